Context: an optimization exercise on an open-source flow, tuned for small area, a short achievable clock period and few clock cycles per item. The choices shown serve that exercise and are no tape-out recipe. At most, simulation tests tie the RTL to the original design; equivalence was not proved. Runs are listed by start time; runs that overlapped did not see each other's results, and the first one shown may already differ from the original design. Not every run is shown, and edits may drop behaviour that the tests do not exercise. Only the layout flow was run in runs 6 and 8; the RTL was not checked for function there. Power and IR drop assume default switching activity.

File: flow/run.sh
#!/bin/bash
# synth_recipe.tcl (not shown) runs the flow's synth.tcl, then flattens the netlist and writes it again
# the make line also repeats each setting of config.mk as NAME=value (left out here)
make -C /OpenROAD-flow-scripts/flow DESIGN_CONFIG=/design/flow/config.mk WORK_HOME=/design/flow/orfs CLKGATE_MAP_FILE= SYNTH_SCRIPT=/design/flow/synth_recipe.tcl finish
File: flow/config.mk
export PLATFORM = sky130hd
export DESIGN_NAME = waveform_oscillator_soft_ramp_core
export DESIGN_NICKNAME = waveform_oscillator_soft_ramp_core
export VERILOG_FILES = /design/flow/design.v
export SDC_FILE = /design/flow/constraint.sdc
export NUM_CORES = 4
export LEC_CHECK = 0
export CAP_MARGIN = 20
export CORE_MARGIN = 2
export CORE_UTILIZATION = 40
export SLEW_MARGIN = 20
File: flow/constraint.sdc
create_clock -name core_clock -period 12.0 [get_ports {clk}]
set_input_delay 2.4000 -clock core_clock [delete_from_list [all_inputs] [get_ports {clk}]]
set_output_delay 2.4000 -clock core_clock [all_outputs]
set_load 0.01 [all_outputs]
File: flow/design.v
`default_nettype none
package wosr_pkg;
  localparam int PHASE_BITS       = 24;
  localparam int SINE_TABLE_DEPTH = 1024;
  localparam int MIX_BITS         = 24;
  localparam int MIX_SUM_BITS     = MIX_BITS + 2;
  localparam int FIELD_BITS  = 24;
  localparam int SAMPLE_BITS = 16;
  localparam int WAVE_BITS   = SAMPLE_BITS + 1;
  localparam int MUL_A_BITS = 2 * WAVE_BITS;
  localparam int MUL_B_BITS = SAMPLE_BITS + 1;
  localparam int MUL_P_BITS = MUL_A_BITS + MUL_B_BITS;
  localparam logic [15:0] UNITY     = 16'd32768;
  localparam logic [15:0] RAMP_STEP = 16'd819;
  localparam logic [1:0] REG_WAVEFORM   = 2'd0;
  localparam logic [1:0] REG_PHASE_STEP = 2'd1;
  localparam logic [1:0] REG_GAIN       = 2'd2;
  localparam logic [1:0] WAVE_SINE     = 2'd0;
  localparam logic [1:0] WAVE_SAW      = 2'd1;
  localparam logic [1:0] WAVE_SQUARE   = 2'd2;
  localparam logic [1:0] WAVE_TRIANGLE = 2'd3;
  typedef struct packed {
    logic signed [FIELD_BITS-1:0] left_in;
    logic signed [FIELD_BITS-1:0] right_in;
    logic                         block_start;
    logic                         soft_start;
    logic                         soft_stop;
  } in_item_t;
  typedef struct packed {
    logic signed [FIELD_BITS-1:0]  left_out;
    logic signed [FIELD_BITS-1:0]  right_out;
    logic signed [SAMPLE_BITS-1:0] wave_sample;
  } out_item_t;
  typedef struct packed {
    logic                         load;
    logic signed [MUL_A_BITS-1:0] a;
    logic signed [MUL_B_BITS-1:0] b;
  } mul_req_t;
endpackage
`default_nettype wire
`default_nettype none
module wosr_wave (
  input  wire logic                                 clk,
  input  wire logic                                 load,
  input  wire logic [wosr_pkg::PHASE_BITS-1:0]      phase,
  input  wire logic [1:0]                           waveform,
  output logic signed [wosr_pkg::WAVE_BITS-1:0]     wave
);
  localparam int IDX_BITS  = $clog2(wosr_pkg::SINE_TABLE_DEPTH);
  localparam int QTR_BITS  = IDX_BITS - 2;
  localparam int QTR_DEPTH = wosr_pkg::SINE_TABLE_DEPTH / 4;
  localparam logic [wosr_pkg::PHASE_BITS-1:0] HALF_PHASE = {1'b1, {(wosr_pkg::PHASE_BITS-1){1'b0}}};
  localparam int WB = wosr_pkg::WAVE_BITS;
  localparam logic [15:0] UNITY = wosr_pkg::UNITY;
  localparam logic [15:0] SINE_PEAK = 16'd32768;
  logic [wosr_pkg::PHASE_BITS+IDX_BITS-1:0] idx_scaled;
  logic [wosr_pkg::PHASE_BITS+15:0]         top_scaled;
  logic [IDX_BITS-1:0]            sidx;
  logic [1:0]                     quad;
  logic [QTR_BITS:0]              qidx;
  logic [15:0]                    qval;
  logic [15:0]                    f16;
  logic signed [wosr_pkg::WAVE_BITS:0]      tri_offset;
  logic signed [wosr_pkg::WAVE_BITS:0]      tri_mag;
  logic signed [wosr_pkg::WAVE_BITS:0]      wide_val;
  logic signed [wosr_pkg::WAVE_BITS-1:0]    wave_sel;
  logic [15:0]                    rom_val;
  always_comb begin
    unique case (qidx[QTR_BITS-1:0])
      8'd0: rom_val = 16'd0;
      8'd1: rom_val = 16'd201;
      8'd2: rom_val = 16'd402;
      8'd3: rom_val = 16'd603;
      8'd4: rom_val = 16'd804;
      8'd5: rom_val = 16'd1005;
      8'd6: rom_val = 16'd1206;
      8'd7: rom_val = 16'd1407;
      8'd8: rom_val = 16'd1608;
      8'd9: rom_val = 16'd1809;
      8'd10: rom_val = 16'd2009;
      8'd11: rom_val = 16'd2210;
      8'd12: rom_val = 16'd2411;
      8'd13: rom_val = 16'd2611;
      8'd14: rom_val = 16'd2811;
      8'd15: rom_val = 16'd3012;
      8'd16: rom_val = 16'd3212;
      8'd17: rom_val = 16'd3412;
      8'd18: rom_val = 16'd3612;
      8'd19: rom_val = 16'd3812;
      8'd20: rom_val = 16'd4011;
      8'd21: rom_val = 16'd4211;
      8'd22: rom_val = 16'd4410;
      8'd23: rom_val = 16'd4609;
      8'd24: rom_val = 16'd4808;
      8'd25: rom_val = 16'd5007;
      8'd26: rom_val = 16'd5205;
      8'd27: rom_val = 16'd5404;
      8'd28: rom_val = 16'd5602;
      8'd29: rom_val = 16'd5800;
      8'd30: rom_val = 16'd5998;
      8'd31: rom_val = 16'd6195;
      8'd32: rom_val = 16'd6393;
      8'd33: rom_val = 16'd6590;
      8'd34: rom_val = 16'd6787;
      8'd35: rom_val = 16'd6983;
      8'd36: rom_val = 16'd7180;
      8'd37: rom_val = 16'd7376;
      8'd38: rom_val = 16'd7571;
      8'd39: rom_val = 16'd7767;
      8'd40: rom_val = 16'd7962;
      8'd41: rom_val = 16'd8157;
      8'd42: rom_val = 16'd8351;
      8'd43: rom_val = 16'd8546;
      8'd44: rom_val = 16'd8740;
      8'd45: rom_val = 16'd8933;
      8'd46: rom_val = 16'd9127;
      8'd47: rom_val = 16'd9319;
      8'd48: rom_val = 16'd9512;
      8'd49: rom_val = 16'd9704;
      8'd50: rom_val = 16'd9896;
      8'd51: rom_val = 16'd10088;
      8'd52: rom_val = 16'd10279;
      8'd53: rom_val = 16'd10469;
      8'd54: rom_val = 16'd10660;
      8'd55: rom_val = 16'd10850;
      8'd56: rom_val = 16'd11039;
      8'd57: rom_val = 16'd11228;
      8'd58: rom_val = 16'd11417;
      8'd59: rom_val = 16'd11605;
      8'd60: rom_val = 16'd11793;
      8'd61: rom_val = 16'd11980;
      8'd62: rom_val = 16'd12167;
      8'd63: rom_val = 16'd12354;
      8'd64: rom_val = 16'd12540;
      8'd65: rom_val = 16'd12725;
      8'd66: rom_val = 16'd12910;
      8'd67: rom_val = 16'd13095;
      8'd68: rom_val = 16'd13279;
      8'd69: rom_val = 16'd13463;
      8'd70: rom_val = 16'd13646;
      8'd71: rom_val = 16'd13828;
      8'd72: rom_val = 16'd14010;
      8'd73: rom_val = 16'd14192;
      8'd74: rom_val = 16'd14373;
      8'd75: rom_val = 16'd14553;
      8'd76: rom_val = 16'd14733;
      8'd77: rom_val = 16'd14912;
      8'd78: rom_val = 16'd15091;
      8'd79: rom_val = 16'd15269;
      8'd80: rom_val = 16'd15447;
      8'd81: rom_val = 16'd15624;
      8'd82: rom_val = 16'd15800;
      8'd83: rom_val = 16'd15976;
      8'd84: rom_val = 16'd16151;
      8'd85: rom_val = 16'd16326;
      8'd86: rom_val = 16'd16500;
      8'd87: rom_val = 16'd16673;
      8'd88: rom_val = 16'd16846;
      8'd89: rom_val = 16'd17018;
      8'd90: rom_val = 16'd17190;
      8'd91: rom_val = 16'd17361;
      8'd92: rom_val = 16'd17531;
      8'd93: rom_val = 16'd17700;
      8'd94: rom_val = 16'd17869;
      8'd95: rom_val = 16'd18037;
      8'd96: rom_val = 16'd18205;
      8'd97: rom_val = 16'd18372;
      8'd98: rom_val = 16'd18538;
      8'd99: rom_val = 16'd18703;
      8'd100: rom_val = 16'd18868;
      8'd101: rom_val = 16'd19032;
      8'd102: rom_val = 16'd19195;
      8'd103: rom_val = 16'd19358;
      8'd104: rom_val = 16'd19520;
      8'd105: rom_val = 16'd19681;
      8'd106: rom_val = 16'd19841;
      8'd107: rom_val = 16'd20001;
      8'd108: rom_val = 16'd20160;
      8'd109: rom_val = 16'd20318;
      8'd110: rom_val = 16'd20475;
      8'd111: rom_val = 16'd20632;
      8'd112: rom_val = 16'd20788;
      8'd113: rom_val = 16'd20943;
      8'd114: rom_val = 16'd21097;
      8'd115: rom_val = 16'd21251;
      8'd116: rom_val = 16'd21403;
      8'd117: rom_val = 16'd21555;
      8'd118: rom_val = 16'd21706;
      8'd119: rom_val = 16'd21856;
      8'd120: rom_val = 16'd22006;
      8'd121: rom_val = 16'd22154;
      8'd122: rom_val = 16'd22302;
      8'd123: rom_val = 16'd22449;
      8'd124: rom_val = 16'd22595;
      8'd125: rom_val = 16'd22740;
      8'd126: rom_val = 16'd22884;
      8'd127: rom_val = 16'd23028;
      8'd128: rom_val = 16'd23170;
      8'd129: rom_val = 16'd23312;
      8'd130: rom_val = 16'd23453;
      8'd131: rom_val = 16'd23593;
      8'd132: rom_val = 16'd23732;
      8'd133: rom_val = 16'd23870;
      8'd134: rom_val = 16'd24008;
      8'd135: rom_val = 16'd24144;
      8'd136: rom_val = 16'd24279;
      8'd137: rom_val = 16'd24414;
      8'd138: rom_val = 16'd24548;
      8'd139: rom_val = 16'd24680;
      8'd140: rom_val = 16'd24812;
      8'd141: rom_val = 16'd24943;
      8'd142: rom_val = 16'd25073;
      8'd143: rom_val = 16'd25202;
      8'd144: rom_val = 16'd25330;
      8'd145: rom_val = 16'd25457;
      8'd146: rom_val = 16'd25583;
      8'd147: rom_val = 16'd25708;
      8'd148: rom_val = 16'd25833;
      8'd149: rom_val = 16'd25956;
      8'd150: rom_val = 16'd26078;
      8'd151: rom_val = 16'd26199;
      8'd152: rom_val = 16'd26320;
      8'd153: rom_val = 16'd26439;
      8'd154: rom_val = 16'd26557;
      8'd155: rom_val = 16'd26674;
      8'd156: rom_val = 16'd26791;
      8'd157: rom_val = 16'd26906;
      8'd158: rom_val = 16'd27020;
      8'd159: rom_val = 16'd27133;
      8'd160: rom_val = 16'd27246;
      8'd161: rom_val = 16'd27357;
      8'd162: rom_val = 16'd27467;
      8'd163: rom_val = 16'd27576;
      8'd164: rom_val = 16'd27684;
      8'd165: rom_val = 16'd27791;
      8'd166: rom_val = 16'd27897;
      8'd167: rom_val = 16'd28002;
      8'd168: rom_val = 16'd28106;
      8'd169: rom_val = 16'd28209;
      8'd170: rom_val = 16'd28311;
      8'd171: rom_val = 16'd28411;
      8'd172: rom_val = 16'd28511;
      8'd173: rom_val = 16'd28610;
      8'd174: rom_val = 16'd28707;
      8'd175: rom_val = 16'd28803;
      8'd176: rom_val = 16'd28899;
      8'd177: rom_val = 16'd28993;
      8'd178: rom_val = 16'd29086;
      8'd179: rom_val = 16'd29178;
      8'd180: rom_val = 16'd29269;
      8'd181: rom_val = 16'd29359;
      8'd182: rom_val = 16'd29448;
      8'd183: rom_val = 16'd29535;
      8'd184: rom_val = 16'd29622;
      8'd185: rom_val = 16'd29707;
      8'd186: rom_val = 16'd29792;
      8'd187: rom_val = 16'd29875;
      8'd188: rom_val = 16'd29957;
      8'd189: rom_val = 16'd30038;
      8'd190: rom_val = 16'd30118;
      8'd191: rom_val = 16'd30196;
      8'd192: rom_val = 16'd30274;
      8'd193: rom_val = 16'd30350;
      8'd194: rom_val = 16'd30425;
      8'd195: rom_val = 16'd30499;
      8'd196: rom_val = 16'd30572;
      8'd197: rom_val = 16'd30644;
      8'd198: rom_val = 16'd30715;
      8'd199: rom_val = 16'd30784;
      8'd200: rom_val = 16'd30853;
      8'd201: rom_val = 16'd30920;
      8'd202: rom_val = 16'd30986;
      8'd203: rom_val = 16'd31050;
      8'd204: rom_val = 16'd31114;
      8'd205: rom_val = 16'd31177;
      8'd206: rom_val = 16'd31238;
      8'd207: rom_val = 16'd31298;
      8'd208: rom_val = 16'd31357;
      8'd209: rom_val = 16'd31415;
      8'd210: rom_val = 16'd31471;
      8'd211: rom_val = 16'd31527;
      8'd212: rom_val = 16'd31581;
      8'd213: rom_val = 16'd31634;
      8'd214: rom_val = 16'd31686;
      8'd215: rom_val = 16'd31737;
      8'd216: rom_val = 16'd31786;
      8'd217: rom_val = 16'd31834;
      8'd218: rom_val = 16'd31881;
      8'd219: rom_val = 16'd31927;
      8'd220: rom_val = 16'd31972;
      8'd221: rom_val = 16'd32015;
      8'd222: rom_val = 16'd32058;
      8'd223: rom_val = 16'd32099;
      8'd224: rom_val = 16'd32138;
      8'd225: rom_val = 16'd32177;
      8'd226: rom_val = 16'd32214;
      8'd227: rom_val = 16'd32251;
      8'd228: rom_val = 16'd32286;
      8'd229: rom_val = 16'd32319;
      8'd230: rom_val = 16'd32352;
      8'd231: rom_val = 16'd32383;
      8'd232: rom_val = 16'd32413;
      8'd233: rom_val = 16'd32442;
      8'd234: rom_val = 16'd32470;
      8'd235: rom_val = 16'd32496;
      8'd236: rom_val = 16'd32522;
      8'd237: rom_val = 16'd32546;
      8'd238: rom_val = 16'd32568;
      8'd239: rom_val = 16'd32590;
      8'd240: rom_val = 16'd32610;
      8'd241: rom_val = 16'd32629;
      8'd242: rom_val = 16'd32647;
      8'd243: rom_val = 16'd32664;
      8'd244: rom_val = 16'd32679;
      8'd245: rom_val = 16'd32693;
      8'd246: rom_val = 16'd32706;
      8'd247: rom_val = 16'd32718;
      8'd248: rom_val = 16'd32729;
      8'd249: rom_val = 16'd32738;
      8'd250: rom_val = 16'd32746;
      8'd251: rom_val = 16'd32753;
      8'd252: rom_val = 16'd32758;
      8'd253: rom_val = 16'd32762;
      8'd254: rom_val = 16'd32766;
      8'd255: rom_val = 16'd32767;
      default: rom_val = 16'd0;
    endcase
  end
  always_comb begin
    idx_scaled = {phase, {IDX_BITS{1'b0}}};
    top_scaled = {phase, 16'd0};
    sidx       = idx_scaled[wosr_pkg::PHASE_BITS+IDX_BITS-1 -: IDX_BITS];
    f16        = top_scaled[wosr_pkg::PHASE_BITS+15 -: 16];
    quad       = sidx[IDX_BITS-1 -: 2];
    qidx       = quad[0] ? (QTR_BITS+1)'(QTR_DEPTH) - {1'b0, sidx[QTR_BITS-1:0]}
                         : {1'b0, sidx[QTR_BITS-1:0]};
    qval       = qidx[QTR_BITS] ? SINE_PEAK : rom_val;
    tri_offset = $signed({2'b00, f16}) - $signed((WB+1)'(UNITY));
    tri_mag    = tri_offset[wosr_pkg::WAVE_BITS] ? -tri_offset : tri_offset;
  end
  always_comb begin
    wide_val = '0;
    unique case (waveform)
      wosr_pkg::WAVE_SINE: begin
        wide_val = quad[1] ? -$signed({2'b00, qval}) : $signed({2'b00, qval});
      end
      wosr_pkg::WAVE_SAW: begin
        wide_val = $signed((WB+1)'(UNITY)) - $signed({2'b00, f16});
      end
      wosr_pkg::WAVE_SQUARE: begin
        wide_val = (phase <= HALF_PHASE) ? $signed((WB+1)'(UNITY))
                                         : -$signed((WB+1)'(UNITY));
      end
      wosr_pkg::WAVE_TRIANGLE: begin
        wide_val = (tri_mag <<< 1) - $signed((WB+1)'(UNITY));
      end
      default: wide_val = '0;
    endcase
    wave_sel = wide_val[wosr_pkg::WAVE_BITS-1:0];
  end
  always_ff @(posedge clk) begin
    if (load) begin
      wave <= wave_sel;
    end
  end
endmodule
`default_nettype wire
`default_nettype none
module wosr_mul (
  input  wire logic                                  clk,
  input  wire logic                                  load,
  input  wire logic signed [wosr_pkg::MUL_A_BITS-1:0] a,
  input  wire logic signed [wosr_pkg::MUL_B_BITS-1:0] b,
  output logic signed [wosr_pkg::MUL_P_BITS-1:0]     prod
);
  localparam int P_BITS = wosr_pkg::MUL_P_BITS;
  logic signed [P_BITS-1:0] prod_next;
  always_comb begin
    prod_next = P_BITS'(a) * P_BITS'(b);
  end
  always_ff @(posedge clk) begin
    if (load) begin
      prod <= prod_next;
    end
  end
endmodule
`default_nettype wire
`default_nettype none
module waveform_oscillator_soft_ramp_core (
  input  wire logic                 clk,
  input  wire logic                 rst,
  input  wire logic                 in_valid,
  output logic                      in_ready,
  input  wire logic signed [23:0]   in_left,
  input  wire logic signed [23:0]   in_right,
  input  wire logic                 in_block_start,
  input  wire logic                 in_soft_start,
  input  wire logic                 in_soft_stop,
  output logic                      out_valid,
  input  wire logic                 out_ready,
  output logic signed [23:0]        out_left,
  output logic signed [23:0]        out_right,
  output logic signed [15:0]        out_wave,
  input  wire logic                 cfg_valid,
  output logic                      cfg_ready,
  input  wire logic [1:0]           cfg_index,
  input  wire logic [wosr_pkg::FIELD_BITS-1:0] cfg_data
);
  typedef enum logic [2:0] {
    ST_IDLE, ST_WAVE, ST_MUL1, ST_MUL2, ST_SCALE, ST_MIXL, ST_MIXR
  } state_t;
  typedef enum logic [1:0] {
    RAMP_NONE, RAMP_UP, RAMP_DOWN
  } ramp_t;
  localparam int A_BITS  = wosr_pkg::MUL_A_BITS;
  localparam int P_BITS  = wosr_pkg::MUL_P_BITS;
  localparam int S_BITS  = wosr_pkg::MIX_SUM_BITS;
  localparam int M_BITS  = wosr_pkg::MIX_BITS;
  localparam int F_BITS  = wosr_pkg::FIELD_BITS;
  localparam int PH_BITS = wosr_pkg::PHASE_BITS;
  localparam int Q_SHIFT = 30;
  localparam logic signed [wosr_pkg::MUL_P_BITS:0] ROUND_HALF =
    (P_BITS+1)'(64'sd1 <<< (Q_SHIFT - 1));
  localparam logic signed [wosr_pkg::MUL_P_BITS:0] SAMPLE_MAX = (P_BITS+1)'(32767);
  localparam logic signed [wosr_pkg::MUL_P_BITS:0] SAMPLE_MIN = -52'sd32768;
  localparam logic signed [wosr_pkg::MIX_SUM_BITS-1:0] MIX_MAX =
    S_BITS'((64'sd1 <<< (wosr_pkg::MIX_BITS - 1)) - 64'sd1);
  localparam logic signed [wosr_pkg::MIX_SUM_BITS-1:0] MIX_MIN = -MIX_MAX - S_BITS'(1);
  localparam logic signed [17:0] STEP_S = 18'($unsigned(wosr_pkg::RAMP_STEP));
  state_t                         state;
  ramp_t                          ramp_dir;
  logic [1:0]                     waveform;
  logic [wosr_pkg::FIELD_BITS-1:0]          phase_step;
  logic [15:0]                    gain;
  logic [wosr_pkg::PHASE_BITS-1:0]          phase;
  logic [15:0]                    damping;
  logic [15:0]                    damping_next;
  logic [15:0]                    ramp_target;
  logic signed [wosr_pkg::FIELD_BITS-1:0]   left_in;
  logic signed [wosr_pkg::FIELD_BITS-1:0]   right_in;
  logic signed [wosr_pkg::FIELD_BITS-1:0]   left_sum;
  logic signed [wosr_pkg::SAMPLE_BITS-1:0]  scaled;
  logic signed [wosr_pkg::SAMPLE_BITS-1:0]  scaled_next;
  logic signed [wosr_pkg::WAVE_BITS-1:0]    wave;
  logic signed [wosr_pkg::MUL_P_BITS-1:0]   prod;
  logic                           mul_load;
  logic signed [wosr_pkg::MUL_A_BITS-1:0] mul_a;
  logic signed [wosr_pkg::MUL_B_BITS-1:0] mul_b;
  logic signed [wosr_pkg::MUL_P_BITS:0]     rnd_sum;
  logic signed [wosr_pkg::MUL_P_BITS:0]     rnd_q;
  logic signed [17:0]             ramp_rem;
  logic signed [17:0]             ramp_nd;
  logic [wosr_pkg::FIELD_BITS-1:0]          mix_sel;
  logic signed [wosr_pkg::MIX_BITS-1:0]     mix_word;
  logic signed [wosr_pkg::MIX_SUM_BITS-1:0] mix_add;
  logic signed [wosr_pkg::MIX_SUM_BITS-1:0] mix_sum;
  logic signed [wosr_pkg::MIX_SUM_BITS-1:0] mix_sat;
  logic signed [wosr_pkg::FIELD_BITS-1:0]   mix_res;
  logic                           out_free;
  assign in_ready  = (state == ST_IDLE);
  assign cfg_ready = 1'b1;
  assign out_free  = !out_valid || out_ready;
  wosr_wave u_wave (
    .clk      (clk),
    .load     (state == ST_WAVE),
    .phase    (phase),
    .waveform (waveform),
    .wave     (wave)
  );
  always_comb begin
    mul_load = (state == ST_MUL1) || (state == ST_MUL2);
    mul_a    = A_BITS'(wave);
    mul_b    = $signed({1'b0, damping});
    if (state == ST_MUL2) begin
      mul_a = prod[A_BITS-1:0];
      mul_b = $signed({1'b0, gain});
    end
  end
  wosr_mul u_mul (
    .clk  (clk),
    .load (mul_load),
    .a    (mul_a),
    .b    (mul_b),
    .prod (prod)
  );
  always_comb begin
    rnd_sum = (P_BITS+1)'(prod) + ROUND_HALF;
    rnd_q   = rnd_sum >>> Q_SHIFT;
    priority if (rnd_q > SAMPLE_MAX) begin
      scaled_next = 16'sh7fff;
    end else if (rnd_q < SAMPLE_MIN) begin
      scaled_next = -16'sh7fff - 16'sh0001;
    end else begin
      scaled_next = rnd_q[wosr_pkg::SAMPLE_BITS-1:0];
    end
  end
  always_comb begin
    ramp_rem     = $signed({2'b00, ramp_target}) - $signed({2'b00, damping});
    ramp_nd      = (ramp_dir == RAMP_UP) ? $signed({2'b00, damping}) + STEP_S
                                         : $signed({2'b00, damping}) - STEP_S;
    damping_next = damping;
    if ((ramp_rem >= STEP_S || ramp_rem <= -STEP_S) &&
        (ramp_dir == RAMP_UP || ramp_dir == RAMP_DOWN)) begin
      priority if (ramp_nd < 18'sd0) begin
        damping_next = 16'd0;
      end else if (ramp_nd > 18'sd65535) begin
        damping_next = 16'hffff;
      end else begin
        damping_next = ramp_nd[15:0];
      end
    end
  end
  always_comb begin
    mix_sel  = (state == ST_MIXL) ? $unsigned(left_in) : $unsigned(right_in);
    mix_word = M_BITS'(mix_sel);
    mix_add  = S_BITS'(scaled) <<< (wosr_pkg::MIX_BITS - wosr_pkg::SAMPLE_BITS);
    mix_sum  = S_BITS'(mix_word) + mix_add;
    priority if (mix_sum > MIX_MAX) begin
      mix_sat = MIX_MAX;
    end else if (mix_sum < MIX_MIN) begin
      mix_sat = MIX_MIN;
    end else begin
      mix_sat = mix_sum;
    end
    mix_res = F_BITS'(mix_sat);
  end
  always_ff @(posedge clk) begin
    if (rst) begin
      state       <= ST_IDLE;
      out_valid   <= 1'b0;
      waveform    <= wosr_pkg::WAVE_SINE;
      phase_step  <= F_BITS'(153919);
      gain        <= wosr_pkg::UNITY;
      phase       <= '0;
      damping     <= wosr_pkg::UNITY;
      ramp_dir    <= RAMP_NONE;
      ramp_target <= wosr_pkg::UNITY;
    end else begin
      if (state == ST_MIXR && out_free) begin
        out_valid <= 1'b1;
      end else if (out_ready) begin
        out_valid <= 1'b0;
      end
      if (cfg_valid && cfg_ready) begin
        unique case (cfg_index)
          wosr_pkg::REG_WAVEFORM:   waveform   <= cfg_data[1:0];
          wosr_pkg::REG_PHASE_STEP: phase_step <= cfg_data;
          wosr_pkg::REG_GAIN:       gain       <= cfg_data[15:0];
          default: ;
        endcase
      end
      unique case (state)
        ST_IDLE: begin
          if (in_valid) begin
            left_in  <= in_left;
            right_in <= in_right;
            if (in_block_start) begin
              ramp_target <= in_soft_stop ? 16'd0 : wosr_pkg::UNITY;
              damping     <= in_soft_start ? 16'd0 : wosr_pkg::UNITY;
              ramp_dir    <= in_soft_start ? RAMP_UP :
                             (in_soft_stop ? RAMP_DOWN : RAMP_NONE);
            end
            state <= ST_WAVE;
          end
        end
        ST_WAVE:  state <= ST_MUL1;
        ST_MUL1:  state <= ST_MUL2;
        ST_MUL2:  state <= ST_SCALE;
        ST_SCALE: begin
          scaled  <= scaled_next;
          damping <= damping_next;
          phase   <= phase + PH_BITS'(phase_step);
          state   <= ST_MIXL;
        end
        ST_MIXL: begin
          left_sum <= mix_res;
          state    <= ST_MIXR;
        end
        ST_MIXR: begin
          if (out_free) begin
            out_left <= left_sum;
            out_right <= mix_res;
            out_wave <= scaled;
            state                <= ST_IDLE;
          end
        end
        default: state <= ST_IDLE;
      endcase
    end
  end
endmodule
`default_nettype wire
==> results of run 1 <==
## power by group through the flow
| stage | registers (mW) | clock network (mW) | logic [mW] |
|---|---|---|---|
| 2_1_floorplan | 1.34 | 0 | 1.69 |
| 3_3_place_gp | 1.37 | 0 | 2.27 |
| 3_5_place_dp | 1.37 | 0 | 2.29 |
| 4_1_cts | 1.35 | 1.15 | 2.31 |
| 5_1_grt | 1.35 | 1.19 | 2.63 |
| 6_report | 1.35 | 1.13 | 2.31 |
## area by class of cell
type,count,area share
Clock buffer,43,0.02197
Multi-Input combinational cell,3275,0.6358
Antenna cell,1,0.00005798
Inverter,675,0.05871
Tap cell,1287,0.03731
Timing Repair Buffer,218,0.04633
Sequential cell,309,0.1945
Clock inverter,20,0.005392
## sequential cells by signal, summed over array words and instances (netlist names)
| name | flops |
|---|---|
| u_mul.prod | 51 |
| left_in | 24 |
| left_sum | 24 |
| out_left | 24 |
| out_right | 24 |
| phase | 24 |
| phase_step | 24 |
| right_in | 24 |
| u_wave.wave | 17 |
| damping | 16 |
| gain | 16 |
| out_wave | 16 |
| scaled | 16 |
| state | 3 |
| ramp_dir | 2 |
| waveform | 2 |
| out_valid | 1 |
| ramp_target | 1 |
## per-layer routing
layer  vias to the layer above  routed length (microns)  global-route usage
met4                         0                     4441             0.08131
met3                       246                    10590             0.04363
met1                     16330                    53580              0.3446
li1                      15020                        -                   -
met2                      1497                    56180              0.3926
met5                         -                        0                   0
## how the worst max path moves through the flow
| stage | startpoint | endpoint | slack [ns] |
|---|---|---|---|
| floorplan | state[2] | u_mul.prod[49] | 1.39 |
| global placement | state[1] | u_mul.prod[49] | 2.08 |
| detailed placement | state[1] | u_mul.prod[49] | 1.95 |
| CTS | state[1] | u_mul.prod[49] | 1.94 |
| global route | state[1] | u_mul.prod[49] | 1.30 |
| finish | state[1] | u_mul.prod[49] | 1.90 |
## worst reg2reg max path, cell delays in order (launching register included)
cell	delay [ns]
sky130_fd_sc_hd__dfxtp_1	0.52
sky130_fd_sc_hd__nor2b_4	0.20
sky130_fd_sc_hd__buf_4	0.62
sky130_fd_sc_hd__and2_4	0.90
sky130_fd_sc_hd__buf_4	0.59
sky130_fd_sc_hd__mux2i_1	0.84
sky130_fd_sc_hd__nor2_1	0.22
sky130_fd_sc_hd__ha_1	0.29
sky130_fd_sc_hd__fa_1	0.48
sky130_fd_sc_hd__fa_1	0.57
sky130_fd_sc_hd__fa_1	0.45
sky130_fd_sc_hd__fa_1	0.58
sky130_fd_sc_hd__inv_1	0.06
sky130_fd_sc_hd__fa_1	0.54
sky130_fd_sc_hd__inv_1	0.04
sky130_fd_sc_hd__ha_1	0.35
sky130_fd_sc_hd__a21o_1	0.18
sky130_fd_sc_hd__a21o_1	0.17
sky130_fd_sc_hd__a21oi_1	0.28
sky130_fd_sc_hd__o21ai_0	0.21
sky130_fd_sc_hd__nor4_1	0.48
sky130_fd_sc_hd__o31a_1	0.36
sky130_fd_sc_hd__o21ai_0	0.21
sky130_fd_sc_hd__a41oi_1	0.33
sky130_fd_sc_hd__o21ai_0	0.13
sky130_fd_sc_hd__a21oi_1	0.19
sky130_fd_sc_hd__xnor2_1	0.08
## cells in the mapped netlist (14+ instances only)
cell | n | area share
sky130_fd_sc_hd__and2_1 | 14 | 0.0022
sky130_fd_sc_hd__o21bai_1 | 14 | 0.0027
sky130_fd_sc_hd__a21oi_1 | 286 | 0.036
sky130_fd_sc_hd__o211ai_1 | 48 | 0.0091
sky130_fd_sc_hd__mux2i_1 | 56 | 0.014
sky130_fd_sc_hd__o31ai_1 | 28 | 0.0053
sky130_fd_sc_hd__a31o_2 | 16 | 0.0035
sky130_fd_sc_hd__buf_4 | 26 | 0.0049
sky130_fd_sc_hd__clkbuf_1 | 182 | 0.017
sky130_fd_sc_hd__mux2_2 | 45 | 0.013
sky130_fd_sc_hd__buf_2 | 42 | 0.0053
sky130_fd_sc_hd__nand3_1 | 89 | 0.011
sky130_fd_sc_hd__nand4_1 | 17 | 0.0027
sky130_fd_sc_hd__a211oi_1 | 47 | 0.0089
sky130_fd_sc_hd__nor3_1 | 67 | 0.0085
sky130_fd_sc_hd__o21ai_0 | 177 | 0.022
sky130_fd_sc_hd__ha_1 | 183 | 0.058
sky130_fd_sc_hd__or3_1 | 22 | 0.0035
sky130_fd_sc_hd__and3_1 | 26 | 0.0041
sky130_fd_sc_hd__buf_1 | 22 | 0.0021
sky130_fd_sc_hd__a21o_1 | 72 | 0.014
sky130_fd_sc_hd__fa_1 | 519 | 0.26
sky130_fd_sc_hd__o221ai_1 | 14 | 0.0031
sky130_fd_sc_hd__nor2_1 | 373 | 0.035
sky130_fd_sc_hd__a311oi_1 | 14 | 0.0031
sky130_fd_sc_hd__dfxtp_1 | 89 | 0.045
sky130_fd_sc_hd__nand2b_1 | 48 | 0.0076
sky130_fd_sc_hd__inv_1 | 671 | 0.064
sky130_fd_sc_hd__o22ai_1 | 18 | 0.0028
sky130_fd_sc_hd__a31oi_1 | 37 | 0.0058
sky130_fd_sc_hd__xor2_1 | 45 | 0.010
sky130_fd_sc_hd__nor2b_1 | 30 | 0.0047
sky130_fd_sc_hd__edfxtp_1 | 220 | 0.17
sky130_fd_sc_hd__xnor2_1 | 103 | 0.023
sky130_fd_sc_hd__buf_6 | 14 | 0.0040
sky130_fd_sc_hd__nand2_1 | 623 | 0.059
## kinds of logic after synthesis
family	count (synthesis)
adder cells (fa/ha/maj)	703
buffers and inverters	961
other	1
multiplexers	102
XOR/XNOR	150
flip-flops	309
AND/OR/NAND/NOR	1393
AO/OA/AOI/OAI	926
## per-stage QoR
stage | total power, mW | utilization | hold WS [ns]
final | 4.788 | 0.4392 | 0.4177
after global routing | 5.177 | 0.4391 | 0.4225
after CTS | 4.809 | 0.4390 | 0.4170
after detailed placement | 3.658 | 0.4270 | 0.4045
after global placement | 3.642 | 0.4268 | 0.4007
after floorplan | 3.023 | - | 0.4003
==> parameters.txt, run 1 <==
Parameter                              Value

Timing
  Fin Clk Skew    slightly below 0.04 ns
  RSZ-0062 raised after global routing    false
  Final setup margin    approximately 1.9 ns
  Slew of the pin with the lowest slew margin    between 1 and 1.5 ns
  Time the final worst path needs with I/O delays and setup    ~10 ns
  Headroom to the max-slew limit    0.2423
  Final worst path period share    0.8418
  Final Hold Fails    0
  # setup viols final    0
  Count of final max-slew check failures    0
  Setup_tns    0 ns
  Timing-limited maximum frequency    between 90 and 100 MHz

Hold path
  Worst hold-check path type    flop to flop
  Min-Delay Startpoint    left_sum[0]
  Worst hold path stage count    0
  Endpoint of the worst hold-timing path    out_left[0]

Clock tree
  Root buffer selected by CTS    sky130_fd_sc_hd__clkbuf_16
  Clock tree sinks    309
  TritonCTS buffer count    35
  Count of buffers added by post-CTS timing repair for setup    0
  H-tree lvl count    2
  CTS clock-pin slew for the worst setup and hold paths    around 0.060 ns
  Number of buffers between clock root and the deepest sink    3
  Post-CTS sizing    0
  Clock tree from TritonCTS    done
  Clk Latency, worst-skew pair    0.59 ns
  Number of hold-repair buffers added at the cts stage    0

Pwr
  Static power due to leakage    between 15 and 20 nW
  Combinational share of power    0.482
  Power share of the sequential group    0.282
  Maximum vdd drop    0.08380 mV
  Net switching fraction of the power    0.4105
  Part of the power in the clock network    0.236
  Switching power summed over all nets    ~2.0 mW
  Internal power    2.823 mW
  Cell Pwr Density    ~110 nW/um^2

Logic synthesis
  Flip-flop and latch count after synthesis    just over 300
  Basic-gate share of the synthesized area counting and, or, nand and nor cells    0.1562
  Share of async-settable or async-resettable flops after synthesis    0
  Number of distinct standard cells referenced by the synthesized netlist    98
  EDFF count, synth    220
  Flip-flop cell with the highest count after synthesis    sky130_fd_sc_hd__edfxtp_1
  Area of the mapped netlist    39,590 sq um
  Synthesized area divided by synthesized cell count    just under 9 sq um
  Post-synthesis share of cell area spent on xor and xnor gates    0.03413
  Instance count of the mapped netlist    approximately 4,500
  Compound-cell area share of the yosys netlist    0.1522
  Synth Warn #    3
  Multiplexer fraction of the synthesized cell area    0.02752
  Largest family of logic cells by synthesized area    adder cells
  Arithmetic-cell share of the synthesized area counting full adders, half adders and majority gates    0.3205
  Share of synthesized area occupied by flip-flops and latches    0.2119

Critical path
  Critical setup path kind    flop to flop
  Worst setup EP type    flop
  Critical path fanouts, max    65
  Worst R2R Start    state[1]
  Depth of the worst register-to-register path    26
  Slowest stage delay, CP    ~0.9 ns
  Dominant delay contributor by cell family on the critical path    adder cells
  Logic depth of the worst setup path including buffers    26
  Worst path most repeated cell    sky130_fd_sc_hd__fa_1
  Endpoint arrival time on the critical path    10.44 ns
  Library cell contributing the largest single delay on the critical path    sky130_fd_sc_hd__and2_4
  Reg-to-reg slack, setup    ~1.9 ns
  Startpoint type of the worst setup path    flop
  End of the worst register-to-register path    u_mul.prod[49]
  Buffers and inverters on the worst path    4
  Critical path required time    roughly 12 ns

Floorplanning
  Floorplan core area    slightly below 100,000 sq um
  Die height    between 300 and 400 microns
  IO Pins    149
  Rows    around 120
  Die Footprint    ~100,000 sq um
  Die width    around 320 microns
  Starting utilization of the core area    0.4029

Route
  DR DRC count    0
  ANT nets after route    0
  Overall routed net length    ~120 mm
  Drt first pass iters    8
  Routed len/inst    approximately 21 microns
  Ratio of routed vias to standard cells    roughly 5.7
  Iter 0 DRT Violations    between 3,000 and 4,000
  Total number of vias    around 33,000

Cells and area
  Highest-count cells in the layout ignoring fill and taps    671 x sky130_fd_sc_hd__inv_1, 623 x sky130_fd_sc_hd__nand2_1, 519 x sky130_fd_sc_hd__fa_1
  Net total in the final layout    approximately 5,300
  Final instance area    roughly 43,000 sq um
  Area used by sequential logic in the layout    between 8000 and 9000 sq um
  Area growth, synth to finish    9.006%
  Share of post-route cells with drive strength above 1    0.05374
  Fill count    roughly 9,700
  Fin cells    5,828
  Leading cell type in the layout, fill and taps excluded    sky130_fd_sc_hd__inv_1
  Area of the multi-input gates    approximately 27,000 sq um

GRT
  Vias in the first global route    approximately 33,000
  Wire length of the first global-routing pass    between 150 and 200 mm
  GR Util All Layers    0.2482
  Number of antenna violations at the first check in global routing    0
  Maximum number of pins on one net before global-route repair    between 70 and 80
  Global route overflow    0

Outcome
  Result of the run  no timing/DRC/antenna violations

Placement
  Final RePlAce weighted congestion    between 0.9 and 1
  IO Port Bufs    147
  Placed Cells incl. Taps    just under 6,000
  DP HPWL    around 95 mm
  Instance area after placement    around 42,000 sq um
  Worst slack at placement    approximately 2 ns

Run
  Reported max-cap violation count    0
Testbench counts, summed over its fixed seeds: cycles 57,376, items 8,192.
==> inputs of run 2 (changes only) <==
==> flow/design.v (replaced) <==
`default_nettype none
package wosr_pkg;
  localparam int PHASE_BITS  = 24;
  localparam int FIELD_BITS  = 24;
  localparam int SAMPLE_BITS = 16;
  localparam logic [15:0] UNITY        = 16'd32768;
  localparam logic [23:0] DEFAULT_STEP = 24'd153919;
  localparam logic [5:0] KP_MAX = 6'd40;
  localparam logic [1:0] REG_WAVEFORM   = 2'd0;
  localparam logic [1:0] REG_PHASE_STEP = 2'd1;
  localparam logic [1:0] REG_GAIN       = 2'd2;
  localparam logic [1:0] WAVE_SINE     = 2'd0;
  localparam logic [1:0] WAVE_SAW      = 2'd1;
  localparam logic [1:0] WAVE_SQUARE   = 2'd2;
  localparam logic [1:0] WAVE_TRIANGLE = 2'd3;
endpackage
`default_nettype wire
`default_nettype none
module wosr_wave (
  input  wire logic [23:0] phase,
  input  wire logic [1:0]  waveform,
  output logic             sx,
  output logic [15:0]      wx,
  output logic             c
);
  logic [1:0]  quad;
  logic [7:0]  k;
  logic [7:0]  qidx;
  logic        peak;
  logic [14:0] rom_val;
  logic [15:0] m;
  logic [15:0] f;
  always_comb begin
    unique case (qidx)
      8'd0: rom_val = 15'd0;
      8'd1: rom_val = 15'd201;
      8'd2: rom_val = 15'd402;
      8'd3: rom_val = 15'd603;
      8'd4: rom_val = 15'd804;
      8'd5: rom_val = 15'd1005;
      8'd6: rom_val = 15'd1206;
      8'd7: rom_val = 15'd1407;
      8'd8: rom_val = 15'd1608;
      8'd9: rom_val = 15'd1809;
      8'd10: rom_val = 15'd2009;
      8'd11: rom_val = 15'd2210;
      8'd12: rom_val = 15'd2411;
      8'd13: rom_val = 15'd2611;
      8'd14: rom_val = 15'd2811;
      8'd15: rom_val = 15'd3012;
      8'd16: rom_val = 15'd3212;
      8'd17: rom_val = 15'd3412;
      8'd18: rom_val = 15'd3612;
      8'd19: rom_val = 15'd3812;
      8'd20: rom_val = 15'd4011;
      8'd21: rom_val = 15'd4211;
      8'd22: rom_val = 15'd4410;
      8'd23: rom_val = 15'd4609;
      8'd24: rom_val = 15'd4808;
      8'd25: rom_val = 15'd5007;
      8'd26: rom_val = 15'd5205;
      8'd27: rom_val = 15'd5404;
      8'd28: rom_val = 15'd5602;
      8'd29: rom_val = 15'd5800;
      8'd30: rom_val = 15'd5998;
      8'd31: rom_val = 15'd6195;
      8'd32: rom_val = 15'd6393;
      8'd33: rom_val = 15'd6590;
      8'd34: rom_val = 15'd6787;
      8'd35: rom_val = 15'd6983;
      8'd36: rom_val = 15'd7180;
      8'd37: rom_val = 15'd7376;
      8'd38: rom_val = 15'd7571;
      8'd39: rom_val = 15'd7767;
      8'd40: rom_val = 15'd7962;
      8'd41: rom_val = 15'd8157;
      8'd42: rom_val = 15'd8351;
      8'd43: rom_val = 15'd8546;
      8'd44: rom_val = 15'd8740;
      8'd45: rom_val = 15'd8933;
      8'd46: rom_val = 15'd9127;
      8'd47: rom_val = 15'd9319;
      8'd48: rom_val = 15'd9512;
      8'd49: rom_val = 15'd9704;
      8'd50: rom_val = 15'd9896;
      8'd51: rom_val = 15'd10088;
      8'd52: rom_val = 15'd10279;
      8'd53: rom_val = 15'd10469;
      8'd54: rom_val = 15'd10660;
      8'd55: rom_val = 15'd10850;
      8'd56: rom_val = 15'd11039;
      8'd57: rom_val = 15'd11228;
      8'd58: rom_val = 15'd11417;
      8'd59: rom_val = 15'd11605;
      8'd60: rom_val = 15'd11793;
      8'd61: rom_val = 15'd11980;
      8'd62: rom_val = 15'd12167;
      8'd63: rom_val = 15'd12354;
      8'd64: rom_val = 15'd12540;
      8'd65: rom_val = 15'd12725;
      8'd66: rom_val = 15'd12910;
      8'd67: rom_val = 15'd13095;
      8'd68: rom_val = 15'd13279;
      8'd69: rom_val = 15'd13463;
      8'd70: rom_val = 15'd13646;
      8'd71: rom_val = 15'd13828;
      8'd72: rom_val = 15'd14010;
      8'd73: rom_val = 15'd14192;
      8'd74: rom_val = 15'd14373;
      8'd75: rom_val = 15'd14553;
      8'd76: rom_val = 15'd14733;
      8'd77: rom_val = 15'd14912;
      8'd78: rom_val = 15'd15091;
      8'd79: rom_val = 15'd15269;
      8'd80: rom_val = 15'd15447;
      8'd81: rom_val = 15'd15624;
      8'd82: rom_val = 15'd15800;
      8'd83: rom_val = 15'd15976;
      8'd84: rom_val = 15'd16151;
      8'd85: rom_val = 15'd16326;
      8'd86: rom_val = 15'd16500;
      8'd87: rom_val = 15'd16673;
      8'd88: rom_val = 15'd16846;
      8'd89: rom_val = 15'd17018;
      8'd90: rom_val = 15'd17190;
      8'd91: rom_val = 15'd17361;
      8'd92: rom_val = 15'd17531;
      8'd93: rom_val = 15'd17700;
      8'd94: rom_val = 15'd17869;
      8'd95: rom_val = 15'd18037;
      8'd96: rom_val = 15'd18205;
      8'd97: rom_val = 15'd18372;
      8'd98: rom_val = 15'd18538;
      8'd99: rom_val = 15'd18703;
      8'd100: rom_val = 15'd18868;
      8'd101: rom_val = 15'd19032;
      8'd102: rom_val = 15'd19195;
      8'd103: rom_val = 15'd19358;
      8'd104: rom_val = 15'd19520;
      8'd105: rom_val = 15'd19681;
      8'd106: rom_val = 15'd19841;
      8'd107: rom_val = 15'd20001;
      8'd108: rom_val = 15'd20160;
      8'd109: rom_val = 15'd20318;
      8'd110: rom_val = 15'd20475;
      8'd111: rom_val = 15'd20632;
      8'd112: rom_val = 15'd20788;
      8'd113: rom_val = 15'd20943;
      8'd114: rom_val = 15'd21097;
      8'd115: rom_val = 15'd21251;
      8'd116: rom_val = 15'd21403;
      8'd117: rom_val = 15'd21555;
      8'd118: rom_val = 15'd21706;
      8'd119: rom_val = 15'd21856;
      8'd120: rom_val = 15'd22006;
      8'd121: rom_val = 15'd22154;
      8'd122: rom_val = 15'd22302;
      8'd123: rom_val = 15'd22449;
      8'd124: rom_val = 15'd22595;
      8'd125: rom_val = 15'd22740;
      8'd126: rom_val = 15'd22884;
      8'd127: rom_val = 15'd23028;
      8'd128: rom_val = 15'd23170;
      8'd129: rom_val = 15'd23312;
      8'd130: rom_val = 15'd23453;
      8'd131: rom_val = 15'd23593;
      8'd132: rom_val = 15'd23732;
      8'd133: rom_val = 15'd23870;
      8'd134: rom_val = 15'd24008;
      8'd135: rom_val = 15'd24144;
      8'd136: rom_val = 15'd24279;
      8'd137: rom_val = 15'd24414;
      8'd138: rom_val = 15'd24548;
      8'd139: rom_val = 15'd24680;
      8'd140: rom_val = 15'd24812;
      8'd141: rom_val = 15'd24943;
      8'd142: rom_val = 15'd25073;
      8'd143: rom_val = 15'd25202;
      8'd144: rom_val = 15'd25330;
      8'd145: rom_val = 15'd25457;
      8'd146: rom_val = 15'd25583;
      8'd147: rom_val = 15'd25708;
      8'd148: rom_val = 15'd25833;
      8'd149: rom_val = 15'd25956;
      8'd150: rom_val = 15'd26078;
      8'd151: rom_val = 15'd26199;
      8'd152: rom_val = 15'd26320;
      8'd153: rom_val = 15'd26439;
      8'd154: rom_val = 15'd26557;
      8'd155: rom_val = 15'd26674;
      8'd156: rom_val = 15'd26791;
      8'd157: rom_val = 15'd26906;
      8'd158: rom_val = 15'd27020;
      8'd159: rom_val = 15'd27133;
      8'd160: rom_val = 15'd27246;
      8'd161: rom_val = 15'd27357;
      8'd162: rom_val = 15'd27467;
      8'd163: rom_val = 15'd27576;
      8'd164: rom_val = 15'd27684;
      8'd165: rom_val = 15'd27791;
      8'd166: rom_val = 15'd27897;
      8'd167: rom_val = 15'd28002;
      8'd168: rom_val = 15'd28106;
      8'd169: rom_val = 15'd28209;
      8'd170: rom_val = 15'd28311;
      8'd171: rom_val = 15'd28411;
      8'd172: rom_val = 15'd28511;
      8'd173: rom_val = 15'd28610;
      8'd174: rom_val = 15'd28707;
      8'd175: rom_val = 15'd28803;
      8'd176: rom_val = 15'd28899;
      8'd177: rom_val = 15'd28993;
      8'd178: rom_val = 15'd29086;
      8'd179: rom_val = 15'd29178;
      8'd180: rom_val = 15'd29269;
      8'd181: rom_val = 15'd29359;
      8'd182: rom_val = 15'd29448;
      8'd183: rom_val = 15'd29535;
      8'd184: rom_val = 15'd29622;
      8'd185: rom_val = 15'd29707;
      8'd186: rom_val = 15'd29792;
      8'd187: rom_val = 15'd29875;
      8'd188: rom_val = 15'd29957;
      8'd189: rom_val = 15'd30038;
      8'd190: rom_val = 15'd30118;
      8'd191: rom_val = 15'd30196;
      8'd192: rom_val = 15'd30274;
      8'd193: rom_val = 15'd30350;
      8'd194: rom_val = 15'd30425;
      8'd195: rom_val = 15'd30499;
      8'd196: rom_val = 15'd30572;
      8'd197: rom_val = 15'd30644;
      8'd198: rom_val = 15'd30715;
      8'd199: rom_val = 15'd30784;
      8'd200: rom_val = 15'd30853;
      8'd201: rom_val = 15'd30920;
      8'd202: rom_val = 15'd30986;
      8'd203: rom_val = 15'd31050;
      8'd204: rom_val = 15'd31114;
      8'd205: rom_val = 15'd31177;
      8'd206: rom_val = 15'd31238;
      8'd207: rom_val = 15'd31298;
      8'd208: rom_val = 15'd31357;
      8'd209: rom_val = 15'd31415;
      8'd210: rom_val = 15'd31471;
      8'd211: rom_val = 15'd31527;
      8'd212: rom_val = 15'd31581;
      8'd213: rom_val = 15'd31634;
      8'd214: rom_val = 15'd31686;
      8'd215: rom_val = 15'd31737;
      8'd216: rom_val = 15'd31786;
      8'd217: rom_val = 15'd31834;
      8'd218: rom_val = 15'd31881;
      8'd219: rom_val = 15'd31927;
      8'd220: rom_val = 15'd31972;
      8'd221: rom_val = 15'd32015;
      8'd222: rom_val = 15'd32058;
      8'd223: rom_val = 15'd32099;
      8'd224: rom_val = 15'd32138;
      8'd225: rom_val = 15'd32177;
      8'd226: rom_val = 15'd32214;
      8'd227: rom_val = 15'd32251;
      8'd228: rom_val = 15'd32286;
      8'd229: rom_val = 15'd32319;
      8'd230: rom_val = 15'd32352;
      8'd231: rom_val = 15'd32383;
      8'd232: rom_val = 15'd32413;
      8'd233: rom_val = 15'd32442;
      8'd234: rom_val = 15'd32470;
      8'd235: rom_val = 15'd32496;
      8'd236: rom_val = 15'd32522;
      8'd237: rom_val = 15'd32546;
      8'd238: rom_val = 15'd32568;
      8'd239: rom_val = 15'd32590;
      8'd240: rom_val = 15'd32610;
      8'd241: rom_val = 15'd32629;
      8'd242: rom_val = 15'd32647;
      8'd243: rom_val = 15'd32664;
      8'd244: rom_val = 15'd32679;
      8'd245: rom_val = 15'd32693;
      8'd246: rom_val = 15'd32706;
      8'd247: rom_val = 15'd32718;
      8'd248: rom_val = 15'd32729;
      8'd249: rom_val = 15'd32738;
      8'd250: rom_val = 15'd32746;
      8'd251: rom_val = 15'd32753;
      8'd252: rom_val = 15'd32758;
      8'd253: rom_val = 15'd32762;
      8'd254: rom_val = 15'd32766;
      8'd255: rom_val = 15'd32767;
      default: rom_val = 15'd0;
    endcase
  end
  always_comb begin
    f    = phase[23:8];
    quad = phase[23:22];
    k    = phase[21:14];
    qidx = quad[0] ? (8'd0 - k) : k;
    peak = quad[0] && (k == 8'd0);
    m    = peak ? 16'h8000 : {1'b0, rom_val};
  end
  always_comb begin
    unique case (waveform)
      wosr_pkg::WAVE_SINE: begin
        sx = quad[1];
        wx = m ^ {16{quad[1]}};
        c  = quad[1];
      end
      wosr_pkg::WAVE_SAW: begin
        sx = f[15];
        wx = {f[15], ~f[14:0]};
        c  = 1'b1;
      end
      wosr_pkg::WAVE_SQUARE: begin
        sx = phase[23] && (phase[22:0] != 23'd0);
        wx = 16'h8000;
        c  = 1'b0;
      end
      default: begin
        if (f[15]) begin
          sx = ~f[14];
          wx = {~f[14], f[13:0], 1'b0};
          c  = 1'b0;
        end else begin
          sx = f[14];
          wx = {f[14], ~f[13:0], 1'b1};
          c  = 1'b1;
        end
      end
    endcase
  end
endmodule
`default_nettype wire
`default_nettype none
module wosr_mul_wg (
  input  wire logic               sx,
  input  wire logic [15:0]        wx,
  input  wire logic               c,
  input  wire logic [15:0]        g,
  output logic signed [31:0]      wg
);
  always_comb begin
    wg = 32'($signed({sx, wx}) * $signed({1'b0, g})) + (c ? {16'd0, g} : 32'd0);
  end
endmodule
module wosr_mul_819 (
  input  wire logic signed [31:0] wg,
  output logic signed [41:0]      w819
);
  logic signed [33:0] wg3;
  always_comb begin
    wg3  = 34'(wg) + (34'(wg) <<< 1);
    w819 = 42'(wg3) + (42'(wg3) <<< 4) + (42'(wg3) <<< 8);
  end
endmodule
`default_nettype wire
`default_nettype none
module waveform_oscillator_soft_ramp_core (
  input  wire logic                 clk,
  input  wire logic                 rst,
  input  wire logic                 in_valid,
  output logic                      in_ready,
  input  wire logic signed [23:0]   in_left,
  input  wire logic signed [23:0]   in_right,
  input  wire logic                 in_block_start,
  input  wire logic                 in_soft_start,
  input  wire logic                 in_soft_stop,
  output logic                      out_valid,
  input  wire logic                 out_ready,
  output logic signed [23:0]        out_left,
  output logic signed [23:0]        out_right,
  output logic signed [15:0]        out_wave,
  input  wire logic                 cfg_valid,
  output logic                      cfg_ready,
  input  wire logic [1:0]           cfg_index,
  input  wire logic [wosr_pkg::FIELD_BITS-1:0] cfg_data
);
  logic [1:0]  waveform;
  logic [23:0] phase_step;
  logic [15:0] gain;
  logic [23:0] p0;
  logic [23:0] pa;
  logic        hi;
  logic [5:0]  kp;
  logic        act;
  logic               v1, v2, v3;
  logic               s1_sx, s1_c;
  logic [15:0]        s1_wx;
  logic signed [31:0] s2_wg;
  logic signed [31:0] s3_wg;
  logic signed [41:0] s3_w819;
  logic               e0v, skv;
  logic signed [15:0] e0_s, sk_s;
  logic signed [23:0] e0_l, e0_r, sk_l, sk_r;
  logic        acc, flush, ld1, ld2, ld3, mv, e0_free;
  logic        w_sx, w_c;
  logic [15:0] w_wx;
  logic signed [31:0] wg_next;
  logic signed [41:0] w819_next;
  assign cfg_ready = 1'b1;
  assign in_ready  = v3 && !skv;
  assign acc       = in_valid && in_ready;
  assign flush     = cfg_valid;
  assign ld3       = !v3 || acc;
  assign ld2       = !v2 || ld3;
  assign ld1       = !v1 || ld2;
  assign mv        = e0v && (!out_valid || out_ready);
  assign e0_free   = !e0v || mv;
  wosr_wave u_wave (
    .phase    (pa),
    .waveform (waveform),
    .sx       (w_sx),
    .wx       (w_wx),
    .c        (w_c)
  );
  wosr_mul_wg u_mul_wg (
    .sx (s1_sx),
    .wx (s1_wx),
    .c  (s1_c),
    .g  (gain),
    .wg (wg_next)
  );
  wosr_mul_819 u_mul_819 (
    .wg   (s2_wg),
    .w819 (w819_next)
  );
  logic signed [46:0] x_d;
  logic signed [16:0] q_d;
  logic signed [31:0] x_f;
  logic signed [16:0] q_f;
  logic signed [15:0] s_d, s_f, s_new;
  always_comb begin
    x_d = 47'($signed({1'b0, kp})) * 47'(s3_w819) + (hi ? 47'(s3_wg) <<< 3 : 47'sd0)
          + 47'sd536870912;
    q_d = x_d[46:30];
    if (q_d > 17'sd32767)       s_d = 16'sh7fff;
    else if (q_d < -17'sd32768) s_d = -16'sh8000;
    else                        s_d = q_d[15:0];
    x_f = s3_wg + 32'sd16384;
    q_f = x_f[31:15];
    if (q_f > 17'sd32767)       s_f = 16'sh7fff;
    else if (q_f < -17'sd32768) s_f = -16'sh8000;
    else                        s_f = q_f[15:0];
    if (in_block_start) s_new = in_soft_start ? 16'sd0 : s_f;
    else                s_new = s_d;
  end
  logic       e_hi, e_act;
  logic [5:0] e_kp;
  always_comb begin
    e_hi  = hi;
    e_kp  = kp;
    e_act = act;
    if (in_block_start) begin
      e_hi  = !in_soft_start;
      e_kp  = in_soft_start ? 6'd0 : wosr_pkg::KP_MAX;
      e_act = in_soft_start ? !in_soft_stop : in_soft_stop;
    end
  end
  function automatic logic signed [23:0] mix(input logic signed [23:0] a,
                                             input logic signed [15:0] s);
    logic signed [16:0] hs;
    hs = 17'($signed(a[23:8])) + 17'(s);
    if (hs > 17'sd32767)       mix = 24'sh7fffff;
    else if (hs < -17'sd32768) mix = -24'sh800000;
    else                       mix = {hs[15:0], a[7:0]};
  endfunction
  always_ff @(posedge clk) begin
    if (rst) begin
      waveform   <= wosr_pkg::WAVE_SINE;
      phase_step <= wosr_pkg::DEFAULT_STEP;
      gain       <= wosr_pkg::UNITY;
      p0         <= '0;
      pa         <= '0;
      hi         <= 1'b1;
      kp         <= wosr_pkg::KP_MAX;
      act        <= 1'b0;
      v1         <= 1'b0;
      v2         <= 1'b0;
      v3         <= 1'b0;
      e0v        <= 1'b0;
      skv        <= 1'b0;
      out_valid  <= 1'b0;
    end else begin
      if (cfg_valid) begin
        unique case (cfg_index)
          wosr_pkg::REG_WAVEFORM:   waveform   <= cfg_data[1:0];
          wosr_pkg::REG_PHASE_STEP: phase_step <= cfg_data;
          wosr_pkg::REG_GAIN:       gain       <= cfg_data[15:0];
          default: ;
        endcase
      end
      if (flush) begin
        v1 <= 1'b0;
        v2 <= 1'b0;
        v3 <= 1'b0;
        pa <= p0;
      end else begin
        if (ld1) begin
          v1    <= 1'b1;
          pa    <= pa + phase_step;
        end
        if (ld2) v2 <= v1;
        if (ld3) v3 <= v2;
      end
      if (acc) begin
        p0  <= p0 + phase_step;
        hi  <= e_hi;
        act <= e_act;
        if (e_act && (e_hi ? (e_kp != 6'd0) : (e_kp != wosr_pkg::KP_MAX)))
          kp <= e_hi ? e_kp - 6'd1 : e_kp + 6'd1;
        else
          kp <= e_kp;
      end
      if (e0_free) e0v <= skv || acc;
      if (skv) begin
        if (e0_free) skv <= 1'b0;
      end else if (acc && !e0_free) begin
        skv <= 1'b1;
      end
      if (mv)             out_valid <= 1'b1;
      else if (out_ready) out_valid <= 1'b0;
    end
    if (ld1) begin
      s1_sx <= w_sx;
      s1_wx <= w_wx;
      s1_c  <= w_c;
    end
    if (ld2) s2_wg <= wg_next;
    if (ld3) begin
      s3_wg   <= s2_wg;
      s3_w819 <= w819_next;
    end
    if (e0_free) begin
      if (skv) begin
        e0_s <= sk_s;
        e0_l <= sk_l;
        e0_r <= sk_r;
      end else begin
        e0_s <= s_new;
        e0_l <= in_left;
        e0_r <= in_right;
      end
    end
    if (!skv && acc && !e0_free) begin
      sk_s <= s_new;
      sk_l <= in_left;
      sk_r <= in_right;
    end
    if (mv) begin
      out_left  <= mix(e0_l, e0_s);
      out_right <= mix(e0_r, e0_s);
      out_wave  <= e0_s;
    end
  end
endmodule
`default_nettype wire
==> run 2 against run 1 <==
Effect of this change:
- still clean
- core utilization grew 0.33 points
- final cell count grew 16%
- non-clock buffer count shrank 25
- hold slack gained 0.048 ns
- die area grew 20%
- synthesized area grew 20%
- clock skew shrank 0.0022 ns
- critical path type unchanged
- critical endpoint is now s2_wg[31]
==> parameters.txt, run 2 <==
Parameter                              Value

Floorplanning
  IO Pins    between 100 and 150
  Die Footprint    around 120,000 sq um
  Rows    around 130
  Floorplan core area    ~120,000 sq um
  Die width    349.1 microns
  Starting utilization of the core area    0.4034
  Die height    around 350 microns

Route
  Total length of routed met3 wires    6.749 mm
  Topmost layer with routed signal wires    met4
  Overall routed net length    around 130 mm
  Met2 Routed Length    around 60 mm
  ANT nets after route    0
  Iter 0 DRT Violations    roughly 2,400
  Routed len/inst    about 19 microns
  DR DRC count    0
  Post-route met1 wirelength    around 57 mm
  Total number of vias    36,190
  Ratio of routed vias to standard cells    around 5.4
  Drt first pass iters    6

Placement
  Final RePlAce weighted congestion    0.9251
  Placed Cells incl. Taps    6,664
  Instance area after placement    50,440 sq um
  DP HPWL    slightly below 100 mm
  IO Port Bufs    147

Timing
  Setup_tns    0 ns
  # setup viols final    0
  Final Hold Fails    0
  Fin Clk Skew    0.03744 ns
  Final worst path period share    0.6015
  Timing-limited maximum frequency    approximately 140 MHz
  Worst slack on hold paths    0.4654 ns
  Count of final max-slew check failures    0
  Slew of the pin with the lowest slew margin    1.159 ns
  RSZ-0062 raised after global routing    false
  Time the final worst path needs with I/O delays and setup    7.219 ns
  Headroom to the max-slew limit    0.2071

Critical path
  Critical setup path kind    flop to flop
  Startpoint type of the worst setup path    flop
  Reg-to-reg slack, setup    approximately 4.8 ns
  Endpoint arrival time on the critical path    roughly 7.6 ns
  Crit path from    gain[2]
  End of the worst register-to-register path    s2_wg[31]
  Worst setup EP type    flop
  Depth of the worst register-to-register path    23
  Critical path fanouts, max    19
  Worst R2R Start    gain[2]
  Critical path required time    around 12 ns

Clock tree
  Root buffer selected by CTS    sky130_fd_sc_hd__clkbuf_16
  TritonCTS buffer count    between 50 and 60
  Number of hold-repair buffers added at the cts stage    0
  Number of buffers between clock root and the deepest sink    3
  Post-CTS sizing    0
  CTS clock-pin slew for the worst setup and hold paths    0.07 ns
  H-tree lvl count    2
  Clk Latency, worst-skew pair    0.65 ns
  Clock tree sinks    419
  Clock tree from TritonCTS    done
  Count of buffers added by post-CTS timing repair for setup    0

GRT
  Vias in the first global route    between 30,000 and 40,000
  Maximum number of pins on one net before global-route repair    95
  Number of antenna violations at the first check in global routing    1
  Global route overflow    0
  Wire length of the first global-routing pass    roughly 200 mm
  GR Util All Layers    0.2101

Logic synthesis
  Number of distinct standard cells referenced by the synthesized netlist    92
  Biggest area contributors in the synthesized netlist    sky130_fd_sc_hd__fa_1 22%, sky130_fd_sc_hd__edfxtp_1 20%, sky130_fd_sc_hd__ha_1 10%, sky130_fd_sc_hd__inv_1 6.2%, sky130_fd_sc_hd__and2_1 5.0%
  Area of the mapped netlist    ~48,000 sq um
  Flip-flop and latch count after synthesis    approximately 420
  Instance count of the mapped netlist    5,183
  Synthesized area divided by synthesized cell count    slightly above 9 sq um
  Most frequent cell after synthesis    sky130_fd_sc_hd__inv_1
  Most numerous cell types in the synthesized netlist    788 x sky130_fd_sc_hd__inv_1, 526 x sky130_fd_sc_hd__fa_1, 490 x sky130_fd_sc_hd__nand2_1, 382 x sky130_fd_sc_hd__ha_1, 379 x sky130_fd_sc_hd__and2_1
  Flip-flop cell with the highest count after synthesis    sky130_fd_sc_hd__edfxtp_1
  Synth Warn #    4
  Fraction of synthesized cell area taken by the top area cell type    0.2210
  Share of synthesized area occupied by flip-flops and latches    0.2423
  Cell taking the most area after synthesis    sky130_fd_sc_hd__fa_1
  EDFF count, synth    315
  Share of async-settable or async-resettable flops after synthesis    0

Outcome
  Result of the run  no timing/DRC/antenna violations

Cells and area
  Top flop regs    s3_w819: 41 flops, s2_wg: 32 flops, s3_wg: 32 flops
  Area used by sequential logic in the layout    between 10,000 and 15,000 sq um
  Register with the highest flop count    s3_w819
  Highest-count cells in the layout ignoring fill and taps    788 x sky130_fd_sc_hd__inv_1, 526 x sky130_fd_sc_hd__fa_1, 488 x sky130_fd_sc_hd__nand2_1
  Area of the multi-input gates    32,180 sq um
  Final instance area    roughly 52,000 sq um
  Fin cells    just under 7,000
  Net total in the final layout    approximately 6,200
  Share of post-route cells with drive strength above 1    0.04922
  Fill count    ~11,000
  Area growth, synth to finish    9.665%
  Leading cell type in the layout, fill and taps excluded    sky130_fd_sc_hd__inv_1
  Max reg flops    slightly above 40

Hold path
  Endpoint of the worst hold-timing path    v2
  Worst hold path stage count    2
  Worst hold-check path type    flop to flop
  Min-Delay Startpoint    v1

Run
  Reported max-cap violation count    0
-- run 2: through the flow --
stage	setup slack, ns	util
after floorplan	4.581	-
after global placement	4.797	0.4270
after detailed placement	4.790	0.4271
after CTS	4.794	0.4423
after global routing	4.339	0.4424
final	4.782	0.4424
-- run 2: final cells by class --
class | count | share of cell area
clock inverter | 33 | 0.008454
inverter | 795 | 0.05712
multi-input combinational | 3721 | 0.6160
sequential | 419 | 0.2211
antenna | 2 | 0.00009580
tap | 1536 | 0.03679
timing repair buffer | 193 | 0.03463
clock buffer | 60 | 0.02587
-- run 2: cells by family after synthesis --
family	share of synthesized area
AO/OA/AOI/OAI	0.1354
XOR/XNOR	0.04276
adder cells (fa/ha/maj)	0.3214
buffers and inverters	0.08475
flip-flops	0.2423
multiplexers	0.02309
other	0.00007872
AND/OR/NAND/NOR	0.1503
-- run 2: worst max path at each step --
| stage | end |
|---|---|
| after floorplan | sk_l[0] |
| after global placement | s2_wg[31] |
| after detailed placement | s2_wg[31] |
| after CTS | s2_wg[31] |
| after global routing | s2_wg[31] |
| final | s2_wg[31] |
-- run 2: routing by layer --
metal / vias up / GRT usage
met5: - / 0
met4: 0 / 0.06272
met3: 230 / 0.02757
met2: 992 / 0.3546
met1: 17740 / 0.2808
li1: 17230 / -
-- run 2: worst max-delay path: stages, from the launching register on --
cell	delay, ns
sky130_fd_sc_hd__dfxtp_1	0.78
sky130_fd_sc_hd__nand2_1	0.17
sky130_fd_sc_hd__fa_1	0.56
sky130_fd_sc_hd__inv_1	0.05
sky130_fd_sc_hd__fa_1	0.52
sky130_fd_sc_hd__inv_1	0.05
sky130_fd_sc_hd__fa_1	0.51
sky130_fd_sc_hd__inv_1	0.06
sky130_fd_sc_hd__fa_1	0.52
sky130_fd_sc_hd__inv_1	0.05
sky130_fd_sc_hd__fa_1	0.47
sky130_fd_sc_hd__inv_1	0.05
sky130_fd_sc_hd__fa_1	0.43
sky130_fd_sc_hd__ha_1	0.35
sky130_fd_sc_hd__a21o_1	0.20
sky130_fd_sc_hd__a221o_1	0.36
sky130_fd_sc_hd__a21oi_1	0.14
sky130_fd_sc_hd__o21ai_0	0.17
sky130_fd_sc_hd__a221oi_1	0.52
sky130_fd_sc_hd__o21ai_0	0.37
sky130_fd_sc_hd__a41oi_1	0.32
sky130_fd_sc_hd__o21bai_1	0.10
sky130_fd_sc_hd__a21oi_1	0.17
sky130_fd_sc_hd__xnor2_1	0.08
Testbench counts for the RTL of run 2, summed over its fixed seeds: cycles 8,352, items 8,192.
Power of run 2 is not shown: the default activity estimate is doubtful for this run.
--- run 3: outline of the changes from run 2 ---
flow/design.v: 556 -> 4615 lines; modules unchanged: 1
  wosr_fa: new, 10 lines
  wosr_ha: new, 9 lines
  wosr_mul_wg: edited, 11 -> 1770 lines, shown in part
  wosr_mul_819: edited, 10 -> 918 lines, not shown
  wosr_mul_x: new, 1322 lines, not shown
  waveform_oscillator_soft_ramp_core: edited, 198 -> 249 lines
==> module wosr_fa as of run 3 <==
module wosr_fa (
  input  wire logic a,
  input  wire logic b,
  input  wire logic ci,
  output logic      s,
  output logic      co
);
  assign s  = a ^ b ^ ci;
  assign co = (a & b) | (a & ci) | (b & ci);
endmodule
==> module wosr_ha as of run 3 <==
module wosr_ha (
  input  wire logic a,
  input  wire logic b,
  output logic      s,
  output logic      co
);
  assign s  = a ^ b;
  assign co = a & b;
endmodule
==> module wosr_mul_wg, changes in run 3, first 92 of 1779 lines <==
@@ -1,11 +1,1770 @@
 module wosr_mul_wg (
-  input  wire logic               sx,
-  input  wire logic [15:0]        wx,
-  input  wire logic               c,
-  input  wire logic [15:0]        g,
-  output logic signed [31:0]      wg
+  input  wire logic        sx,
+  input  wire logic [15:0] wx,
+  input  wire logic        c,
+  input  wire logic [15:0] g,
+  output logic [31:0]      wg
 );
-  always_comb begin
-    wg = 32'($signed({sx, wx}) * $signed({1'b0, g})) + (c ? {16'd0, g} : 32'd0);
-  end
+  logic wg_a1;
+  logic wg_a2;
+  logic wg_a3;
+  logic wg_a4;
+  logic wg_a5;
+  logic wg_a6;
+  logic wg_a7;
+  logic wg_a8;
+  logic wg_a9;
+  logic wg_a10;
+  logic wg_a11;
+  logic wg_a12;
+  logic wg_a13;
+  logic wg_a14;
+  logic wg_a15;
+  logic wg_a16;
+  logic wg_a17;
+  logic wg_a18;
+  logic wg_a19;
+  logic wg_a20;
+  logic wg_a21;
+  logic wg_a22;
+  logic wg_a23;
+  logic wg_a24;
+  logic wg_a25;
+  logic wg_a26;
+  logic wg_a27;
+  logic wg_a28;
+  logic wg_a29;
+  logic wg_a30;
+  logic wg_a31;
+  logic wg_a32;
+  logic wg_a33;
+  logic wg_a34;
+  logic wg_a35;
+  logic wg_a36;
+  logic wg_a37;
+  logic wg_a38;
+  logic wg_a39;
+  logic wg_a40;
+  logic wg_a41;
+  logic wg_a42;
+  logic wg_a43;
+  logic wg_a44;
+  logic wg_a45;
+  logic wg_a46;
+  logic wg_a47;
+  logic wg_a48;
+  logic wg_a49;
+  logic wg_a50;
+  logic wg_a51;
+  logic wg_a52;
+  logic wg_a53;
+  logic wg_a54;
+  logic wg_a55;
+  logic wg_a56;
+  logic wg_a57;
+  logic wg_a58;
+  logic wg_a59;
+  logic wg_a60;
+  logic wg_a61;
+  logic wg_a62;
+  logic wg_a63;
+  logic wg_a64;
+  logic wg_a65;
+  logic wg_a66;
+  logic wg_a67;
+  logic wg_a68;
+  logic wg_a69;
+  logic wg_a70;
+  logic wg_a71;
+  logic wg_a72;
+  logic wg_a73;
+  logic wg_a74;
+  logic wg_a75;
+  logic wg_a76;
==> module waveform_oscillator_soft_ramp_core as of run 3 <==
module waveform_oscillator_soft_ramp_core (
  input  wire logic                 clk,
  input  wire logic                 rst,
  input  wire logic                 in_valid,
  output logic                      in_ready,
  input  wire logic signed [23:0]   in_left,
  input  wire logic signed [23:0]   in_right,
  input  wire logic                 in_block_start,
  input  wire logic                 in_soft_start,
  input  wire logic                 in_soft_stop,
  output logic                      out_valid,
  input  wire logic                 out_ready,
  output logic signed [23:0]        out_left,
  output logic signed [23:0]        out_right,
  output logic signed [15:0]        out_wave,
  input  wire logic                 cfg_valid,
  output logic                      cfg_ready,
  input  wire logic [1:0]           cfg_index,
  input  wire logic [wosr_pkg::FIELD_BITS-1:0] cfg_data
);
  logic [1:0]  waveform;
  logic [23:0] phase_step;
  logic [15:0] gain;
  logic [23:0] p0;
  logic [23:0] pa;
  logic        hi;
  logic [5:0]  kp;
  logic        act;
  logic [8:0]  kd;
  logic        v1, v2, v3;
  logic        s1_sx, s1_c;
  logic [15:0] s1_wx;
  logic [31:0] s2_wg;
  logic [31:0] s3_wg;
  logic [41:0] s3_w819;
  logic               e0v, skv;
  logic signed [15:0] e0_s, sk_s;
  logic signed [23:0] e0_l, e0_r, sk_l, sk_r;
  logic        acc, flush, ld1, ld2, ld3, mv, e0_free;
  logic        w_sx, w_c;
  logic [15:0] w_wx;
  logic [31:0] wg_next;
  logic [41:0] w819_next;
  logic [16:0] q_d;
  assign cfg_ready = 1'b1;
  assign in_ready  = v3 && !skv;
  assign acc       = in_valid && in_ready;
  assign flush     = cfg_valid;
  assign ld3       = !v3 || acc;
  assign ld2       = !v2 || ld3;
  assign ld1       = !v1 || ld2;
  assign mv        = e0v && (!out_valid || out_ready);
  assign e0_free   = !e0v || mv;
  wosr_wave u_wave (
    .phase    (pa),
    .waveform (waveform),
    .sx       (w_sx),
    .wx       (w_wx),
    .c        (w_c)
  );
  wosr_mul_wg u_mul_wg (
    .sx (s1_sx),
    .wx (s1_wx),
    .c  (s1_c),
    .g  (gain),
    .wg (wg_next)
  );
  wosr_mul_819 u_mul_819 (
    .wg   (s2_wg),
    .w819 (w819_next)
  );
  wosr_mul_x u_mul_x (
    .w819 (s3_w819),
    .wg   (s3_wg),
    .hi   (hi),
    .one  (kd[2:0]),
    .two  (kd[5:3]),
    .neg  (kd[8:6]),
    .q    (q_d)
  );
  logic signed [16:0] q_f;
  logic signed [15:0] s_d, s_f, s_new;
  always_comb begin
    if (q_d[16] != q_d[15]) s_d = q_d[16] ? -16'sh8000 : 16'sh7fff;
    else                    s_d = q_d[15:0];
    q_f = $signed(s3_wg[31:15]) + 17'(s3_wg[14]);
    if (q_f[16] != q_f[15]) s_f = q_f[16] ? -16'sh8000 : 16'sh7fff;
    else                    s_f = q_f[15:0];
    if (in_block_start) s_new = in_soft_start ? 16'sd0 : s_f;
    else                s_new = s_d;
  end
  logic       e_hi, e_act;
  logic [5:0] e_kp, n_kp;
  logic [8:0] kd_next;
  always_comb begin
    e_hi  = hi;
    e_kp  = kp;
    e_act = act;
    if (in_block_start) begin
      e_hi  = !in_soft_start;
      e_kp  = in_soft_start ? 6'd0 : wosr_pkg::KP_MAX;
      e_act = in_soft_start ? !in_soft_stop : in_soft_stop;
    end
    if (e_act && (e_hi ? (e_kp != 6'd0) : (e_kp != wosr_pkg::KP_MAX)))
      n_kp = e_hi ? e_kp - 6'd1 : e_kp + 6'd1;
    else
      n_kp = e_kp;
  end
  always_comb begin
    unique case (n_kp)
      6'd0: kd_next = 9'b000000000;
      6'd1: kd_next = 9'b000000001;
      6'd2: kd_next = 9'b001001010;
      6'd3: kd_next = 9'b001000011;
      6'd4: kd_next = 9'b000000010;
      6'd5: kd_next = 9'b000000011;
      6'd6: kd_next = 9'b001011000;
      6'd7: kd_next = 9'b001010001;
      6'd8: kd_next = 9'b010010100;
      6'd9: kd_next = 9'b010010101;
      6'd10: kd_next = 9'b010011100;
      6'd11: kd_next = 9'b011000111;
      6'd12: kd_next = 9'b010000110;
      6'd13: kd_next = 9'b010000111;
      6'd14: kd_next = 9'b010001110;
      6'd15: kd_next = 9'b001000101;
      6'd16: kd_next = 9'b000000100;
      6'd17: kd_next = 9'b000000101;
      6'd18: kd_next = 9'b001001110;
      6'd19: kd_next = 9'b001000111;
      6'd20: kd_next = 9'b000000110;
      6'd21: kd_next = 9'b000000111;
      6'd22: kd_next = 9'b001011100;
      6'd23: kd_next = 9'b001010101;
      6'd24: kd_next = 9'b010110000;
      6'd25: kd_next = 9'b010110001;
      6'd26: kd_next = 9'b010111000;
      6'd27: kd_next = 9'b011100011;
      6'd28: kd_next = 9'b010100010;
      6'd29: kd_next = 9'b010100011;
      6'd30: kd_next = 9'b010101010;
      6'd31: kd_next = 9'b001100001;
      6'd32: kd_next = 9'b000100000;
      6'd33: kd_next = 9'b000100001;
      6'd34: kd_next = 9'b001101010;
      6'd35: kd_next = 9'b001100011;
      6'd36: kd_next = 9'b000100010;
      6'd37: kd_next = 9'b000100011;
      6'd38: kd_next = 9'b001111000;
      6'd39: kd_next = 9'b001110001;
      6'd40: kd_next = 9'b000110000;
      default: kd_next = 9'd0;
    endcase
  end
  function automatic logic signed [23:0] mix(input logic signed [23:0] a,
                                             input logic signed [15:0] s);
    logic signed [16:0] hs;
    hs = 17'($signed(a[23:8])) + 17'(s);
    if (hs[16] != hs[15]) mix = hs[16] ? -24'sh800000 : 24'sh7fffff;
    else                  mix = {hs[15:0], a[7:0]};
  endfunction
  always_ff @(posedge clk) begin
    if (rst) begin
      waveform   <= wosr_pkg::WAVE_SINE;
      phase_step <= wosr_pkg::DEFAULT_STEP;
      gain       <= wosr_pkg::UNITY;
      p0         <= '0;
      pa         <= '0;
      hi         <= 1'b1;
      kp         <= wosr_pkg::KP_MAX;
      kd         <= 9'b000110000;
      act        <= 1'b0;
      v1         <= 1'b0;
      v2         <= 1'b0;
      v3         <= 1'b0;
      e0v        <= 1'b0;
      skv        <= 1'b0;
      out_valid  <= 1'b0;
    end else begin
      if (cfg_valid) begin
        unique case (cfg_index)
          wosr_pkg::REG_WAVEFORM:   waveform   <= cfg_data[1:0];
          wosr_pkg::REG_PHASE_STEP: phase_step <= cfg_data;
          wosr_pkg::REG_GAIN:       gain       <= cfg_data[15:0];
          default: ;
        endcase
      end
      if (flush) begin
        v1 <= 1'b0;
        v2 <= 1'b0;
        v3 <= 1'b0;
        pa <= p0;
      end else begin
        if (ld1) begin
          v1 <= 1'b1;
          pa <= pa + phase_step;
        end
        if (ld2) v2 <= v1;
        if (ld3) v3 <= v2;
      end
      if (acc) begin
        p0  <= p0 + phase_step;
        hi  <= e_hi;
        act <= e_act;
        kp  <= n_kp;
        kd  <= kd_next;
      end
      if (e0_free) e0v <= skv || acc;
      if (skv) begin
        if (e0_free) skv <= 1'b0;
      end else if (acc && !e0_free) begin
        skv <= 1'b1;
      end
      if (mv)             out_valid <= 1'b1;
      else if (out_ready) out_valid <= 1'b0;
    end
    if (ld1) begin
      s1_sx <= w_sx;
      s1_wx <= w_wx;
      s1_c  <= w_c;
    end
    if (ld2) s2_wg <= wg_next;
    if (ld3) begin
      s3_wg   <= s2_wg;
      s3_w819 <= w819_next;
    end
    if (e0_free) begin
      if (skv) begin
        e0_s <= sk_s;
        e0_l <= sk_l;
        e0_r <= sk_r;
      end else begin
        e0_s <= s_new;
        e0_l <= in_left;
        e0_r <= in_right;
      end
    end
    if (!skv && acc && !e0_free) begin
      sk_s <= s_new;
      sk_l <= in_left;
      sk_r <= in_right;
    end
    if (mv) begin
      out_left  <= mix(e0_l, e0_s);
      out_right <= mix(e0_r, e0_s);
      out_wave  <= e0_s;
    end
  end
endmodule
--- a/flow/config.mk
+++ b/flow/config.mk
@@ -9,3 +9,4 @@
 export CORE_MARGIN = 2
 export CORE_UTILIZATION = 40
 export SLEW_MARGIN = 20
+export SYNTH_HIERARCHICAL = 1
==> run 3 against run 2 <==
Effect of this change:
- first-iteration DRC count grew 16%
- final cell count shrank 17%
- clock skew shrank 0.0083 ns
- die area shrank 7.7%
- still clean on timing, DRC and antenna
- setup slack gained 0.85 ns
- core utilization shrank 0.55 points
- final area shrank 9.0%
- highest routed layer unchanged
- wire length shrank 3.6%
- count of clock-buffer cells in the layout grew 5
- hold slack lost 0.011 ns
- global-route usage grew 0.76 points
==> parameters.txt, run 3 <==
Parameter                              Value

Clock tree
  Post-CTS sizing    0
  Clock tree from TritonCTS    done
  Clock tree sinks    around 430
  CTS clock-pin slew for the worst setup and hold paths    approximately 0.06 ns
  Clk Latency, worst-skew pair    0.64 ns
  H-tree lvl count    2
  Number of hold-repair buffers added at the cts stage    0
  Number of buffers between clock root and the deepest sink    3
  Count of buffers added by post-CTS timing repair for setup    0
  Root buffer selected by CTS    sky130_fd_sc_hd__clkbuf_16
  TritonCTS buffer count    53

Floorplanning
  Starting utilization of the core area    0.4037
  IO Pins    roughly 150
  Floorplan core area    108,900 sq um
  Die Footprint    112,500 sq um
  Die height    335.5 microns
  Die width    around 340 microns
  Rows    around 120

Hold path
  Worst hold path stage count    2
  Worst hold-check path type    flop to flop

Logic synthesis
  Fraction of synthesized cell area taken by the top area cell type    0.2159
  Biggest area contributors in the synthesized netlist    sky130_fd_sc_hd__edfxtp_1 22%, sky130_fd_sc_hd__fa_1 21%, sky130_fd_sc_hd__ha_1 8.4%, sky130_fd_sc_hd__dfxtp_1 5.1%, sky130_fd_sc_hd__and2_1 4.6%
  Share of async-settable or async-resettable flops after synthesis    0
  Flip-flop cell with the highest count after synthesis    sky130_fd_sc_hd__edfxtp_1
  EDFF count, synth    316
  Area of the mapped netlist    43,940 sq um
  Synthesized area divided by synthesized cell count    roughly 10 sq um
  Synth Warn #    16
  Most numerous cell types in the synthesized netlist    470 x sky130_fd_sc_hd__fa_1, 333 x sky130_fd_sc_hd__nand2_1, 321 x sky130_fd_sc_hd__and2_1, 316 x sky130_fd_sc_hd__edfxtp_1, 296 x sky130_fd_sc_hd__ha_1
  Instance count of the mapped netlist    4,266
  Cell taking the most area after synthesis    sky130_fd_sc_hd__edfxtp_1
  Number of distinct standard cells referenced by the synthesized netlist    approximately 120
  Share of synthesized area occupied by flip-flops and latches    0.2670
  Flip-flop and latch count after synthesis    ~430
  Most frequent cell after synthesis    sky130_fd_sc_hd__fa_1

Cells and area
  Top flop regs    s3_w819: 42 flops, s2_wg: 32 flops, s3_wg: 32 flops
  Area growth, synth to finish    8.234%
  Fill count    approximately 10,000
  Leading cell type in the layout, fill and taps excluded    sky130_fd_sc_hd__fa_1
  Max reg flops    42
  Share of post-route cells with drive strength above 1    0.06877
  Highest-count cells in the layout ignoring fill and taps    470 x sky130_fd_sc_hd__fa_1, 330 x sky130_fd_sc_hd__nand2_1, 321 x sky130_fd_sc_hd__and2_1
  Register with the highest flop count    s3_w819
  Fin cells    between 5,000 and 6,000
  Net total in the final layout    ~5,000

Timing
  RSZ-0062 raised after global routing    false
  Count of final max-slew check failures    0
  Fin Clk Skew    slightly below 0.03 ns
  Setup_tns    0 ns
  Final Hold Fails    0
  Slew of the pin with the lowest slew margin    between 1 and 1.5 ns
  Time the final worst path needs with I/O delays and setup    6.372 ns
  # setup viols final    0
  Headroom to the max-slew limit    0.2714
  Final setup margin    5.628 ns
  Final worst path period share    0.5310
  Timing-limited maximum frequency    156.9 MHz

Route
  Routed len/inst    approximately 22 microns
  Iter 0 DRT Violations    approximately 2,800
  ANT nets after route    0
  Overall routed net length    between 100 and 150 mm
  Drt first pass iters    5
  Total number of vias    32,720
  DR DRC count    0
  Ratio of routed vias to standard cells    approximately 5.8

Placement
  Worst slack at placement    5.595 ns
  Final RePlAce weighted congestion    about 0.94
  DP HPWL    between 80 and 90 mm
  Placed Cells incl. Taps    5,532
  IO Port Bufs    about 150

GRT
  Maximum number of pins on one net before global-route repair    86
  Vias in the first global route    approximately 33,000
  Global route overflow    0
  GR Util All Layers    0.2178
  Wire length of the first global-routing pass    just under 200 mm
  Number of antenna violations at the first check in global routing    2

Critical path
  Critical setup path kind    flop to flop
  Endpoint arrival time on the critical path    roughly 6.8 ns
  Worst setup EP type    flop
  Critical path required time    between 10 and 15 ns
  Critical path fanouts, max    19
  Startpoint type of the worst setup path    flop
  Logic depth of the worst setup path including buffers    14
  Buffers and inverters on the worst path    0
  Dominant delay contributor by cell family on the critical path    adder cells
  Cell chain of the critical path    and2_1, fa_1, fa_1, fa_1, fa_1, fa_1, fa_1, ha_1, nand4_1, a2111o_1, o22ai_2, o21ai_2, o31ai_2, fa_1
  Slowest stage delay, CP    slightly above 0.8 ns
  Library cell contributing the largest single delay on the critical path    sky130_fd_sc_hd__dfxtp_1
  Depth of the worst register-to-register path    14
  Worst path most repeated cell    sky130_fd_sc_hd__fa_1

Run
  Reported max-cap violation count    0

Outcome
  Result of the run  no timing/DRC/antenna violations
[run 3: cell count changes after synthesis, sizes merged, moves of 86 or more]
cell,delta
inv,-639
nand2,-161
a22oi,+121
a21oi,-100
buf,+98
nor2,-94
ha,-86
[run 3: cell type report]
class	instances	area, sq um	area share
Inverter	157	589.3	0.01239
Clock inverter	33	347.8	0.007313
Timing Repair Buffer	192	1810	0.03807
Antenna cell	2	5.005	0.0001052
Clock buffer	65	1381	0.02904
Sequential cell	428	11740	0.2468
Multi-Input combinational cell	3342	29920	0.6291
Tap cell	1414	1769	0.03720
[run 3: cell families after synthesis]
group,count (synthesis),share of synthesized area
adder cells (fa/ha/maj),768,0.2989
AO/OA/AOI/OAI,1082,0.1686
XOR/XNOR,266,0.05438
multiplexers,97,0.02520
flip-flops,428,0.2670
other,2,0.0001709
AND/OR/NAND/NOR,1126,0.1316
buffers and inverters,497,0.05421
[run 3: stage by stage]
| stage | cell area, sq um | util | hold slack, ns |
|---|---|---|---|
| 3_3_place_gp | 45810 | 0.4209 | 0.4411 |
| 3_5_place_dp | 45810 | 0.4209 | 0.4513 |
| 6_report | 47560 | 0.4369 | 0.4547 |
| 4_1_cts | 47540 | 0.4368 | 0.4594 |
| 2_1_floorplan | 43950 | - | 0.4307 |
| 5_1_grt | 47560 | 0.4369 | 0.4843 |
[run 3: path summary, 6_finish.rpt]
| check | end | slack, ns | start |
|---|---|---|---|
| max | s2_wg[30] | 5.63 | gain[8] |
| min | kd[2] | 0.45 | kd[2] |
| max reg2reg | s2_wg[30] | 5.63 | gain[8] |
| min reg2reg | kd[2] | 0.45 | kd[2] |
[run 3: worst register-to-register path: stages, from the launching register on]
cell	delay [ns]
sky130_fd_sc_hd__dfxtp_1	0.82
sky130_fd_sc_hd__and2_1	0.25
sky130_fd_sc_hd__fa_1	0.45
sky130_fd_sc_hd__fa_1	0.50
sky130_fd_sc_hd__fa_1	0.53
sky130_fd_sc_hd__fa_1	0.53
sky130_fd_sc_hd__fa_1	0.53
sky130_fd_sc_hd__fa_1	0.50
sky130_fd_sc_hd__ha_1	0.36
sky130_fd_sc_hd__nand4_1	0.16
sky130_fd_sc_hd__a2111o_1	0.32
sky130_fd_sc_hd__o22ai_2	0.23
sky130_fd_sc_hd__o21ai_2	0.17
sky130_fd_sc_hd__o31ai_2	0.32
sky130_fd_sc_hd__fa_1	0.46
[run 3: routing by layer]
layer,track usage,vias up,wire (microns)
met5,0,-,0
met4,0.08530,0,4755
met2,0.3657,1096,58900
met1,0.2851,16310,52420
met3,0.02812,285,6893
li1,-,15020,-
[run 3: per-module statistics from Yosys (local to each module, per instance)]
module / times used / flip-flops and latches / cells
waveform_oscillator_soft_ramp_core: 1 / 428 / 1615
wosr_wave: 1 / 0 / 886
wosr_mul_x: 1 / 0 / 522
wosr_mul_wg: 1 / 0 / 495
wosr_mul_819: 1 / 0 / 248
wosr_fa: 421 / 0 / 1
wosr_ha: 79 / 0 / 1
Testbench counts for the RTL of run 3, summed over its fixed seeds: cycles 8,352, items 8,192.
Power of run 3 is not shown: the default activity estimate is doubtful for this run.
## Run 4: large edit since run 3, in outline
flow/design.v: 4615 -> 6321 lines; modules unchanged: 2
  wosr_wave: edited, 314 -> 665 lines, not shown
  wosr_mul_wg: edited, 1770 -> 796 lines, not shown
  wosr_mul_819: edited, 918 -> 1553 lines, not shown
  wosr_mul_x: edited, 1322 -> 1482 lines, not shown
  waveform_oscillator_soft_ramp_core: edited, 249 -> 1783 lines, shown in part
==> module waveform_oscillator_soft_ramp_core, changes in run 4, first 84 of 1818 lines <==
@@ -21,8 +21,11 @@
   logic [1:0]  waveform;
   logic [23:0] phase_step;
   logic [15:0] gain;
+  logic [17:0] gain3;
   logic [23:0] p0;
   logic [23:0] pa;
+  logic [7:0]  pa_qidx;
+  logic        pa_peak;
   logic        hi;
   logic [5:0]  kp;
   logic        act;
@@ -30,18 +33,1528 @@
   logic        v1, v2, v3;
   logic        s1_sx, s1_c;
   logic [15:0] s1_wx;
-  logic [31:0] s2_wg;
+  logic [31:0] s2_wa, s2_wb;
   logic [31:0] s3_wg;
   logic [41:0] s3_w819;
   logic               e0v, skv;
-  logic signed [15:0] e0_s, sk_s;
+  logic signed [16:0] e0_q, sk_q;
   logic signed [23:0] e0_l, e0_r, sk_l, sk_r;
   logic        acc, flush, ld1, ld2, ld3, mv, e0_free;
   logic        w_sx, w_c;
   logic [15:0] w_wx;
-  logic [31:0] wg_next;
+  logic [31:0] wa_next, wb_next, wg_next;
   logic [41:0] w819_next;
   logic [16:0] q_d;
+  logic [23:0] pa_next, p0_next;
+  logic [16:0] q_f_sum;
+  logic [15:0] hl_sum, hr_sum;
+  logic [17:0] gain3_next;
+  logic ad_p1;
+  logic ad_g2;
+  logic ad_p3;
+  logic ad_g4;
+  logic ad_p5;
+  logic ad_g6;
+  logic ad_p7;
+  logic ad_g8;
+  logic ad_p9;
+  logic ad_g10;
+  logic ad_p11;
+  logic ad_g12;
+  logic ad_p13;
+  logic ad_g14;
+  logic ad_p15;
+  logic ad_g16;
+  logic ad_p17;
+  logic ad_g18;
+  logic ad_p19;
+  logic ad_g20;
+  logic ad_p21;
+  logic ad_g22;
+  logic ad_p23;
+  logic ad_g24;
+  logic ad_p25;
+  logic ad_g26;
+  logic ad_p27;
+  logic ad_g28;
+  logic ad_p29;
+  logic ad_g30;
+  logic ad_p31;
+  logic ad_g32;
+  logic ad_p33;
+  logic ad_g34;
+  logic ad_p35;
+  logic ad_g36;
+  logic ad_p37;
+  logic ad_g38;
+  logic ad_p39;
+  logic ad_g40;
+  logic ad_p41;
+  logic ad_g42;
+  logic ad_p43;
+  logic ad_g44;
+  logic ad_p45;
+  logic ad_g46;
+  logic ad_p47;
+  logic ad_g48;
+  logic ad_G49;
==> run 4 against run 3 <==
Effect of this change:
- via count decreased by 7.6%
- flip-flop and latch count increased by 60
- die area about the same
- clock skew increased by 0.058 ns
- wire length decreased by 12%
- core utilization decreased by 0.34 points
- setup slack got worse by 0.97 ns
- first-iteration DRC count decreased by 12%
- hold slack got worse by 0.0042 ns
- critical path type unchanged
- critical endpoint is now s3_w819[40]
==> parameters.txt, run 4 <==
Parameter                              Value

Logic synthesis
  Basic-gate share of the synthesized area counting and, or, nand and nor cells    0.09536
  Area of the mapped netlist    approximately 44,000 sq um
  Flip-flop and latch count after synthesis    between 400 and 500
  Share of synthesized area occupied by flip-flops and latches    0.3021
  Arithmetic-cell share of the synthesized area counting full adders, half adders and majority gates    0.2620
  Synthesized area divided by synthesized cell count    around 11 sq um
  Number of distinct standard cells referenced by the synthesized netlist    between 100 and 150
  Cell taking the most area after synthesis    sky130_fd_sc_hd__edfxtp_1
  Multiplexer fraction of the synthesized cell area    0.06588
  Biggest area contributors in the synthesized netlist    sky130_fd_sc_hd__edfxtp_1 24%, sky130_fd_sc_hd__fa_1 17%, sky130_fd_sc_hd__ha_1 9.2%, sky130_fd_sc_hd__dfxtp_1 6.3%, sky130_fd_sc_hd__xnor2_1 4.1%
  Largest family of logic cells by synthesized area    adder cells
  Share of async-settable or async-resettable flops after synthesis    0
  EDFF count, synth    350
  Compound-cell area share of the yosys netlist    0.1572
  Fraction of synthesized cell area taken by the top area cell type    0.2393
  Most frequent cell after synthesis    sky130_fd_sc_hd__fa_1
  Post-synthesis share of cell area spent on xor and xnor gates    0.05284
  Most numerous cell types in the synthesized netlist    372 x sky130_fd_sc_hd__fa_1, 350 x sky130_fd_sc_hd__edfxtp_1, 323 x sky130_fd_sc_hd__ha_1, 260 x sky130_fd_sc_hd__nand2_1, 237 x sky130_fd_sc_hd__a21oi_1
  Instance count of the mapped netlist    between 4,000 and 5,000
  Flip-flop cell with the highest count after synthesis    sky130_fd_sc_hd__edfxtp_1
  Synth Warn #    8

Route
  Ratio of routed vias to standard cells    5.623
  Iter 0 DRT Violations    2,437
  Drt first pass iters    6
  DR DRC count    0
  Total number of vias    about 30,000
  Overall routed net length    between 100 and 150 mm
  Routed len/inst    approximately 20 microns
  ANT nets after route    0

GRT
  Wire length of the first global-routing pass    roughly 170 mm
  Number of antenna violations at the first check in global routing    1
  Maximum number of pins on one net before global-route repair    95
  Global route overflow    0
  GR Util All Layers    0.1916
  Vias in the first global route    about 30,000

Floorplanning
  Die height    335.4 microns
  Die Footprint    around 110,000 sq um
  Starting utilization of the core area    0.4036
  Floorplan core area    roughly 110,000 sq um
  Rows    roughly 120
  Die width    about 340 microns
  IO Pins    149

Critical path
  Endpoint arrival time on the critical path    between 7 and 8 ns
  Critical path required time    between 10 and 15 ns
  Critical setup path kind    flop to flop
  Worst setup EP type    flop
  Startpoint type of the worst setup path    flop
  Critical path fanouts, max    7

Cells and area
  Net total in the final layout    4,693
  Highest-count cells in the layout ignoring fill and taps    372 x sky130_fd_sc_hd__fa_1, 350 x sky130_fd_sc_hd__edfxtp_1, 323 x sky130_fd_sc_hd__ha_1
  Max reg flops    42
  Share of post-route cells with drive strength above 1    0.1032
  Leading cell type in the layout, fill and taps excluded    sky130_fd_sc_hd__fa_1
  Register with the highest flop count    s3_w819
  Fin cells    5,376
  Area growth, synth to finish    7.428%
  Antenna Diode Count    0

Timing
  # setup viols final    0
  Fin Clk Skew    slightly below 0.09 ns
  Count of final max-slew check failures    0
  Slew of the pin with the lowest slew margin    1.133 ns
  Timing-limited maximum frequency    approximately 140 MHz
  Final setup margin    about 4.7 ns
  Time the final worst path needs with I/O delays and setup    about 7.3 ns
  Final Hold Fails    0
  RSZ-0062 raised after global routing    false
  Headroom to the max-slew limit    0.2435
  Setup_tns    0 ns
  Final worst path period share    0.6115

Clock tree
  Clock tree sinks    between 400 and 500
  TritonCTS buffer count    55
  Clk Latency, worst-skew pair    ~0.7 ns
  Root buffer selected by CTS    sky130_fd_sc_hd__clkbuf_16
  Clock tree from TritonCTS    done
  Count of buffers added by post-CTS timing repair for setup    0
  Post-CTS sizing    0
  H-tree lvl count    2
  Number of hold-repair buffers added at the cts stage    0
  Number of buffers between clock root and the deepest sink    3
  CTS clock-pin slew for the worst setup and hold paths    around 0.06 ns

Outcome
  Result of the run  no timing/DRC/antenna violations

Run
  Reported max-cap violation count    0

Placement
  Worst slack at placement    about 4.6 ns
  DP HPWL    77.18 mm
  IO Port Bufs    between 100 and 150
  Final RePlAce weighted congestion    between 0.8 and 0.9
  Placed Cells incl. Taps    roughly 5,300

Hold path
  Worst hold-check path type    flop to flop
==> run 4: changes by cell type after synthesis, moves of 41 or more <==
| cell | change |
|---|---|
| sky130_fd_sc_hd__a22o_1 | +134 |
| sky130_fd_sc_hd__nor2_1 | +41 |
| sky130_fd_sc_hd__fa_1 | -98 |
| sky130_fd_sc_hd__and2_1 | -252 |
| sky130_fd_sc_hd__mux2_2 | +62 |
| sky130_fd_sc_hd__mux2_4 | +56 |
| sky130_fd_sc_hd__nand2_1 | -73 |
| sky130_fd_sc_hd__buf_4 | +60 |
==> run 4: final timing paths <==
kind                 start           to  cells past startpoint  slack [ns]
setup / recovery  s2_wa[0]  s3_w819[40]                     24        4.66
setup reg to reg  s2_wa[0]  s3_w819[40]                     24        4.66
hold / removal       kd[2]        kd[2]                      2        0.45
hold reg to reg      kd[2]        kd[2]                      2        0.45
==> run 4: logic make-up (layout without fill, tap and decap cells) <==
| kind of cell | count (synthesis) | count (layout) |
|---|---|---|
| AO/OA/AOI/OAI | 987 | 987 |
| other | 2 | 3 |
| flip-flops | 488 | 488 |
| XOR/XNOR | 265 | 265 |
| buffers and inverters | 525 | 429 |
| AND/OR/NAND/NOR | 852 | 852 |
| multiplexers | 241 | 241 |
| adder cells (fa/ha/maj) | 697 | 697 |
==> run 4: layout make-up <==
cell class | count | area, sq um
Multi-Input combinational cell | 3045 | 27900
Inverter | 124 | 465.4
Sequential cell | 488 | 13290
Timing Repair Buffer | 202 | 1877
Tap cell | 1414 | 1769
Clock inverter | 36 | 457.9
Clock buffer | 67 | 1431
Fill cell | 10160 | 61660
==> run 4: worst max-delay path, stage by stage, from the launching register on <==
cell	delay, ns
sky130_fd_sc_hd__edfxtp_1	0.32
sky130_fd_sc_hd__ha_1	0.14
sky130_fd_sc_hd__inv_1	0.05
sky130_fd_sc_hd__fa_1	0.40
sky130_fd_sc_hd__nor2b_1	0.20
sky130_fd_sc_hd__o2111ai_2	0.15
sky130_fd_sc_hd__a32oi_2	0.38
sky130_fd_sc_hd__a21oi_1	0.19
sky130_fd_sc_hd__nor2b_1	0.24
sky130_fd_sc_hd__a31oi_1	0.18
sky130_fd_sc_hd__o21bai_1	0.19
sky130_fd_sc_hd__fa_1	0.20
sky130_fd_sc_hd__xor2_1	0.79
sky130_fd_sc_hd__fa_1	0.58
sky130_fd_sc_hd__fa_1	0.49
sky130_fd_sc_hd__fa_1	0.48
sky130_fd_sc_hd__ha_1	0.34
sky130_fd_sc_hd__a21oi_1	0.15
sky130_fd_sc_hd__o21ai_1	0.09
sky130_fd_sc_hd__o41ai_1	0.37
sky130_fd_sc_hd__o211ai_1	0.25
sky130_fd_sc_hd__o311ai_4	0.43
sky130_fd_sc_hd__o211a_1	0.23
sky130_fd_sc_hd__nor3_2	0.05
sky130_fd_sc_hd__xor2_1	0.15
==> run 4: per-layer routing <==
metal  share of wire  track usage  wire length [microns]  vias up
met3           0.050      0.02270                   5392      161
met1            0.46       0.2697                  49920    14980
li1                -            -                      -    14230
met2            0.47       0.3115                  50680      862
met5               0            0                      0        -
met4           0.022      0.05190                   2389        0
==> run 4: stage by stage <==
stage | utilization | hold slack [ns] | area (sq um)
2_1_floorplan | - | 0.3665 | 43930
3_3_place_gp | 0.4159 | 0.4409 | 45270
3_5_place_dp | 0.4159 | 0.4476 | 45270
4_1_cts | 0.4332 | 0.4555 | 47160
5_1_grt | 0.4335 | 0.4846 | 47190
6_report | 0.4335 | 0.4505 | 47190
==> run 4: Yosys stat by module (local to each module, per instance) <==
module / area (sq um) / flip-flops and latches / cells inside / copies in the design
wosr_mul_x: 3911 / 0 / 530 / 1
wosr_mul_wg: 4252 / 0 / 460 / 1
wosr_fa: 20.02 / 0 / 1 / 317
waveform_oscillator_soft_ramp_core: 21270 / 488 / 1614 / 1
wosr_mul_819: 3557 / 0 / 459 / 1
wosr_wave: 3696 / 0 / 605 / 1
wosr_ha: 12.51 / 0 / 1 / 72
Testbench counts for the RTL of run 4, summed over its fixed seeds: cycles 8,352, items 8,192.
Power of run 4 is not shown: the default activity estimate is doubtful for this run.
==> inputs of run 5 (changes only) <==
--- a/flow/config.mk
+++ b/flow/config.mk
@@ -7,6 +7,6 @@
 export LEC_CHECK = 0
 export CAP_MARGIN = 20
 export CORE_MARGIN = 2
-export CORE_UTILIZATION = 40
+export CORE_UTILIZATION = 65
 export SLEW_MARGIN = 20
 export SYNTH_HIERARCHICAL = 1
==> run 5 against run 4 <==
Effect of this change:
- synthesized cell count unchanged
- wire length up 3.3%
- via count up 4.7%
- hold slack better by 0.0011 ns
- core utilization up 26 points
- final area down 1.8%
- final cell count down 10%
- sequential share of layout area up 0.51 points
==> parameters.txt, run 5 <==
Parameter                              Value

Clock tree
  Clock tree sinks    roughly 490
  Clk Latency, worst-skew pair    ~0.64 ns
  Root buffer selected by CTS    sky130_fd_sc_hd__clkbuf_16
  H-tree lvl count    2
  Number of hold-repair buffers added at the cts stage    0
  Count of buffers added by post-CTS timing repair for setup    0
  Number of buffers between clock root and the deepest sink    3
  CTS clock-pin slew for the worst setup and hold paths    0.06 ns
  Post-CTS sizing    0
  TritonCTS buffer count    53
  Clock tree from TritonCTS    done

Hold path
  Min-Delay Startpoint    kd[7]
  Worst hold-check path type    flop to flop
  Worst hold path stage count    2
  Endpoint of the worst hold-timing path    kd[7]

Cells and area
  Leading cell type in the layout, fill and taps excluded    sky130_fd_sc_hd__fa_1
  Highest-count cells in the layout ignoring fill and taps    372 x sky130_fd_sc_hd__fa_1, 350 x sky130_fd_sc_hd__edfxtp_1, 323 x sky130_fd_sc_hd__ha_1
  Utilization after layout    0.6912
  Area growth, synth to finish    5.491%
  Net total in the final layout    between 4,000 and 5,000
  Register with the highest flop count    s3_w819
  Fin cells    between 4,000 and 5,000
  Max reg flops    42
  Share of post-route cells with drive strength above 1    0.1036

Route
  Drt first pass iters    6
  Routed len/inst    ~23 microns
  Total number of vias    around 32,000
  ANT nets after route    0
  Ratio of routed vias to standard cells    approximately 6.6
  DR DRC count    0
  Overall routed net length    approximately 110 mm
  Iter 0 DRT Violations    roughly 3,300

Logic synthesis
  Most numerous cell types in the synthesized netlist    372 x sky130_fd_sc_hd__fa_1, 350 x sky130_fd_sc_hd__edfxtp_1, 323 x sky130_fd_sc_hd__ha_1, 260 x sky130_fd_sc_hd__nand2_1, 237 x sky130_fd_sc_hd__a21oi_1
  Instance count of the mapped netlist    4,057
  Flip-flop and latch count after synthesis    a little under 500
  Fraction of synthesized cell area taken by the top area cell type    0.2393
  Share of async-settable or async-resettable flops after synthesis    0
  Synth Warn #    8
  Area of the mapped netlist    between 40,000 and 50,000 sq um
  Number of distinct standard cells referenced by the synthesized netlist    110
  Share of synthesized area occupied by flip-flops and latches    0.3021
  Biggest area contributors in the synthesized netlist    sky130_fd_sc_hd__edfxtp_1 24%, sky130_fd_sc_hd__fa_1 17%, sky130_fd_sc_hd__ha_1 9.2%, sky130_fd_sc_hd__dfxtp_1 6.3%, sky130_fd_sc_hd__xnor2_1 4.1%
  Cell taking the most area after synthesis    sky130_fd_sc_hd__edfxtp_1
  Most frequent cell after synthesis    sky130_fd_sc_hd__fa_1
  EDFF count, synth    between 300 and 400
  Flip-flop cell with the highest count after synthesis    sky130_fd_sc_hd__edfxtp_1
  Synthesized area divided by synthesized cell count    around 11 sq um

Floorplanning
  Rows    between 90 and 100
  Starting utilization of the core area    0.6553
  IO Pins    roughly 150
  Die width    ~260 microns
  Die Footprint    roughly 70,000 sq um
  Die height    approximately 260 microns
  Floorplan core area    67,040 sq um

GRT
  Maximum number of pins on one net before global-route repair    between 80 and 90
  Global route overflow    0
  GR Util All Layers    0.3195
  Number of antenna violations at the first check in global routing    7
  Vias in the first global route    roughly 32,000
  Wire length of the first global-routing pass    ~180 mm

Timing
  Fin Clk Skew    ~0.041 ns
  RSZ-0062 raised after global routing    false
  Time the final worst path needs with I/O delays and setup    approximately 7.4 ns
  # setup viols final    0
  Setup_tns    0 ns
  Final Hold Fails    0
  Slew of the pin with the lowest slew margin    1.153 ns
  Timing-limited maximum frequency    roughly 130 MHz
  Final worst path period share    0.6186
  Headroom to the max-slew limit    0.2305
  Count of final max-slew check failures    0

Placement
  IO Port Bufs    approximately 150
  Final RePlAce weighted congestion    slightly above 0.9
  Placed Cells incl. Taps    4,726
  DP HPWL    between 80 and 90 mm

Critical path
  Critical path fanouts, max    7
  Depth of the worst register-to-register path    24
  Worst R2R Start    s2_wa[0]
  End of the worst register-to-register path    s3_w819[33]
  Worst setup EP type    flop
  Critical setup path kind    flop to flop
  Endpoint arrival time on the critical path    a little under 8 ns
  Critical path required time    between 10 and 15 ns
  Startpoint type of the worst setup path    flop
  Reg-to-reg slack, setup    4.58 ns

Run
  Reported max-cap violation count    0

Outcome
  Result of the run  no timing/DRC/antenna violations
==> run 5: cell counts after synthesis <==
No cell type changed its count.
==> run 5: worst max-delay path by stage <==
stage | from | end | depth (start not counted)
6_report | s2_wa[0] | s3_w819[33] | 24
5_1_grt | s2_wa[0] | s3_w819[39] | 24
4_1_cts | s2_wa[0] | s3_w819[33] | 23
3_5_place_dp | s2_wa[0] | s3_w819[33] | 23
3_3_place_gp | s2_wa[0] | s3_w819[33] | 23
2_1_floorplan | out_ready | sk_l[0] | 3
==> run 5: metrics by stage <==
step | setup slack (ns) | hold WS, ns | area [sq um]
after floorplan | 4.513 | 0.3665 | 43930
after global placement | 4.789 | 0.4421 | 44530
after detailed placement | 4.623 | 0.4427 | 44550
after CTS | 4.612 | 0.4513 | 46220
after global routing | 4.036 | 0.4768 | 46340
final | 4.577 | 0.4516 | 46340
==> run 5: critical path, cell delays in order (launching register included) <==
cell	delay, ns
sky130_fd_sc_hd__edfxtp_1	0.33
sky130_fd_sc_hd__ha_1	0.14
sky130_fd_sc_hd__inv_1	0.05
sky130_fd_sc_hd__fa_1	0.41
sky130_fd_sc_hd__nor2b_1	0.21
sky130_fd_sc_hd__o2111ai_2	0.14
sky130_fd_sc_hd__a32oi_2	0.36
sky130_fd_sc_hd__a21oi_1	0.18
sky130_fd_sc_hd__nor2b_1	0.23
sky130_fd_sc_hd__a31oi_1	0.18
sky130_fd_sc_hd__o21bai_1	0.20
sky130_fd_sc_hd__fa_1	0.21
sky130_fd_sc_hd__xor2_1	0.77
sky130_fd_sc_hd__fa_1	0.60
sky130_fd_sc_hd__fa_1	0.51
sky130_fd_sc_hd__fa_1	0.50
sky130_fd_sc_hd__ha_1	0.35
sky130_fd_sc_hd__a21oi_1	0.15
sky130_fd_sc_hd__o21ai_1	0.09
sky130_fd_sc_hd__o41ai_1	0.37
sky130_fd_sc_hd__o211ai_1	0.26
sky130_fd_sc_hd__nor2_1	0.19
sky130_fd_sc_hd__o21bai_1	0.13
sky130_fd_sc_hd__fa_1	0.45
sky130_fd_sc_hd__xor2_1	0.16
==> run 5: layout make-up <==
type / count / area, sq um
tap: 873 / 1092
clock inverter: 30 / 289.0
sequential: 488 / 13280
timing repair buffer: 198 / 1849
clock buffer: 63 / 1388
inverter: 124 / 465.4
fill: 4972 / 20700
multi-input combinational: 3045 / 27960
antenna: 7 / 17.52
==> run 5: routing by layer <==
metal,up-vias,GRT usage,part of all wire
met5,-,0,0
met4,0,0.1003,0.030
met3,229,0.05145,0.075
met2,1390,0.5075,0.47
met1,15800,0.4525,0.43
li1,14220,-,-
==> run 5: kinds of logic after synthesis <==
logic type / share of synthesized area
other cells: 0.0001710
xor+xnor: 0.05284
simple gates: 0.09536
flops: 0.3021
compound gates: 0.1572
fa+ha+maj: 0.2620
buf+inv: 0.06446
mux: 0.06588
==> run 5: Yosys stat by module, one instance, submodules excluded <==
module,cells inside,flops+latches,times used,cell area (sq um)
waveform_oscillator_soft_ramp_core,1614,488,1,21270
wosr_mul_wg,460,0,1,4252
wosr_mul_x,530,0,1,3911
wosr_wave,605,0,1,3696
wosr_mul_819,459,0,1,3557
wosr_fa,1,0,317,20.02
wosr_ha,1,0,72,12.51
Power of run 5 is not shown: the default activity estimate is doubtful for this run.
==> run 6: too many edits to list; what changed since run 5 <==
flow/design.v: 6321 -> 6143 lines; modules unchanged: 6
  waveform_oscillator_soft_ramp_core: edited, 1783 -> 1605 lines, shown in part
==> module waveform_oscillator_soft_ramp_core as of run 6, first 55 of 1605 lines <==
module waveform_oscillator_soft_ramp_core (
  input  wire logic                 clk,
  input  wire logic                 rst,
  input  wire logic                 in_valid,
  output logic                      in_ready,
  input  wire logic signed [23:0]   in_left,
  input  wire logic signed [23:0]   in_right,
  input  wire logic                 in_block_start,
  input  wire logic                 in_soft_start,
  input  wire logic                 in_soft_stop,
  output logic                      out_valid,
  input  wire logic                 out_ready,
  output logic signed [23:0]        out_left,
  output logic signed [23:0]        out_right,
  output logic signed [15:0]        out_wave,
  input  wire logic                 cfg_valid,
  output logic                      cfg_ready,
  input  wire logic [1:0]           cfg_index,
  input  wire logic [wosr_pkg::FIELD_BITS-1:0] cfg_data
);
  logic [1:0]  waveform;
  logic [23:0] phase_step;
  logic [15:0] gain;
  logic [17:0] gain3;
  logic [23:0] pa;
  logic [7:0]  pa_qidx;
  logic        pa_peak;
  logic        hi;
  logic [5:0]  kp;
  logic        act;
  logic [8:0]  kd;
  logic        v1, v2, v3;
  logic        s1_sx, s1_c;
  logic [15:0] s1_wx;
  logic [31:0] s2_wa, s2_wb;
  logic [31:0] s3_wg;
  logic [41:0] s3_w819;
  logic               e0v, skv;
  logic signed [16:0] e0_q, sk_q;
  logic signed [23:0] e0_l, e0_r, sk_l, sk_r;
  logic        acc, flush, ld1, ld2, ld3, mv, e0_free;
  logic        w_sx, w_c;
  logic [15:0] w_wx;
  logic [31:0] wa_next, wb_next, wg_next;
  logic [41:0] w819_next;
  logic [16:0] q_d;
  logic [23:0] pa_next, pa_b, pa_c;
  logic        pa_ci;
  logic [16:0] q_f_sum;
  logic [15:0] hl_sum, hr_sum;
  logic [17:0] gain3_next;
  logic ad_s1;
  logic ad_c2;
  logic ad_s3;
  logic ad_c4;
removed: flow/run.sh
==> flow/flow/run.sh (new file) <==
#!/bin/bash
# Standard layout with a larger setup margin for the repair steps (the clock
# period and constraints stay the design's), and plain buffers on the ports.
set -euo pipefail
export SETUP_SLACK_MARGIN=6.5
export BUFFER_PORTS_ARGS="-buffer_cell sky130_fd_sc_hd__buf_2"
bash standard.sh > standard.log 2>&1
==> flow/standard.sh (new file) <==
#!/bin/bash
# synth_recipe.tcl (not shown) runs the flow's synth.tcl, then flattens the netlist and writes it again
# the make line also repeats each setting of config.mk as NAME=value (left out here)
make -C /OpenROAD-flow-scripts/flow DESIGN_CONFIG=/design/flow/config.mk WORK_HOME=/design/flow/orfs CLKGATE_MAP_FILE= SYNTH_SCRIPT=/design/flow/synth_recipe.tcl "${@:-finish}"
--- a/flow/config.mk
+++ b/flow/config.mk
@@ -7,6 +7,6 @@
 export LEC_CHECK = 0
 export CAP_MARGIN = 20
 export CORE_MARGIN = 2
-export CORE_UTILIZATION = 65
+export CORE_UTILIZATION = 40
 export SLEW_MARGIN = 20
 export SYNTH_HIERARCHICAL = 1
==> run 6 against run 5 <==
Effect of this change:
- still clean
- hold slack better by 0.0020 ns
- count of clock-buffer cells in the layout grew 10
- synthesized area fell by 1.6%
- setup slack gained 0.76 ns
- final cell count increased by 12%
- sequential share of layout area is 2.4 points lower
- die area increased by 59%
- critical endpoint is now pa_qidx[7]
- largest cell class unchanged
==> parameters.txt, run 6 <==
Parameter                              Value

Cells and area
  Net total in the final layout    about 4,700
  Final instance area    roughly 49,000 sq um
  Area growth, synth to finish    12.75%
  Max reg flops    42
  Highest-count cells in the layout ignoring fill and taps    363 x sky130_fd_sc_hd__fa_1, 350 x sky130_fd_sc_hd__edfxtp_1, 266 x sky130_fd_sc_hd__ha_1
  Antenna Diode Count    0
  Share of post-route cells with drive strength above 1    0.2243
  Fill count    between 9,000 and 10,000
  Leading cell type in the layout, fill and taps excluded    sky130_fd_sc_hd__fa_1
  Register with the highest flop count    s3_w819

Floorplanning
  Die width    332.7 microns
  Floorplan core area    approximately 110,000 sq um
  Die height    roughly 330 microns
  Rows    120
  Starting utilization of the core area    0.4036
  Die Footprint    110,700 sq um
  IO Pins    149

Logic synthesis
  Flip-flop and latch count after synthesis    464
  Synthesized area divided by synthesized cell count    approximately 11 sq um
  Flip-flop cell with the highest count after synthesis    sky130_fd_sc_hd__edfxtp_1
  Basic-gate share of the synthesized area counting and, or, nand and nor cells    0.09752
  Share of synthesized area occupied by flip-flops and latches    0.2960
  Arithmetic-cell share of the synthesized area counting full adders, half adders and majority gates    0.2633
  Fraction of synthesized cell area taken by the top area cell type    0.2432
  Biggest area contributors in the synthesized netlist    sky130_fd_sc_hd__edfxtp_1 24%, sky130_fd_sc_hd__fa_1 18%, sky130_fd_sc_hd__ha_1 8.8%, sky130_fd_sc_hd__dfxtp_1 5.3%, sky130_fd_sc_hd__xnor2_1 4.2%
  Synth Warn #    8
  Instance count of the mapped netlist    about 4,000
  Cell taking the most area after synthesis    sky130_fd_sc_hd__edfxtp_1
  Most numerous cell types in the synthesized netlist    378 x sky130_fd_sc_hd__fa_1, 350 x sky130_fd_sc_hd__edfxtp_1, 303 x sky130_fd_sc_hd__ha_1, 270 x sky130_fd_sc_hd__nand2_1, 206 x sky130_fd_sc_hd__xnor2_1
  Multiplexer fraction of the synthesized cell area    0.06443
  Compound-cell area share of the yosys netlist    0.1602
  Largest family of logic cells by synthesized area    adder cells
  Share of async-settable or async-resettable flops after synthesis    0
  Post-synthesis share of cell area spent on xor and xnor gates    0.05348
  Area of the mapped netlist    ~43,000 sq um
  Number of distinct standard cells referenced by the synthesized netlist    between 100 and 150
  EDFF count, synth    350
  Most frequent cell after synthesis    sky130_fd_sc_hd__fa_1

Critical path
  Slowest stage delay, CP    slightly below 0.6 ns
  Cell chain of the critical path    buf_8, nand2_8, and2_4, buf_8, fa_2, buf_12, buf_12, inv_12, a211oi_4, fa_1, ha_4, o211ai_1, o211a_1, or3_4, a21o_4, o21bai_4, inv_2, fa_2, xor2_4, nand3_2, nor2_2, or3_1, a311oi_1
  Library cell contributing the largest single delay on the critical path    sky130_fd_sc_hd__fa_2
  Startpoint type of the worst setup path    input port
  Worst R2R Start    s2_wa[0]
  Critical path required time    12.55 ns
  Depth of the worst register-to-register path    21
  Endpoint arrival time on the critical path    between 7 and 8 ns
  Buffers and inverters on the worst path    6
  Critical setup path kind    input port to flop
  Dominant delay contributor by cell family on the critical path    adder cells
  Reg-to-reg slack, setup    5.72 ns
  End of the worst register-to-register path    s3_w819[39]
  Critical path fanouts, max    23
  Worst setup EP type    flop

Timing
  Fin Clk Skew    between 0.05 and 0.06 ns
  Count of final max-slew check failures    0
  Final Hold Fails    0
  Headroom to the max-slew limit    0.2685
  RSZ-0062 raised after global routing    true
  # setup viols final    0
  Timing-limited maximum frequency    between 150 and 200 MHz
  Final worst path period share    0.5551
  Time the final worst path needs with I/O delays and setup    between 6 and 7 ns
  Worst slack on hold paths    0.4536 ns
  Slew of the pin with the lowest slew margin    ~1.1 ns
  Setup_tns    0 ns
  Final setup margin    about 5.3 ns

Clock tree
  Number of hold-repair buffers added at the cts stage    0
  Number of buffers between clock root and the deepest sink    3
  CTS clock-pin slew for the worst setup and hold paths    0.06 ns
  H-tree lvl count    2
  Root buffer selected by CTS    sky130_fd_sc_hd__clkbuf_16
  TritonCTS buffer count    55
  Clock tree sinks    464
  Clock tree from TritonCTS    done
  Clk Latency, worst-skew pair    roughly 0.7 ns

GRT
  GR Util All Layers    0.1971
  Number of antenna violations at the first check in global routing    0
  Maximum number of pins on one net before global-route repair    slightly above 90
  Vias in the first global route    31,190
  Wire length of the first global-routing pass    176.0 mm
  Global route overflow    0

Run
  Reported max-cap violation count    0

Outcome
  Result of the run  no timing/DRC/antenna violations

Route
  Overall routed net length    between 100 and 150 mm
  Drt first pass iters    8
  Total number of vias    ~30,000
  Iter 0 DRT Violations    2,122
  Ratio of routed vias to standard cells    approximately 5.6
  Routed len/inst    20.47 microns
  DR DRC count    0
  ANT nets after route    0

Hold path
  Endpoint of the worst hold-timing path    gain[4]
  Worst hold path stage count    2
  Worst hold-check path type    flop to flop
  Min-Delay Startpoint    gain[4]

Placement
  IO Port Bufs    roughly 150
  DP HPWL    about 77 mm
  Final RePlAce weighted congestion    0.9034
  Worst slack at placement    about 3.2 ns
  Instance area after placement    44,400 sq um
## run 6: how the worst max path moves through the flow
stage | slack (ns) | depth (start not counted) | endpoint | startpoint
2_1_floorplan | 5.00 | 21 | pa_qidx[7] | in_valid
3_3_place_gp | 3.21 | 22 | pa_peak | in_valid
3_5_place_dp | 3.20 | 22 | pa_peak | in_valid
4_1_cts | 5.41 | 23 | pa_qidx[7] | in_valid
5_1_grt | 5.22 | 22 | pa_qidx[4] | in_valid
6_report | 5.34 | 23 | pa_qidx[7] | in_valid
## run 6: kinds of logic after synthesis
kind of cell	after synthesis
compound gates	969
xor+xnor	263
fa+ha+maj	683
buf+inv	510
flops	464
mux	230
other cells	2
simple gates	841
## run 6: routing by layer
metal  GRT usage  part of all wire
met1      0.2536              0.42
met2      0.3379              0.49
met3     0.02239             0.049
met4     0.07872             0.037
met5           0                 0
## run 6: area by class of cell
cell class                 instances  area [sq um]  share of cell area
sequential                       464         12810              0.2629
tap                             1403          1755             0.03603
clock inverter                    29         445.4            0.009142
clock buffer                      73          1495             0.03069
multi-input combinational       2993         29220              0.5997
timing repair inverter             1         5.005           0.0001027
inverter                         107         439.2            0.009014
timing repair buffer             341          2555             0.05244
## run 6: through the flow
stage	cells	util
finish	5411	0.4551
global route	5411	0.4551
CTS	5361	0.4471
detailed placement	5161	0.4147
global placement	5161	0.4147
floorplan	3963	-
## run 6: tightest hold or removal path, cell delays in order, from the launching register on
cell,delay (ns)
sky130_fd_sc_hd__dfxtp_1,0.31
sky130_fd_sc_hd__nand2_1,0.05
sky130_fd_sc_hd__a21oi_1,0.05
## run 6: Yosys stat by module (local to each module, per instance)
| module | copies in the design | flip-flops and latches | area [sq um] |
|---|---|---|---|
| waveform_oscillator_soft_ramp_core | 1 | 464 | 19960 |
| wosr_mul_wg | 1 | 0 | 4252 |
| wosr_mul_x | 1 | 0 | 3911 |
| wosr_wave | 1 | 0 | 3720 |
| wosr_mul_819 | 1 | 0 | 3650 |
| wosr_fa | 340 | 0 | 20.02 |
| wosr_ha | 73 | 0 | 12.51 |
## run 6: repair_timing
item / 4_1_cts / 5_1_grt
pin swaps: 101 / 64
setup endpoints to repair: 90 / 102
gates cloned: 6 / 3
gates resized for setup: 130 / 101
setup buffers: 92 / 47
Power of run 6 is left out: the tool's default activity adds up to more than one toggle a clock period on the data nets, which glitch-free logic cannot reach.
==> inputs of run 7 (changes only) <==
==> flow/design.v: back to that of run 3 <==
==> flow/flow/run.sh (replaced) <==
#!/bin/bash
# Standard layout with a larger setup margin for the repair steps (the clock
# period and constraints stay the design's), resizing not tied to the cell
# footprint, and plain buffers on the ports.
set -euo pipefail
export SETUP_SLACK_MARGIN=6.8
export BUFFER_PORTS_ARGS="-buffer_cell sky130_fd_sc_hd__buf_2"
bash standard.sh MATCH_CELL_FOOTPRINT=0 finish > standard.log 2>&1
==> run 7 against run 6 <==
Effect of this change:
- still clean
- non-clock buffer count grew 3
- hold slack gained 0.022 ns
- final cell count grew 6.9%
- critical endpoint is now s2_wg[30]
- largest cell class unchanged
==> parameters.txt, run 7 <==
Parameter                              Value

Route
  Total number of vias    roughly 34,000
  Drt first pass iters    8
  Iter 0 DRT Violations    between 2,000 and 3,000
  Ratio of routed vias to standard cells    between 5 and 6
  DR DRC count    0
  Overall routed net length    roughly 130 mm
  Routed len/inst    approximately 22 microns
  ANT nets after route    0

Timing
  Time the final worst path needs with I/O delays and setup    roughly 5.8 ns
  Worst slack on hold paths    0.4757 ns
  Fin Clk Skew    0.03486 ns
  RSZ-0062 raised after global routing    true
  Final worst path period share    0.4860
  Headroom to the max-slew limit    0.2765
  Count of final max-slew check failures    0
  Timing-limited maximum frequency    between 150 and 200 MHz
  Slew of the pin with the lowest slew margin    1.085 ns
  Final Hold Fails    0
  Setup_tns    0 ns
  # setup viols final    0

GRT
  Global route overflow    0
  M2 GR Usage    0.3816
  Number of antenna violations at the first check in global routing    1
  Maximum number of pins on one net before global-route repair    79
  GR Util met1    0.2932
  Vias in the first global route    about 34,000
  Global routing usage on met3    0.03043
  Most Crowded Layer GR    met2
  GR Util All Layers    0.2268
  Wire length of the first global-routing pass    200.4 mm

Critical path
  Endpoint arrival time on the critical path    roughly 6.2 ns
  Critical path fanouts, max    5
  Slowest stage delay, CP    approximately 0.59 ns
  Worst setup EP type    flop
  Dominant delay contributor by cell family on the critical path    adder cells
  Critical setup path kind    flop to flop
  Startpoint type of the worst setup path    flop
  Library cell contributing the largest single delay on the critical path    sky130_fd_sc_hd__fa_2
  Buffers and inverters on the worst path    1
  Cell chain of the critical path    and2_4, fa_1, fa_1, fa_2, fa_1, fa_2, fa_1, ha_1, nand4_1, a2111o_1, o22ai_4, buf_6, o21ai_4, o31ai_2, fa_2
  Critical path required time    around 12 ns
  Worst path most repeated cell    sky130_fd_sc_hd__fa_1

Placement
  Final RePlAce weighted congestion    approximately 0.95
  IO Port Bufs    147
  DP HPWL    about 89 mm

Clock tree
  Number of buffers between clock root and the deepest sink    3
  Root buffer selected by CTS    sky130_fd_sc_hd__clkbuf_16
  H-tree lvl count    2
  Number of hold-repair buffers added at the cts stage    0
  Clock tree sinks    428
  Clock tree from TritonCTS    done
  TritonCTS buffer count    slightly above 50
  Clk Latency, worst-skew pair    between 0.6 and 0.7 ns
  CTS clock-pin slew for the worst setup and hold paths    roughly 0.06 ns

Logic synthesis
  Synth Warn #    16
  Biggest area contributors in the synthesized netlist    sky130_fd_sc_hd__edfxtp_1 22%, sky130_fd_sc_hd__fa_1 21%, sky130_fd_sc_hd__ha_1 8.4%, sky130_fd_sc_hd__dfxtp_1 5.1%, sky130_fd_sc_hd__and2_1 4.6%
  Most frequent cell after synthesis    sky130_fd_sc_hd__fa_1
  Flip-flop and latch count after synthesis    approximately 430
  Cell taking the most area after synthesis    sky130_fd_sc_hd__edfxtp_1
  Share of async-settable or async-resettable flops after synthesis    0
  Share of synthesized area occupied by flip-flops and latches    0.2670
  Instance count of the mapped netlist    roughly 4,300
  Area of the mapped netlist    43,940 sq um
  Flip-flop cell with the highest count after synthesis    sky130_fd_sc_hd__edfxtp_1
  Number of distinct standard cells referenced by the synthesized netlist    between 100 and 150
  Fraction of synthesized cell area taken by the top area cell type    0.2159
  Most numerous cell types in the synthesized netlist    470 x sky130_fd_sc_hd__fa_1, 333 x sky130_fd_sc_hd__nand2_1, 321 x sky130_fd_sc_hd__and2_1, 316 x sky130_fd_sc_hd__edfxtp_1, 296 x sky130_fd_sc_hd__ha_1
  Synthesized area divided by synthesized cell count    just over 10 sq um
  EDFF count, synth    between 300 and 400

Floorplanning
  Starting utilization of the core area    0.4037
  Die Footprint    roughly 110,000 sq um
  Floorplan core area    108,900 sq um
  Rows    between 100 and 150
  IO Pins    roughly 150
  Die height    approximately 340 microns
  Die width    about 340 microns

Cells and area
  Fill count    around 10,000
  Net total in the final layout    5,173
  Share of post-route cells with drive strength above 1    0.1827
  Highest-count cells in the layout ignoring fill and taps    426 x sky130_fd_sc_hd__fa_1, 329 x sky130_fd_sc_hd__nand2_1, 316 x sky130_fd_sc_hd__edfxtp_1
  Register with the highest flop count    s3_w819
  Leading cell type in the layout, fill and taps excluded    sky130_fd_sc_hd__fa_1
  Area growth, synth to finish    13.03%
  Top flop regs    s3_w819: 42 flops, s2_wg: 32 flops, s3_wg: 32 flops
  Max reg flops    42

Hold path
  Worst hold-check path type    flop to flop

Run
  Reported max-cap violation count    0

Outcome
  Result of the run  no timing/DRC/antenna violations
run 7: cell families (layout without fill, tap and decap cells):
family | count (synthesis) | in the layout | share of synthesized area
AO/OA/AOI/OAI | 1082 | 1082 | 0.1686
XOR/XNOR | 266 | 266 | 0.05438
adder cells (fa/ha/maj) | 768 | 768 | 0.2989
buffers and inverters | 497 | 596 | 0.05421
flip-flops | 428 | 428 | 0.2670
multiplexers | 97 | 97 | 0.02520
other | 2 | 4 | 0.0001709
AND/OR/NAND/NOR | 1126 | 1127 | 0.1316
run 7: Yosys stat by module, one instance, submodules excluded:
module / cells inside / times used
wosr_wave: 886 / 1
waveform_oscillator_soft_ramp_core: 1615 / 1
wosr_mul_819: 248 / 1
wosr_mul_wg: 495 / 1
wosr_ha: 1 / 79
wosr_fa: 1 / 421
wosr_mul_x: 522 / 1
run 7: metrics by stage:
step	util	setup WS (ns)	area (sq um)	std cells
floorplan	-	6.283	44620	4267
global placement	0.4182	5.487	45520	5537
detailed placement	0.4182	5.456	45520	5537
CTS	0.4496	6.197	48940	5753
global route	0.4563	6.006	49670	5782
finish	0.4563	6.167	49670	5782
run 7: layout make-up:
class                           instances  area, sq um  area share
Multi-Input combinational cell       3343        31110      0.6263
Sequential cell                       428        11790      0.2374
Timing Repair Buffer                  344         2633     0.05300
Antenna cell                            1        2.502  0.00005038
Inverter                              157        591.8     0.01192
Clock inverter                         32        390.4    0.007860
Clock buffer                           63         1385     0.02789
Tap cell                             1414         1769     0.03562
run 7: metal layers:
metal	share of wire	wire [microns]
met1	0.42	54000
met2	0.48	61590
met3	0.056	7226
met4	0.046	5868
met5	0	0
run 7: worst paths after layout:
check / from / end / slack [ns] / cells past startpoint
worst max-delay path: s1_wx[12] / s2_wg[30] / 6.17 / 15
worst min-delay path: p0[11] / p0[11] / 0.48 / 2
worst max register to register: s1_wx[12] / s2_wg[30] / 6.17 / 15
worst min register to register: p0[11] / p0[11] / 0.48 / 2
run 7: what timing repair did:
item,4_1_cts,5_1_grt
endpoints found under the setup margin,69,65
pin swaps,59,61
gates resized for setup,147,107
setup buffers,114,26
gates cloned,7,2
run 7: worst min-delay path, delay by kind of cell, from the launching register on:
kind            cells  cell delay (ns)
compound gates      1             0.05
simple gates        1             0.06
flops               1             0.32
Testbench counts for the RTL of run 7, summed over its fixed seeds: cycles 8,352, items 8,192.
Power of run 7 is not shown: the default activity estimate is doubtful for this run.
==> run 8: too many edits to list; what changed since run 7 <==
flow/design.v: 4615 -> 6150 lines; modules unchanged: 2
  wosr_wave: edited, 314 -> 665 lines, not shown
  wosr_mul_wg: edited, 1770 -> 796 lines, not shown
  wosr_mul_819: edited, 918 -> 1553 lines, shown in part
  wosr_mul_x: edited, 1322 -> 1482 lines, not shown
  waveform_oscillator_soft_ramp_core: edited, 249 -> 1612 lines, not shown
==> module wosr_mul_819 as of run 8, first 109 of 1553 lines <==
module wosr_mul_819 (
  input  wire logic [31:0] wa,
  input  wire logic [31:0] wb,
  output logic [31:0]      wg,
  output logic [41:0]      w819
);
  logic m8_p1;
  logic m8_g2;
  logic m8_p3;
  logic m8_g4;
  logic m8_p5;
  logic m8_g6;
  logic m8_p7;
  logic m8_g8;
  logic m8_p9;
  logic m8_g10;
  logic m8_p11;
  logic m8_g12;
  logic m8_p13;
  logic m8_g14;
  logic m8_p15;
  logic m8_g16;
  logic m8_p17;
  logic m8_g18;
  logic m8_p19;
  logic m8_g20;
  logic m8_p21;
  logic m8_g22;
  logic m8_p23;
  logic m8_g24;
  logic m8_p25;
  logic m8_g26;
  logic m8_p27;
  logic m8_g28;
  logic m8_p29;
  logic m8_g30;
  logic m8_p31;
  logic m8_g32;
  logic m8_p33;
  logic m8_g34;
  logic m8_p35;
  logic m8_g36;
  logic m8_p37;
  logic m8_g38;
  logic m8_p39;
  logic m8_g40;
  logic m8_p41;
  logic m8_g42;
  logic m8_p43;
  logic m8_g44;
  logic m8_p45;
  logic m8_g46;
  logic m8_p47;
  logic m8_g48;
  logic m8_p49;
  logic m8_g50;
  logic m8_p51;
  logic m8_g52;
  logic m8_p53;
  logic m8_g54;
  logic m8_p55;
  logic m8_g56;
  logic m8_p57;
  logic m8_g58;
  logic m8_p59;
  logic m8_g60;
  logic m8_p61;
  logic m8_g62;
  logic m8_p63;
  logic m8_g64;
  logic m8_G65;
  logic m8_P66;
  logic m8_G67;
  logic m8_P68;
  logic m8_G69;
  logic m8_P70;
  logic m8_G71;
  logic m8_P72;
  logic m8_G73;
  logic m8_P74;
  logic m8_G75;
  logic m8_P76;
  logic m8_G77;
  logic m8_P78;
  logic m8_G79;
  logic m8_P80;
  logic m8_G81;
  logic m8_P82;
  logic m8_G83;
  logic m8_P84;
  logic m8_G85;
  logic m8_P86;
  logic m8_G87;
  logic m8_P88;
  logic m8_G89;
  logic m8_P90;
  logic m8_G91;
  logic m8_P92;
  logic m8_G93;
  logic m8_P94;
  logic m8_G95;
  logic m8_P96;
  logic m8_G97;
  logic m8_P98;
  logic m8_G99;
  logic m8_P100;
  logic m8_G101;
  logic m8_P102;
  logic m8_G103;
==> run 8 against run 7 <==
Effect of this change:
- highest routed layer unchanged
- final area is 3.1% lower
- count of clock-buffer cells in the layout rose by 2
- flip-flop and latch count increased by 39
- still clean on timing, DRC and antenna
- final cell count down 6.9%
- via count decreased by 9.4%
==> parameters.txt, run 8 <==
Parameter                              Value

Logic synthesis
  Synth Warn #    8
  Cell taking the most area after synthesis    sky130_fd_sc_hd__edfxtp_1
  Share of synthesized area occupied by flip-flops and latches    0.2972
  Synthesized area divided by synthesized cell count    about 11 sq um
  Fraction of synthesized cell area taken by the top area cell type    0.2430
  Area of the mapped netlist    43,250 sq um
  Most numerous cell types in the synthesized netlist    378 x sky130_fd_sc_hd__fa_1, 350 x sky130_fd_sc_hd__edfxtp_1, 305 x sky130_fd_sc_hd__ha_1, 287 x sky130_fd_sc_hd__nand2_1, 211 x sky130_fd_sc_hd__xnor2_1
  Flip-flop cell with the highest count after synthesis    sky130_fd_sc_hd__edfxtp_1
  Most frequent cell after synthesis    sky130_fd_sc_hd__fa_1
  Number of distinct standard cells referenced by the synthesized netlist    roughly 120
  Flip-flop and latch count after synthesis    between 400 and 500
  EDFF count, synth    350
  Share of async-settable or async-resettable flops after synthesis    0
  Biggest area contributors in the synthesized netlist    sky130_fd_sc_hd__edfxtp_1 24%, sky130_fd_sc_hd__fa_1 17%, sky130_fd_sc_hd__ha_1 8.8%, sky130_fd_sc_hd__dfxtp_1 5.4%, sky130_fd_sc_hd__xnor2_1 4.3%
  Instance count of the mapped netlist    3,975

Route
  Overall routed net length    approximately 110 mm
  Routed len/inst    20.27 microns
  ANT nets after route    0
  Ratio of routed vias to standard cells    5.639
  Total number of vias    a little over 30,000
  DR DRC count    0
  Iter 0 DRT Violations    between 2,000 and 2,500
  Drt first pass iters    6

Placement
  IO Port Bufs    ~150
  DP HPWL    between 70 and 80 mm
  Placed Cells incl. Taps    a little over 5,000
  Final RePlAce weighted congestion    approximately 0.91

Critical path
  Critical path required time    about 12 ns
  Critical setup path kind    flop to flop
  Endpoint arrival time on the critical path    6.54 ns
  Slowest stage delay, CP    0.60 ns
  Cell chain of the critical path    ha_2, inv_2, fa_2, nor2b_4, o2111ai_2, a41oi_2, a21o_4, a21oi_4, o21bai_4, a21oi_4, xnor2_4, buf_12, fa_1, fa_1, fa_1, ha_4, a21oi_4, o21ai_2, a221oi_4, o211a_1, a21o_4, a31oi_4, o41a_4, xor2_2
  Library cell contributing the largest single delay on the critical path    sky130_fd_sc_hd__fa_1
  Worst setup EP type    flop
  Critical path fanouts, max    6
  Startpoint type of the worst setup path    flop

Timing
  Headroom to the max-slew limit    0.2737
  Final Hold Fails    0
  RSZ-0062 raised after global routing    true
  Slew of the pin with the lowest slew margin    between 1 and 1.5 ns
  Final worst path period share    0.5115
  Setup_tns    0 ns
  Count of final max-slew check failures    0
  # setup viols final    0
  Timing-limited maximum frequency    around 160 MHz
  Fin Clk Skew    0.04468 ns
  Time the final worst path needs with I/O delays and setup    just over 6 ns

Cells and area
  Area used by sequential logic in the layout    12,900 sq um
  Register with the highest flop count    s3_w819
  Fill count    about 10,000
  Area of the multi-input gates    approximately 29,000 sq um
  Share of post-route cells with drive strength above 1    0.2156
  Max reg flops    between 40 and 50
  Utilization after layout    0.4491
  Fin cells    roughly 5,400
  Highest-count cells in the layout ignoring fill and taps    368 x sky130_fd_sc_hd__fa_1, 350 x sky130_fd_sc_hd__edfxtp_1, 275 x sky130_fd_sc_hd__nand2_1
  Net total in the final layout    between 4,000 and 5,000
  Area growth, synth to finish    11.32%
  Leading cell type in the layout, fill and taps excluded    sky130_fd_sc_hd__fa_1

Run
  Reported max-cap violation count    0

Clock tree
  Clock tree from TritonCTS    done
  Clock tree sinks    ~470
  CTS clock-pin slew for the worst setup and hold paths    approximately 0.060 ns
  TritonCTS buffer count    between 50 and 60
  Number of hold-repair buffers added at the cts stage    0
  H-tree lvl count    2
  Number of buffers between clock root and the deepest sink    3
  Root buffer selected by CTS    sky130_fd_sc_hd__clkbuf_16
  Clk Latency, worst-skew pair    about 0.66 ns

GRT
  Wire length of the first global-routing pass    172.1 mm
  Global route overflow    0
  GR Util All Layers    0.1916
  Maximum number of pins on one net before global-route repair    87
  Number of antenna violations at the first check in global routing    2
  Vias in the first global route    about 30,000

Outcome
  Result of the run  no timing/DRC/antenna violations

Floorplanning
  Die height    332.8 microns
  IO Pins    ~150
  Rows    120
  Die Footprint    110,800 sq um
  Die width    between 300 and 400 microns
  Floorplan core area    around 110,000 sq um
  Starting utilization of the core area    0.4034

Hold path
  Worst hold-check path type    flop to flop
[run 8: cell types whose count changed after synthesis, sizes merged, moves of 44 or more]
cell and delta:
and2 -259, a21oi -71, a22o +123, fa -92, mux2 +124, nand2 -44, buf +71
[run 8: kinds of logic (layout without fill, tap and decap cells)]
family,count (synthesis),after routing,synth area share
compound gates,964,964,0.1580
simple gates,833,834,0.09469
fa+ha+maj,686,686,0.2639
buf+inv,521,524,0.06593
flops,467,467,0.2972
xor+xnor,267,267,0.05442
mux,235,235,0.06570
other cells,2,4,0.0001736
[run 8: Yosys stat by module, one instance, submodules excluded]
module,flip-flops and latches,cells inside,cell area [sq um],times used
waveform_oscillator_soft_ramp_core,467,1505,19970,1
wosr_fa,0,1,20.02,340
wosr_ha,0,1,12.51,73
wosr_mul_819,0,455,3650,1
wosr_mul_wg,0,460,4252,1
wosr_mul_x,0,530,3911,1
wosr_wave,0,612,3742,1
[run 8: path summary, 6_finish.rpt]
path         depth (start not counted)      from          end  slack (ns)
max                                 24  s2_wa[0]  s3_w819[40]        5.86
min                                  2  gain[11]     gain[11]        0.46
max reg2reg                         24  s2_wa[0]  s3_w819[40]        5.86
min reg2reg                          2  gain[11]     gain[11]        0.46
[run 8: final cells by class]
| cell class | instances | area share |
|---|---|---|
| Inverter | 123 | 0.01001 |
| Antenna cell | 1 | 0.00005198 |
| Sequential cell | 467 | 0.2679 |
| Clock buffer | 65 | 0.02955 |
| Tap cell | 1403 | 0.03646 |
| Clock inverter | 36 | 0.01027 |
| Timing Repair Buffer | 300 | 0.04610 |
| Multi-Input combinational cell | 2989 | 0.5997 |
[run 8: layer usage]
metal | vias up | part of all wire | routed length [microns] | global-route usage
met3 | 168 | 0.054 | 5851 | 0.02513
met5 | - | 0 | 0 | 0
met1 | 15130 | 0.44 | 47850 | 0.2576
met4 | 0 | 0.025 | 2710 | 0.05584
met2 | 933 | 0.48 | 52720 | 0.3227
li1 | 14130 | - | - | -
[run 8: stage by stage]
stage          setup WS [ns]  hold slack [ns]  instance area [sq um]
6_report               5.862           0.4624                  48140
5_1_grt                5.641           0.4816                  48140
4_1_cts                5.863           0.4635                  47370
3_5_place_dp           5.547           0.4537                  44230
3_3_place_gp           5.696           0.4454                  44230
2_1_floorplan          6.058           0.3665                  43780
[run 8: timing repair]
item                                    CTS  global route
resized for setup                       113           118
pin swaps                                72            51
endpoints found under the setup margin   85           103
cloned                                    0             5
setup buffers                            73            32
[run 8: worst max-delay path: cells and delay by family, from the launching register on]
kind / cells / cell delay [ns]
XOR/XNOR: 2 / 0.33
AO/OA/AOI/OAI: 13 / 2.52
adder cells (fa/ha/maj): 6 / 2.42
buffers and inverters: 2 / 0.17
flip-flops: 1 / 0.34
AND/OR/NAND/NOR: 1 / 0.13
Power of run 8 is left out: the tool's default activity adds up to more than one toggle a clock period on the data nets, which glitch-free logic cannot reach.
## Run 9: large edit since run 8, in outline
flow/design.v: 6150 -> 6164 lines; modules unchanged: 5
  wosr_add_wg: new, 519 lines, not shown
  wosr_mul_819: edited, 1553 -> 1038 lines, shown in part
  waveform_oscillator_soft_ramp_core: edited, 1612 -> 1622 lines
==> module wosr_mul_819 as of run 9, first 111 of 1038 lines <==
module wosr_mul_819 (
  input  wire logic [31:0] wg,
  output logic [41:0]      w819
);
  logic m8_s1;
  logic m8_c2;
  logic m8_s3;
  logic m8_c4;
  logic m8_s5;
  logic m8_c6;
  logic m8_s7;
  logic m8_c8;
  logic m8_s9;
  logic m8_c10;
  logic m8_s11;
  logic m8_c12;
  logic m8_s13;
  logic m8_c14;
  logic m8_s15;
  logic m8_c16;
  logic m8_s17;
  logic m8_c18;
  logic m8_s19;
  logic m8_c20;
  logic m8_s21;
  logic m8_c22;
  logic m8_s23;
  logic m8_c24;
  logic m8_s25;
  logic m8_c26;
  logic m8_s27;
  logic m8_c28;
  logic m8_s29;
  logic m8_c30;
  logic m8_s31;
  logic m8_c32;
  logic m8_s33;
  logic m8_c34;
  logic m8_s35;
  logic m8_c36;
  logic m8_s37;
  logic m8_c38;
  logic m8_s39;
  logic m8_c40;
  logic m8_s41;
  logic m8_c42;
  logic m8_s43;
  logic m8_c44;
  logic m8_s45;
  logic m8_c46;
  logic m8_s47;
  logic m8_c48;
  logic m8_s49;
  logic m8_c50;
  logic m8_s51;
  logic m8_c52;
  logic m8_s53;
  logic m8_c54;
  logic m8_s55;
  logic m8_c56;
  logic m8_s57;
  logic m8_c58;
  logic m8_s59;
  logic m8_c60;
  logic m8_s61;
  logic m8_c62;
  logic m8_s63;
  logic m8_c64;
  logic m8_s65;
  logic m8_c66;
  logic m8_s67;
  logic m8_c68;
  logic m8_s69;
  logic m8_c70;
  logic m8_s71;
  logic m8_c72;
  logic m8_s73;
  logic m8_c74;
  logic m8_s75;
  logic m8_c76;
  logic m8_s77;
  logic m8_c78;
  logic m8_s79;
  logic m8_c80;
  logic m8_s81;
  logic m8_c82;
  logic m8_s83;
  logic m8_c84;
  logic m8_s85;
  logic m8_c86;
  logic m8_s87;
  logic m8_c88;
  logic m8_s89;
  logic m8_c90;
  logic m8_s91;
  logic m8_c92;
  logic m8_s93;
  logic m8_c94;
  logic m8_s95;
  logic m8_c96;
  logic m8_s97;
  logic m8_c98;
  logic m8_s99;
  logic m8_c100;
  logic m8_s101;
  logic m8_c102;
  logic m8_s103;
  logic m8_c104;
  logic m8_s105;
  logic m8_c106;
  logic m8_s107;
==> module waveform_oscillator_soft_ramp_core, changes in run 9 <==
@@ -24,23 +24,24 @@
   logic [17:0] gain3;
   logic [23:0] pa;
   logic        rw;
-  logic [1:0]  rw_n;
+  logic [2:0]  rw_n;
   logic [7:0]  pa_qidx;
   logic        pa_peak;
   logic        hi;
   logic [5:0]  kp;
   logic        act;
   logic [8:0]  kd;
-  logic        v1, v2, v3;
+  logic        v1, v2, v3, v4;
   logic        s1_sx, s1_c;
   logic [15:0] s1_wx;
   logic [31:0] s2_wa, s2_wb;
   logic [31:0] s3_wg;
-  logic [41:0] s3_w819;
+  logic [31:0] s4_wg;
+  logic [41:0] s4_w819;
   logic               e0v, skv;
   logic signed [16:0] e0_q, sk_q;
   logic signed [23:0] e0_l, e0_r, sk_l, sk_r;
-  logic        acc, flush, ld1, ld2, ld3, mv, e0_free;
+  logic        acc, flush, ld1, ld2, ld3, ld4, mv, e0_free;
   logic        w_sx, w_c;
   logic [15:0] w_wx;
   logic [31:0] wa_next, wb_next, wg_next;
@@ -919,41 +920,41 @@
   assign ad_y223 = ad_p91 ^ ad_G194;
   assign ad_y224 = ad_p93 ^ ad_G196;
   assign ad_y225 = ad_p95 ^ ad_G198;
-  assign ad_p226 = s3_wg[15] ^ 1'b0;
-  assign ad_g227 = s3_wg[15] & 1'b0;
-  assign ad_p228 = s3_wg[16] ^ 1'b0;
-  assign ad_g229 = s3_wg[16] & 1'b0;
-  assign ad_p230 = s3_wg[17] ^ 1'b0;
-  assign ad_g231 = s3_wg[17] & 1'b0;
-  assign ad_p232 = s3_wg[18] ^ 1'b0;
-  assign ad_g233 = s3_wg[18] & 1'b0;
-  assign ad_p234 = s3_wg[19] ^ 1'b0;
-  assign ad_g235 = s3_wg[19] & 1'b0;
-  assign ad_p236 = s3_wg[20] ^ 1'b0;
-  assign ad_g237 = s3_wg[20] & 1'b0;
-  assign ad_p238 = s3_wg[21] ^ 1'b0;
-  assign ad_g239 = s3_wg[21] & 1'b0;
-  assign ad_p240 = s3_wg[22] ^ 1'b0;
-  assign ad_g241 = s3_wg[22] & 1'b0;
-  assign ad_p242 = s3_wg[23] ^ 1'b0;
-  assign ad_g243 = s3_wg[23] & 1'b0;
-  assign ad_p244 = s3_wg[24] ^ 1'b0;
-  assign ad_g245 = s3_wg[24] & 1'b0;
-  assign ad_p246 = s3_wg[25] ^ 1'b0;
-  assign ad_g247 = s3_wg[25] & 1'b0;
-  assign ad_p248 = s3_wg[26] ^ 1'b0;
-  assign ad_g249 = s3_wg[26] & 1'b0;
-  assign ad_p250 = s3_wg[27] ^ 1'b0;
-  assign ad_g251 = s3_wg[27] & 1'b0;
-  assign ad_p252 = s3_wg[28] ^ 1'b0;
-  assign ad_g253 = s3_wg[28] & 1'b0;
-  assign ad_p254 = s3_wg[29] ^ 1'b0;
-  assign ad_g255 = s3_wg[29] & 1'b0;
-  assign ad_p256 = s3_wg[30] ^ 1'b0;
-  assign ad_g257 = s3_wg[30] & 1'b0;
-  assign ad_p258 = s3_wg[31] ^ 1'b0;
-  assign ad_g259 = s3_wg[31] & 1'b0;
-  assign ad_g260 = ad_g227 | (ad_p226 & s3_wg[14]);
+  assign ad_p226 = s4_wg[15] ^ 1'b0;
+  assign ad_g227 = s4_wg[15] & 1'b0;
+  assign ad_p228 = s4_wg[16] ^ 1'b0;
+  assign ad_g229 = s4_wg[16] & 1'b0;
+  assign ad_p230 = s4_wg[17] ^ 1'b0;
+  assign ad_g231 = s4_wg[17] & 1'b0;
+  assign ad_p232 = s4_wg[18] ^ 1'b0;
+  assign ad_g233 = s4_wg[18] & 1'b0;
+  assign ad_p234 = s4_wg[19] ^ 1'b0;
+  assign ad_g235 = s4_wg[19] & 1'b0;
+  assign ad_p236 = s4_wg[20] ^ 1'b0;
+  assign ad_g237 = s4_wg[20] & 1'b0;
+  assign ad_p238 = s4_wg[21] ^ 1'b0;
+  assign ad_g239 = s4_wg[21] & 1'b0;
+  assign ad_p240 = s4_wg[22] ^ 1'b0;
+  assign ad_g241 = s4_wg[22] & 1'b0;
+  assign ad_p242 = s4_wg[23] ^ 1'b0;
+  assign ad_g243 = s4_wg[23] & 1'b0;
+  assign ad_p244 = s4_wg[24] ^ 1'b0;
+  assign ad_g245 = s4_wg[24] & 1'b0;
+  assign ad_p246 = s4_wg[25] ^ 1'b0;
+  assign ad_g247 = s4_wg[25] & 1'b0;
+  assign ad_p248 = s4_wg[26] ^ 1'b0;
+  assign ad_g249 = s4_wg[26] & 1'b0;
+  assign ad_p250 = s4_wg[27] ^ 1'b0;
+  assign ad_g251 = s4_wg[27] & 1'b0;
+  assign ad_p252 = s4_wg[28] ^ 1'b0;
+  assign ad_g253 = s4_wg[28] & 1'b0;
+  assign ad_p254 = s4_wg[29] ^ 1'b0;
+  assign ad_g255 = s4_wg[29] & 1'b0;
+  assign ad_p256 = s4_wg[30] ^ 1'b0;
+  assign ad_g257 = s4_wg[30] & 1'b0;
+  assign ad_p258 = s4_wg[31] ^ 1'b0;
+  assign ad_g259 = s4_wg[31] & 1'b0;
+  assign ad_g260 = ad_g227 | (ad_p226 & s4_wg[14]);
   assign ad_G261 = ad_g229 | (ad_p228 & ad_g260);
   assign ad_P262 = ad_p228 & ad_p226;
   assign ad_G263 = ad_g233 | (ad_p232 & ad_g231);
@@ -1008,7 +1009,7 @@
   assign ad_P312 = ad_p254 & ad_P298;
   assign ad_G313 = ad_g259 | (ad_p258 & ad_G289);
   assign ad_P314 = ad_p258 & ad_P290;
-  assign ad_y315 = ad_p226 ^ s3_wg[14];
+  assign ad_y315 = ad_p226 ^ s4_wg[14];
   assign ad_y316 = ad_p228 ^ ad_g260;
   assign ad_y317 = ad_p230 ^ ad_G261;
   assign ad_y318 = ad_p232 ^ ad_G299;
@@ -1367,10 +1368,11 @@
   assign hr_sum  = {ad_y555, ad_y554, ad_y553, ad_y552, ad_y551, ad_y550, ad_y549, ad_y548, ad_y547, ad_y546, ad_y545, ad_y544, ad_y543, ad_y542, ad_y541, ad_y540};
   assign gain3_next = {ad_y667, ad_y666, ad_y665, ad_y664, ad_y663, ad_y662, ad_y661, ad_y660, ad_y659, ad_y658, ad_y657, ad_y656, ad_y655, ad_y654, ad_y653, ad_y652, ad_y651, ad_y650};
   assign cfg_ready = 1'b1;
-  assign in_ready  = v3 && !skv;
+  assign in_ready  = v4 && !skv;
   assign acc       = in_valid && in_ready;
   assign flush     = cfg_valid;
-  assign ld3       = !v3 || acc;
+  assign ld4       = !v4 || acc;
+  assign ld3       = !v3 || ld4;
   assign ld2       = !v2 || ld3;
   assign ld1       = (!v1 || ld2) && !rw;
   assign mv        = e0v && (!out_valid || out_ready);
@@ -1393,15 +1395,18 @@
     .wa (wa_next),
     .wb (wb_next)
   );
+  wosr_add_wg u_add_wg (
+    .wa (s2_wa),
+    .wb (s2_wb),
+    .wg (wg_next)
+  );
   wosr_mul_819 u_mul_819 (
-    .wa   (s2_wa),
-    .wb   (s2_wb),
-    .wg   (wg_next),
+    .wg   (s3_wg),
     .w819 (w819_next)
   );
   wosr_mul_x u_mul_x (
-    .w819 (s3_w819),
-    .wg   (s3_wg),
+    .w819 (s4_w819),
+    .wg   (s4_wg),
     .hi   (hi),
     .one  (kd[2:0]),
     .two  (kd[5:3]),
@@ -1422,9 +1427,10 @@
     pa_ci = 1'b0;
     if (rw) begin
       unique case (rw_n)
-        2'd1: begin pa_b = ~phase_step; pa_ci = 1'b1; end
-        2'd2: begin pa_b = 24'd0; pa_c = ~{phase_step[22:0], 1'b0}; pa_ci = 1'b1; end
-        default: begin pa_c = ~{phase_step[21:0], 2'b00}; pa_ci = 1'b1; end
+        3'd1: begin pa_b = ~phase_step; pa_ci = 1'b1; end
+        3'd2: begin pa_b = 24'd0; pa_c = ~{phase_step[22:0], 1'b0}; pa_ci = 1'b1; end
+        3'd3: begin pa_c = ~{phase_step[21:0], 2'b00}; pa_ci = 1'b1; end
+        default: begin pa_b = 24'd0; pa_c = ~{phase_step[21:0], 2'b00}; pa_ci = 1'b1; end
       endcase
     end
   end
@@ -1516,7 +1522,7 @@
       gain       <= wosr_pkg::UNITY;
       pa         <= '0;
       rw         <= 1'b0;
-      rw_n       <= 2'd0;
+      rw_n       <= 3'd0;
       pa_qidx    <= '0;
       pa_peak    <= 1'b0;
       hi         <= 1'b1;
@@ -1526,6 +1532,7 @@
       v1         <= 1'b0;
       v2         <= 1'b0;
       v3         <= 1'b0;
+      v4         <= 1'b0;
       e0v        <= 1'b0;
       skv        <= 1'b0;
       out_valid  <= 1'b0;
@@ -1539,8 +1546,8 @@
         endcase
       end
       if (flush) begin
-        rw   <= (v1 || v2 || v3);
-        rw_n <= 2'(v1) + 2'(v2) + 2'(v3);
+        rw   <= (v1 || v2 || v3 || v4);
+        rw_n <= 3'(v1) + 3'(v2) + 3'(v3) + 3'(v4);
       end else begin
         rw   <= 1'b0;
       end
@@ -1553,10 +1560,12 @@
         v1 <= 1'b0;
         v2 <= 1'b0;
         v3 <= 1'b0;
+        v4 <= 1'b0;
       end else begin
         if (ld1) v1 <= 1'b1;
         if (ld2) v2 <= v1;
         if (ld3) v3 <= v2;
+        if (ld4) v4 <= v3;
       end
       if (acc) begin
         hi  <= e_hi;
@@ -1583,9 +1592,10 @@
       s2_wa <= wa_next;
       s2_wb <= wb_next;
     end
-    if (ld3) begin
-      s3_wg   <= wg_next;
-      s3_w819 <= w819_next;
+    if (ld3) s3_wg <= wg_next;
+    if (ld4) begin
+      s4_wg   <= s3_wg;
+      s4_w819 <= w819_next;
     end
     if (e0_free) begin
       if (skv) begin
==> run 9 against run 8 <==
Effect of this change:
- final area shrank 0.68%
- highest routed layer unchanged
- via count rose by 0.44%
- critical path depth is 1 lower
- first-iteration DRC count grew 2.7%
- flip-flop and latch count grew 34
- maximum frequency increased by 19%
- wire length rose by 4.7%
- critical endpoint is now s1_wx[8]
- clock skew up 0.034 ns
==> parameters.txt, run 9 <==
Parameter                              Value

Outcome
  Result of the run  no timing/DRC/antenna violations

Route
  DR DRC count    0
  Drt first pass iters    5
  Ratio of routed vias to standard cells    5.560
  Iter 0 DRT Violations    ~2,200
  Total number of vias    ~30,000
  ANT nets after route    0
  Overall routed net length    roughly 110 mm
  Routed len/inst    about 21 microns

Timing
  Setup_tns    0 ns
  Final Hold Fails    0
  Fin Clk Skew    just under 0.08 ns
  RSZ-0062 raised after global routing    true
  Headroom to the max-slew limit    0.1996
  Time the final worst path needs with I/O delays and setup    5.157 ns
  Worst slack on hold paths    0.4540 ns
  Count of final max-slew check failures    0
  Slew of the pin with the lowest slew margin    ~1.2 ns
  # setup viols final    0
  Timing-limited maximum frequency    just under 200 MHz
  Final worst path period share    0.4298

Hold path
  Endpoint of the worst hold-timing path    gain[2]
  Worst hold-check path type    flop to flop
  Worst hold path stage count    2
  Min-Delay Startpoint    gain[2]

Critical path
  Worst R2R Start    pa_qidx[3]
  Depth of the worst register-to-register path    23
  End of the worst register-to-register path    s1_wx[8]
  Worst setup EP type    flop
  Endpoint arrival time on the critical path    ~5.6 ns
  Critical path required time    between 10 and 15 ns
  Critical setup path kind    flop to flop
  Reg-to-reg slack, setup    6.84 ns
  Startpoint type of the worst setup path    flop
  Critical path fanouts, max    15

GRT
  Wire length of the first global-routing pass    about 180 mm
  GR Util All Layers    0.1995
  Global route overflow    0
  Number of antenna violations at the first check in global routing    5
  Vias in the first global route    31,030
  Maximum number of pins on one net before global-route repair    95

Clock tree
  H-tree lvl count    2
  Clock tree from TritonCTS    done
  Clock tree sinks    501
  TritonCTS buffer count    59
  Number of buffers between clock root and the deepest sink    3
  CTS clock-pin slew for the worst setup and hold paths    0.06 ns
  Clk Latency, worst-skew pair    around 0.70 ns
  Root buffer selected by CTS    sky130_fd_sc_hd__clkbuf_16

Floorplanning
  IO Pins    about 150
  Die Footprint    113,200 sq um
  Die width    336.4 microns
  Die height    ~340 microns
  Rows    around 120
  Floorplan core area    between 100,000 and 150,000 sq um
  Starting utilization of the core area    0.4044

Logic synthesis
  Synth Warn #    8
  Area of the mapped netlist    roughly 44,000 sq um
  Most numerous cell types in the synthesized netlist    382 x sky130_fd_sc_hd__edfxtp_1, 378 x sky130_fd_sc_hd__fa_1, 306 x sky130_fd_sc_hd__ha_1, 301 x sky130_fd_sc_hd__nand2_1, 216 x sky130_fd_sc_hd__a21oi_1
  Number of distinct standard cells referenced by the synthesized netlist    ~110
  Flip-flop and latch count after synthesis    roughly 500
  Fraction of synthesized cell area taken by the top area cell type    0.2595
  Biggest area contributors in the synthesized netlist    sky130_fd_sc_hd__edfxtp_1 26%, sky130_fd_sc_hd__fa_1 17%, sky130_fd_sc_hd__ha_1 8.7%, sky130_fd_sc_hd__dfxtp_1 5.4%, sky130_fd_sc_hd__xnor2_1 4.2%
  Instance count of the mapped netlist    4,044
  EDFF count, synth    ~380
  Share of synthesized area occupied by flip-flops and latches    0.3134
  Most frequent cell after synthesis    sky130_fd_sc_hd__edfxtp_1
  Flip-flop cell with the highest count after synthesis    sky130_fd_sc_hd__edfxtp_1
  Cell taking the most area after synthesis    sky130_fd_sc_hd__edfxtp_1
  Synthesized area divided by synthesized cell count    roughly 11 sq um
  Share of async-settable or async-resettable flops after synthesis    0

Cells and area
  Fill count    just over 10,000
  Max reg flops    42
  Share of post-route cells with drive strength above 1    0.1693
  Highest-count cells in the layout ignoring fill and taps    382 x sky130_fd_sc_hd__edfxtp_1, 377 x sky130_fd_sc_hd__fa_1, 298 x sky130_fd_sc_hd__ha_1
  Utilization after layout    0.4375
  Net total in the final layout    between 4,000 and 5,000
  Leading cell type in the layout, fill and taps excluded    sky130_fd_sc_hd__edfxtp_1
  Final instance area    ~48,000 sq um
  Register with the highest flop count    s4_w819
  Area growth, synth to finish    8.183%

Placement
  Instance area after placement    approximately 45,000 sq um
  IO Port Bufs    approximately 150
  Final RePlAce weighted congestion    around 0.9
  DP HPWL    between 80 and 90 mm

Run
  Reported max-cap violation count    0
## run 9: repair_timing
item                                    4_1_cts  5_1_grt
endpoints found under the setup margin      100       87
hold buffers                                  0        0
setup buffers                                22       20
pin swaps                                     4       13
gates resized for setup                      54       76
gates cloned                                  4        5
## run 9: per-module statistics from Yosys, one instance, submodules excluded
module                              cells  copies in the design  flops+latches
wosr_mul_wg                           460                     1              0
wosr_mul_x                            530                     1              0
wosr_mul_819                          248                     1              0
wosr_ha                                 1                    73              0
wosr_add_wg                           210                     1              0
waveform_oscillator_soft_ramp_core   1596                     1            501
wosr_fa                                 1                   340              0
wosr_wave                             587                     1              0
## run 9: worst max-delay path, cell delays in order, from the launching register on
cell	delay [ns]
sky130_fd_sc_hd__dfxtp_4	0.38
sky130_fd_sc_hd__buf_12	0.16
sky130_fd_sc_hd__clkinvlp_4	0.10
sky130_fd_sc_hd__buf_4	0.15
sky130_fd_sc_hd__ha_4	0.20
sky130_fd_sc_hd__inv_1	0.09
sky130_fd_sc_hd__ha_2	0.24
sky130_fd_sc_hd__nor2_1	0.08
sky130_fd_sc_hd__o311a_1	0.37
sky130_fd_sc_hd__a21oi_2	0.12
sky130_fd_sc_hd__and2_1	0.14
sky130_fd_sc_hd__ha_1	0.25
sky130_fd_sc_hd__fa_1	0.58
sky130_fd_sc_hd__ha_1	0.23
sky130_fd_sc_hd__nor2b_2	0.16
sky130_fd_sc_hd__o2111ai_1	0.24
sky130_fd_sc_hd__nand2_1	0.13
sky130_fd_sc_hd__a21o_1	0.22
sky130_fd_sc_hd__a21oi_2	0.15
sky130_fd_sc_hd__fa_1	0.44
sky130_fd_sc_hd__o21ai_0	0.16
sky130_fd_sc_hd__a21oi_1	0.09
sky130_fd_sc_hd__a21oi_1	0.11
sky130_fd_sc_hd__o21ai_0	0.09
## run 9: how the worst max path moves through the flow
| stage | startpoint | endpoint | cells past startpoint |
|---|---|---|---|
| finish | pa_qidx[3] | s1_wx[8] | 23 |
| global route | pa_qidx[3] | s1_wx[8] | 24 |
| CTS | pa_qidx[1] | s1_wx[9] | 23 |
| detailed placement | pa_qidx[5] | s1_wx[9] | 23 |
| global placement | pa_qidx[5] | s1_wx[9] | 23 |
| floorplan | pa_qidx[3] | s1_wx[8] | 23 |
## run 9: layer usage
layer / GRT usage / up-vias / wire length (microns)
li1: - / 14230 / -
met1: 0.2663 / 15240 / 50080
met2: 0.3362 / 841 / 55580
met3: 0.02502 / 182 / 5421
met4: 0.06525 / 0 / 3193
met5: 0 / - / 0
## run 9: cell type report
cell class / instances / area (sq um) / share of cell area
inverter: 144 / 574.3 / 0.01201
antenna: 4 / 10.01 / 0.0002093
tap: 1476 / 1847 / 0.03862
timing repair buffer: 243 / 1710 / 0.03577
clock inverter: 38 / 496.7 / 0.01039
clock buffer: 72 / 1535 / 0.03210
multi-input combinational: 3003 / 27730 / 0.5800
sequential: 501 / 13890 / 0.2906
timing repair inverter: 3 / 17.52 / 0.0003663
## run 9: stage by stage
stage	std cells	worst slack, ns
after floorplan	4045	6.836
after global placement	5319	6.036
after detailed placement	5319	6.054
after CTS	5455	6.760
after global routing	5484	6.612
final	5484	6.843
## run 9: cell families (layout without fill, tap and decap cells)
kind of cell,count (synthesis),count (layout),share of synthesized area
xor gates and xnor gates,261,261,0.05189
and+or+nand+nor,857,857,0.09423
buffers and inverters,541,500,0.06573
DFF,501,501,0.3134
other,2,7,0.0001699
AOI/OAI and AO/OA,959,959,0.1511
adders and majority gates,686,686,0.2583
muxes,237,237,0.06522
Testbench counts for the RTL of run 9, summed over its fixed seeds: cycles 8,384, items 8,192.
Power of run 9 is not shown: the default activity estimate is doubtful for this run.
==> inputs of run 10 (changes only) <==
==> flow/run.sh (new file) <==
#!/bin/bash
# synth_recipe.tcl (not shown) runs the flow's synth.tcl, then flattens the netlist and writes it again
# the make line also repeats each setting of config.mk as NAME=value (left out here)
make -C /OpenROAD-flow-scripts/flow DESIGN_CONFIG=/design/flow/config.mk WORK_HOME=/design/flow/orfs CLKGATE_MAP_FILE= SYNTH_SCRIPT=/design/flow/synth_recipe.tcl finish
removed: flow/flow/run.sh
removed: flow/standard.sh
==> run 10 against run 9 <==
Effect of this change:
- die area stayed put
- hold slack better by 0.0065 ns
- count of clock-buffer cells in the layout is 6 lower
- global-route usage is 0.45 points lower
- flip-flop and latch count stayed put
- highest routed layer unchanged
- final cell count is 0.98% lower
- critical path type unchanged
==> parameters.txt, run 10 <==
Parameter                              Value

Outcome
  Result of the run  no timing/DRC/antenna violations

Route
  Overall routed net length    110.0 mm
  ANT nets after route    0
  Ratio of routed vias to standard cells    5.558
  Total number of vias    30,180
  Iter 0 DRT Violations    2,292
  DR DRC count    0
  Routed len/inst    20.25 microns
  Drt first pass iters    7

Critical path
  Critical setup path kind    flop to flop
  Library cell contributing the largest single delay on the critical path    sky130_fd_sc_hd__ha_1
  Critical path required time    between 10 and 15 ns
  Dominant delay contributor by cell family on the critical path    adder cells
  Buffers and inverters on the worst path    2
  Startpoint type of the worst setup path    flop
  Worst setup EP type    flop
  Endpoint arrival time on the critical path    ~6.7 ns
  Slowest stage delay, CP    about 0.73 ns
  Reg-to-reg slack, setup    5.67 ns
  Cell chain of the critical path    buf_4, clkinv_1, ha_1, nand2_1, nand2_1, o21ai_0, nand2_1, o21ai_0, a21oi_1, and2_1, ha_1, fa_1, ha_1, nor2b_1, o2111ai_1, nand2_1, a21o_1, a21oi_1, fa_1, o21ai_0, a21oi_1, a21oi_1, o21ai_0
  Critical path fanouts, max    30

Floorplanning
  Die height    approximately 340 microns
  Starting utilization of the core area    0.4044
  Floorplan core area    roughly 110,000 sq um
  Die Footprint    around 110,000 sq um
  Rows    roughly 120
  IO Pins    approximately 150
  Die width    roughly 340 microns

Timing
  RSZ-0062 raised after global routing    false
  Setup_tns    0 ns
  Final Hold Fails    0
  Headroom to the max-slew limit    0.2541
  # setup viols final    0
  Fin Clk Skew    between 0.07 and 0.08 ns
  Count of final max-slew check failures    0
  Time the final worst path needs with I/O delays and setup    between 6 and 7 ns
  Slew of the pin with the lowest slew margin    between 1 and 1.5 ns
  Timing-limited maximum frequency    158.1 MHz
  Final worst path period share    0.5271
  Final setup margin    between 5 and 6 ns

Logic synthesis
  Multiplexer fraction of the synthesized cell area    0.06522
  Most frequent cell after synthesis    sky130_fd_sc_hd__edfxtp_1
  Cell taking the most area after synthesis    sky130_fd_sc_hd__edfxtp_1
  Arithmetic-cell share of the synthesized area counting full adders, half adders and majority gates    0.2583
  Area of the mapped netlist    about 44,000 sq um
  Basic-gate share of the synthesized area counting and, or, nand and nor cells    0.09423
  EDFF count, synth    382
  Flip-flop cell with the highest count after synthesis    sky130_fd_sc_hd__edfxtp_1
  Number of distinct standard cells referenced by the synthesized netlist    108
  Share of async-settable or async-resettable flops after synthesis    0
  Compound-cell area share of the yosys netlist    0.1511
  Largest family of logic cells by synthesized area    adder cells
  Synth Warn #    8
  Most numerous cell types in the synthesized netlist    382 x sky130_fd_sc_hd__edfxtp_1, 378 x sky130_fd_sc_hd__fa_1, 306 x sky130_fd_sc_hd__ha_1, 301 x sky130_fd_sc_hd__nand2_1, 216 x sky130_fd_sc_hd__a21oi_1
  Instance count of the mapped netlist    between 4,000 and 5,000
  Biggest area contributors in the synthesized netlist    sky130_fd_sc_hd__edfxtp_1 26%, sky130_fd_sc_hd__fa_1 17%, sky130_fd_sc_hd__ha_1 8.7%, sky130_fd_sc_hd__dfxtp_1 5.4%, sky130_fd_sc_hd__xnor2_1 4.2%
  Fraction of synthesized cell area taken by the top area cell type    0.2595
  Flip-flop and latch count after synthesis    501
  Synthesized area divided by synthesized cell count    approximately 11 sq um
  Post-synthesis share of cell area spent on xor and xnor gates    0.05189
  Share of synthesized area occupied by flip-flops and latches    0.3134

Cells and area
  Area growth, synth to finish    7.456%
  Utilization after layout    0.4345
  Net total in the final layout    4,671
  Max reg flops    42
  Leading cell type in the layout, fill and taps excluded    sky130_fd_sc_hd__edfxtp_1
  Fill count    between 10,000 and 15,000
  Share of post-route cells with drive strength above 1    0.1073
  Register with the highest flop count    s4_w819
  Highest-count cells in the layout ignoring fill and taps    382 x sky130_fd_sc_hd__edfxtp_1, 378 x sky130_fd_sc_hd__fa_1, 306 x sky130_fd_sc_hd__ha_1

Clock tree
  H-tree lvl count    2
  Clk Latency, worst-skew pair    between 0.6 and 0.7 ns
  CTS clock-pin slew for the worst setup and hold paths    0.06 ns
  Clock tree sinks    approximately 500
  Post-CTS sizing    0
  Number of hold-repair buffers added at the cts stage    0
  Number of buffers between clock root and the deepest sink    3
  Root buffer selected by CTS    sky130_fd_sc_hd__clkbuf_16
  Clock tree from TritonCTS    done
  Count of buffers added by post-CTS timing repair for setup    0
  TritonCTS buffer count    between 50 and 60

GRT
  Wire length of the first global-routing pass    between 150 and 200 mm
  Most Crowded Layer GR    met2
  Global route overflow    0
  GR Util All Layers    0.1950
  Global routing usage on met3    0.02623
  Vias in the first global route    around 31,000
  Maximum number of pins on one net before global-route repair    approximately 90
  Number of antenna violations at the first check in global routing    2
  M2 GR Usage    0.3192
  GR Util met1    0.2623

Placement
  IO Port Bufs    roughly 150
  Worst slack at placement    between 5 and 6 ns
  Final RePlAce weighted congestion    0.9147
  DP HPWL    78.75 mm

Run
  Reported max-cap violation count    0

Hold path
  Worst hold-check path type    flop to flop
## run 10: cell counts after synthesis
No cell type changed its count.
## run 10: kinds of logic (layout without fill, tap and decap cells)
kind of cell / Yosys count / after routing
xor gates and xnor gates: 261 / 261
muxes: 237 / 237
adders and majority gates: 686 / 686
DFF: 501 / 501
and+or+nand+nor: 857 / 857
other: 2 / 4
AOI/OAI and AO/OA: 959 / 959
buffers and inverters: 541 / 449
## run 10: per-layer routing
metal / routed length [microns] / up-vias
met5: 0 / -
met4: 4175 / 0
met3: 5999 / 196
met2: 51010 / 925
met1: 48770 / 14910
li1: - / 14150
## run 10: area by class of cell
class / instances / area, sq um / share of cell area
Antenna cell: 1 / 2.502 / 0.00005268
Clock buffer: 66 / 1523 / 0.03206
Clock inverter: 42 / 394.1 / 0.008298
Inverter: 144 / 540.5 / 0.01138
Multi-Input combinational cell: 3003 / 27480 / 0.5786
Sequential cell: 501 / 13860 / 0.2919
Tap cell: 1476 / 1847 / 0.03888
Timing Repair Buffer: 197 / 1844 / 0.03883
## run 10: Yosys stat by module, one instance, submodules excluded
module | times used | cell area [sq um] | cells inside
wosr_mul_819 | 1 | 1944 | 248
wosr_mul_x | 1 | 3911 | 530
wosr_fa | 340 | 20.02 | 1
wosr_mul_wg | 1 | 4252 | 460
wosr_add_wg | 1 | 1598 | 210
wosr_wave | 1 | 3582 | 587
wosr_ha | 73 | 12.51 | 1
waveform_oscillator_soft_ramp_core | 1 | 21200 | 1596
## run 10: per-stage QoR
step	instances	area (sq um)	hold WS [ns]
2_1_floorplan	4045	44210	0.3665
3_3_place_gp	5321	45580	0.4443
3_5_place_dp	5321	45580	0.4487
4_1_cts	5429	47500	0.4566
5_1_grt	5430	47500	0.4988
6_report	5430	47500	0.4604
## run 10: worst paths after layout
kind         startpoint        to  depth (start not counted)
min             gain[3]   gain[3]                          2
min reg2reg     gain[3]   gain[3]                          2
max          pa_qidx[3]  s1_wx[8]                         23
max reg2reg  pa_qidx[3]  s1_wx[8]                         23
## run 10: tightest hold or removal path, cell delays in order, from the launching register on
cell                      delay (ns)
sky130_fd_sc_hd__dfxtp_1        0.31
sky130_fd_sc_hd__nand2_1        0.05
sky130_fd_sc_hd__a21oi_1        0.05
Power of run 10 is not shown: the default activity estimate is doubtful for this run.
==> inputs of run 11 (changes only) <==
==> flow/flow/run.sh (new file) <==
#!/bin/bash
# Standard layout with a larger setup margin for the repair steps (the clock
# period and constraints stay the design's), resizing not tied to the cell
# footprint, and plain buffers on the ports.
set -euo pipefail
export SETUP_SLACK_MARGIN=7.5
export BUFFER_PORTS_ARGS="-buffer_cell sky130_fd_sc_hd__buf_2"
bash standard.sh MATCH_CELL_FOOTPRINT=0 finish > standard.log 2>&1
==> flow/standard.sh (new file) <==
#!/bin/bash
# synth_recipe.tcl (not shown) runs the flow's synth.tcl, then flattens the netlist and writes it again
# the make line also repeats each setting of config.mk as NAME=value (left out here)
make -C /OpenROAD-flow-scripts/flow DESIGN_CONFIG=/design/flow/config.mk WORK_HOME=/design/flow/orfs CLKGATE_MAP_FILE= SYNTH_SCRIPT=/design/flow/synth_recipe.tcl "${@:-finish}"
removed: flow/run.sh
==> run 11 against run 10 <==
Effect of this change:
- wire length increased by 9.1%
- non-clock buffer count is 210 higher
- global-route usage up 1.4 points
- maximum frequency grew 30%
- setup slack improved by 1.5 ns
- count of clock-buffer cells in the layout rose by 3
- die area is the same
- final area up 7.1%
- critical path depth down 5
- highest routed layer unchanged
==> parameters.txt, run 11 <==
Parameter                              Value

Logic synthesis
  Share of synthesized area occupied by flip-flops and latches    0.3134
  Synthesized area divided by synthesized cell count    roughly 11 sq um
  Area of the mapped netlist    between 40,000 and 50,000 sq um
  Synth Warn #    8
  Flip-flop cell with the highest count after synthesis    sky130_fd_sc_hd__edfxtp_1
  Flip-flop and latch count after synthesis    around 500
  Share of async-settable or async-resettable flops after synthesis    0
  Cell taking the most area after synthesis    sky130_fd_sc_hd__edfxtp_1
  Number of distinct standard cells referenced by the synthesized netlist    ~110
  EDFF count, synth    382
  Most frequent cell after synthesis    sky130_fd_sc_hd__edfxtp_1
  Most numerous cell types in the synthesized netlist    382 x sky130_fd_sc_hd__edfxtp_1, 378 x sky130_fd_sc_hd__fa_1, 306 x sky130_fd_sc_hd__ha_1, 301 x sky130_fd_sc_hd__nand2_1, 216 x sky130_fd_sc_hd__a21oi_1
  Biggest area contributors in the synthesized netlist    sky130_fd_sc_hd__edfxtp_1 26%, sky130_fd_sc_hd__fa_1 17%, sky130_fd_sc_hd__ha_1 8.7%, sky130_fd_sc_hd__dfxtp_1 5.4%, sky130_fd_sc_hd__xnor2_1 4.2%
  Fraction of synthesized cell area taken by the top area cell type    0.2595
  Instance count of the mapped netlist    ~4,000

Clock tree
  Number of buffers between clock root and the deepest sink    3
  Clock tree sinks    501
  Root buffer selected by CTS    sky130_fd_sc_hd__clkbuf_16
  H-tree lvl count    2
  TritonCTS buffer count    57
  Number of hold-repair buffers added at the cts stage    0
  Clk Latency, worst-skew pair    roughly 0.7 ns
  Clock tree from TritonCTS    done
  CTS clock-pin slew for the worst setup and hold paths    0.06 ns

Critical path
  Slowest stage delay, CP    about 0.6 ns
  Critical setup path kind    flop to flop
  Endpoint arrival time on the critical path    5.31 ns
  Cell chain of the critical path    a22oi_2, xnor2_1, ha_1, fa_1, fa_1, ha_4, nand4_1, nor2_1, a222oi_1, nand3_2, buf_6, a22oi_2, nand2b_1, a31oi_1, xnor2_1, inv_1, o22ai_2, mux2_2
  Worst setup EP type    flop
  Critical path fanouts, max    5
  Startpoint type of the worst setup path    flop
  Library cell contributing the largest single delay on the critical path    sky130_fd_sc_hd__fa_1
  Critical path required time    about 12 ns
  Reg-to-reg slack, setup    between 7 and 8 ns

Cells and area
  Max reg flops    42
  Share of post-route cells with drive strength above 1    0.2519
  Net total in the final layout    between 4,000 and 5,000
  Leading cell type in the layout, fill and taps excluded    sky130_fd_sc_hd__edfxtp_1
  Fill count    between 10,000 and 15,000
  Register with the highest flop count    s4_w819
  Highest-count cells in the layout ignoring fill and taps    382 x sky130_fd_sc_hd__edfxtp_1, 363 x sky130_fd_sc_hd__fa_1, 289 x sky130_fd_sc_hd__nand2_1
  Final instance area    approximately 51,000 sq um
  Area growth, synth to finish    15.05%

Route
  Overall routed net length    approximately 120 mm
  Routed len/inst    around 21 microns
  ANT nets after route    0
  DR DRC count    0
  Iter 0 DRT Violations    about 2,100
  Drt first pass iters    6
  Total number of vias    31,680
  Ratio of routed vias to standard cells    ~5.6

Run
  Reported max-cap violation count    0

Timing
  Setup_tns    0 ns
  Slew of the pin with the lowest slew margin    ~1.2 ns
  Final Hold Fails    0
  Headroom to the max-slew limit    0.1818
  Count of final max-slew check failures    0
  Timing-limited maximum frequency    approximately 210 MHz
  RSZ-0062 raised after global routing    true
  Final worst path period share    0.4058
  Time the final worst path needs with I/O delays and setup    around 5 ns
  Fin Clk Skew    slightly above 0.09 ns
  # setup viols final    0

Floorplanning
  Starting utilization of the core area    0.4044
  Floorplan core area    109,300 sq um
  IO Pins    around 150
  Rows    121
  Die Footprint    around 110,000 sq um
  Die height    336.4 microns
  Die width    around 340 microns

Hold path
  Worst hold-check path type    flop to flop

GRT
  Wire length of the first global-routing pass    186.6 mm
  GR Util All Layers    0.2089
  Number of antenna violations at the first check in global routing    3
  Maximum number of pins on one net before global-route repair    86
  Global route overflow    0
  Vias in the first global route    between 30,000 and 40,000

Placement
  Final RePlAce weighted congestion    a little under 0.9
  DP HPWL    roughly 80 mm
  IO Port Bufs    around 150
  Instance area after placement    approximately 45,000 sq um

Outcome
  Result of the run  no timing/DRC/antenna violations
==> run 11: cell counts after synthesis <==
No cell type changed its count.
==> run 11: area by class of cell <==
type	count	area (sq um)	share of cell area
flip-flops and latches	501	13920	0.2737
repair buffers	407	3256	0.06402
inverters	144	589.3	0.01159
clock inverters	38	490.5	0.009644
diodes	2	5.005	0.00009841
clock buffers	69	1491	0.02933
multi-input cells	3007	29240	0.5749
well taps	1476	1847	0.03631
repair inverters	3	20.02	0.0003936
==> run 11: Yosys stat by module (local to each module, per instance) <==
module / flops+latches / area (sq um) / cells inside
wosr_mul_x: 0 / 3911 / 530
wosr_add_wg: 0 / 1598 / 210
wosr_ha: 0 / 12.51 / 1
wosr_wave: 0 / 3582 / 587
wosr_fa: 0 / 20.02 / 1
wosr_mul_819: 0 / 1944 / 248
waveform_oscillator_soft_ramp_core: 501 / 21200 / 1596
wosr_mul_wg: 0 / 4252 / 460
==> run 11: stage by stage <==
step / worst slack [ns] / utilization / std cells / hold WS [ns]
final: 7.130 / 0.4653 / 5647 / 0.4536
after global routing: 6.940 / 0.4653 / 5647 / 0.4854
after CTS: 7.174 / 0.4525 / 5591 / 0.4589
after detailed placement: 6.210 / 0.4128 / 5313 / 0.4509
after global placement: 6.124 / 0.4128 / 5313 / 0.4452
after floorplan: 7.374 / - / 4045 / 0.3665
==> run 11: what timing repair did <==
action	CTS	global route
gates cloned	19	2
resized for setup	209	182
hold endpoints to repair	0	0
pin swaps	91	153
setup endpoints to repair	130	113
setup buffers	152	52
==> run 11: logic make-up (layout without fill, tap and decap cells) <==
family,after synthesis,in the layout,synth area share
buffers and inverters,541,661,0.06573
other,2,5,0.0001699
adders and majority gates,686,686,0.2583
muxes,237,237,0.06522
xor gates and xnor gates,261,261,0.05189
DFF,501,501,0.3134
and+or+nand+nor,857,861,0.09423
AOI/OAI and AO/OA,959,959,0.1511
==> run 11: path summary, 6_finish.rpt <==
path	endpoint	cells after the start	startpoint
hold reg to reg	gain[2]	2	gain[2]
hold / removal	gain[2]	2	gain[2]
setup / recovery	e0_q[14]	18	s4_w819[16]
setup reg to reg	e0_q[14]	18	s4_w819[16]
==> run 11: layer usage <==
metal	vias to the layer above	routed length [microns]	track usage
met5	-	0	0
met4	0	4292	0.07808
met3	266	6461	0.02479
met2	1052	58030	0.3562
met1	15780	51140	0.2724
li1	14590	-	-
==> run 11: critical path, delay by kind of cell (launching register included) <==
family                     cells  cell delay, ns
buffers and inverters          2            0.25
and+or+nand+nor                4            0.65
xor gates and xnor gates       2            0.19
muxes                          1            0.29
adders and majority gates      4            1.61
DFF                            1            0.52
AOI/OAI and AO/OA              5            1.14
Power of run 11 is left out: the tool's default activity adds up to more than one toggle a clock period on the data nets, which glitch-free logic cannot reach.
==> inputs of run 12 (changes only) <==
--- a/flow/config.mk
+++ b/flow/config.mk
@@ -5,6 +5,7 @@
 export SDC_FILE = /design/flow/constraint.sdc
 export NUM_CORES = 4
 export LEC_CHECK = 0
+export ABC_AREA = 1
 export CAP_MARGIN = 20
 export CORE_MARGIN = 2
 export CORE_UTILIZATION = 40
==> run 12 against run 11 <==
Effect of this change:
- core utilization down 2.6 points
- non-clock buffer count fell by 116
- sequential share of layout area is 0.31 points higher
- synthesized cell count increased by 28%
- register-to-register slack better by 0.34 ns
- hold slack improved by 0.043 ns
- clock skew decreased by 0.022 ns
- die area up 4.1%
- largest cell class unchanged
==> parameters.txt, run 12 <==
Parameter                              Value

Logic synthesis
  Synthesized area divided by synthesized cell count    ~9 sq um
  Flip-flop cell with the highest count after synthesis    sky130_fd_sc_hd__edfxtp_1
  EDFF count, synth    382
  Most frequent cell after synthesis    sky130_fd_sc_hd__nand2_1
  Number of distinct standard cells referenced by the synthesized netlist    70
  Biggest area contributors in the synthesized netlist    sky130_fd_sc_hd__edfxtp_1 25%, sky130_fd_sc_hd__fa_1 16%, sky130_fd_sc_hd__nand2_1 9.0%, sky130_fd_sc_hd__ha_1 8.3%, sky130_fd_sc_hd__nand3_1 6.2%
  Fraction of synthesized cell area taken by the top area cell type    0.2493
  Cell taking the most area after synthesis    sky130_fd_sc_hd__edfxtp_1
  Flip-flop and latch count after synthesis    about 500
  Most numerous cell types in the synthesized netlist    1,108 x sky130_fd_sc_hd__nand2_1, 568 x sky130_fd_sc_hd__nand3_1, 500 x sky130_fd_sc_hd__inv_1, 382 x sky130_fd_sc_hd__edfxtp_1, 378 x sky130_fd_sc_hd__fa_1
  Instance count of the mapped netlist    slightly above 5,000
  Share of synthesized area occupied by flip-flops and latches    0.3010
  Area of the mapped netlist    around 46,000 sq um
  Synth Warn #    8
  Share of async-settable or async-resettable flops after synthesis    0

Placement
  Final RePlAce weighted congestion    0.9135
  DP HPWL    87.24 mm
  IO Port Bufs    between 100 and 150

Hold path
  Min-Delay Startpoint    act
  Worst hold-check path type    flop to flop

Clock tree
  Number of buffers between clock root and the deepest sink    3
  Clock tree from TritonCTS    done
  Clk Latency, worst-skew pair    between 0.6 and 0.7 ns
  Clock tree sinks    around 500
  Root buffer selected by CTS    sky130_fd_sc_hd__clkbuf_16
  CTS clock-pin slew for the worst setup and hold paths    around 0.060 ns
  H-tree lvl count    2
  TritonCTS buffer count    between 50 and 60

Cells and area
  Share of post-route cells with drive strength above 1    0.1492
  Net total in the final layout    between 5,000 and 6,000
  Leading cell type in the layout, fill and taps excluded    sky130_fd_sc_hd__nand2_1
  Max reg flops    42
  Fill count    11,140
  Area growth, synth to finish    9.037%
  Highest-count cells in the layout ignoring fill and taps    1,083 x sky130_fd_sc_hd__nand2_1, 562 x sky130_fd_sc_hd__nand3_1, 469 x sky130_fd_sc_hd__inv_1
  Register with the highest flop count    s4_w819

Critical path
  Worst R2R Start    kd[1]
  Crit path from    kd[1]
  Reg-to-reg slack, setup    7.47 ns
  Critical setup path kind    flop to flop
  Last element of the critical path    e0_q[2]
  End of the worst register-to-register path    e0_q[2]
  Startpoint type of the worst setup path    flop
  Critical path fanouts, max    18
  Endpoint arrival time on the critical path    4.96 ns
  Depth of the worst register-to-register path    16
  Critical path required time    about 12 ns
  Worst setup EP type    flop

Run
  Reported max-cap violation count    0

Route
  Iter 0 DRT Violations    ~2,900
  ANT nets after route    0
  Drt first pass iters    8
  Ratio of routed vias to standard cells    around 5.4
  DR DRC count    0
  Overall routed net length    about 120 mm
  Routed len/inst    about 18 microns
  Total number of vias    between 30,000 and 40,000

Timing
  Time the final worst path needs with I/O delays and setup    roughly 4.5 ns
  Fin Clk Skew    between 0.06 and 0.07 ns
  Setup_tns    0 ns
  Headroom to the max-slew limit    0.2363
  Final worst path period share    0.3777
  Count of final max-slew check failures    0
  # setup viols final    0
  Timing-limited maximum frequency    about 220 MHz
  RSZ-0062 raised after global routing    true
  Slew of the pin with the lowest slew margin    approximately 1.1 ns
  Final Hold Fails    0

GRT
  Wire length of the first global-routing pass    between 150 and 200 mm
  Number of antenna violations at the first check in global routing    2
  Maximum number of pins on one net before global-route repair    75
  GR Util All Layers    0.2042
  Global route overflow    0
  Vias in the first global route    ~35,000

Outcome
  Result of the run  no timing/DRC/antenna violations

Floorplanning
  Die height    ~340 microns
  Die width    between 300 and 400 microns
  Rows    roughly 120
  Die Footprint    between 100,000 and 150,000 sq um
  Floorplan core area    between 100,000 and 150,000 sq um
  Starting utilization of the core area    0.4030
  IO Pins    around 150
[run 12: per-stage QoR]
stage	std cells	util	setup slack [ns]	cell area, sq um	hold WS [ns]
2_1_floorplan	5186	-	6.823	46160	0.3647
3_3_place_gp	6474	0.4042	6.714	46150	0.4748
3_5_place_dp	6474	0.4042	6.669	46150	0.4879
4_1_cts	6610	0.4284	7.469	48920	0.4916
5_1_grt	6675	0.4394	7.318	50180	0.5091
6_report	6675	0.4394	7.468	50180	0.4967
[run 12: timing repair]
| item | in CTS | in global routing |
|---|---|---|
| setup buffers | 24 | 56 |
| hold buffers | 0 | 0 |
| resized for setup | 107 | 159 |
| gates cloned | 5 | 6 |
| setup endpoints to repair | 65 | 157 |
| pin swaps | 20 | 59 |
[run 12: cell families (layout without fill, tap and decap cells)]
| kind of cell | count (synthesis) | after routing | share of synthesized area |
|---|---|---|---|
| AOI/OAI and AO/OA | 698 | 699 | 0.09073 |
| adders and majority gates | 684 | 684 | 0.2476 |
| DFF | 501 | 501 | 0.3010 |
| xor gates and xnor gates | 206 | 206 | 0.03921 |
| buffers and inverters | 959 | 932 | 0.1117 |
| other | 2 | 6 | 0.0001632 |
| and+or+nand+nor | 2135 | 2135 | 0.2096 |
[run 12: final cells by class]
cell class              count  area (sq um)  area share
clock inverters            37         566.8     0.01130
multi-input cells        3727         27890      0.5559
clock buffers              70          1549     0.03087
diodes                      3         7.507   0.0001496
repair inverters            2         15.01   0.0002992
well taps                1512          1892     0.03770
flip-flops and latches    501         13890      0.2768
repair buffers            291          2180     0.04344
inverters                 532          2186     0.04356
[run 12: how the worst min path moves through the flow]
| stage | depth (start not counted) | to |
|---|---|---|
| after floorplan | 0 | gain3[0] |
| after global placement | 2 | act |
| after detailed placement | 2 | kd[2] |
| after CTS | 1 | s3_wg[0] |
| after global routing | 1 | s3_wg[0] |
| final | 2 | act |
[run 12: critical path: stages (launching register included)]
cell,delay [ns]
sky130_fd_sc_hd__dfxtp_4,0.38
sky130_fd_sc_hd__clkinvlp_4,0.15
sky130_fd_sc_hd__buf_12,0.18
sky130_fd_sc_hd__o22ai_2,0.15
sky130_fd_sc_hd__xor2_1,0.20
sky130_fd_sc_hd__fa_1,0.46
sky130_fd_sc_hd__fa_2,0.55
sky130_fd_sc_hd__fa_1,0.46
sky130_fd_sc_hd__ha_4,0.32
sky130_fd_sc_hd__nand3_2,0.12
sky130_fd_sc_hd__nor4_2,0.31
sky130_fd_sc_hd__nand2_2,0.10
sky130_fd_sc_hd__nand2_4,0.10
sky130_fd_sc_hd__fa_1,0.41
sky130_fd_sc_hd__a22o_1,0.25
sky130_fd_sc_hd__nand2_1,0.06
sky130_fd_sc_hd__nand2_1,0.06
[run 12: per-module statistics from Yosys (local to each module, per instance), a selection]
module,flops+latches,times used
wosr_fa,0,340
wosr_add_wg,0,1
wosr_mul_x,0,1
wosr_wave,0,1
waveform_oscillator_soft_ramp_core,501,1
wosr_ha,0,73
[run 12: routing by layer]
layer / vias up / part of all wire / global-route usage
met3: 294 / 0.062 / 0.02610
met5: - / 0 / 0
li1: 16980 / - / -
met2: 1264 / 0.49 / 0.3508
met4: 0 / 0.034 / 0.06723
met1: 17280 / 0.42 / 0.2659
Power of run 12 is left out for the same reason.
==> inputs of run 13 (changes only) <==
==> flow/flow/run.sh (replaced) <==
#!/bin/bash
# Standard layout with a larger setup margin for the repair steps (the clock
# period and constraints stay the design's), resizing not tied to the cell
# footprint, and plain buffers on the ports.
set -euo pipefail
export SETUP_SLACK_MARGIN=8.0
export BUFFER_PORTS_ARGS="-buffer_cell sky130_fd_sc_hd__buf_2"
bash standard.sh MATCH_CELL_FOOTPRINT=0 finish > standard.log 2>&1
==> run 13 against run 12 <==
Effect of this change:
- setup slack better by 0.039 ns
- clock skew down 0.023 ns
- flip-flop and latch count unchanged
- core utilization up 1.7 points
- final area up 3.8%
- first-iteration DRC count up 2.6%
- hold slack worse by 0.033 ns
- critical endpoint is now e0_q[3]
- still clean
- largest cell class unchanged
- final cell count up 1.6%
- highest routed layer unchanged
- register-to-register slack better by 0.04 ns
- critical path type unchanged
==> parameters.txt, run 13 <==
Parameter                              Value

Clock tree
  CTS clock-pin slew for the worst setup and hold paths    0.07 ns
  H-tree lvl count    2
  Number of buffers between clock root and the deepest sink    3
  Clock tree sinks    about 500
  Clock tree from TritonCTS    done
  TritonCTS buffer count    60
  Clk Latency, worst-skew pair    roughly 0.7 ns
  Number of hold-repair buffers added at the cts stage    0
  Root buffer selected by CTS    sky130_fd_sc_hd__clkbuf_16

Timing
  Final Hold Fails    0
  Time the final worst path needs with I/O delays and setup    between 4 and 5 ns
  RSZ-0062 raised after global routing    true
  Headroom to the max-slew limit    0.1093
  Setup_tns    0 ns
  Final worst path period share    0.3744
  Count of final max-slew check failures    0
  # setup viols final    0
  Timing-limited maximum frequency    roughly 220 MHz
  Fin Clk Skew    ~0.046 ns
  Slew of the pin with the lowest slew margin    1.331 ns

Logic synthesis
  Instance count of the mapped netlist    about 5,200
  EDFF count, synth    382
  Share of async-settable or async-resettable flops after synthesis    0
  Fraction of synthesized cell area taken by the top area cell type    0.2493
  Synthesized area divided by synthesized cell count    between 8 and 9 sq um
  Share of synthesized area occupied by flip-flops and latches    0.3010
  Cell taking the most area after synthesis    sky130_fd_sc_hd__edfxtp_1
  Most numerous cell types in the synthesized netlist    1,108 x sky130_fd_sc_hd__nand2_1, 568 x sky130_fd_sc_hd__nand3_1, 500 x sky130_fd_sc_hd__inv_1, 382 x sky130_fd_sc_hd__edfxtp_1, 378 x sky130_fd_sc_hd__fa_1
  Flip-flop and latch count after synthesis    roughly 500
  Flip-flop cell with the highest count after synthesis    sky130_fd_sc_hd__edfxtp_1
  Number of distinct standard cells referenced by the synthesized netlist    70
  Most frequent cell after synthesis    sky130_fd_sc_hd__nand2_1
  Synth Warn #    8
  Biggest area contributors in the synthesized netlist    sky130_fd_sc_hd__edfxtp_1 25%, sky130_fd_sc_hd__fa_1 16%, sky130_fd_sc_hd__nand2_1 9.0%, sky130_fd_sc_hd__ha_1 8.3%, sky130_fd_sc_hd__nand3_1 6.2%
  Area of the mapped netlist    roughly 46,000 sq um

Placement
  DP HPWL    between 80 and 90 mm
  IO Port Bufs    between 100 and 150
  Final RePlAce weighted congestion    0.9201

Cells and area
  Net total in the final layout    ~6,000
  Leading cell type in the layout, fill and taps excluded    sky130_fd_sc_hd__nand2_1
  Highest-count cells in the layout ignoring fill and taps    1,031 x sky130_fd_sc_hd__nand2_1, 542 x sky130_fd_sc_hd__nand3_1, 453 x sky130_fd_sc_hd__inv_1
  Share of post-route cells with drive strength above 1    0.2025
  Fill count    between 10,000 and 15,000
  Register with the highest flop count    s4_w819
  Area growth, synth to finish    13.16%
  Max reg flops    42

Route
  ANT nets after route    0
  DR DRC count    0
  Drt first pass iters    8
  Routed len/inst    18.17 microns
  Overall routed net length    around 120 mm
  Iter 0 DRT Violations    between 2,000 and 3,000
  Total number of vias    between 30,000 and 40,000
  Ratio of routed vias to standard cells    about 5.3

GRT
  Wire length of the first global-routing pass    193.1 mm
  Vias in the first global route    34,850
  GR Util All Layers    0.2042
  Global route overflow    0
  Maximum number of pins on one net before global-route repair    75
  Number of antenna violations at the first check in global routing    6

Floorplanning
  Die height    roughly 340 microns
  Rows    between 100 and 150
  Starting utilization of the core area    0.4030
  Die Footprint    between 100,000 and 150,000 sq um
  Die width    343.2 microns
  Floorplan core area    about 110,000 sq um
  IO Pins    149

Critical path
  Endpoint arrival time on the critical path    slightly below 5 ns
  Worst setup EP type    flop
  Critical path required time    ~12 ns
  Critical path fanouts, max    6
  Startpoint type of the worst setup path    flop
  Critical setup path kind    flop to flop

Hold path
  Worst hold-check path type    flop to flop

Run
  Reported max-cap violation count    0

Outcome
  Result of the run  no timing/DRC/antenna violations
[run 13: cell counts after synthesis]
No cell type changed its count.
[run 13: what timing repair did]
item,in CTS,in global routing
setup endpoints to repair,173,163
gates resized for setup,215,239
pin swaps,72,177
gates cloned,7,5
setup buffers,119,68
[run 13: final timing paths]
kind              depth (start not counted)     start  slack [ns]        to
setup / recovery                         19     kd[4]        7.51   e0_q[3]
hold / removal                            2  gain[15]        0.46  gain[15]
setup reg to reg                         19     kd[4]        7.51   e0_q[3]
hold reg to reg                           2  gain[15]        0.46  gain[15]
[run 13: metal layers]
| metal | global-route usage | vias to the layer above | wire length, microns |
|---|---|---|---|
| met5 | 0 | - | 0 |
| met4 | 0.06032 | 0 | 3519 |
| met3 | 0.02859 | 260 | 8326 |
| met2 | 0.3370 | 1298 | 57980 |
| met1 | 0.2788 | 17360 | 53400 |
| li1 | - | 17210 | - |
[run 13: cell families (layout without fill, tap and decap cells)]
| family | Yosys count | in the layout | synth area share |
|---|---|---|---|
| DFF | 501 | 501 | 0.3010 |
| buffers and inverters | 959 | 1038 | 0.1117 |
| other | 2 | 6 | 0.0001632 |
| AOI/OAI and AO/OA | 698 | 699 | 0.09073 |
| adders and majority gates | 684 | 684 | 0.2476 |
| xor gates and xnor gates | 206 | 206 | 0.03921 |
| and+or+nand+nor | 2135 | 2137 | 0.2096 |
[run 13: layout make-up]
class | count | area [sq um] | area share
Tap cell | 1512 | 1892 | 0.03633
Inverter | 532 | 2247 | 0.04315
Clock inverter | 44 | 488.0 | 0.009370
Multi-Input combinational cell | 3729 | 29110 | 0.5590
Antenna cell | 3 | 7.507 | 0.0001442
Timing Repair inverter | 4 | 32.53 | 0.0006247
Clock buffer | 70 | 1539 | 0.02955
Sequential cell | 501 | 13900 | 0.2670
Timing Repair Buffer | 388 | 2856 | 0.05485
[run 13: modules after synthesis (local to each module, per instance)]
module	cells inside	area [sq um]
wosr_mul_wg	814	5096
waveform_oscillator_soft_ramp_core	1875	21110
wosr_mul_x	712	4253
wosr_fa	1	20.02
wosr_add_wg	340	1919
wosr_ha	1	12.51
wosr_wave	630	3481
wosr_mul_819	401	2437
[run 13: critical path: stages (launching register included)]
cell and delay, ns:
sky130_fd_sc_hd__dfxtp_2 0.35, sky130_fd_sc_hd__clkinvlp_4 0.09, sky130_fd_sc_hd__buf_4 0.17, sky130_fd_sc_hd__clkbuf_16 0.16, sky130_fd_sc_hd__o22ai_2 0.14, sky130_fd_sc_hd__xor2_1 0.18, sky130_fd_sc_hd__ha_1 0.27, sky130_fd_sc_hd__fa_1 0.52
sky130_fd_sc_hd__fa_1 0.50, sky130_fd_sc_hd__ha_1 0.31, sky130_fd_sc_hd__a21oi_1 0.14, sky130_fd_sc_hd__o21a_1 0.13, sky130_fd_sc_hd__nand2_1 0.09, sky130_fd_sc_hd__a21oi_2 0.19, sky130_fd_sc_hd__nand2_4 0.12, sky130_fd_sc_hd__fa_2 0.35
sky130_fd_sc_hd__xor2_1 0.15, sky130_fd_sc_hd__a32o_2 0.24, sky130_fd_sc_hd__nand2_1 0.05, sky130_fd_sc_hd__nand2_1 0.07
[run 13: through the flow]
stage	setup slack (ns)	cell area (sq um)	hold WS (ns)	util	std cells
after floorplan	6.823	46550	0.3647	-	5186
after global placement	6.797	46420	0.4471	0.4065	6467
after detailed placement	6.701	46420	0.4491	0.4065	6467
after CTS	7.541	50380	0.4653	0.4412	6707
after global routing	7.378	52070	0.5041	0.4560	6781
final	7.507	52080	0.4639	0.4561	6783
Power of run 13 is left out for the same reason.
==> inputs of run 14 (changes only) <==
==> flow/flow/run.sh (replaced) <==
#!/bin/bash
# Standard layout with a larger setup margin for the repair steps (the clock
# period and constraints stay the design's), resizing not tied to the cell
# footprint, and plain buffers on the ports.
set -euo pipefail
export SETUP_SLACK_MARGIN=7.0
export BUFFER_PORTS_ARGS="-buffer_cell sky130_fd_sc_hd__buf_2"
bash standard.sh MATCH_CELL_FOOTPRINT=0 finish > standard.log 2>&1
==> run 14 against run 13 <==
Effect of this change:
- final area decreased by 6.8%
- core utilization decreased by 3.1 points
- non-clock buffer count shrank 167
- highest routed layer unchanged
- hold slack better by 0.0083 ns
- flip-flop and latch count unchanged
- wire length is 2.9% lower
- global-route usage fell by 0.40 points
- sequential share of layout area increased by 1.9 points
- clock skew grew 0.016 ns
- via count is 3.2% lower
==> parameters.txt, run 14 <==
Parameter                              Value

Route
  Drt first pass iters    9
  Iter 0 DRT Violations    roughly 2,800
  Ratio of routed vias to standard cells    between 5 and 6
  ANT nets after route    0
  Total number of vias    around 35,000
  Overall routed net length    roughly 120 mm
  Routed len/inst    between 15 and 20 microns
  DR DRC count    0

Logic synthesis
  Flip-flop and latch count after synthesis    501
  Most frequent cell after synthesis    sky130_fd_sc_hd__nand2_1
  EDFF count, synth    382
  Instance count of the mapped netlist    5,185
  Flip-flop cell with the highest count after synthesis    sky130_fd_sc_hd__edfxtp_1
  Cell taking the most area after synthesis    sky130_fd_sc_hd__edfxtp_1
  Share of async-settable or async-resettable flops after synthesis    0
  Share of synthesized area occupied by flip-flops and latches    0.3010
  Biggest area contributors in the synthesized netlist    sky130_fd_sc_hd__edfxtp_1 25%, sky130_fd_sc_hd__fa_1 16%, sky130_fd_sc_hd__nand2_1 9.0%, sky130_fd_sc_hd__ha_1 8.3%, sky130_fd_sc_hd__nand3_1 6.2%
  Number of distinct standard cells referenced by the synthesized netlist    70
  Synth Warn #    8
  Most numerous cell types in the synthesized netlist    1,108 x sky130_fd_sc_hd__nand2_1, 568 x sky130_fd_sc_hd__nand3_1, 500 x sky130_fd_sc_hd__inv_1, 382 x sky130_fd_sc_hd__edfxtp_1, 378 x sky130_fd_sc_hd__fa_1
  Synthesized area divided by synthesized cell count    a little under 9 sq um
  Fraction of synthesized cell area taken by the top area cell type    0.2493
  Area of the mapped netlist    46,020 sq um

Cells and area
  Area growth, synth to finish    5.416%
  Max reg flops    42
  Fill count    ~11,000
  Leading cell type in the layout, fill and taps excluded    sky130_fd_sc_hd__nand2_1
  Final instance area    a little under 50,000 sq um
  Share of post-route cells with drive strength above 1    0.1127
  Register with the highest flop count    s4_w819
  Highest-count cells in the layout ignoring fill and taps    1,105 x sky130_fd_sc_hd__nand2_1, 568 x sky130_fd_sc_hd__nand3_1, 489 x sky130_fd_sc_hd__inv_1
  Net total in the final layout    ~5,800

GRT
  Number of antenna violations at the first check in global routing    2
  Wire length of the first global-routing pass    ~190 mm
  Maximum number of pins on one net before global-route repair    72
  Vias in the first global route    ~34,000
  Global route overflow    0
  GR Util All Layers    0.2002

Clock tree
  Root buffer selected by CTS    sky130_fd_sc_hd__clkbuf_16
  Clk Latency, worst-skew pair    between 0.6 and 0.7 ns
  Number of buffers between clock root and the deepest sink    3
  TritonCTS buffer count    just under 60
  Clock tree sinks    501
  Number of hold-repair buffers added at the cts stage    0
  Clock tree from TritonCTS    done
  CTS clock-pin slew for the worst setup and hold paths    around 0.060 ns
  H-tree lvl count    2

Timing
  Setup_tns    0 ns
  Final Hold Fails    0
  Count of final max-slew check failures    0
  Slew of the pin with the lowest slew margin    between 1 and 1.5 ns
  Headroom to the max-slew limit    0.2325
  Fin Clk Skew    0.06185 ns
  Time the final worst path needs with I/O delays and setup    4.744 ns
  RSZ-0062 raised after global routing    false
  Timing-limited maximum frequency    approximately 210 MHz
  Worst slack on hold paths    0.4722 ns
  Final worst path period share    0.3954
  # setup viols final    0

Critical path
  Critical path fanouts, max    38
  Critical setup path kind    flop to flop
  Worst R2R Start    pa_qidx[5]
  Reg-to-reg slack, setup    slightly above 7 ns
  Critical path required time    roughly 12 ns
  Startpoint type of the worst setup path    flop
  Endpoint arrival time on the critical path    5.14 ns
  Worst setup EP type    flop
  End of the worst register-to-register path    s1_wx[8]
  Depth of the worst register-to-register path    21

Floorplanning
  Starting utilization of the core area    0.4030
  Die height    ~340 microns
  IO Pins    between 100 and 150
  Die Footprint    117,800 sq um
  Floorplan core area    approximately 110,000 sq um
  Rows    124
  Die width    approximately 340 microns

Outcome
  Result of the run  no timing/DRC/antenna violations

Hold path
  Endpoint of the worst hold-timing path    kd[7]
  Min-Delay Startpoint    kd[7]
  Worst hold-check path type    flop to flop
  Worst hold path stage count    2

Placement
  IO Port Bufs    around 150
  Final RePlAce weighted congestion    0.9809
  DP HPWL    between 80 and 90 mm
  Instance area after placement    46,070 sq um

Run
  Reported max-cap violation count    0
run 14: how the worst max path moves through the flow:
stage / from / cells after the start / slack, ns / endpoint
after floorplan: out_ready / 5 / 6.82 / sk_l[0]
after global placement: in_valid / 12 / 6.49 / pa_qidx[7]
after detailed placement: in_valid / 12 / 6.42 / pa_qidx[1]
after CTS: kd[7] / 16 / 7.00 / e0_q[3]
after global routing: pa_qidx[0] / 23 / 6.98 / s1_wx[8]
final: pa_qidx[5] / 21 / 7.26 / s1_wx[8]
run 14: timing repair:
| item | 4_1_cts | 5_1_grt |
|---|---|---|
| pin swaps | 0 | 7 |
| setup buffers | 4 | 14 |
| gates cloned | 1 | 4 |
| endpoints found under the setup margin | 28 | 42 |
| endpoints found under the hold margin | 0 | 0 |
| gates resized for setup | 11 | 59 |
run 14: cell families after synthesis:
group                      count (synthesis)  synth area share
xor gates and xnor gates                 206           0.03921
and+or+nand+nor                         2135            0.2096
other                                      2         0.0001632
adders and majority gates                684            0.2476
DFF                                      501            0.3010
buffers and inverters                    959            0.1117
AOI/OAI and AO/OA                        698           0.09073
run 14: layout make-up:
| cell class | count | area [sq um] | share of cell area |
|---|---|---|---|
| Timing Repair inverter | 3 | 22.52 | 0.0004643 |
| Clock buffer | 83 | 1684 | 0.03472 |
| Multi-Input combinational cell | 3727 | 27190 | 0.5604 |
| Sequential cell | 501 | 13870 | 0.2860 |
| Tap cell | 1512 | 1892 | 0.03900 |
| Clock inverter | 25 | 309.0 | 0.006371 |
| Timing Repair Buffer | 221 | 1409 | 0.02904 |
| Inverter | 532 | 2132 | 0.04395 |
| Antenna cell | 1 | 2.502 | 0.00005158 |
run 14: routing by layer:
metal | GRT usage | share of wire
met1 | 0.2694 | 0.44
met2 | 0.3252 | 0.46
met4 | 0.07997 | 0.043
met5 | 0 | 0
met3 | 0.02831 | 0.061
run 14: Yosys stat by module (local to each module, per instance), excerpt:
module,flops+latches,copies in the design
wosr_ha,0,73
wosr_mul_x,0,1
wosr_mul_wg,0,1
wosr_mul_819,0,1
wosr_add_wg,0,1
waveform_oscillator_soft_ramp_core,501,1
wosr_wave,0,1
run 14: stage by stage:
stage	worst slack (ns)	utilization	cells
CTS	6.997	0.4215	6585
global route	6.979	0.4248	6605
finish	7.256	0.4248	6605
floorplan	6.823	-	5186
global placement	6.489	0.4035	6472
detailed placement	6.418	0.4035	6472
run 14: worst max-delay path, cell delays in order (launching register included):
cell and delay, ns:
sky130_fd_sc_hd__dfxtp_1 0.30, sky130_fd_sc_hd__buf_6 0.20, sky130_fd_sc_hd__inv_4 0.39, sky130_fd_sc_hd__nand2_1 0.25, sky130_fd_sc_hd__inv_1 0.31, sky130_fd_sc_hd__nand2_1 0.10
sky130_fd_sc_hd__nand3_1 0.14, sky130_fd_sc_hd__nand2_1 0.09, sky130_fd_sc_hd__o31ai_1 0.12, sky130_fd_sc_hd__nor2_1 0.08, sky130_fd_sc_hd__ha_1 0.31, sky130_fd_sc_hd__fa_1 0.44
sky130_fd_sc_hd__ha_1 0.33, sky130_fd_sc_hd__or2_0 0.24, sky130_fd_sc_hd__nand3_1 0.10, sky130_fd_sc_hd__nand2_1 0.08, sky130_fd_sc_hd__inv_1 0.07, sky130_fd_sc_hd__fa_1 0.44
sky130_fd_sc_hd__nor2_2 0.15, sky130_fd_sc_hd__a21oi_1 0.07, sky130_fd_sc_hd__o21ai_1 0.11, sky130_fd_sc_hd__o211ai_1 0.10
Power of run 14 is left out for the same reason.
==> inputs of run 15 (changes only) <==
--- a/flow/design.v
+++ b/flow/design.v
@@ -5909,7 +5909,20 @@
   assign hr_sum  = {ad_y555, ad_y554, ad_y553, ad_y552, ad_y551, ad_y550, ad_y549, ad_y548, ad_y547, ad_y546, ad_y545, ad_y544, ad_y543, ad_y542, ad_y541, ad_y540};
   assign gain3_next = {ad_y667, ad_y666, ad_y665, ad_y664, ad_y663, ad_y662, ad_y661, ad_y660, ad_y659, ad_y658, ad_y657, ad_y656, ad_y655, ad_y654, ad_y653, ad_y652, ad_y651, ad_y650};
   assign cfg_ready = 1'b1;
-  assign in_ready  = v4 && !skv;
+  logic        rdy;
+  logic        v4_nx, skv_nx;
+  assign in_ready  = rdy;
+  always_comb begin
+    v4_nx = v4;
+    if (flush)    v4_nx = 1'b0;
+    else if (ld4) v4_nx = v3;
+    skv_nx = skv;
+    if (skv) begin
+      if (e0_free) skv_nx = 1'b0;
+    end else if (acc && !e0_free) begin
+      skv_nx = 1'b1;
+    end
+  end
   assign acc       = in_valid && in_ready;
   assign flush     = cfg_valid;
   assign ld4       = !v4 || acc;
@@ -6076,6 +6089,7 @@
       v4         <= 1'b0;
       e0v        <= 1'b0;
       skv        <= 1'b0;
+      rdy        <= 1'b0;
       out_valid  <= 1'b0;
     end else begin
       if (cfg_valid) begin
@@ -6115,11 +6129,8 @@
         kd  <= kd_next;
       end
       if (e0_free) e0v <= skv || acc;
-      if (skv) begin
-        if (e0_free) skv <= 1'b0;
-      end else if (acc && !e0_free) begin
-        skv <= 1'b1;
-      end
+      skv <= skv_nx;
+      rdy <= v4_nx && !skv_nx;
       if (mv)             out_valid <= 1'b1;
       else if (out_ready) out_valid <= 1'b0;
     end
==> flow/flow/run.sh (replaced) <==
#!/bin/bash
# Standard layout with a larger setup margin for the repair steps (the clock
# period and constraints stay the design's), resizing not tied to the cell
# footprint, and plain buffers on the ports.
set -euo pipefail
export SETUP_SLACK_MARGIN=7.25
export BUFFER_PORTS_ARGS="-buffer_cell sky130_fd_sc_hd__buf_2"
bash standard.sh MATCH_CELL_FOOTPRINT=0 finish > standard.log 2>&1
==> run 15 against run 14 <==
Effect of this change:
- still clean on timing, DRC and antenna
- final cell count increased by 0.51%
- wire length about the same
- final area rose by 1.3%
- flip-flop and latch count is 1 higher
- die area barely moved
- count of clock-buffer cells in the layout decreased by 12
- hold slack worse by 0.0089 ns
- maximum frequency up 2.2%
- non-clock buffer count grew 24
- clock skew down 0.010 ns
- global-route usage hardly changed
- core utilization increased by 0.48 points
==> parameters.txt, run 15 <==
Parameter                              Value

Outcome
  Result of the run  no timing/DRC/antenna violations

Timing
  Fin Clk Skew    between 0.05 and 0.06 ns
  Setup_tns    0 ns
  Timing-limited maximum frequency    between 200 and 250 MHz
  RSZ-0062 raised after global routing    true
  Final Hold Fails    0
  # setup viols final    0
  Headroom to the max-slew limit    0.3498
  Count of final max-slew check failures    0
  Time the final worst path needs with I/O delays and setup    ~4.6 ns
  Final worst path period share    0.3870
  Final setup margin    roughly 7.4 ns
  Slew of the pin with the lowest slew margin    0.9719 ns

Cells and area
  Leading cell type in the layout, fill and taps excluded    sky130_fd_sc_hd__nand2_1
  Utilization after layout    0.4297
  Register with the highest flop count    s4_w819
  Fill count    roughly 11,000
  Area growth, synth to finish    6.657%
  Share of post-route cells with drive strength above 1    0.1272
  Highest-count cells in the layout ignoring fill and taps    1,087 x sky130_fd_sc_hd__nand2_1, 563 x sky130_fd_sc_hd__nand3_1, 484 x sky130_fd_sc_hd__inv_1
  Max reg flops    between 40 and 50
  Net total in the final layout    roughly 6,000

Placement
  DP HPWL    84.45 mm
  Final RePlAce weighted congestion    between 0.9 and 1
  Worst slack at placement    a little under 6 ns
  IO Port Bufs    approximately 150

Route
  Drt first pass iters    6
  Ratio of routed vias to standard cells    roughly 5.3
  ANT nets after route    0
  Overall routed net length    roughly 120 mm
  Total number of vias    35,290
  Routed len/inst    18.02 microns
  DR DRC count    0
  Iter 0 DRT Violations    ~3,400

Floorplanning
  Rows    about 120
  Die width    around 340 microns
  Starting utilization of the core area    0.4029
  Die height    ~340 microns
  IO Pins    roughly 150
  Die Footprint    around 120,000 sq um
  Floorplan core area    114,300 sq um

Logic synthesis
  Instance count of the mapped netlist    roughly 5,200
  Share of synthesized area occupied by flip-flops and latches    0.3012
  Most numerous cell types in the synthesized netlist    1,100 x sky130_fd_sc_hd__nand2_1, 564 x sky130_fd_sc_hd__nand3_1, 496 x sky130_fd_sc_hd__inv_1, 382 x sky130_fd_sc_hd__edfxtp_1, 378 x sky130_fd_sc_hd__fa_1
  Flip-flop cell with the highest count after synthesis    sky130_fd_sc_hd__edfxtp_1
  Flip-flop and latch count after synthesis    502
  EDFF count, synth    382
  Area of the mapped netlist    about 46,000 sq um
  Synth Warn #    8
  Number of distinct standard cells referenced by the synthesized netlist    between 60 and 70
  Share of async-settable or async-resettable flops after synthesis    0
  Fraction of synthesized cell area taken by the top area cell type    0.2490
  Most frequent cell after synthesis    sky130_fd_sc_hd__nand2_1
  Synthesized area divided by synthesized cell count    8.870 sq um
  Cell taking the most area after synthesis    sky130_fd_sc_hd__edfxtp_1
  Biggest area contributors in the synthesized netlist    sky130_fd_sc_hd__edfxtp_1 25%, sky130_fd_sc_hd__fa_1 16%, sky130_fd_sc_hd__nand2_1 9.0%, sky130_fd_sc_hd__ha_1 8.3%, sky130_fd_sc_hd__nand3_1 6.1%

Critical path
  Crit path from    pa_qidx[2]
  Last element of the critical path    s1_wx[9]
  Startpoint type of the worst setup path    flop
  Reg-to-reg slack, setup    approximately 7.4 ns
  Critical path fanouts, max    6
  Critical setup path kind    flop to flop
  Critical path required time    ~12 ns
  Depth of the worst register-to-register path    22
  Worst setup EP type    flop
  Worst R2R Start    pa_qidx[2]
  Endpoint arrival time on the critical path    5.05 ns
  End of the worst register-to-register path    s1_wx[9]

Clock tree
  H-tree lvl count    2
  Number of hold-repair buffers added at the cts stage    0
  Root buffer selected by CTS    sky130_fd_sc_hd__clkbuf_16
  TritonCTS buffer count    59
  Clock tree from TritonCTS    done
  Clock tree sinks    ~500
  Clk Latency, worst-skew pair    roughly 0.67 ns
  CTS clock-pin slew for the worst setup and hold paths    0.06 ns
  Number of buffers between clock root and the deepest sink    3

GRT
  GR Util All Layers    0.2006
  Global route overflow    0
  Number of antenna violations at the first check in global routing    2
  Wire length of the first global-routing pass    about 190 mm
  Vias in the first global route    approximately 35,000
  Maximum number of pins on one net before global-route repair    76

Hold path
  Worst hold-check path type    flop to flop

Run
  Reported max-cap violation count    0
-- run 15: final cells by class --
type                       instances  area (sq um)  area share
timing repair buffer             245          1678     0.03415
multi-input combinational       3730         27450      0.5587
clock buffer                      71          1577     0.03209
tap                             1512          1892     0.03851
antenna                            1         2.502  0.00005093
timing repair inverter             2         15.01   0.0003056
clock inverter                    40         484.2    0.009856
sequential                       502         13890      0.2828
inverter                         536          2140     0.04355
-- run 15: logic make-up (layout without fill, tap and decap cells) --
group | after synthesis | after routing | share of synthesized area
flip-flops | 502 | 502 | 0.3012
AND/OR/NAND/NOR | 2136 | 2136 | 0.2095
adder cells (fa/ha/maj) | 684 | 684 | 0.2474
other | 2 | 4 | 0.0001630
buffers and inverters | 962 | 894 | 0.1119
AO/OA/AOI/OAI | 700 | 700 | 0.09053
XOR/XNOR | 207 | 207 | 0.03936
-- run 15: worst min-delay path by stage --
stage	slack (ns)	start	to	cells past startpoint
6_report	0.46	gain[15]	gain[15]	2
5_1_grt	0.49	gain[15]	gain[15]	2
4_1_cts	0.46	gain[15]	gain[15]	2
3_5_place_dp	0.45	gain[15]	gain[15]	2
3_3_place_gp	0.45	gain[15]	gain[15]	2
2_1_floorplan	0.36	gain[0]	gain3[0]	0
-- run 15: worst max-delay path, stage by stage (launching register included) --
cell and delay (ns):
sky130_fd_sc_hd__dfxtp_4 0.35, sky130_fd_sc_hd__buf_12 0.13, sky130_fd_sc_hd__clkinvlp_4 0.11, sky130_fd_sc_hd__ha_4 0.29, sky130_fd_sc_hd__nand2_1 0.18, sky130_fd_sc_hd__o21ai_0 0.16
sky130_fd_sc_hd__a21oi_1 0.10, sky130_fd_sc_hd__o211ai_1 0.37, sky130_fd_sc_hd__ha_1 0.33, sky130_fd_sc_hd__fa_1 0.53, sky130_fd_sc_hd__inv_1 0.05, sky130_fd_sc_hd__fa_2 0.37
sky130_fd_sc_hd__inv_1 0.06, sky130_fd_sc_hd__nand3_1 0.08, sky130_fd_sc_hd__nand2_2 0.08, sky130_fd_sc_hd__nand2_1 0.05, sky130_fd_sc_hd__nand2_1 0.08, sky130_fd_sc_hd__inv_1 0.06
sky130_fd_sc_hd__fa_1 0.43, sky130_fd_sc_hd__xnor2_2 0.22, sky130_fd_sc_hd__nand2_1 0.08, sky130_fd_sc_hd__o211ai_1 0.12, sky130_fd_sc_hd__o211ai_1 0.11
-- run 15: metal layers --
| layer | track usage | vias to the layer above | share of wire |
|---|---|---|---|
| li1 | - | 16930 | - |
| met1 | 0.2779 | 16850 | 0.44 |
| met2 | 0.3307 | 1309 | 0.46 |
| met3 | 0.02774 | 198 | 0.068 |
| met4 | 0.05086 | 2 | 0.023 |
| met5 | 0 | - | 0.000092 |
-- run 15: what timing repair did --
action	in CTS	in global routing
gates resized for setup	43	103
setup buffers	13	16
setup endpoints to repair	62	65
gates cloned	2	5
pin swaps	2	15
-- run 15: stage by stage --
stage | hold WS, ns | cell area, sq um | instances
after global placement | 0.4476 | 46170 | 6491
after CTS | 0.4646 | 48480 | 6617
after detailed placement | 0.4501 | 46180 | 6491
after floorplan | 0.3647 | 46110 | 5194
after global routing | 0.4945 | 49130 | 6638
final | 0.4633 | 49130 | 6639
-- run 15: Yosys stat by module, one instance, submodules excluded --
module / copies in the design / area, sq um / cells inside
wosr_mul_x: 1 / 4253 / 712
wosr_add_wg: 1 / 1919 / 340
wosr_mul_wg: 1 / 5096 / 814
wosr_mul_819: 1 / 2437 / 401
wosr_fa: 340 / 20.02 / 1
wosr_wave: 1 / 3347 / 620
waveform_oscillator_soft_ramp_core: 1 / 21290 / 1893
wosr_ha: 73 / 12.51 / 1
Testbench counts for the RTL of run 15, summed over its fixed seeds: cycles 8,384, items 8,192.
Power of run 15 is left out for the same reason.
==> inputs of run 16 (changes only) <==
==> flow/flow/run.sh (replaced) <==
#!/bin/bash
# Standard layout with a larger setup margin for the repair steps (the clock
# period and constraints stay the design's), resizing not tied to the cell
# footprint, and plain buffers on the ports.
set -euo pipefail
export SETUP_SLACK_MARGIN=7.5
export BUFFER_PORTS_ARGS="-buffer_cell sky130_fd_sc_hd__buf_2"
bash standard.sh MATCH_CELL_FOOTPRINT=0 finish > standard.log 2>&1
==> run 16 against run 15 <==
Effect of this change:
- clock skew down 0.0072 ns
- die area unchanged
- flip-flop and latch count unchanged
- global-route usage up 0.59 points
- final cell count up 1.3%
- critical endpoint is now e0_q[2]
- setup slack better by 0.049 ns
- final area up 3.5%
- non-clock buffer count up 89
==> parameters.txt, run 16 <==
Parameter                              Value

Logic synthesis
  Instance count of the mapped netlist    ~5,200
  Area of the mapped netlist    between 40,000 and 50,000 sq um
  Number of distinct standard cells referenced by the synthesized netlist    ~70
  Cell taking the most area after synthesis    sky130_fd_sc_hd__edfxtp_1
  Synth Warn #    8
  Most numerous cell types in the synthesized netlist    1,100 x sky130_fd_sc_hd__nand2_1, 564 x sky130_fd_sc_hd__nand3_1, 496 x sky130_fd_sc_hd__inv_1, 382 x sky130_fd_sc_hd__edfxtp_1, 378 x sky130_fd_sc_hd__fa_1
  Flip-flop and latch count after synthesis    ~500
  Fraction of synthesized cell area taken by the top area cell type    0.2490
  Biggest area contributors in the synthesized netlist    sky130_fd_sc_hd__edfxtp_1 25%, sky130_fd_sc_hd__fa_1 16%, sky130_fd_sc_hd__nand2_1 9.0%, sky130_fd_sc_hd__ha_1 8.3%, sky130_fd_sc_hd__nand3_1 6.1%
  Flip-flop cell with the highest count after synthesis    sky130_fd_sc_hd__edfxtp_1
  Share of synthesized area occupied by flip-flops and latches    0.3012
  Share of async-settable or async-resettable flops after synthesis    0
  EDFF count, synth    approximately 380
  Most frequent cell after synthesis    sky130_fd_sc_hd__nand2_1
  Synthesized area divided by synthesized cell count    8.870 sq um

Timing
  Fin Clk Skew    0.04471 ns
  Time the final worst path needs with I/O delays and setup    between 4 and 5 ns
  Timing-limited maximum frequency    217.7 MHz
  RSZ-0062 raised after global routing    true
  Headroom to the max-slew limit    0.2219
  Worst slack on hold paths    between 0.5 and 0.6 ns
  Count of final max-slew check failures    0
  # setup viols final    0
  Setup_tns    0 ns
  Slew of the pin with the lowest slew margin    between 1 and 1.5 ns
  Final worst path period share    0.3829
  Final setup margin    7.406 ns
  Final Hold Fails    0

Placement
  Final RePlAce weighted congestion    ~0.91
  Worst slack at placement    6.193 ns
  DP HPWL    between 80 and 90 mm
  IO Port Bufs    147

Critical path
  Worst R2R Start    kd[0]
  Crit path from    kd[0]
  Slowest stage delay, CP    about 0.51 ns
  Library cell contributing the largest single delay on the critical path    sky130_fd_sc_hd__fa_1
  Critical setup path kind    flop to flop
  Critical path required time    approximately 12 ns
  Critical path fanouts, max    5
  Endpoint arrival time on the critical path    between 5 and 6 ns
  Worst path most repeated cell    sky130_fd_sc_hd__nand2_1
  Worst setup EP type    flop
  Startpoint type of the worst setup path    flop
  Cell chain of the critical path    clkinvlp_4, buf_12, clkbuf_16, o22ai_2, xor2_1, ha_1, fa_1, fa_1, ha_4, nand2_1, nor2_4, nand3_2, nor4_4, nand2_2, nand2_4, fa_2, a22o_1, nand2_1, nand2_1

Clock tree
  CTS clock-pin slew for the worst setup and hold paths    0.07 ns
  TritonCTS buffer count    61
  Number of hold-repair buffers added at the cts stage    0
  Clock tree sinks    around 500
  Clk Latency, worst-skew pair    between 0.6 and 0.7 ns
  Number of buffers between clock root and the deepest sink    3
  Clock tree from TritonCTS    done
  H-tree lvl count    2
  Root buffer selected by CTS    sky130_fd_sc_hd__clkbuf_16

GRT
  Global route overflow    0
  Wire length of the first global-routing pass    roughly 190 mm
  GR Util All Layers    0.2065
  Vias in the first global route    34,850
  Number of antenna violations at the first check in global routing    1
  Maximum number of pins on one net before global-route repair    72

Floorplanning
  Die width    roughly 340 microns
  Floorplan core area    ~110,000 sq um
  Starting utilization of the core area    0.4029
  IO Pins    around 150
  Die height    approximately 340 microns
  Die Footprint    117,900 sq um
  Rows    between 100 and 150

Hold path
  Min-Delay Startpoint    kd[1]
  Worst hold-check path type    flop to flop

Cells and area
  Share of post-route cells with drive strength above 1    0.1689
  Leading cell type in the layout, fill and taps excluded    sky130_fd_sc_hd__nand2_1
  Net total in the final layout    slightly below 6,000
  Area growth, synth to finish    10.39%
  Utilization after layout    0.4447
  Highest-count cells in the layout ignoring fill and taps    1,052 x sky130_fd_sc_hd__nand2_1, 551 x sky130_fd_sc_hd__nand3_1, 468 x sky130_fd_sc_hd__inv_1
  Register with the highest flop count    s4_w819
  Max reg flops    42

Route
  Total number of vias    roughly 36,000
  Overall routed net length    roughly 120 mm
  DR DRC count    0
  Iter 0 DRT Violations    2,930
  ANT nets after route    0
  Ratio of routed vias to standard cells    around 5.3
  Drt first pass iters    9
  Routed len/inst    18.57 microns

Outcome
  Result of the run  no timing/DRC/antenna violations

Run
  Reported max-cap violation count    0
==> run 16: changes by cell type in the layout (fill, tap and decap cells not counted), sizes merged, moves of 2 or more <==
| cell | change |
|---|---|
| nand2 | +2 |
| bufinv | -3 |
| buf | +79 |
| clkbuf | +11 |
==> run 16: cell families after synthesis <==
kind of cell | share of synthesized area
XOR/XNOR | 0.03936
AO/OA/AOI/OAI | 0.09053
adder cells (fa/ha/maj) | 0.2474
buffers and inverters | 0.1119
other | 0.0001630
AND/OR/NAND/NOR | 0.2095
flip-flops | 0.3012
==> run 16: path summary, 6_finish.rpt <==
path	slack (ns)	endpoint	cells after the start
worst min register to register	0.50	kd[1]	2
worst min-delay path	0.50	kd[1]	2
worst max-delay path	7.41	e0_q[2]	19
worst max register to register	7.41	e0_q[2]	19
==> run 16: worst max-delay path: cells and delay by family (launching register included) <==
| family | cells | cell delay, ns |
|---|---|---|
| XOR/XNOR | 1 | 0.17 |
| AND/OR/NAND/NOR | 8 | 0.94 |
| AO/OA/AOI/OAI | 2 | 0.40 |
| buffers and inverters | 3 | 0.49 |
| flip-flops | 1 | 0.37 |
| adder cells (fa/ha/maj) | 5 | 1.96 |
==> run 16: routing by layer <==
layer	wire length, microns	track usage	part of all wire	up-vias
met3	8714	0.02885	0.070	269
met5	0	0	0	-
li1	-	-	-	17130
met4	4146	0.07105	0.033	0
met2	57770	0.3373	0.46	1374
met1	54340	0.2811	0.43	17170
==> run 16: per-module statistics from Yosys (local to each module, per instance) <==
module | flops+latches | cells
wosr_mul_wg | 0 | 814
wosr_mul_x | 0 | 712
wosr_ha | 0 | 1
wosr_fa | 0 | 1
waveform_oscillator_soft_ramp_core | 502 | 1893
wosr_mul_819 | 0 | 401
wosr_add_wg | 0 | 340
wosr_wave | 0 | 620
==> run 16: per-stage QoR <==
| step | cell area (sq um) | std cells |
|---|---|---|
| floorplan | 46190 | 5194 |
| global placement | 46200 | 6487 |
| detailed placement | 46200 | 6487 |
| CTS | 49200 | 6632 |
| global route | 50850 | 6728 |
| finish | 50850 | 6728 |
==> run 16: area by class of cell <==
| cell class | count | area [sq um] |
|---|---|---|
| Multi-Input combinational cell | 3733 | 28290 |
| Fill cell | 10970 | 63500 |
| Clock inverter | 36 | 365.4 |
| Sequential cell | 502 | 13910 |
| Timing Repair Buffer | 334 | 2584 |
| Clock buffer | 72 | 1624 |
| Tap cell | 1512 | 1892 |
| Timing Repair inverter | 2 | 15.01 |
| Inverter | 536 | 2162 |
| Antenna cell | 1 | 2.502 |
==> run 16: timing repair <==
action	CTS	global route
resized for setup	147	188
cloned	11	10
pin swaps	49	93
endpoints found under the hold margin	0	0
endpoints found under the setup margin	75	118
setup buffers	26	85
Power of run 16 is left out for the same reason.
==> inputs of run 17 (changes only) <==
==> flow/flow/run.sh (replaced) <==
#!/bin/bash
# Standard layout with a larger setup margin for the repair steps (the clock
# period and constraints stay the design's), resizing not tied to the cell
# footprint, and plain buffers on the ports.
set -euo pipefail
export SETUP_SLACK_MARGIN=7.25
export BUFFER_PORTS_ARGS="-buffer_cell sky130_fd_sc_hd__buf_2"
bash standard.sh MATCH_CELL_FOOTPRINT=0 finish > standard.log 2>&1
--- a/flow/config.mk
+++ b/flow/config.mk
@@ -8,6 +8,6 @@
 export ABC_AREA = 1
 export CAP_MARGIN = 20
 export CORE_MARGIN = 2
-export CORE_UTILIZATION = 40
+export CORE_UTILIZATION = 55
 export SLEW_MARGIN = 20
 export SYNTH_HIERARCHICAL = 1
==> run 17 against run 16 <==
Effect of this change:
- still clean
- clock skew grew 0.031 ns
- via count shrank 1.6%
- non-clock buffer count shrank 92
- synthesized area is the same
- wire length shrank 1.6%
- global-route usage grew 7.7 points
- flip-flop and latch count is the same
- first-iteration DRC count shrank 1.1%
- final cell count shrank 7.8%
- largest cell class unchanged
==> parameters.txt, run 17 <==
Parameter                              Value

GRT
  Wire length of the first global-routing pass    about 190 mm
  Vias in the first global route    around 35,000
  Global route overflow    0
  Number of antenna violations at the first check in global routing    4
  GR Util All Layers    0.2838
  Maximum number of pins on one net before global-route repair    69

Floorplanning
  Starting utilization of the core area    0.5531
  Rows    ~110
  Die height    roughly 300 microns
  Die width    293.4 microns
  Floorplan core area    about 83,000 sq um
  Die Footprint    86,080 sq um
  IO Pins    roughly 150

Critical path
  Critical setup path kind    flop to flop
  Startpoint type of the worst setup path    flop
  Worst setup EP type    flop
  Endpoint arrival time on the critical path    slightly above 5 ns
  Critical path required time    around 12 ns
  Critical path fanouts, max    21

Logic synthesis
  Arithmetic-cell share of the synthesized area counting full adders, half adders and majority gates    0.2474
  Synth Warn #    8
  Most numerous cell types in the synthesized netlist    1,100 x sky130_fd_sc_hd__nand2_1, 564 x sky130_fd_sc_hd__nand3_1, 496 x sky130_fd_sc_hd__inv_1, 382 x sky130_fd_sc_hd__edfxtp_1, 378 x sky130_fd_sc_hd__fa_1
  Instance count of the mapped netlist    5,193
  Largest family of logic cells by synthesized area    adder cells
  Flip-flop and latch count after synthesis    502
  Most frequent cell after synthesis    sky130_fd_sc_hd__nand2_1
  Area of the mapped netlist    ~46,000 sq um
  Multiplexer fraction of the synthesized cell area    0
  Share of async-settable or async-resettable flops after synthesis    0
  Compound-cell area share of the yosys netlist    0.09053
  Basic-gate share of the synthesized area counting and, or, nand and nor cells    0.2095
  EDFF count, synth    ~380
  Biggest area contributors in the synthesized netlist    sky130_fd_sc_hd__edfxtp_1 25%, sky130_fd_sc_hd__fa_1 16%, sky130_fd_sc_hd__nand2_1 9.0%, sky130_fd_sc_hd__ha_1 8.3%, sky130_fd_sc_hd__nand3_1 6.1%
  Post-synthesis share of cell area spent on xor and xnor gates    0.03936
  Synthesized area divided by synthesized cell count    ~8.9 sq um
  Number of distinct standard cells referenced by the synthesized netlist    slightly below 70
  Fraction of synthesized cell area taken by the top area cell type    0.2490
  Cell taking the most area after synthesis    sky130_fd_sc_hd__edfxtp_1
  Flip-flop cell with the highest count after synthesis    sky130_fd_sc_hd__edfxtp_1
  Share of synthesized area occupied by flip-flops and latches    0.3012

Cells and area
  Net total in the final layout    5,840
  Fill count    7,528
  Final instance area    between 40,000 and 50,000 sq um
  Highest-count cells in the layout ignoring fill and taps    1,089 x sky130_fd_sc_hd__nand2_1, 563 x sky130_fd_sc_hd__nand3_1, 480 x sky130_fd_sc_hd__inv_1
  Leading cell type in the layout, fill and taps excluded    sky130_fd_sc_hd__nand2_1
  Fin cells    roughly 6,200
  Area growth, synth to finish    5.068%
  Share of post-route cells with drive strength above 1    0.1234
  Register with the highest flop count    s4_w819
  Max reg flops    42

Clock tree
  H-tree lvl count    2
  TritonCTS buffer count    between 50 and 60
  Clock tree from TritonCTS    done
  Clk Latency, worst-skew pair    around 0.67 ns
  CTS clock-pin slew for the worst setup and hold paths    around 0.060 ns
  Root buffer selected by CTS    sky130_fd_sc_hd__clkbuf_16
  Number of buffers between clock root and the deepest sink    3
  Clock tree sinks    502

Timing
  Count of final max-slew check failures    0
  Slew of the pin with the lowest slew margin    about 1.2 ns
  Worst slack on hold paths    between 0.4 and 0.5 ns
  Headroom to the max-slew limit    0.2045
  Final worst path period share    0.3851
  Setup_tns    0 ns
  Fin Clk Skew    ~0.076 ns
  Final Hold Fails    0
  # setup viols final    0
  RSZ-0062 raised after global routing    true
  Timing-limited maximum frequency    around 220 MHz
  Time the final worst path needs with I/O delays and setup    ~4.6 ns

Placement
  Final RePlAce weighted congestion    about 0.93
  IO Port Bufs    ~150
  Placed Cells incl. Taps    approximately 6,000
  Instance area after placement    between 40,000 and 50,000 sq um
  DP HPWL    88.17 mm

Route
  Iter 0 DRT Violations    roughly 2,900
  Overall routed net length    approximately 120 mm
  Total number of vias    about 35,000
  Drt first pass iters    6
  Ratio of routed vias to standard cells    around 5.7
  Routed len/inst    just under 20 microns
  ANT nets after route    0
  DR DRC count    0

Outcome
  Result of the run  no timing/DRC/antenna violations

Run
  Reported max-cap violation count    0

Hold path
  Worst hold-check path type    flop to flop
[run 17: cell counts after synthesis]
Identical to the previous run, type by type.
[run 17: final cells by class]
cell class                 count  area (sq um)  area share
antenna                        1         2.502  0.00005170
clock buffer                  69          1471     0.03040
clock inverter                37         457.9    0.009462
inverter                     536          2135     0.04410
multi-input combinational   3732         27370      0.5654
sequential                   502         13900      0.2872
tap                         1080          1351     0.02792
timing repair buffer         242          1690     0.03493
timing repair inverter         3         22.52   0.0004653
[run 17: final timing paths]
path / endpoint / slack (ns) / from / depth (start not counted)
worst max-delay path: e0_q[2] / 7.38 / kd[2] / 16
worst min-delay path: kd[1] / 0.49 / kd[1] / 2
worst max register to register: e0_q[2] / 7.38 / kd[2] / 16
worst min register to register: kd[1] / 0.49 / kd[1] / 2
[run 17: per-stage QoR]
stage / setup slack [ns] / utilization
5_1_grt: 7.180 / 0.5811
2_1_floorplan: 6.165 / -
3_3_place_gp: 6.214 / 0.5475
3_5_place_dp: 6.144 / 0.5475
4_1_cts: 7.220 / 0.5739
6_report: 7.379 / 0.5811
[run 17: critical path, cell delays in order, from the launching register on]
cell                      delay (ns)
sky130_fd_sc_hd__dfxtp_2        0.37
sky130_fd_sc_hd__inv_2          0.09
sky130_fd_sc_hd__buf_12         0.16
sky130_fd_sc_hd__o22ai_2        0.19
sky130_fd_sc_hd__xor2_1         0.24
sky130_fd_sc_hd__fa_1           0.45
sky130_fd_sc_hd__fa_1           0.50
sky130_fd_sc_hd__fa_1           0.53
sky130_fd_sc_hd__ha_4           0.31
sky130_fd_sc_hd__nand3_1        0.13
sky130_fd_sc_hd__nor4_1         0.30
sky130_fd_sc_hd__nand2_1        0.13
sky130_fd_sc_hd__nand2_4        0.13
sky130_fd_sc_hd__fa_1           0.42
sky130_fd_sc_hd__a22o_1         0.26
sky130_fd_sc_hd__nand2_1        0.07
sky130_fd_sc_hd__nand2_1        0.06
[run 17: cells by family (layout without fill, tap and decap cells)]
group           count (synthesis)  in the layout
simple gates                 2136           2138
flops                         502            502
buf+inv                       962            887
compound gates                700            700
xor+xnor                      207            207
fa+ha+maj                     684            684
other cells                     2              4
[run 17: layer usage]
| metal | part of all wire | track usage | vias to the layer above |
|---|---|---|---|
| met2 | 0.48 | 0.4722 | 1212 |
| li1 | - | - | 16920 |
| met1 | 0.43 | 0.3877 | 17020 |
| met5 | 0.00028 | 0 | - |
| met4 | 0.025 | 0.07628 | 4 |
| met3 | 0.069 | 0.04281 | 208 |
[run 17: timing repair]
action	in CTS	in global routing
gates cloned	3	6
endpoints found under the hold margin	0	0
pin swaps	3	12
hold buffers	0	0
setup endpoints to repair	59	58
setup buffers	13	19
gates resized for setup	36	96
[run 17: Yosys stat by module (local to each module, per instance)]
module / copies in the design / area (sq um) / cells
wosr_ha: 73 / 12.51 / 1
wosr_mul_819: 1 / 2437 / 401
wosr_mul_wg: 1 / 5096 / 814
waveform_oscillator_soft_ramp_core: 1 / 21290 / 1893
wosr_fa: 340 / 20.02 / 1
wosr_mul_x: 1 / 4253 / 712
wosr_wave: 1 / 3347 / 620
wosr_add_wg: 1 / 1919 / 340
Power of run 17 is left out for the same reason.
==> inputs of run 18 (changes only) <==
--- a/flow/config.mk
+++ b/flow/config.mk
@@ -8,6 +8,6 @@
 export ABC_AREA = 1
 export CAP_MARGIN = 20
 export CORE_MARGIN = 2
-export CORE_UTILIZATION = 55
+export CORE_UTILIZATION = 65
 export SLEW_MARGIN = 20
 export SYNTH_HIERARCHICAL = 1
==> run 18 against run 17 <==
Effect of this change:
- count of clock-buffer cells in the layout fell by 6
- non-clock buffer count rose by 15
- register-to-register slack barely moved
- final cell count fell by 2.1%
- setup slack got worse by 0.0058 ns
- flip-flop and latch count did not move
- global-route usage rose by 3.8 points
- synthesized cell count did not move
==> parameters.txt, run 18 <==
Parameter                              Value

Outcome
  Result of the run  no timing/DRC/antenna violations

Timing
  Count of final max-slew check failures    0
  Timing-limited maximum frequency    216.1 MHz
  Setup_tns    0 ns
  Time the final worst path needs with I/O delays and setup    approximately 4.6 ns
  Final worst path period share    0.3856
  # setup viols final    0
  Slew of the pin with the lowest slew margin    1.176 ns
  Fin Clk Skew    about 0.077 ns
  Headroom to the max-slew limit    0.2148
  Final Hold Fails    0
  RSZ-0062 raised after global routing    true

Floorplanning
  Floorplan core area    between 70,000 and 80,000 sq um
  Die Footprint    73,010 sq um
  Die height    approximately 270 microns
  Starting utilization of the core area    0.6567
  Die width    ~270 microns
  IO Pins    149
  Rows    97

Clock tree
  TritonCTS buffer count    55
  Clock tree sinks    502
  Clock tree from TritonCTS    done
  CTS clock-pin slew for the worst setup and hold paths    approximately 0.060 ns
  H-tree lvl count    2
  Number of buffers between clock root and the deepest sink    3
  Clk Latency, worst-skew pair    0.67 ns
  Root buffer selected by CTS    sky130_fd_sc_hd__clkbuf_16

Route
  Drt first pass iters    9
  Ratio of routed vias to standard cells    around 5.9
  Overall routed net length    118.1 mm
  Routed len/inst    approximately 19 microns
  Iter 0 DRT Violations    about 3,400
  ANT nets after route    0
  Total number of vias    approximately 36,000
  DR DRC count    0

Critical path
  Last element of the critical path    s1_wx[12]
  Critical path fanouts, max    20
  Reg-to-reg slack, setup    7.37 ns
  Endpoint arrival time on the critical path    between 5 and 6 ns
  Depth of the worst register-to-register path    24
  Critical setup path kind    flop to flop
  Worst setup EP type    flop
  Critical path required time    ~12 ns
  End of the worst register-to-register path    s1_wx[12]
  Crit path from    pa_qidx[2]
  Worst R2R Start    pa_qidx[2]
  Startpoint type of the worst setup path    flop

Logic synthesis
  Share of async-settable or async-resettable flops after synthesis    0
  Synth Warn #    8
  Most frequent cell after synthesis    sky130_fd_sc_hd__nand2_1
  Fraction of synthesized cell area taken by the top area cell type    0.2490
  Most numerous cell types in the synthesized netlist    1,100 x sky130_fd_sc_hd__nand2_1, 564 x sky130_fd_sc_hd__nand3_1, 496 x sky130_fd_sc_hd__inv_1, 382 x sky130_fd_sc_hd__edfxtp_1, 378 x sky130_fd_sc_hd__fa_1
  Instance count of the mapped netlist    just over 5,000
  EDFF count, synth    around 380
  Biggest area contributors in the synthesized netlist    sky130_fd_sc_hd__edfxtp_1 25%, sky130_fd_sc_hd__fa_1 16%, sky130_fd_sc_hd__nand2_1 9.0%, sky130_fd_sc_hd__ha_1 8.3%, sky130_fd_sc_hd__nand3_1 6.1%
  Flip-flop cell with the highest count after synthesis    sky130_fd_sc_hd__edfxtp_1
  Synthesized area divided by synthesized cell count    8.870 sq um
  Number of distinct standard cells referenced by the synthesized netlist    about 70
  Share of synthesized area occupied by flip-flops and latches    0.3012
  Flip-flop and latch count after synthesis    502
  Cell taking the most area after synthesis    sky130_fd_sc_hd__edfxtp_1
  Area of the mapped netlist    46,060 sq um

Cells and area
  Register with the highest flop count    s4_w819
  Fill count    about 5,800
  Highest-count cells in the layout ignoring fill and taps    1,090 x sky130_fd_sc_hd__nand2_1, 562 x sky130_fd_sc_hd__nand3_1, 485 x sky130_fd_sc_hd__inv_1
  Net total in the final layout    just under 6,000
  Share of post-route cells with drive strength above 1    0.1245
  Area growth, synth to finish    4.691%
  Leading cell type in the layout, fill and taps excluded    sky130_fd_sc_hd__nand2_1
  Max reg flops    42

GRT
  GR Util All Layers    0.3222
  Number of antenna violations at the first check in global routing    3
  Wire length of the first global-routing pass    189.0 mm
  Maximum number of pins on one net before global-route repair    72
  Global route overflow    0
  Vias in the first global route    around 34,000

Hold path
  Min-Delay Startpoint    sk_r[6]
  Worst hold-check path type    flop to flop
  Worst hold path stage count    2

Placement
  Final RePlAce weighted congestion    0.9502
  IO Port Bufs    147
  DP HPWL    ~83 mm

Run
  Reported max-cap violation count    0
[run 18: cell count changes in the layout (fill, tap and decap cells not counted), sizes merged]
cell,before,now
buf,237,257
inv,525,530
diode,1,2
nor3,28,27
clkbuf,74,63
bufinv,8,5
clkinvlp,13,12
clkinv,30,32
[run 18: timing repair]
item	in CTS	in global routing
resized for setup	35	69
setup endpoints to repair	74	76
hold buffers	0	0
gates cloned	1	3
pin swaps	2	7
setup buffers	8	45
[run 18: critical path, cell delays in order (launching register included)]
cell and delay (ns):
sky130_fd_sc_hd__dfxtp_2 0.37, sky130_fd_sc_hd__buf_8 0.20, sky130_fd_sc_hd__ha_2 0.26, sky130_fd_sc_hd__nor2_1 0.10, sky130_fd_sc_hd__nor2_2 0.22, sky130_fd_sc_hd__inv_1 0.08, sky130_fd_sc_hd__o21ai_0 0.23, sky130_fd_sc_hd__o221ai_1 0.15
sky130_fd_sc_hd__o21ai_1 0.19, sky130_fd_sc_hd__inv_1 0.10, sky130_fd_sc_hd__ha_1 0.33, sky130_fd_sc_hd__fa_1 0.50, sky130_fd_sc_hd__ha_1 0.34, sky130_fd_sc_hd__a21oi_1 0.19, sky130_fd_sc_hd__nand2_2 0.09, sky130_fd_sc_hd__nand2_1 0.06
sky130_fd_sc_hd__nand2_1 0.07, sky130_fd_sc_hd__a21oi_1 0.32, sky130_fd_sc_hd__nor2_4 0.08, sky130_fd_sc_hd__nand2_1 0.12, sky130_fd_sc_hd__nand2_1 0.08, sky130_fd_sc_hd__nand2_1 0.06, sky130_fd_sc_hd__nand2_1 0.05, sky130_fd_sc_hd__nand3_1 0.09
sky130_fd_sc_hd__nand3_1 0.08
[run 18: how the worst min path moves through the flow]
stage                     to  slack, ns
finish               e0_r[6]       0.49
global route         e0_l[8]       0.51
CTS                  e0_r[2]       0.49
detailed placement     kd[3]       0.48
global placement     rw_n[2]       0.48
floorplan           gain3[0]       0.36
[run 18: stage by stage]
step                      instances  worst slack (ns)  cell area (sq um)  hold slack (ns)    util
final                          6074             7.373              48230           0.4857  0.6875
after detailed placement       5911             5.988              45400           0.4844  0.6473
after CTS                      6024             7.241              47470           0.4928  0.6766
after floorplan                5194             6.165              46110           0.3647       -
after global routing           6074             7.183              48230           0.5134  0.6875
after global placement         5910             6.114              45390           0.4814  0.6470
[run 18: Yosys stat by module (local to each module, per instance)]
module | flops+latches | area, sq um | copies in the design | cells inside
waveform_oscillator_soft_ramp_core | 502 | 21290 | 1 | 1893
wosr_wave | 0 | 3347 | 1 | 620
wosr_fa | 0 | 20.02 | 340 | 1
wosr_mul_819 | 0 | 2437 | 1 | 401
wosr_mul_x | 0 | 4253 | 1 | 712
wosr_mul_wg | 0 | 5096 | 1 | 814
wosr_add_wg | 0 | 1919 | 1 | 340
wosr_ha | 0 | 12.51 | 73 | 1
[run 18: area by class of cell]
cell class | instances | area (sq um) | share of cell area
multi-input cells | 3731 | 27340 | 0.5668
flip-flops and latches | 502 | 13900 | 0.2881
inverters | 536 | 2125 | 0.04405
repair buffers | 257 | 1817 | 0.03767
clock buffers | 63 | 1419 | 0.02942
well taps | 940 | 1176 | 0.02439
clock inverters | 41 | 437.9 | 0.009081
repair inverters | 2 | 15.01 | 0.0003113
diodes | 2 | 5.005 | 0.0001038
[run 18: logic make-up (layout without fill, tap and decap cells)]
group                    after synthesis  in the layout  synth area share
XOR/XNOR                             207            207           0.03936
other                                  2              5         0.0001630
flip-flops                           502            502            0.3012
AND/OR/NAND/NOR                     2136           2137            0.2095
buffers and inverters                962            899            0.1119
AO/OA/AOI/OAI                        700            700           0.09053
adder cells (fa/ha/maj)              684            684            0.2474
[run 18: per-layer routing]
metal  track usage  part of all wire  up-vias
li1              -                 -    16930
met2        0.5269              0.47     1486
met1        0.4419              0.42    17050
met5             0          0.000093        -
met3       0.05539             0.077      268
met4       0.09683             0.030        2
Power of run 18 is left out for the same reason.

## afterwards: timing with drivers on the ports
The results above use ideal ports. As a check the final layouts listed here were re-extracted and re-timed, cells and wires unchanged. Step 1 (the two cells are an assumption about what drives the block):
set clk [get_ports {clk}]
set_driving_cell -lib_cell sky130_fd_sc_hd__clkbuf_16 $clk
set_driving_cell -lib_cell sky130_fd_sc_hd__buf_2 [delete_from_list [all_inputs] $clk]
Step 2 moves the port delays by t, midway between the first and last clock arrival at a register: inputs arrive t later, outputs are due t later. That takes back most of the time a late clock gives input paths. a / b / c = ideal / step 1 / step 2; a / b = the first two.
| run | t (ns) | slack for setup (ns) | hold slack, ns | clock arrival spread, ns | cell pins on the clock port's net |
|---|---|---|---|---|---|
| run 1 | 0.635 | 1.899 / 1.899 / 1.899 | 0.418 / 0.418 / 0.418 | 0.040 / 0.040 | 1 |
| run 2 | 0.697 | 4.781 / 4.782 / 4.782 | 0.465 / 0.465 / 0.465 | 0.037 / 0.037 | 1 |
| run 3 | 0.704 | 5.628 / 5.628 / 5.628 | 0.455 / 0.455 / 0.455 | 0.029 / 0.029 | 1 |
| run 4 | 0.719 | 4.662 / 4.662 / 4.662 | 0.450 / 0.450 / 0.450 | 0.089 / 0.088 | 1 |
| run 5 | 0.686 | 4.577 / 4.577 / 4.577 | 0.452 / 0.452 / 0.452 | 0.043 / 0.044 | 1 |
| run 6 | 0.732 | 5.339 / 5.331 / 4.599 | 0.454 / 0.454 / 0.454 | 0.061 / 0.060 | 1 |
| run 7 | 0.705 | 6.167 / 6.167 / 6.167 | 0.476 / 0.476 / 0.476 | 0.036 / 0.036 | 1 |
| run 8 | 0.712 | 5.862 / 5.862 / 5.862 | 0.462 / 0.462 / 0.462 | 0.045 / 0.045 | 1 |
| run 9 | 0.730 | 6.843 / 6.843 / 6.843 | 0.454 / 0.454 / 0.454 | 0.081 / 0.080 | 1 |
| run 10 | 0.698 | 5.675 / 5.675 / 5.675 | 0.460 / 0.460 / 0.460 | 0.077 / 0.077 | 1 |
| run 11 | 0.713 | 7.130 / 7.130 / 7.025 | 0.454 / 0.454 / 0.454 | 0.096 / 0.095 | 1 |
| run 12 | 0.712 | 7.468 / 7.468 / 6.957 | 0.497 / 0.497 / 0.497 | 0.074 / 0.074 | 1 |
| run 13 | 0.726 | 7.507 / 7.507 / 7.433 | 0.464 / 0.464 / 0.464 | 0.048 / 0.048 | 1 |
| run 14 | 0.738 | 7.256 / 7.256 / 6.649 | 0.472 / 0.472 / 0.472 | 0.065 / 0.065 | 1 |
| run 15 | 0.721 | 7.356 / 7.356 / 6.808 | 0.463 / 0.463 / 0.463 | 0.054 / 0.054 | 1 |
| run 16 | 0.733 | 7.406 / 7.406 / 7.233 | 0.503 / 0.503 / 0.503 | 0.046 / 0.046 | 1 |
| run 17 | 0.703 | 7.379 / 7.379 / 7.000 | 0.485 / 0.485 / 0.485 | 0.080 / 0.080 | 1 |
| run 18 | 0.693 | 7.373 / 7.373 / 6.992 | 0.486 / 0.486 / 0.486 | 0.082 / 0.083 | 1 |
After both steps every run listed still meets setup and hold. The setup slack of run 6, which loses most, moves by -0.008 ns with the drivers and by -0.740 ns with both steps.
